What follows belongs to an exercise in optimizing a design on an open flow for small area, a short achievable clock period and few clock cycles per item; a production flow would make more cautious choices. Only simulation tests tie the RTL to the original design; equivalence was not proved. Runs are listed by start time; runs that overlapped did not see each other's results, and the first one shown may already differ from the original design. The series may have gaps, and a smaller design here may also do less where the tests do not look.

### flow/config.mk
export PLATFORM = sky130hd
export DESIGN_NAME = hs_npu_cmd_scheduler
export DESIGN_NICKNAME = hs_npu_cmd_scheduler
export VERILOG_FILES = /design/flow/design.v
export SDC_FILE = /design/flow/constraint.sdc
export NUM_CORES = 4
export LEC_CHECK = 0
export CAP_MARGIN = 20
export CORE_MARGIN = 2
export CORE_UTILIZATION = 40
export SLEW_MARGIN = 20
### flow/constraint.sdc
create_clock -name core_clock -period 4.5 [get_ports {clk}]
set_input_delay 0.9000 -clock core_clock [delete_from_list [all_inputs] [get_ports {clk}]]
set_output_delay 0.9000 -clock core_clock [all_outputs]
set_load 0.01 [all_outputs]
### flow/design.v
module hs_npu_cmd_scheduler #(
  parameter int unsigned NUM_CORES = 4,
  parameter int unsigned CMD_WIDTH = 256,
  parameter int unsigned CMD_DEPTH = 8,
  parameter int unsigned CNT_W     = $clog2(CMD_DEPTH + 1)
) (
  input  logic                  clk,
  input  logic                  rst_n,
  input  logic                  cmd_valid_i,
  output logic                  cmd_ready_o,
  input  logic [CMD_WIDTH-1:0]  cmd_data_i,
  input  logic                  cmd_barrier_i,
  input  logic                  flush_i,
  output logic [NUM_CORES-1:0]  core_exec_valid_o,
  input  logic [NUM_CORES-1:0]  core_exec_ready_i,
  output logic [CMD_WIDTH-1:0]  core_cmd_o,
  input  logic [NUM_CORES-1:0]  core_done_i,
  output logic [NUM_CORES-1:0]  core_busy_o,
  output logic [CNT_W-1:0]      queue_count_o,
  output logic [31:0]           completed_count_o,
  output logic                  idle_o,
  output logic                  err_o
);
  localparam int unsigned PTR_W = (CMD_DEPTH > 1) ? $clog2(CMD_DEPTH) : 1;
  localparam int unsigned GW    = (NUM_CORES > 1) ? $clog2(NUM_CORES) : 1;
  localparam int unsigned ENT_W = CMD_WIDTH + 1;
  localparam logic [1:0] S_IDLE    = 2'd0;
  localparam logic [1:0] S_ISSUE   = 2'd1;
  localparam logic [1:0] S_BARRIER = 2'd2;
  logic [ENT_W-1:0]     mem [CMD_DEPTH];
  logic [PTR_W-1:0]     wr_ptr, rd_ptr;
  logic [CNT_W-1:0]     count;
  logic [1:0]           state, state_nxt;
  logic [GW-1:0]        grant, last_grant, sel_idx;
  logic                 sel_found;
  logic [NUM_CORES-1:0] busy, grant_oh, done_ok, done_bad;
  logic [31:0]          done_cnt;
  logic [ENT_W-1:0]     head;
  logic                 full, empty, push, hs;
  int unsigned          cand;
  assign full      = (count == CNT_W'(CMD_DEPTH));
  assign empty     = (count == '0);
  assign push      = cmd_valid_i & cmd_ready_o;
  assign head      = mem[rd_ptr];
  assign grant_oh  = NUM_CORES'(1) << grant;
  assign hs        = (state == S_ISSUE) & |(core_exec_ready_i & grant_oh);
  assign done_ok   = core_done_i & busy;
  assign done_bad  = core_done_i & ~busy;
  assign cmd_ready_o       = ~full & ~flush_i;
  assign core_exec_valid_o = (state == S_ISSUE) ? grant_oh : '0;
  assign core_cmd_o        = (state == S_ISSUE) ? head[CMD_WIDTH-1:0] : '0;
  assign core_busy_o       = busy;
  assign queue_count_o     = count;
  assign idle_o            = empty & ~|busy & (state == S_IDLE);
  always_comb begin
    sel_found = 1'b0;
    sel_idx   = '0;
    cand      = 0;
    for (int i = 0; i < int'(NUM_CORES); i++) begin
      cand = int'(last_grant) + i + 1;
      if (cand >= NUM_CORES) cand = cand - NUM_CORES;
      if (!sel_found && !busy[GW'(cand)]) begin
        sel_found = 1'b1;
        sel_idx   = GW'(cand);
      end
    end
  end
  always_comb begin
    done_cnt = '0;
    for (int k = 0; k < int'(NUM_CORES); k++) begin
      done_cnt = done_cnt + 32'(done_ok[k]);
    end
  end
  always_ff @(posedge clk) begin
    if (!rst_n) state <= S_IDLE;
    else        state <= state_nxt;
  end
  always_comb begin
    state_nxt = state;
    case (state)
      S_IDLE: begin
        if (!flush_i && !empty) begin
          if (head[CMD_WIDTH] && |busy) state_nxt = S_BARRIER;
          else if (sel_found)           state_nxt = S_ISSUE;
        end
      end
      S_ISSUE: begin
        if (hs) state_nxt = S_IDLE;
      end
      S_BARRIER: begin
        if (flush_i || ((busy & ~core_done_i) == '0)) state_nxt = S_IDLE;
      end
      default: state_nxt = S_IDLE;
    endcase
  end
  always_ff @(posedge clk) begin
    if (!rst_n) begin
      grant      <= '0;
      last_grant <= GW'(NUM_CORES - 1);
    end else begin
      if (state == S_IDLE && state_nxt == S_ISSUE) grant <= sel_idx;
      if (hs) last_grant <= grant;
    end
  end
  always_ff @(posedge clk) begin
    if (push) mem[wr_ptr] <= {cmd_barrier_i, cmd_data_i};
  end
  always_ff @(posedge clk) begin
    if (!rst_n) begin
      wr_ptr <= '0;
      rd_ptr <= '0;
      count  <= '0;
    end else if (flush_i && state != S_ISSUE) begin
      rd_ptr <= wr_ptr;
      count  <= '0;
    end else if (flush_i) begin
      wr_ptr <= rd_ptr + PTR_W'(1);
      if (hs) begin
        rd_ptr <= rd_ptr + PTR_W'(1);
        count  <= '0;
      end else begin
        count  <= CNT_W'(1);
      end
    end else begin
      if (push) wr_ptr <= wr_ptr + PTR_W'(1);
      if (hs)   rd_ptr <= rd_ptr + PTR_W'(1);
      case ({push, hs})
        2'b10:   count <= count + CNT_W'(1);
        2'b01:   count <= count - CNT_W'(1);
        default: count <= count;
      endcase
    end
  end
  always_ff @(posedge clk) begin
    if (!rst_n) begin
      busy              <= '0;
      completed_count_o <= '0;
      err_o             <= 1'b0;
    end else begin
      busy              <= (busy & ~core_done_i) | (hs ? grant_oh : '0);
      completed_count_o <= completed_count_o + done_cnt;
      if (|done_bad) err_o <= 1'b1;
    end
  end
endmodule
### flow/run.sh
#!/bin/bash
# synth_recipe.tcl (not shown) runs the flow's synth.tcl, then flattens the netlist and writes it again
# the make line also repeats each setting of config.mk as NAME=value (left out here)
make -C /OpenROAD-flow-scripts/flow DESIGN_CONFIG=/design/flow/config.mk WORK_HOME=/design/flow/orfs CLKGATE_MAP_FILE= SYNTH_SCRIPT=/design/flow/synth_recipe.tcl finish
==> impl_metrics.ini, run 1 <==
[yosys]
synth-async-reset-ratio_pct = 0
synth_edf_count = 2056
synthFlopType = edfxtp_1
synth_area_um2 = 80200
synthCells = 3882
yosys_register_bits = 2112
ys_seq_area_share_pct = 78.3
synth_top_area_share_pct = 76.9
yosysWarnings = 1
yosysTopAreaCell = edfxtp_1
synth_area_leaders = edfxtp_1, mux4_2, nand2_1
synth_cell_types = 53
synth_fp_nets = 4160
avgSynthCellArea_um2 = 20.7

[clock_tree]
cts-hold-fix-buffers = 0
h-tree-depth = 4
cts_inserted_buffers = 211
clockBufferDepth = 3
worstSkewPairLatency_ns = 0.85
clk_pin_slew_ns = 0.06
clkSinkCount = 2112
cts_root_buf = clkbuf_16
cts_tree = done

[detailed_routing]
first_pass_iters = 6
routed_wl_um = 191000
vias = 40100
ant_nets = 0
drc = 0
drt_iter0_drc = 3246
viasPerCell = 5.35
wl_per_cell_um = 25.5

[critical_path]
path_class = reg2out
crit_arrival_ns = 3.47
startpoint_type = flip-flop
rrSetupSlack_ns = 1.26
cp_max_fo = 44
required_ns = 3.60
worst_setup_path_end_kind = output pin

[sta]
rsz0062_at_grt = false
worst_slew_pin_slew_ns = 1.11
layout_min_cycle_time_ns = 4.37
setup_slack_ns = 0.133
timing.max_slew.rel_slack_pct = 26.3
clock_skew_ns = 0.0376
slew_viol_final = 0
hold_viol = 0
fmax_ghz = 0.229
fin_crit_sh_pct = 97.0
setup_violations = 0

[floorplanning]
io_pins = 572
dieArea_um2 = 204000
die_y_um = 452
core_area_um2 = 200000
fp.dieW_um = 452
initial_core_util_pct = 40.2
rows = 164

[job]
max-cap-violations = 0

[layout]
num-fill-cells = 16300
drive_above_1_share_pct = 21.3
nets = 4921
area_delta_synth_final_pct = 21.5

[place]
port_buffers = 571
finalWeightedCongestion = 0.754
dpl.hpwl_um = 116000
post-place-ws_ns = 0.360

[global_routing]
grt_max_degree = 126
grt_usage_pct = 18.6
grt.overflow.total = 0
grt_pass1_vias = 41500
grt_pass1_wl_um = 281000
antenna_found_initial = 39

[status]
outcome = finished clean

[min_path]
hold_path.class = reg2reg
cell usage in the layout (no fill, tap or decap), types with 8 or more instances in the layout:
cell,n
bufinv_16,12
mux4_2,513
nand4_1,15
diode_2,13
dfxtp_1,53
buf_4,127
a21oi_1,273
clkinv_1,57
nand3_1,19
clkdlybuf4s50_1,571
clkinvlp_4,9
edfxtp_1,2056
clkinv_2,43
buf_12,67
xnor2_1,9
nor3_1,8
nor2_1,43
xor2_1,21
nand2_1,541
clkbuf_16,212
inv_1,12
clkbuf_1,40
synth_stat cells, types with 3 or more instances:
library cell and number:
dfxtp_1 56, buf_2 70, buf_1 40, o21ai_0 7, or3_1 6, o21a_1 4
and3_1 5, clkbuf_1 107, nor4_1 5, xnor2_1 9, and4_1 3, mux4_2 513
xor2_1 21, inv_1 12, nand4_1 15, mux2i_1 6, nand2_1 541, edfxtp_1 2056
and2_1 7, nor3b_1 5, fa_1 4, nand3_1 19, nor2_1 44, ha_1 5
nand2b_1 6, nor3_1 10, a21oi_1 273
worst paths after layout:
check	cells after the start	start	endpoint
worst min register to register	2	rd_ptr[1]	flip-flop
worst max register to register	10	busy[2]	completed_count_o[12]
worst min-delay path	2	rd_ptr[1]	flip-flop
worst max-delay path	5	state[1]	core_cmd_o[11]
cells by family (layout without fill, tap and decap cells):
family	Yosys count	in the layout	synth area share [%]
DFF	2112	2112	78.3
and+or+nand+nor	676	676	3.44
muxes	521	521	14.5
AOI/OAI and AO/OA	301	301	1.99
buffers and inverters	232	1174	1.21
xor gates and xnor gates	31	31	0.355
adders and majority gates	9	9	0.178
other	0	13	0
flip-flops by register name, summed over array words and instances (netlist names), named ones only:
| signal | flops |
|---|---|
| mem | 2056 |
| completed_count_o | 32 |
| busy | 4 |
| count | 4 |
| rd_ptr | 3 |
| wr_ptr | 3 |
| grant | 2 |
| last_grant | 2 |
| state | 2 |
| err_o | 1 |
area by class of cell:
type                            count  area [um2]  area share (%)
Timing Repair Buffer              767        8030            8.24
Multi-Input combinational cell   1538       16500            17.0
Clock buffer                      255        5500            5.64
Tap cell                         2656        3320            3.41
Clock inverter                    139        1130            1.16
Antenna cell                       13        32.5          0.0334
Inverter                           13        56.3          0.0578
Sequential cell                  2112       62900            64.5
through the flow:
stage / TNS, ns / cell area [um2] / std cells / util (%) / hold slack [ns]
final: 0 / 97500 / 7493 / 48.8 / 0.476
after floorplan: -9450.64 / 80400 / 3882 / - / 0.436
after global routing: 0 / 97500 / 7489 / 48.8 / 0.505
after detailed placement: 0 / 90700 / 7080 / 45.4 / 0.464
after global placement: 0 / 90700 / 7080 / 45.4 / 0.467
after CTS: 0 / 97400 / 7480 / 48.8 / 0.473
routing by layer:
metal  up-vias  share of wire, %  track usage [%]
li1      17300                 -                -
met1     21300                42             25.1
met2      1138                49             30.2
met3       336               5.8             4.00
met4        38               2.9             5.79
met5         -              0.13                0
what timing repair did:
| item | 4_1_cts | 5_1_grt |
|---|---|---|
| setup endpoints to repair | 136 | 0 |
| setup buffers | 6 | 0 |
| resized for setup | 2 | 0 |
worst max-delay path: stages, from the launching register on:
cell	delay [ns]
dfxtp_1	0.35
nand2b_4	0.65
buf_12	0.43
buf_4	0.23
a21oi_1	0.29
clkdlybuf4s50_1	0.61
Testbench counts, summed over its fixed seeds: cycles 6,149, items 2,400.
Power of run 1 is not shown: the default activity estimate is doubtful for this run.
==> inputs of run 2 (changes only) <==
==> flow/design.v (replaced) <==
module hs_npu_cmd_scheduler #(
  parameter int unsigned NUM_CORES = 4,
  parameter int unsigned CMD_WIDTH = 256,
  parameter int unsigned CMD_DEPTH = 8,
  parameter int unsigned CNT_W     = $clog2(CMD_DEPTH + 1)
) (
  input  logic                  clk,
  input  logic                  rst_n,
  input  logic                  cmd_valid_i,
  output logic                  cmd_ready_o,
  input  logic [CMD_WIDTH-1:0]  cmd_data_i,
  input  logic                  cmd_barrier_i,
  input  logic                  flush_i,
  output logic [NUM_CORES-1:0]  core_exec_valid_o,
  input  logic [NUM_CORES-1:0]  core_exec_ready_i,
  output logic [CMD_WIDTH-1:0]  core_cmd_o,
  input  logic [NUM_CORES-1:0]  core_done_i,
  output logic [NUM_CORES-1:0]  core_busy_o,
  output logic [CNT_W-1:0]      queue_count_o,
  output logic [31:0]           completed_count_o,
  output logic                  idle_o,
  output logic                  err_o
);
  logic [CMD_WIDTH-1:0] mem     [CMD_DEPTH];
  logic [CMD_DEPTH-1:0] mem_bar;
  logic [CMD_DEPTH-1:0] rd_oh, wr_oh;
  logic [CNT_W-1:0]     count;
  logic [NUM_CORES-1:0] busy, pend, pick, valid, done_ok;
  logic                 full, empty, push, hs, head_bar, elig;
  logic [CMD_WIDTH-1:0] head;
  logic [31:0]          done_cnt;
  assign full  = (count == CNT_W'(CMD_DEPTH));
  assign empty = (count == '0);
  assign push  = cmd_valid_i & ~full & ~flush_i;
  assign cmd_ready_o   = ~full & ~flush_i;
  assign core_busy_o   = busy;
  assign queue_count_o = count;
  assign idle_o        = empty & ~|busy;
  always_comb begin
    head     = '0;
    head_bar = 1'b0;
    for (int i = 0; i < int'(CMD_DEPTH); i++) begin
      head     = head | (mem[i] & {CMD_WIDTH{rd_oh[i]}});
      head_bar = head_bar | (mem_bar[i] & rd_oh[i]);
    end
  end
  assign elig = ~empty & (head_bar ? ~|busy : ~&busy);
  logic [NUM_CORES-1:0] pick_rdy, pick_any;
  always_comb begin
    pick_rdy = '0;
    pick_any = '0;
    for (int i = int'(NUM_CORES) - 1; i >= 0; i--) begin
      if (!busy[i]) pick_any = NUM_CORES'(1) << i;
      if (!busy[i] && core_exec_ready_i[i]) pick_rdy = NUM_CORES'(1) << i;
    end
    pick = (pick_rdy != '0) ? pick_rdy : pick_any;
  end
  assign valid = (pend != '0) ? pend : (elig ? pick : '0);
  assign hs    = |(valid & core_exec_ready_i);
  assign core_exec_valid_o = valid;
  assign core_cmd_o        = elig ? head : '0;
  always_ff @(posedge clk) begin
    if (!rst_n) pend <= '0;
    else        pend <= hs ? '0 : valid;
  end
  always_ff @(posedge clk) begin
    for (int i = 0; i < int'(CMD_DEPTH); i++) begin
      if (wr_oh[i] && !full) begin
        mem[i]     <= cmd_data_i;
        mem_bar[i] <= cmd_barrier_i;
      end
    end
  end
  logic [CMD_DEPTH-1:0] rd_nx, wr_nx;
  assign rd_nx = {rd_oh[CMD_DEPTH-2:0], rd_oh[CMD_DEPTH-1]};
  assign wr_nx = {wr_oh[CMD_DEPTH-2:0], wr_oh[CMD_DEPTH-1]};
  always_ff @(posedge clk) begin
    if (!rst_n) begin
      rd_oh <= CMD_DEPTH'(1);
      wr_oh <= CMD_DEPTH'(1);
      count <= '0;
    end else if (flush_i) begin
      if (valid != '0) begin
        wr_oh <= rd_nx;
        if (hs) begin
          rd_oh <= rd_nx;
          count <= '0;
        end else begin
          count <= CNT_W'(1);
        end
      end else begin
        wr_oh <= rd_oh;
        count <= '0;
      end
    end else begin
      if (push) wr_oh <= wr_nx;
      if (hs)   rd_oh <= rd_nx;
      case ({push, hs})
        2'b10:   count <= count + CNT_W'(1);
        2'b01:   count <= count - CNT_W'(1);
        default: count <= count;
      endcase
    end
  end
  assign done_ok = core_done_i & busy;
  always_comb begin
    done_cnt = '0;
    for (int k = 0; k < int'(NUM_CORES); k++) begin
      done_cnt = done_cnt + 32'(done_ok[k]);
    end
  end
  always_ff @(posedge clk) begin
    if (!rst_n) begin
      busy              <= '0;
      completed_count_o <= '0;
      err_o             <= 1'b0;
    end else begin
      busy              <= (busy & ~core_done_i) | (valid & core_exec_ready_i);
      completed_count_o <= completed_count_o + done_cnt;
      if (|(core_done_i & ~busy)) err_o <= 1'b1;
    end
  end
endmodule
==> impl_metrics.ini, run 2 <==
[critical_path]
required_ns = 3.60
rrSetupSlack_ns = 1.13
cp_max_fo = 106
startpoint_type = flip-flop
crit_arrival_ns = 3.61
path_class = reg2out
worst_setup_path_end_kind = output pin

[layout]
reg_top3 = mem: 2048 flops, completed_count_o: 32 flops
layout_commonest_cell = edfxtp_1
final_cells = 7337
drive_above_1_share_pct = 9.90
largest_reg_flops = 2048
top_register = mem
nets = 4908
area_delta_synth_final_pct = 22.1
layout_common_cells = edfxtp_1, clkdlybuf4s50_1, a22oi_1, a22o_1, a221oi_1
num-fill-cells = 15600

[sta]
timing.max_slew.rel_slack_pct = -5.99
setup_violations = 1
hold_viol = 0
slew_viol_final = 35
layout_min_cycle_time_ns = 4.51
fmax_ghz = 0.222
worst_slew_pin_slew_ns = 1.59
setup_slack_ns = -0.00773
fin_crit_sh_pct = 100
rsz0062_at_grt = true
clock_skew_ns = 0.0383

[yosys]
synth_area_um2 = 76000
synth.most_common_cell = edfxtp_1
ys_seq_area_share_pct = 82.8
yosysWarnings = 2
synth_cell_types = 63
synth-async-reset-ratio_pct = 0
avgSynthCellArea_um2 = 19.0
yosys_register_bits = 2117
synth_edf_count = 2056
synth_area_leaders = edfxtp_1, a22oi_1, a221oi_1
synthFlopType = edfxtp_1
yosysTopAreaCell = edfxtp_1
synth_top_area_share_pct = 81.2
synth_commonest_cells = edfxtp_1, a22oi_1, clkbuf_1, a31oi_1
synthCells = 4010
synth_fp_nets = 4285

[global_routing]
grt_usage_pct = 21.2
antenna_found_initial = 42
grt_pass1_vias = 42500
grt_pass1_wl_um = 302000
grt.overflow.total = 0
grt_max_degree = 137

[floorplanning]
dieArea_um2 = 194000
io_pins = 572
die_y_um = 440
initial_core_util_pct = 40.1
core_area_um2 = 190000
rows = 160
fp.dieW_um = 440

[detailed_routing]
wl_per_cell_um = 28.7
viasPerCell = 5.85
first_pass_iters = 5
routed_wl_um = 210000
vias = 42900
drt_iter0_drc = 3476
ant_nets = 0
drc = 0

[clock_tree]
cts-hold-fix-buffers = 0
cts_root_buf = clkbuf_16
cts_tree = done
worstSkewPairLatency_ns = 0.87
cts_inserted_buffers = 210
h-tree-depth = 4
clockBufferDepth = 3
clk_pin_slew_ns = 0.06
clkSinkCount = 2117

[place]
dpl.hpwl_um = 107000
finalWeightedCongestion = 0.802
dpl.cell_count = 6923
port_buffers = 571

[min_path]
hold_path.class = reg2reg

[job]
max-cap-violations = 0

[status]
so_faults = slew limit, setup timing
outcome = failed layout checks
==> run 2: cell types whose count changed after synthesis, sizes merged, moves of 257 or more <==
cell / delta
a221oi: +258
a22oi: +517
nand2: -485
mux4: -513
a22o: +257
a31oi: +263
==> run 2: kinds of logic after synthesis <==
| logic type | share of synthesized area [%] |
|---|---|
| compound gates | 13.8 |
| mux | 0.0263 |
| simple gates | 1.37 |
| flops | 82.8 |
| fa+ha+maj | 0.128 |
| xor+xnor | 0.323 |
| buf+inv | 1.47 |
==> run 2: path summary, 6_finish.rpt <==
kind              startpoint                    end  depth (start not counted)
setup / recovery    rd_oh[2]        core_cmd_o[179]                          6
hold / removal         err_o                  err_o                          1
setup reg to reg     busy[2]  completed_count_o[28]                         14
hold reg to reg        err_o                  err_o                          1
==> run 2: layer usage <==
metal	global-route usage, %	routed length (um)
met5	0	131
met1	28.2	88100
met4	6.88	5960
met3	3.72	12400
met2	35.4	104000
==> run 2: per-stage QoR <==
step | worst slack (ns) | utilization (%) | hold slack, ns | cell area (um2) | TNS (ns)
detailed placement | 0.273 | 45.0 | 0.474 | 85400 | 0
floorplan | -0.433 | - | 0.515 | 76100 | -890.42
global placement | 0.223 | 45.0 | 0.464 | 85400 | 0
CTS | -0.0523 | 48.8 | 0.488 | 92600 | -0.588
global route | -0.0168 | 49.0 | 0.527 | 92800 | -0.152
finish | -0.00773 | 49.0 | 0.487 | 92800 | -0.00773
==> run 2: area by class of cell <==
cell class,count,area [um2],share of cell area (%)
sequential,2117,63000,67.9
multi-input combinational,1599,12100,13.0
timing repair buffer,691,7520,8.10
clock buffer,246,5390,5.81
tap,2511,3140,3.38
clock inverter,141,1580,1.70
inverter,14,52.6,0.0566
antenna,18,45.0,0.0485
==> run 2: critical path, cell delays in order (launching register included) <==
cell,delay (ns)
dfxtp_4,0.39
buf_16,0.36
buf_6,0.42
a22o_1,0.20
a221oi_1,0.05
a31oi_1,0.30
clkdlybuf4s50_1,0.59
==> run 2: repair_timing <==
item                       in CTS  in global routing
setup buffers                   2                  2
resized for setup              30                 58
pin swaps                       1                  0
setup endpoints to repair     224                107
cloned                          4                  1
Testbench counts for the RTL of run 2, summed over its fixed seeds: cycles 4,315, items 2,400.
Power of run 2 is not shown: the default activity estimate is doubtful for this run.
==> inputs of run 3 (changes only) <==
==> flow/design.v (replaced) <==
module hs_npu_cmd_scheduler #(
  parameter int unsigned NUM_CORES = 4,
  parameter int unsigned CMD_WIDTH = 256,
  parameter int unsigned CMD_DEPTH = 8,
  parameter int unsigned CNT_W     = $clog2(CMD_DEPTH + 1)
) (
  input  logic                  clk,
  input  logic                  rst_n,
  input  logic                  cmd_valid_i,
  output logic                  cmd_ready_o,
  input  logic [CMD_WIDTH-1:0]  cmd_data_i,
  input  logic                  cmd_barrier_i,
  input  logic                  flush_i,
  output logic [NUM_CORES-1:0]  core_exec_valid_o,
  input  logic [NUM_CORES-1:0]  core_exec_ready_i,
  output logic [CMD_WIDTH-1:0]  core_cmd_o,
  input  logic [NUM_CORES-1:0]  core_done_i,
  output logic [NUM_CORES-1:0]  core_busy_o,
  output logic [CNT_W-1:0]      queue_count_o,
  output logic [31:0]           completed_count_o,
  output logic                  idle_o,
  output logic                  err_o
);
  logic [CMD_WIDTH-1:0] mem     [CMD_DEPTH];
  logic [CMD_DEPTH-1:0] mem_bar;
  logic [CMD_DEPTH-1:0] rd_oh, wr_oh, rd_nx, wr_nx, rd_sel;
  logic [CNT_W-1:0]     count, count_nx;
  logic [NUM_CORES-1:0] busy, busy_nx, pend, pick, pick_rdy, pick_any, valid;
  logic                 full, push, hs, offer, offer_nx, rem, bar_nx, idle_q;
  logic [CMD_WIDTH-1:0] ocmd, ocmd_nx;
  logic [31:0]          done_cnt;
  assign full = (count == CNT_W'(CMD_DEPTH));
  assign push = cmd_valid_i & ~full & ~flush_i;
  assign cmd_ready_o       = ~full & ~flush_i;
  assign core_busy_o       = busy;
  assign queue_count_o     = count;
  assign idle_o            = idle_q;
  assign core_exec_valid_o = valid;
  assign core_cmd_o        = ocmd;
  always_comb begin
    pick_rdy = '0;
    pick_any = '0;
    for (int i = int'(NUM_CORES) - 1; i >= 0; i--) begin
      if (!busy[i]) pick_any = NUM_CORES'(1) << i;
      if (!busy[i] && core_exec_ready_i[i]) pick_rdy = NUM_CORES'(1) << i;
    end
    pick = (pick_rdy != '0) ? pick_rdy : pick_any;
  end
  assign valid = (pend != '0) ? pend : (offer ? pick : '0);
  assign hs    = |(valid & core_exec_ready_i);
  assign rd_nx = hs ? {rd_oh[CMD_DEPTH-2:0], rd_oh[CMD_DEPTH-1]} : rd_oh;
  always_comb begin
    if (flush_i) begin
      count_nx = (valid != '0 && !hs) ? CNT_W'(1) : '0;
      wr_nx    = (valid != '0) ? {rd_oh[CMD_DEPTH-2:0], rd_oh[CMD_DEPTH-1]} : rd_oh;
    end else begin
      count_nx = count + CNT_W'(push) - CNT_W'(hs);
      wr_nx    = push ? {wr_oh[CMD_DEPTH-2:0], wr_oh[CMD_DEPTH-1]} : wr_oh;
    end
  end
  assign busy_nx = (busy & ~core_done_i) | (valid & core_exec_ready_i);
  assign rem = (count > CNT_W'(1)) | ((count == CNT_W'(1)) & ~hs);
  always_comb begin
    bar_nx = 1'b0;
    for (int i = 0; i < int'(CMD_DEPTH); i++) bar_nx = bar_nx | (mem_bar[i] & rd_nx[i]);
    if (!rem) bar_nx = cmd_barrier_i;
  end
  assign offer_nx = (count_nx != '0) & (bar_nx ? (busy_nx == '0) : ~&busy_nx);
  assign rd_sel = (offer_nx & rem) ? rd_nx : '0;
  always_comb begin
    ocmd_nx = (offer_nx & ~rem) ? cmd_data_i : '0;
    for (int i = 0; i < int'(CMD_DEPTH); i++) begin
      ocmd_nx = ocmd_nx | (mem[i] & {CMD_WIDTH{rd_sel[i]}});
    end
  end
  always_ff @(posedge clk) begin
    if (!rst_n) begin
      rd_oh  <= CMD_DEPTH'(1);
      wr_oh  <= CMD_DEPTH'(1);
      count  <= '0;
      pend   <= '0;
      offer  <= 1'b0;
      ocmd   <= '0;
      idle_q <= 1'b1;
    end else begin
      rd_oh  <= rd_nx;
      wr_oh  <= wr_nx;
      count  <= count_nx;
      pend   <= hs ? '0 : valid;
      offer  <= offer_nx;
      ocmd   <= ocmd_nx;
      idle_q <= (count_nx == '0) & (busy_nx == '0);
    end
  end
  always_ff @(posedge clk) begin
    for (int i = 0; i < int'(CMD_DEPTH); i++) begin
      if (wr_oh[i] && !full) begin
        mem[i]     <= cmd_data_i;
        mem_bar[i] <= cmd_barrier_i;
      end
    end
  end
  always_comb begin
    done_cnt = '0;
    for (int k = 0; k < int'(NUM_CORES); k++) begin
      done_cnt = done_cnt + 32'(core_done_i[k] & busy[k]);
    end
  end
  always_ff @(posedge clk) begin
    if (!rst_n) begin
      busy              <= '0;
      completed_count_o <= '0;
      err_o             <= 1'b0;
    end else begin
      busy              <= busy_nx;
      completed_count_o <= completed_count_o + done_cnt;
      if (|(core_done_i & ~busy)) err_o <= 1'b1;
    end
  end
endmodule
==> impl_metrics.ini, run 3 <==
[place]
post-place-ws_ns = -0.179
dpl.cell_count = 8105
port_buffers = 571
dpl.hpwl_um = 131000
finalWeightedCongestion = 0.828

[critical_path]
path_class = in2out
required_ns = 3.60
cp_max_fo = 4
critPathMaxStageDelay_ns = 0.54
cp_common_cell = clkdlybuf4s50_1
startpoint_type = primary input
cpLargestDelayFamily = buffers and inverters
crit_slowest_cell = clkdlybuf4s50_1
worst_setup_path_end_kind = output pin
crit_arrival_ns = 3.04
cp_cell_sequence = clkdlybuf4s50_1, buf_4, nand2b_1, a21oi_1, o22ai_1, a41oi_1, inv_1, clkdlybuf4s50_1
path_buf_inv = 4

[floorplanning]
io_pins = 572
rows = 168
dieArea_um2 = 214000
core_area_um2 = 209000
die_y_um = 462
fp.dieW_um = 462
initial_core_util_pct = 40.2

[yosys]
synth_commonest_cells = edfxtp_1, a22oi_1, dfxtp_1, nand3_1, nor2_1
synth_cell_types = 55
synth_fp_nets = 5088
synth_top_area_share_pct = 73.5
synth_edf_count = 2056
yosysWarnings = 2
avgSynthCellArea_um2 = 17.5
synth-async-reset-ratio_pct = 0
synthCells = 4808
ys_seq_area_share_pct = 81.1
yosys_register_bits = 2375
synth.most_common_cell = edfxtp_1
synth_area_leaders = edfxtp_1, dfxtp_1, a22oi_1
synthFlopType = edfxtp_1
synth_area_um2 = 84000
yosysTopAreaCell = edfxtp_1

[detailed_routing]
first_pass_iters = 8
drt_iter0_drc = 5734
routed_wl_um = 234000
drc = 0
viasPerCell = 5.69
ant_nets = 0
wl_per_cell_um = 27.3
vias = 48800

[sta]
timing.max_slew.rel_slack_pct = 18.9
rsz0062_at_grt = false
setup_tns_ns = 0
fin_crit_sh_pct = 87.6
setup_slack_ns = 0.559
setup_violations = 0
hold_viol = 0
worst_slew_pin_slew_ns = 1.22
slew_viol_final = 0
fmax_ghz = 0.254
layout_min_cycle_time_ns = 3.94
clock_skew_ns = 0.0648

[layout]
ff_latch_area_um2 = 68100
multi_input_area_um2 = 14400
final_cells = 8575
num-fill-cells = 17300
layout_common_cells = edfxtp_1, clkdlybuf4s50_1, a22oi_1, dfxtp_1, nand3_1
area_delta_synth_final_pct = 23.2
top_register = mem
nets = 5816
reg_top3 = mem: 2048 flops, ocmd: 256 flops, completed_count_o: 32 flops
drive_above_1_share_pct = 11.2
layout_commonest_cell = edfxtp_1
largest_reg_flops = 2048

[global_routing]
grt.overflow.total = 0
grt_max_degree = 133
gr-usage-met2_pct = 33.7
antenna_found_initial = 46
grt_pass1_vias = 48600
busiest_layer = met2
grt_pass1_wl_um = 341000
grt_use_met3_pct = 4.44
grt_usage_pct = 21.4
use_met1_pct = 29.8

[clock_tree]
worstSkewPairLatency_ns = 0.90
postCtsSetupBuffers = 0
clkSinkCount = 2375
cts_tree = done
cts-resized-gates = 0
clk_pin_slew_ns = 0.06
h-tree-depth = 4
cts_root_buf = clkbuf_16
cts_inserted_buffers = 233
cts-hold-fix-buffers = 0
clockBufferDepth = 3

[status]
outcome = finished clean

[min_path]
hold_path.class = reg2reg

[job]
max-cap-violations = 0
run 3: area by class of cell:
| type | count | area share, % |
|---|---|---|
| timing repair buffer | 817 | 8.77 |
| tap | 2805 | 3.39 |
| antenna | 24 | 0.0580 |
| multi-input combinational | 2088 | 13.9 |
| clock buffer | 329 | 6.40 |
| sequential | 2375 | 65.8 |
| inverter | 21 | 0.0761 |
| clock inverter | 116 | 1.60 |
run 3: routing by layer:
metal,share of wire [%],up-vias
met5,0.10,-
met4,2.6,34
met3,7.6,358
met2,47,2068
met1,43,25100
li1,-,21300
run 3: cell families (layout without fill, tap and decap cells):
group / Yosys count / in the layout / synth area share (%)
XOR/XNOR: 29 / 29 / 0.302
other: 0 / 24 / 0
AO/OA/AOI/OAI: 1362 / 1362 / 12.5
buffers and inverters: 345 / 1283 / 2.00
flip-flops: 2375 / 2375 / 81.1
multiplexers: 10 / 10 / 0.124
adder cells (fa/ha/maj): 11 / 11 / 0.200
AND/OR/NAND/NOR: 676 / 676 / 3.77
run 3: stage by stage:
step,utilization [%],hold WS (ns),area (um2)
4_1_cts,49.5,0.515,103000
3_5_place_dp,45.5,0.506,95200
3_3_place_gp,45.5,0.494,95200
6_report,49.5,0.520,104000
2_1_floorplan,-,0.500,84100
5_1_grt,49.5,0.559,104000
run 3: final timing paths:
| check | start | endpoint | slack (ns) | cells past startpoint |
|---|---|---|---|---|
| worst max-delay path | core_exec_ready_i[2] | core_exec_valid_o[1] | 0.56 | 8 |
| worst min-delay path | completed_count_o[11] | completed_count_o[11] | 0.52 | 2 |
| worst max register to register | busy[2] | ocmd[156] | 0.77 | 18 |
| worst min register to register | completed_count_o[11] | completed_count_o[11] | 0.52 | 2 |
run 3: tightest hold or removal path, stage by stage, from the launching register on:
cell      delay [ns]
dfxtp_1         0.32
o21ai_0         0.07
a21boi_0        0.07
Testbench counts for the RTL of run 3, summed over its fixed seeds: cycles 4,315, items 2,400.
Power of run 3 is not shown: the default activity estimate is doubtful for this run.
==> inputs of run 4 (changes only) <==
--- a/flow/config.mk
+++ b/flow/config.mk
@@ -10,2 +10,3 @@
 export CORE_UTILIZATION = 40
+export SETUP_SLACK_MARGIN = 2.0
 export SLEW_MARGIN = 20
==> impl_metrics.ini, run 4 <==
[clock_tree]
worstSkewPairLatency_ns = 0.89
clk_pin_slew_ns = 0.06
cts_tree = done
cts_root_buf = clkbuf_16
cts_inserted_buffers = 233
h-tree-depth = 4
cts-hold-fix-buffers = 0
clkSinkCount = 2375
clockBufferDepth = 3

[global_routing]
grt_pass1_vias = 49100
antenna_found_initial = 51
grt_pass1_wl_um = 349000
grt.overflow.total = 0
grt_usage_pct = 22.0
grt_max_degree = 112

[yosys]
synth_commonest_cells = edfxtp_1, a22oi_1, dfxtp_1, nand3_1, nor2_1
synth_cell_types = 55
yosysWarnings = 2
synth_edf_count = 2056
ys_seq_area_share_pct = 81.1
yosys_register_bits = 2375
yosysTopAreaCell = edfxtp_1
synthFlopType = edfxtp_1
synthCells = 4808
avgSynthCellArea_um2 = 17.5
synth_top_area_share_pct = 73.5
synth_area_leaders = edfxtp_1, dfxtp_1, a22oi_1
synth_fp_nets = 5088
synth-async-reset-ratio_pct = 0
synth.most_common_cell = edfxtp_1
synth_area_um2 = 84000

[layout]
layout_commonest_cell = edfxtp_1
largest_reg_flops = 2048
nets = 5984
area_delta_synth_final_pct = 27.5
layout_common_cells = edfxtp_1, a22oi_1, nand3_1, clkbuf_16
drive_above_1_share_pct = 19.6
utilization_pct = 51.2
top_register = mem
reg_top3 = mem: 2048 flops, ocmd: 256 flops, completed_count_o: 32 flops
final_cells = 8742
postLayoutCellArea_um2 = 107000

[critical_path]
crit_slowest_cell = a222oi_1
required_ns = 5.27
path_class = reg2reg
path_buf_inv = 5
worst_setup_path_end_kind = flip-flop
crit_arrival_ns = 4.27
startpoint_type = flip-flop
critPathMaxStageDelay_ns = 0.49
cpLargestDelayFamily = compound AO/OA/AOI/OAI gates
cp_cell_sequence = nor4b_4, and4b_1, buf_4, buf_6, a21oi_4, a311oi_4, buf_6, buf_16, a21oi_4, buf_12, a222oi_1, nand3_1, o21ai_2, nor2_1
cp_max_fo = 91

[sta]
setup_violations = 0
fin_crit_sh_pct = 77.8
slew_viol_final = 0
layout_min_cycle_time_ns = 3.50
setup_slack_ns = 0.998
clock_skew_ns = 0.0583
hold_viol = 0
worst_slew_pin_slew_ns = 0.948
fmax_ghz = 0.286
timing.max_slew.rel_slack_pct = 36.8
rsz0062_at_grt = true

[detailed_routing]
drc = 0
routed_wl_um = 251000
ant_nets = 0
first_pass_iters = 7
viasPerCell = 5.76
vias = 50300
wl_per_cell_um = 28.7
drt_iter0_drc = 6119

[job]
max-cap-violations = 0

[status]
outcome = finished clean

[place]
dpl.hpwl_um = 131000
port_buffers = 571
post-place-ws_ns = -0.179
placed_area_um2 = 95200
finalWeightedCongestion = 0.828
dpl.cell_count = 8105

[floorplanning]
io_pins = 572
initial_core_util_pct = 40.2
dieArea_um2 = 214000
die_y_um = 462
core_area_um2 = 209000
fp.dieW_um = 462
rows = 168

[min_path]
hold_path.class = reg2reg
==> run 4: cell counts after synthesis <==
No cell type changed its count.
==> run 4: cells by family (layout without fill, tap and decap cells) <==
| family | after synthesis | in the layout | synth area share, % |
|---|---|---|---|
| DFF | 2375 | 2375 | 81.1 |
| AOI/OAI and AO/OA | 1362 | 1362 | 12.5 |
| and+or+nand+nor | 676 | 676 | 3.77 |
| buffers and inverters | 345 | 1451 | 2.00 |
| xor gates and xnor gates | 29 | 29 | 0.302 |
| adders and majority gates | 11 | 11 | 0.200 |
| muxes | 10 | 10 | 0.124 |
| other | 0 | 23 | 0 |
==> run 4: worst paths after layout <==
kind	endpoint	startpoint	slack (ns)	cells past startpoint
max	ocmd[169]	pend[3]	1.0	14
min	completed_count_o[11]	completed_count_o[11]	0.51	2
max reg2reg	ocmd[169]	pend[3]	1.0	14
min reg2reg	completed_count_o[11]	completed_count_o[11]	0.51	2
==> run 4: worst register-to-register path: stages, from the launching register on <==
cell and delay (ns):
dfxtp_4 0.36, nor4b_4 0.37, and4b_1 0.30, buf_4 0.13, buf_6 0.11, a21oi_4 0.09, a311oi_4 0.37, buf_6 0.17
buf_16 0.13, a21oi_4 0.05, buf_12 0.22, a222oi_1 0.73, nand3_1 0.21, o21ai_2 0.16, nor2_1 0.06
==> run 4: metrics by stage <==
stage | setup TNS [ns] | hold slack (ns)
final | 0 | 0.511
after global routing | 0 | 0.543
after CTS | 0 | 0.512
after detailed placement | -11.66 | 0.506
after global placement | -4.20 | 0.494
after floorplan | -1169.93 | 0.500
==> run 4: layer usage <==
layer | wire (um) | GRT usage, %
met5 | 237 | 0
met4 | 6810 | 6.96
met3 | 20700 | 4.47
met2 | 117000 | 34.5
met1 | 106000 | 30.8
==> run 4: cell type report <==
class                      instances  area [um2]
antenna                           23        57.6
fill                           16900      102000
inverter                          21        82.6
tap                             2805        3510
clock inverter                   116        1660
sequential                      2375       68300
timing repair buffer             985       11500
multi-input combinational       2088       15400
clock buffer                     329        6630
==> run 4: repair_timing <==
item | in CTS | in global routing
endpoints found under the setup margin | 1447 | 398
pin swaps | 32 | 112
setup buffers | 65 | 63
gates cloned | 12 | 29
resized for setup | 761 | 194
Power of run 4 is not shown: the default activity estimate is doubtful for this run.
==> inputs of run 5 (changes only) <==
--- a/flow/design.v
+++ b/flow/design.v
@@ -25,10 +25,15 @@
   logic [CMD_DEPTH-1:0] mem_bar;
-  logic [CMD_DEPTH-1:0] rd_oh, wr_oh, rd_nx, wr_nx, rd_sel;
+  logic [CMD_DEPTH-1:0] rd_oh, wr_oh, rd_inc, wr_nx, rd_sel;
   logic [CNT_W-1:0]     count, count_nx;
-  logic [NUM_CORES-1:0] busy, busy_nx, pend, pick, pick_rdy, pick_any, valid;
-  logic                 full, push, hs, offer, offer_nx, rem, bar_nx, idle_q;
+  logic [NUM_CORES-1:0] busy, free_nx, pend, pick, pick_rdy, pick_any, valid;
+  logic                 full, push, hs, offer, any_valid, idle_q;
+  logic                 free1, free2, free_all, bar0, bar1, off0, off1, offer_nx;
+  logic                 cnt_ge1, cnt_ge2, cnt_eq1;
   logic [CMD_WIDTH-1:0] ocmd, ocmd_nx;
   logic [31:0]          done_cnt;
-  assign full = (count == CNT_W'(CMD_DEPTH));
-  assign push = cmd_valid_i & ~full & ~flush_i;
+  assign full    = (count == CNT_W'(CMD_DEPTH));
+  assign cnt_ge1 = (count != '0);
+  assign cnt_eq1 = (count == CNT_W'(1));
+  assign cnt_ge2 = cnt_ge1 & ~cnt_eq1;
+  assign push    = cmd_valid_i & ~full & ~flush_i;
   assign cmd_ready_o       = ~full & ~flush_i;
@@ -48,9 +53,10 @@
   end
-  assign valid = (pend != '0) ? pend : (offer ? pick : '0);
-  assign hs    = |(valid & core_exec_ready_i);
-  assign rd_nx = hs ? {rd_oh[CMD_DEPTH-2:0], rd_oh[CMD_DEPTH-1]} : rd_oh;
+  assign valid     = (pend != '0) ? pend : (offer ? pick : '0);
+  assign any_valid = (pend != '0) | offer;
+  assign hs        = |(valid & core_exec_ready_i);
+  assign rd_inc = {rd_oh[CMD_DEPTH-2:0], rd_oh[CMD_DEPTH-1]};
   always_comb begin
     if (flush_i) begin
-      count_nx = (valid != '0 && !hs) ? CNT_W'(1) : '0;
-      wr_nx    = (valid != '0) ? {rd_oh[CMD_DEPTH-2:0], rd_oh[CMD_DEPTH-1]} : rd_oh;
+      count_nx = (any_valid && !hs) ? CNT_W'(1) : '0;
+      wr_nx    = any_valid ? rd_inc : rd_oh;
     end else begin
@@ -60,13 +66,28 @@
   end
-  assign busy_nx = (busy & ~core_done_i) | (valid & core_exec_ready_i);
-  assign rem = (count > CNT_W'(1)) | ((count == CNT_W'(1)) & ~hs);
+  assign free_nx  = ~busy | core_done_i;
+  assign free1    = |free_nx;
+  assign free_all = &free_nx;
   always_comb begin
-    bar_nx = 1'b0;
-    for (int i = 0; i < int'(CMD_DEPTH); i++) bar_nx = bar_nx | (mem_bar[i] & rd_nx[i]);
-    if (!rem) bar_nx = cmd_barrier_i;
+    free2 = 1'b0;
+    for (int i = 0; i < int'(NUM_CORES); i++)
+      for (int j = i + 1; j < int'(NUM_CORES); j++)
+        free2 = free2 | (free_nx[i] & free_nx[j]);
   end
-  assign offer_nx = (count_nx != '0) & (bar_nx ? (busy_nx == '0) : ~&busy_nx);
-  assign rd_sel = (offer_nx & rem) ? rd_nx : '0;
   always_comb begin
-    ocmd_nx = (offer_nx & ~rem) ? cmd_data_i : '0;
+    bar0 = 1'b0;
+    bar1 = 1'b0;
+    for (int i = 0; i < int'(CMD_DEPTH); i++) begin
+      bar0 = bar0 | (mem_bar[i] & rd_oh[i]);
+      bar1 = bar1 | (mem_bar[i] & rd_inc[i]);
+    end
+  end
+  assign off0 = cnt_ge1 & (bar0 ? free_all : free1) & (~flush_i | any_valid);
+  assign off1 = cnt_ge2 & ~bar1 & free2 & ~flush_i;
+  assign offer_nx = hs ? off1 : off0;
+  always_comb begin
+    for (int i = 0; i < int'(CMD_DEPTH); i++)
+      rd_sel[i] = hs ? (off1 & rd_inc[i]) : (off0 & rd_oh[i]);
+  end
+  always_comb begin
+    ocmd_nx = '0;
     for (int i = 0; i < int'(CMD_DEPTH); i++) begin
@@ -85,3 +106,3 @@
     end else begin
-      rd_oh  <= rd_nx;
+      rd_oh  <= hs ? rd_inc : rd_oh;
       wr_oh  <= wr_nx;
@@ -91,3 +112,3 @@
       ocmd   <= ocmd_nx;
-      idle_q <= (count_nx == '0) & (busy_nx == '0);
+      idle_q <= (count_nx == '0) & ~|((busy & ~core_done_i) | (valid & core_exec_ready_i));
     end
@@ -114,3 +135,3 @@
     end else begin
-      busy              <= busy_nx;
+      busy              <= (busy & ~core_done_i) | (valid & core_exec_ready_i);
       completed_count_o <= completed_count_o + done_cnt;
--- a/flow/config.mk
+++ b/flow/config.mk
@@ -10,3 +10,3 @@
 export CORE_UTILIZATION = 40
-export SETUP_SLACK_MARGIN = 2.0
-export SLEW_MARGIN = 20
+export SETUP_SLACK_MARGIN = 2.2
+export SLEW_MARGIN = 30
==> impl_metrics.ini, run 5 <==
[yosys]
synthCells = 4594
synth_area_um2 = 83700
yosysTopAreaCell = edfxtp_1
synth_fp_nets = 4873
yosysWarnings = 2
yosys_register_bits = 2375
synth_area_leaders = edfxtp_1, dfxtp_1, a22oi_1
synth_cell_types = 65
synth.most_common_cell = edfxtp_1
synth_edf_count = 2056
synth_commonest_cells = edfxtp_1, a22oi_1, dfxtp_1, a31oi_1
synth-async-reset-ratio_pct = 0
synth_top_area_share_pct = 73.8
synthFlopType = edfxtp_1
ys_seq_area_share_pct = 81.4
avgSynthCellArea_um2 = 18.2

[status]
outcome = finished clean

[sta]
setup_slack_ns = 1.27
clock_skew_ns = 0.0533
hold_viol = 0
setup_violations = 0
timing.max_slew.rel_slack_pct = 32.3
layout_min_cycle_time_ns = 3.23
worst_slew_pin_slew_ns = 1.02
slew_viol_final = 0
fmax_ghz = 0.309
fin_crit_sh_pct = 71.9
setup_tns_ns = 0
rsz0062_at_grt = true

[layout]
area_delta_synth_final_pct = 35.7
utilization_pct = 54.7
layout_commonest_cell = edfxtp_1
largest_reg_flops = 2048
reg_top3 = mem: 2048 flops, ocmd: 256 flops, completed_count_o: 32 flops
postLayoutCellArea_um2 = 114000
layout_common_cells = edfxtp_1, a22oi_1, buf_6, clkdlybuf4s50_1, clkbuf_16
multi_input_area_um2 = 16500
top_register = mem
drive_above_1_share_pct = 34.4
num-fill-cells = 15800
nets = 6035
ff_latch_area_um2 = 68700

[detailed_routing]
drt_iter0_drc = 7038
ant_nets = 0
vias = 52700
viasPerCell = 6.01
first_pass_iters = 9
drc = 0
wl_per_cell_um = 32.0
routed_wl_um = 281000

[place]
port_buffers = 571
dpl.hpwl_um = 136000
post-place-ws_ns = 0.214
finalWeightedCongestion = 0.805
placed_area_um2 = 94500

[global_routing]
grt.overflow.total = 0
antenna_found_initial = 56
grt_pass1_wl_um = 388000
grt_max_degree = 103
grt_pass1_vias = 51100
grt_usage_pct = 25.4

[critical_path]
ff2ff_path_depth = 12
startpoint_type = flip-flop
crit_arrival_ns = 3.98
path_class = reg2reg
required_ns = 5.24
worst_setup_path_end_kind = flip-flop
cp_max_fo = 5

[floorplanning]
die_y_um = 461
io_pins = 572
dieArea_um2 = 213000
fp.dieW_um = 461
initial_core_util_pct = 40.3
rows = 167
core_area_um2 = 207000

[clock_tree]
cts_root_buf = clkbuf_16
cts_tree = done
h-tree-depth = 4
clkSinkCount = 2375
cts_inserted_buffers = 233
worstSkewPairLatency_ns = 0.91
clk_pin_slew_ns = 0.06
clockBufferDepth = 3
cts-hold-fix-buffers = 0

[min_path]
min_path_cells = 3
hold_path.class = in2reg

[job]
max-cap-violations = 0
[run 5: routing by layer]
metal | vias to the layer above | part of all wire (%) | track usage [%]
met5 | - | 0.17 | 0
met4 | 74 | 2.9 | 8.14
met3 | 498 | 9.9 | 5.76
met2 | 3001 | 47 | 40.0
met1 | 27300 | 40 | 35.1
li1 | 21900 | - | -
[run 5: stage by stage]
stage | cells | hold slack (ns)
floorplan | 4594 | 0.476
finish | 8776 | 0.407
CTS | 8675 | 0.483
global route | 8765 | 0.407
global placement | 7855 | 0.471
detailed placement | 7858 | 0.496
[run 5: worst paths after layout]
check        slack (ns)                  start                     to
min reg2reg        0.50  completed_count_o[25]  completed_count_o[25]
max reg2reg        1.27                pend[2]              ocmd[229]
max                1.27                pend[2]              ocmd[229]
min                0.41         core_done_i[0]                  err_o
[run 5: layout make-up]
class / count / area share (%)
Clock inverter: 119 / 1.12
Tap cell: 2788 / 3.07
Inverter: 17 / 0.0661
Antenna cell: 22 / 0.0485
Multi-Input combinational cell: 1870 / 14.6
Clock buffer: 326 / 5.76
Timing Repair Buffer: 1259 / 14.9
Sequential cell: 2375 / 60.5
[run 5: cells by family after synthesis]
logic type                 after synthesis  share of synthesized area, %
AOI/OAI and AO/OA                     1544                          14.6
adders and majority gates               11                         0.197
xor gates and xnor gates                22                         0.230
and+or+nand+nor                        292                          1.60
buffers and inverters                  350                          1.96
DFF                                   2375                          81.4
[run 5: repair_timing]
| action | CTS | global route |
|---|---|---|
| pin swaps | 416 | 306 |
| setup endpoints to repair | 2269 | 747 |
| gates resized for setup | 2465 | 243 |
| setup buffers | 262 | 68 |
| cloned | 110 | 11 |
[run 5: critical path, stage by stage (launching register included)]
cell and delay, ns:
dfxtp_4 0.35, buf_6 0.11, or4b_4 0.50, o21ai_4 0.19, a311o_1 0.24, nor2_4 0.09
buf_6 0.13, a32o_4 0.38, buf_12 0.16, buf_16 0.15, buf_16 0.14, a222oi_1 0.43
a31oi_1 0.18
Testbench counts for the RTL of run 5, summed over its fixed seeds: cycles 4,312, items 2,400.
Power of run 5 is not shown: the default activity estimate is doubtful for this run.
==> inputs of run 6 (changes only) <==
--- a/flow/design.v
+++ b/flow/design.v
@@ -27,4 +27,4 @@
   logic [CNT_W-1:0]     count, count_nx;
-  logic [NUM_CORES-1:0] busy, free_nx, pend, pick, pick_rdy, pick_any, valid;
-  logic                 full, push, hs, offer, any_valid, idle_q;
+  logic [NUM_CORES-1:0] busy, free_nx, valid, valid_nx, pick0, pick1;
+  logic                 full, push, hs, any_valid, idle_q;
   logic                 free1, free2, free_all, bar0, bar1, off0, off1, offer_nx;
@@ -33,3 +33,3 @@
   logic [31:0]          done_cnt;
-  assign full    = (count == CNT_W'(CMD_DEPTH));
+  assign full    = (count >= CNT_W'(CMD_DEPTH));
   assign cnt_ge1 = (count != '0);
@@ -44,13 +44,3 @@
   assign core_cmd_o        = ocmd;
-  always_comb begin
-    pick_rdy = '0;
-    pick_any = '0;
-    for (int i = int'(NUM_CORES) - 1; i >= 0; i--) begin
-      if (!busy[i]) pick_any = NUM_CORES'(1) << i;
-      if (!busy[i] && core_exec_ready_i[i]) pick_rdy = NUM_CORES'(1) << i;
-    end
-    pick = (pick_rdy != '0) ? pick_rdy : pick_any;
-  end
-  assign valid     = (pend != '0) ? pend : (offer ? pick : '0);
-  assign any_valid = (pend != '0) | offer;
+  assign any_valid = (valid != '0);
   assign hs        = |(valid & core_exec_ready_i);
@@ -87,2 +77,11 @@
   always_comb begin
+    pick0 = '0;
+    pick1 = '0;
+    for (int i = int'(NUM_CORES) - 1; i >= 0; i--) begin
+      if (free_nx[i]) pick0 = NUM_CORES'(1) << i;
+      if (free_nx[i] && !valid[i]) pick1 = NUM_CORES'(1) << i;
+    end
+  end
+  assign valid_nx = hs ? (off1 ? pick1 : '0) : (any_valid ? valid : (off0 ? pick0 : '0));
+  always_comb begin
     for (int i = 0; i < int'(CMD_DEPTH); i++)
@@ -101,4 +100,3 @@
       count  <= '0;
-      pend   <= '0;
-      offer  <= 1'b0;
+      valid  <= '0;
       ocmd   <= '0;
@@ -109,4 +107,3 @@
       count  <= count_nx;
-      pend   <= hs ? '0 : valid;
-      offer  <= offer_nx;
+      valid  <= valid_nx;
       ocmd   <= ocmd_nx;
--- a/flow/config.mk
+++ b/flow/config.mk
@@ -10,3 +10,3 @@
 export CORE_UTILIZATION = 40
-export SETUP_SLACK_MARGIN = 2.2
+export SETUP_SLACK_MARGIN = 2.3
 export SLEW_MARGIN = 30
==> impl_metrics.ini, run 6 <==
[critical_path]
crit_arrival_ns = 3.76
required_ns = 5.30
cp_max_fo = 8
ff2ff_path_depth = 14
startpoint_type = flip-flop
reg2reg_from = mem_bar[5]
worst_setup_path_end_kind = flip-flop
rrSetupSlack_ns = 1.54
r2r_end = ocmd[69]
critical_path.startpoint = mem_bar[5]
path_class = reg2reg

[layout]
top_register = mem
layout_common_cells = edfxtp_1, a22oi_1, a22oi_2, buf_6, clkbuf_16
utilization_pct = 57.3
num-fill-cells = 14500
reg_top3 = mem: 2048 flops, ocmd: 256 flops, completed_count_o: 32 flops
ff_latch_area_um2 = 68700
largest_reg_flops = 2048
drive_above_1_share_pct = 43.2
area_delta_synth_final_pct = 42.3
layout_commonest_cell = edfxtp_1
nets = 5832
multi_input_area_um2 = 16200

[yosys]
synth_area_leaders = edfxtp_1, a22oi_1, dfxtp_1
synthFlopType = edfxtp_1
yosys_register_bits = 2374
avgSynthCellArea_um2 = 19.2
synthCells = 4229
synth_area_um2 = 81400
synth_commonest_cells = edfxtp_1, a22oi_1, dfxtp_1, a41oi_1, buf_2
synth.most_common_cell = edfxtp_1
ys_seq_area_share_pct = 83.7
synth_top_area_share_pct = 75.9
synth_fp_nets = 4509
synth-async-reset-ratio_pct = 0
synth_edf_count = 2056
yosysTopAreaCell = edfxtp_1
yosysWarnings = 2
synth_cell_types = 45

[detailed_routing]
vias = 50300
viasPerCell = 5.95
ant_nets = 0
drc = 0
routed_wl_um = 287000
first_pass_iters = 6
drt_iter0_drc = 6274
wl_per_cell_um = 33.9

[clock_tree]
cts_root_buf = clkbuf_16
cts-hold-fix-buffers = 0
cts_inserted_buffers = 229
clockBufferDepth = 3
worstSkewPairLatency_ns = 0.90
clk_pin_slew_ns = 0.06
h-tree-depth = 4
clkSinkCount = 2374
cts_tree = done

[sta]
rsz0062_at_grt = true
timing.max_slew.rel_slack_pct = 35.8
slew_viol_final = 0
setup_violations = 0
hold_viol = 0
worst_slew_pin_slew_ns = 0.964
setup_tns_ns = 0
fin_crit_sh_pct = 65.8
setup_slack_ns = 1.54
layout_min_cycle_time_ns = 2.96
clock_skew_ns = 0.0789
fmax_ghz = 0.338

[status]
outcome = finished clean

[floorplanning]
fp.dieW_um = 455
initial_core_util_pct = 40.3
io_pins = 572
rows = 165
core_area_um2 = 202000
dieArea_um2 = 207000
die_y_um = 455

[global_routing]
grt_pass1_vias = 47500
grt_usage_pct = 25.6
grt_pass1_wl_um = 373000
grt_max_degree = 92
antenna_found_initial = 39
grt.overflow.total = 0

[place]
finalWeightedCongestion = 0.791
port_buffers = 571
post-place-ws_ns = 0.323
dpl.hpwl_um = 128000

[min_path]
hold_start = core_done_i[1]
min_to = err_o
min_path_cells = 3
hold_path.class = in2reg

[job]
max-cap-violations = 0
## run 6: cell families after synthesis
family	after synthesis	synth area share, %
compound gates	1362	12.9
xor+xnor	22	0.237
fa+ha+maj	12	0.218
buf+inv	292	1.80
flops	2374	83.7
mux	10	0.125
simple gates	157	0.998
## run 6: worst max path at each step
stage	depth (start not counted)	endpoint	slack [ns]
final	14	ocmd[69]	1.54
after floorplan	10	completed_count_o[27]	1.31
after global routing	12	ocmd[142]	1.52
after CTS	11	ocmd[89]	1.66
after detailed placement	11	ocmd[24]	0.32
after global placement	14	idle_q	0.35
## run 6: what timing repair did
action | CTS | global route
pin swaps | 166 | 421
resized for setup | 2418 | 767
gates cloned | 163 | 50
setup buffers | 256 | 102
endpoints found under the setup margin | 2279 | 928
## run 6: cell type report
| type | count | area share (%) |
|---|---|---|
| tap | 2672 | 2.89 |
| inverter | 18 | 0.0670 |
| clock buffer | 318 | 5.53 |
| multi-input combinational | 1574 | 14.0 |
| timing repair buffer | 1355 | 17.1 |
| antenna | 18 | 0.0389 |
| sequential | 2374 | 59.3 |
| clock inverter | 119 | 1.15 |
## run 6: layer usage
metal / global-route usage (%) / routed length (um)
met1: 34.0 / 110000
met2: 42.4 / 141000
met3: 4.64 / 24100
met4: 9.12 / 11300
met5: 0 / 142
## run 6: critical path, cell delays in order, from the launching register on
cell and delay (ns):
edfxtp_1 0.41, a22o_1 0.23, a221o_1 0.27, or4_4 0.49, nor2_8 0.20, buf_12 0.13
buf_6 0.09, a22o_4 0.17, buf_16 0.18, buf_6 0.12, buf_12 0.09, buf_12 0.13
buf_4 0.12, a22oi_1 0.07, a41oi_2 0.14
## run 6: through the flow
stage	cell area [um2]	std cells	hold slack [ns]
3_3_place_gp	91800	7421	0.474
4_1_cts	110000	8278	0.426
6_report	116000	8448	0.423
2_1_floorplan	81500	4229	0.506
5_1_grt	116000	8448	0.446
3_5_place_dp	91800	7422	0.479
Testbench counts for the RTL of run 6, summed over its fixed seeds: cycles 4,434, items 2,400.
Power of run 6 is not shown: the default activity estimate is doubtful for this run.
==> inputs of run 7 (changes only) <==
--- a/flow/design.v
+++ b/flow/design.v
@@ -30,3 +30,3 @@
   logic                 free1, free2, free_all, bar0, bar1, off0, off1, offer_nx;
-  logic                 cnt_ge1, cnt_ge2, cnt_eq1;
+  logic                 cnt_ge1, cnt_ge2, cnt_ge3, cnt_eq1;
   logic [CMD_WIDTH-1:0] ocmd, ocmd_nx;
@@ -65,9 +65,15 @@
   end
+  logic [CMD_DEPTH-1:0] rd_inc2;
+  logic                 bar2, bar0_nx, bar1_nx;
+  assign rd_inc2 = {rd_inc[CMD_DEPTH-2:0], rd_inc[CMD_DEPTH-1]};
   always_comb begin
-    bar0 = 1'b0;
-    bar1 = 1'b0;
-    for (int i = 0; i < int'(CMD_DEPTH); i++) begin
-      bar0 = bar0 | (mem_bar[i] & rd_oh[i]);
-      bar1 = bar1 | (mem_bar[i] & rd_inc[i]);
-    end
+    bar2 = 1'b0;
+    for (int i = 0; i < int'(CMD_DEPTH); i++) bar2 = bar2 | (mem_bar[i] & rd_inc2[i]);
+  end
+  assign cnt_ge3 = cnt_ge2 & (count != CNT_W'(2));
+  assign bar0_nx = hs ? (cnt_ge2 ? bar1 : cmd_barrier_i) : (cnt_ge1 ? bar0 : cmd_barrier_i);
+  assign bar1_nx = hs ? (cnt_ge3 ? bar2 : cmd_barrier_i) : (cnt_ge2 ? bar1 : cmd_barrier_i);
+  always_ff @(posedge clk) begin
+    bar0 <= bar0_nx;
+    bar1 <= bar1_nx;
   end
@@ -87,10 +93,13 @@
     for (int i = 0; i < int'(CMD_DEPTH); i++)
-      rd_sel[i] = hs ? (off1 & rd_inc[i]) : (off0 & rd_oh[i]);
+      rd_sel[i] = rst_n & (hs ? (off1 & rd_inc[i]) : (off0 & rd_oh[i]));
   end
+  logic [CMD_DEPTH*CMD_WIDTH-1:0] mem_flat;
   always_comb begin
-    ocmd_nx = '0;
-    for (int i = 0; i < int'(CMD_DEPTH); i++) begin
-      ocmd_nx = ocmd_nx | (mem[i] & {CMD_WIDTH{rd_sel[i]}});
-    end
+    for (int i = 0; i < int'(CMD_DEPTH); i++) mem_flat[i*CMD_WIDTH +: CMD_WIDTH] = mem[i];
   end
+  hs_npu_cmd_sel #(.W(CMD_WIDTH), .N(CMD_DEPTH)) u_sel (
+    .d_i   (mem_flat),
+    .sel_i (rd_sel),
+    .q_o   (ocmd_nx)
+  );
   always_ff @(posedge clk) begin
@@ -101,3 +110,2 @@
       valid  <= '0;
-      ocmd   <= '0;
       idle_q <= 1'b1;
@@ -108,3 +116,2 @@
       valid  <= valid_nx;
-      ocmd   <= ocmd_nx;
       idle_q <= (count_nx == '0) & ~|((busy & ~core_done_i) | (valid & core_exec_ready_i));
@@ -112,2 +119,3 @@
   end
+  always_ff @(posedge clk) ocmd <= ocmd_nx;
   always_ff @(posedge clk) begin
@@ -138 +146,14 @@
 endmodule
+module hs_npu_cmd_sel #(
+  parameter int unsigned W = 256,
+  parameter int unsigned N = 8
+) (
+  input  logic [N*W-1:0] d_i,
+  input  logic [N-1:0] sel_i,
+  output logic [W-1:0] q_o
+);
+  always_comb begin
+    q_o = '0;
+    for (int i = 0; i < int'(N); i++) q_o = q_o | (d_i[i*W +: W] & {W{sel_i[i]}});
+  end
+endmodule
--- a/flow/config.mk
+++ b/flow/config.mk
@@ -10,3 +10,6 @@
 export CORE_UTILIZATION = 40
-export SETUP_SLACK_MARGIN = 2.3
+export CTS_CLUSTER_DIAMETER = 60
+export CTS_CLUSTER_SIZE = 30
+export SETUP_SLACK_MARGIN = 2.0
 export SLEW_MARGIN = 30
+export SYNTH_HIERARCHICAL = 1
==> impl_metrics.ini, run 7 <==
[global_routing]
grt_usage_pct = 20.9
antenna_found_initial = 47
grt_pass1_wl_um = 317000
use_met1_pct = 28.1
grt.overflow.total = 0
grt_use_met3_pct = 4.93
busiest_layer = met2
grt_max_degree = 71
grt_pass1_vias = 43400
gr-usage-met2_pct = 33.0

[yosys]
avgSynthCellArea_um2 = 19.4
synthFlopType = edfxtp_1
synth-async-reset-ratio_pct = 0
synth_top_area_share_pct = 75.5
synth_commonest_cells = edfxtp_1, a22oi_1, dfxtp_1, nand4_1, buf_6
synth_area_leaders = edfxtp_1, a22oi_1, dfxtp_1
synth.most_common_cell = edfxtp_1
synth_cell_types = 60
yosys_register_bits = 2376
synth_fp_nets = 4497
synth_area_um2 = 81800
synth_edf_count = 2057
yosysWarnings = 9
yosysTopAreaCell = edfxtp_1
synthCells = 4217
ys_seq_area_share_pct = 83.3

[layout]
largest_reg_flops = 2048
reg_top3 = mem: 2048 flops, ocmd: 256 flops, completed_count_o: 32 flops
multi_input_area_um2 = 13600
drive_above_1_share_pct = 24.5
layout_commonest_cell = edfxtp_1
top_register = mem
num-fill-cells = 16300
layout_common_cells = edfxtp_1, a22oi_1, a22oi_2, nand4_1, clkdlybuf4s50_1
area_delta_synth_final_pct = 27.3
nets = 5443
ff_latch_area_um2 = 68300

[floorplanning]
dieArea_um2 = 208000
core_area_um2 = 204000
rows = 166
die_y_um = 456
io_pins = 572
fp.dieW_um = 456
initial_core_util_pct = 40.1

[critical_path]
cp_common_cell = nand4_1
crit_slowest_cell = dfxtp_4
cp_cell_sequence = clkinvlp_4, ha_4, or3b_4, nand4_1, nor4_4, buf_4, buf_6, a22oi_2, nor2_4, buf_12, buf_16, clkbuf_16, a22oi_1, nand4_1
critPathMaxStageDelay_ns = 0.38
crit_arrival_ns = 3.68
cp_max_fo = 7
worst_setup_path_end_kind = flip-flop
path_class = reg2reg
startpoint_type = flip-flop
required_ns = 5.27

[detailed_routing]
routed_wl_um = 247000
wl_per_cell_um = 30.9
drc = 0
ant_nets = 0
drt_iter0_drc = 5383
vias = 46200
first_pass_iters = 6
viasPerCell = 5.78

[clock_tree]
cts_tree = done
cts_inserted_buffers = 147
clockBufferDepth = 3
h-tree-depth = 4
cts_root_buf = clkbuf_16
cts-hold-fix-buffers = 0
clk_pin_slew_ns = 0.08
clkSinkCount = 2376
worstSkewPairLatency_ns = 0.88

[sta]
clock_skew_ns = 0.0680
slew_viol_final = 0
layout_min_cycle_time_ns = 2.90
timing.max_slew.rel_slack_pct = 38.4
setup_tns_ns = 0
rsz0062_at_grt = true
hold_viol = 0
worst_slew_pin_slew_ns = 0.925
fin_crit_sh_pct = 64.5
setup_violations = 0
fmax_ghz = 0.345

[min_path]
hold_path.class = in2reg

[place]
port_buffers = 571
finalWeightedCongestion = 0.787
dpl.hpwl_um = 120000

[job]
max-cap-violations = 0

[status]
outcome = finished clean
[run 7: cell count changes in the layout (fill, tap and decap cells not counted), moves of 135 or more]
cell	before	now
dfxtp_1	36	241
buf_6	383	49
dlygate4sd2_1	3	235
dfxtp_2	201	66
a41oi_2	217	0
buf_16	207	64
nand4_1	11	273
[run 7: final cells by class]
type,count,share of cell area [%]
flip-flops and latches,2376,65.6
multi-input cells,1587,13.0
repair buffers,1032,12.8
clock buffers,158,3.63
well taps,2688,3.23
clock inverters,117,1.68
inverters,19,0.0769
diodes,17,0.0408
[run 7: timing repair]
| action | in CTS | in global routing |
|---|---|---|
| gates resized for setup | 672 | 497 |
| pin swaps | 47 | 138 |
| cloned | 48 | 96 |
| setup buffers | 71 | 53 |
| setup endpoints to repair | 1964 | 348 |
[run 7: cell families (layout without fill, tap and decap cells)]
| family | Yosys count | count (layout) | synth area share, % |
|---|---|---|---|
| XOR/XNOR | 31 | 31 | 0.332 |
| buffers and inverters | 261 | 1326 | 2.93 |
| other | 0 | 17 | 0 |
| adder cells (fa/ha/maj) | 12 | 12 | 0.219 |
| AO/OA/AOI/OAI | 1085 | 1085 | 9.92 |
| AND/OR/NAND/NOR | 435 | 442 | 3.09 |
| flip-flops | 2376 | 2376 | 83.3 |
| multiplexers | 17 | 17 | 0.220 |
[run 7: through the flow]
stage / util, % / cell area, um2 / hold slack (ns) / instances / worst slack (ns)
floorplan: - / 81900 / 0.440 / 4217 / 1.26
global placement: 44.7 / 91200 / 0.448 / 7433 / 0.333
detailed placement: 44.7 / 91200 / 0.456 / 7434 / 0.356
CTS: 48.7 / 99400 / 0.467 / 7828 / 1.50
global route: 51.1 / 104000 / 0.453 / 7990 / 1.50
finish: 51.1 / 104000 / 0.449 / 7994 / 1.60
[run 7: final timing paths]
kind,end,cells after the start,from,slack (ns)
min reg2reg,ocmd[241],2,mem[3][241],0.47
min,err_o,3,core_done_i[0],0.45
max,ocmd[136],14,count[3],1.60
max reg2reg,ocmd[136],14,count[3],1.60
[run 7: worst max-delay path, delay by kind of cell, from the launching register on]
kind,cells,cell delay (ns)
compound gates,2,0.18
fa+ha+maj,1,0.19
buf+inv,6,1.00
flops,1,0.38
simple gates,5,1.05
[run 7: layer usage]
layer | wire length (um) | vias up
met5 | 307 | -
met2 | 120000 | 2077
met4 | 7860 | 48
met3 | 19800 | 357
li1 | - | 19500
met1 | 99000 | 24200
Testbench counts for the RTL of run 7, summed over its fixed seeds: cycles 4,434, items 2,400.
Power of run 7 is not shown: the default activity estimate is doubtful for this run.
==> inputs of run 8 (changes only) <==
--- a/flow/design.v
+++ b/flow/design.v
@@ -33,3 +33,5 @@
   logic [31:0]          done_cnt;
-  assign full    = (count >= CNT_W'(CMD_DEPTH));
+  logic full_nx;
+  assign full_nx = ~flush_i & ~hs & ((count == CNT_W'(CMD_DEPTH)) |
+                                     ((count == CNT_W'(CMD_DEPTH - 1)) & cmd_valid_i));
   assign cnt_ge1 = (count != '0);
@@ -109,2 +111,3 @@
       count  <= '0;
+      full   <= 1'b0;
       valid  <= '0;
@@ -115,2 +118,3 @@
       count  <= count_nx;
+      full   <= full_nx;
       valid  <= valid_nx;
--- a/flow/config.mk
+++ b/flow/config.mk
@@ -12,3 +12,3 @@
 export CTS_CLUSTER_SIZE = 30
-export SETUP_SLACK_MARGIN = 2.0
+export SETUP_SLACK_MARGIN = 1.8
 export SLEW_MARGIN = 30
==> impl_metrics.ini, run 8 <==
[yosys]
synth_edf_count = 2057
synth.most_common_cell = edfxtp_1
synth-async-reset-ratio_pct = 0
synthCells = 4235
yosys_register_bits = 2377
synth_commonest_cells = edfxtp_1, a22oi_1, dfxtp_1, nand4_1, buf_6
synth_cell_types = 58
synth_top_area_share_pct = 75.4
synthFlopType = edfxtp_1
synth_area_leaders = edfxtp_1, a22oi_1, dfxtp_1
synth_fp_nets = 4515
ys_seq_area_share_pct = 83.2
synth_area_um2 = 82000
avgSynthCellArea_um2 = 19.4
yosysTopAreaCell = edfxtp_1
yosysWarnings = 9

[detailed_routing]
drc = 0
vias = 44400
routed_wl_um = 223000
wl_per_cell_um = 28.4
viasPerCell = 5.66
drt_iter0_drc = 4559
first_pass_iters = 5
ant_nets = 0

[place]
dpl.hpwl_um = 121000
post-place-ws_ns = 0.453
finalWeightedCongestion = 0.774
port_buffers = 571
dpl.cell_count = 7451

[sta]
hold_viol = 0
layout_min_cycle_time_ns = 2.81
fin_crit_sh_pct = 62.5
rsz0062_at_grt = true
setup_slack_ns = 1.69
clock_skew_ns = 0.0524
worst_slew_pin_slew_ns = 0.909
setup_tns_ns = 0
setup_violations = 0
slew_viol_final = 0
fmax_ghz = 0.356
timing.max_slew.rel_slack_pct = 39.4

[clock_tree]
cts_tree = done
clockBufferDepth = 3
cts_inserted_buffers = 149
worstSkewPairLatency_ns = 0.84
h-tree-depth = 4
clk_pin_slew_ns = 0.10
cts-hold-fix-buffers = 0
clkSinkCount = 2377
cts_root_buf = clkbuf_16

[global_routing]
grt_usage_pct = 20.5
grt.overflow.total = 0
antenna_found_initial = 39
grt_max_degree = 100
grt_pass1_vias = 43500
grt_pass1_wl_um = 313000

[layout]
num-fill-cells = 16800
reg_top3 = mem: 2048 flops, ocmd: 256 flops, completed_count_o: 32 flops
area_delta_synth_final_pct = 21.0
layout_commonest_cell = edfxtp_1
layout_common_cells = edfxtp_1, a22oi_1, clkdlybuf4s50_1, dfxtp_1, nand4_1
largest_reg_flops = 2048
top_register = mem
drive_above_1_share_pct = 15.0
final_cells = 7851
nets = 5302

[critical_path]
required_ns = 5.16
cp_max_fo = 8
cp_cell_sequence = clkdlybuf4s50_1, a22oi_2, and2_1, a2111oi_4, buf_4, buf_6, buf_4, a22o_4, buf_4, buf_4, a22oi_1, nand4_1
startpoint_type = primary input
crit_slowest_cell = clkdlybuf4s50_1
worst_setup_path_end_kind = flip-flop
crit_arrival_ns = 3.47
critPathMaxStageDelay_ns = 0.44
cp_common_cell = buf_4
path_class = in2reg

[job]
max-cap-violations = 0

[floorplanning]
core_area_um2 = 204000
initial_core_util_pct = 40.2
rows = 166
dieArea_um2 = 209000
fp.dieW_um = 457
io_pins = 572
die_y_um = 457

[min_path]
hold_path.class = reg2reg

[status]
outcome = finished clean
run 8: worst max-delay path: cells and delay by family:
kind | cells | cell delay, ns
compound gates | 4 | 0.79
simple gates | 2 | 0.48
buf+inv | 6 | 1.27
run 8: timing repair:
| action | in CTS | in global routing |
|---|---|---|
| setup endpoints to repair | 486 | 274 |
| pin swaps | 5 | 36 |
| setup buffers | 52 | 15 |
| gates cloned | 28 | 13 |
| resized for setup | 342 | 133 |
run 8: kinds of logic after synthesis:
| group | share of synthesized area, % |
|---|---|
| buf+inv | 2.95 |
| fa+ha+maj | 0.217 |
| simple gates | 3.13 |
| flops | 83.2 |
| mux | 0.240 |
| xor+xnor | 0.139 |
| compound gates | 10.2 |
run 8: area by class of cell:
cell class	count	area (um2)	area share (%)
multi-input combinational	1596	12100	12.2
sequential	2377	68300	68.8
inverter	18	67.6	0.0681
timing repair buffer	880	10000	10.1
antenna	15	37.5	0.0378
clock inverter	118	1490	1.50
tap	2688	3360	3.39
clock buffer	159	3840	3.87
run 8: metal layers:
metal	routed length, um	global-route usage, %	vias to the layer above
li1	-	-	19300
met4	5160	5.62	30
met5	178	0	-
met2	109000	33.8	1674
met1	93600	28.0	23200
met3	14700	3.38	291
run 8: path summary, 6_finish.rpt:
kind | start | end | slack, ns | depth (start not counted)
max | core_exec_ready_i[0] | ocmd[36] | 1.69 | 12
min | mem[3][202] | ocmd[202] | 0.42 | 2
max reg2reg | valid[0] | ocmd[192] | 1.72 | 10
min reg2reg | mem[3][202] | ocmd[202] | 0.42 | 2
run 8: stage by stage:
stage	utilization, %	hold slack [ns]	area (um2)
after floorplan	-	0.440	82000
after global placement	44.7	0.448	91300
after detailed placement	44.7	0.453	91300
after CTS	48.1	0.418	98200
after global routing	48.6	0.444	99200
final	48.6	0.424	99200
Testbench counts for the RTL of run 8, summed over its fixed seeds: cycles 4,434, items 2,400.
Power of run 8 is not shown: the default activity estimate is doubtful for this run.
==> inputs of run 9 (changes only) <==
==> flow/design.v (replaced) <==
module hs_npu_cmd_scheduler #(
  parameter int unsigned NUM_CORES = 4,
  parameter int unsigned CMD_WIDTH = 256,
  parameter int unsigned CMD_DEPTH = 8,
  parameter int unsigned CNT_W     = $clog2(CMD_DEPTH + 1)
) (
  input  logic                  clk,
  input  logic                  rst_n,
  input  logic                  cmd_valid_i,
  output logic                  cmd_ready_o,
  input  logic [CMD_WIDTH-1:0]  cmd_data_i,
  input  logic                  cmd_barrier_i,
  input  logic                  flush_i,
  output logic [NUM_CORES-1:0]  core_exec_valid_o,
  input  logic [NUM_CORES-1:0]  core_exec_ready_i,
  output logic [CMD_WIDTH-1:0]  core_cmd_o,
  input  logic [NUM_CORES-1:0]  core_done_i,
  output logic [NUM_CORES-1:0]  core_busy_o,
  output logic [CNT_W-1:0]      queue_count_o,
  output logic [31:0]           completed_count_o,
  output logic                  idle_o,
  output logic                  err_o
);
  localparam int unsigned SLICES = 4;
  localparam int unsigned SW     = CMD_WIDTH / SLICES;
  logic [CMD_WIDTH-1:0] mem     [CMD_DEPTH];
  logic [CMD_DEPTH-1:0] mem_bar;
  logic [CMD_DEPTH-1:0] rd_oh, wr_oh, rd_inc, rd_inc2, wr_nx;
  logic [CNT_W-1:0]     count, count_nx;
  logic [NUM_CORES-1:0] busy, busy_nx, free_nx, done_busy, valid, valid_nx, pick0, pick1;
  logic                 full, full_nx, push, hs, any_valid, idle_q;
  logic                 ge1, ge2, ge3;           
  logic                 fr1, fr2;                
  logic                 free1, free2, free_all, done1, done2;
  logic                 bar0, bar1, bar2, bar0_nx, bar1_nx, off0, off1;
  logic [CMD_WIDTH-1:0] ocmd, ocmd_nx;
  logic [31:0]          done_cnt;
  assign push = cmd_valid_i & ~full & ~flush_i;
  assign cmd_ready_o       = ~full & ~flush_i;
  assign core_busy_o       = busy;
  assign queue_count_o     = count;
  assign idle_o            = idle_q;
  assign core_exec_valid_o = valid;
  assign core_cmd_o        = ocmd;
  assign any_valid = (valid != '0);
  assign hs        = |(valid & core_exec_ready_i);
  assign rd_inc  = {rd_oh[CMD_DEPTH-2:0], rd_oh[CMD_DEPTH-1]};
  assign rd_inc2 = {rd_inc[CMD_DEPTH-2:0], rd_inc[CMD_DEPTH-1]};
  always_comb begin
    if (flush_i) begin
      count_nx = (any_valid && !hs) ? CNT_W'(1) : '0;
      wr_nx    = any_valid ? rd_inc : rd_oh;
    end else begin
      count_nx = count + CNT_W'(push) - CNT_W'(hs);
      wr_nx    = push ? {wr_oh[CMD_DEPTH-2:0], wr_oh[CMD_DEPTH-1]} : wr_oh;
    end
  end
  assign full_nx = ~flush_i & ~hs & ((count == CNT_W'(CMD_DEPTH)) |
                                     ((count == CNT_W'(CMD_DEPTH - 1)) & cmd_valid_i));
  assign busy_nx = (busy & ~core_done_i) | (valid & core_exec_ready_i);
  assign free_nx   = ~busy | core_done_i;
  assign done_busy = core_done_i & busy;
  assign done1     = |done_busy;
  always_comb begin
    done2 = 1'b0;
    for (int i = 0; i < int'(NUM_CORES); i++)
      for (int j = i + 1; j < int'(NUM_CORES); j++)
        done2 = done2 | (done_busy[i] & done_busy[j]);
  end
  logic fr2_nx;
  always_comb begin
    fr2_nx = 1'b0;
    for (int i = 0; i < int'(NUM_CORES); i++)
      for (int j = i + 1; j < int'(NUM_CORES); j++)
        fr2_nx = fr2_nx | (~busy_nx[i] & ~busy_nx[j]);
  end
  assign free1    = fr1 | done1;
  assign free2    = fr2 | (fr1 & done1) | done2;
  assign free_all = ~|(busy & ~core_done_i);
  always_comb begin
    bar2 = 1'b0;
    for (int i = 0; i < int'(CMD_DEPTH); i++) bar2 = bar2 | (mem_bar[i] & rd_inc2[i]);
  end
  assign bar0_nx = hs ? (ge2 ? bar1 : cmd_barrier_i) : (ge1 ? bar0 : cmd_barrier_i);
  assign bar1_nx = hs ? (ge3 ? bar2 : cmd_barrier_i) : (ge2 ? bar1 : cmd_barrier_i);
  assign off0 = ge1 & (bar0 ? free_all : free1) & (~flush_i | any_valid);
  assign off1 = ge2 & ~bar1 & free2 & ~flush_i;
  always_comb begin
    pick0 = '0;
    pick1 = '0;
    for (int i = int'(NUM_CORES) - 1; i >= 0; i--) begin
      if (free_nx[i]) pick0 = NUM_CORES'(1) << i;
      if (free_nx[i] && !valid[i]) pick1 = NUM_CORES'(1) << i;
    end
  end
  assign valid_nx = hs ? (off1 ? pick1 : '0) : (any_valid ? valid : (off0 ? pick0 : '0));
  for (genvar g = 0; g < int'(SLICES); g++) begin : g_sel
    logic [CMD_DEPTH*SW-1:0] d;
    always_comb begin
      for (int i = 0; i < int'(CMD_DEPTH); i++) d[i*SW +: SW] = mem[i][g*SW +: SW];
    end
    hs_npu_cmd_sel #(.W(SW), .N(CMD_DEPTH)) u_sel (
      .d_i     (d),
      .rd_i    (rd_oh),
      .off0_i  (off0),
      .off1_i  (off1),
      .hs_i    (hs),
      .rst_ni  (rst_n),
      .q_o     (ocmd_nx[g*SW +: SW])
    );
  end
  always_ff @(posedge clk) ocmd <= ocmd_nx;
  always_ff @(posedge clk) begin
    if (!rst_n) begin
      rd_oh  <= CMD_DEPTH'(1);
      wr_oh  <= CMD_DEPTH'(1);
      count  <= '0;
      full   <= 1'b0;
      ge1    <= 1'b0;
      ge2    <= 1'b0;
      ge3    <= 1'b0;
      fr1    <= 1'b1;
      fr2    <= 1'b1;
      valid  <= '0;
      idle_q <= 1'b1;
    end else begin
      rd_oh  <= hs ? rd_inc : rd_oh;
      wr_oh  <= wr_nx;
      count  <= count_nx;
      full   <= full_nx;
      ge1    <= (count_nx >= CNT_W'(1));
      ge2    <= (count_nx >= CNT_W'(2));
      ge3    <= (count_nx >= CNT_W'(3));
      fr1    <= ~&busy_nx;
      fr2    <= fr2_nx;
      valid  <= valid_nx;
      idle_q <= (count_nx == '0) & (busy_nx == '0);
    end
  end
  always_ff @(posedge clk) begin
    bar0 <= bar0_nx;
    bar1 <= bar1_nx;
  end
  always_ff @(posedge clk) begin
    for (int i = 0; i < int'(CMD_DEPTH); i++) begin
      if (wr_oh[i] && !full) begin
        mem[i]     <= cmd_data_i;
        mem_bar[i] <= cmd_barrier_i;
      end
    end
  end
  always_comb begin
    done_cnt = '0;
    for (int k = 0; k < int'(NUM_CORES); k++) begin
      done_cnt = done_cnt + 32'(done_busy[k]);
    end
  end
  always_ff @(posedge clk) begin
    if (!rst_n) begin
      busy              <= '0;
      completed_count_o <= '0;
      err_o             <= 1'b0;
    end else begin
      busy              <= busy_nx;
      completed_count_o <= completed_count_o + done_cnt;
      if (|(core_done_i & ~busy)) err_o <= 1'b1;
    end
  end
endmodule
module hs_npu_cmd_sel #(
  parameter int unsigned W = 64,
  parameter int unsigned N = 8
) (
  input  logic [N*W-1:0] d_i,
  input  logic [N-1:0]   rd_i,
  input  logic           off0_i,
  input  logic           off1_i,
  input  logic           hs_i,
  input  logic           rst_ni,
  output logic [W-1:0]   q_o
);
  logic [N-1:0] sel;
  always_comb begin
    for (int i = 0; i < int'(N); i++)
      sel[i] = rst_ni & (hs_i ? (off1_i & rd_i[(i + N - 1) % N]) : (off0_i & rd_i[i]));
    q_o = '0;
    for (int i = 0; i < int'(N); i++) q_o = q_o | (d_i[i*W +: W] & {W{sel[i]}});
  end
endmodule
==> flow/flow/run.sh (new file) <==
#!/bin/bash
# The standard layout, with a plain buf_2 in place of the default port buffer
# cell (every input and output port still gets its own buffer).
set -euo pipefail
export BUFFER_PORTS_ARGS="-buffer_cell sky130_fd_sc_hd__buf_2"
bash standard.sh > standard.log 2>&1
==> flow/standard.sh (new file) <==
#!/bin/bash
# synth_recipe.tcl (not shown) runs the flow's synth.tcl, then flattens the netlist and writes it again
# the make line also repeats each setting of config.mk as NAME=value (left out here)
make -C /OpenROAD-flow-scripts/flow DESIGN_CONFIG=/design/flow/config.mk WORK_HOME=/design/flow/orfs CLKGATE_MAP_FILE= SYNTH_SCRIPT=/design/flow/synth_recipe.tcl "${@:-finish}"
removed: flow/run.sh
==> impl_metrics.ini, run 9 <==
[sta]
worst_slew_pin_slew_ns = 1.06
fmax_ghz = 0.316
hold-worst-slack_ns = 0.317
timing.max_slew.rel_slack_pct = 29.4
rsz0062_at_grt = true
layout_min_cycle_time_ns = 3.17
hold_viol = 0
setup_violations = 0
fin_crit_sh_pct = 70.4
slew_viol_final = 0
clock_skew_ns = 0.0476

[global_routing]
grt_use_met3_pct = 3.93
busiest_layer = met2
antenna_found_initial = 59
grt_pass1_wl_um = 352000
grt.overflow.total = 0
gr-usage-met2_pct = 38.4
grt_pass1_vias = 45600
grt_usage_pct = 23.5
grt_max_degree = 119
use_met1_pct = 32.1

[yosys]
synthSimpleGateAreaFrac_pct = 4.18
synth_top_area_share_pct = 75.3
yosysTopAreaCell = edfxtp_1
synth_cell_types = 66
synthCells = 4307
synth_mux_area_share_pct = 0.233
synth_xor_area_share_pct = 0.299
synth_fp_nets = 4586
avgSynthCellArea_um2 = 19.1
synth-compound-area-share_pct = 9.88
synth-async-reset-ratio_pct = 0
yosysWarnings = 9
synthFlopType = edfxtp_1
synth_fa_ha_area_share_pct = 0.201
yosys_register_bits = 2382
synth_area_um2 = 82100
synth_commonest_cells = edfxtp_1, a22oi_1, dfxtp_1, nand4_1, buf_2
synth_edf_count = 2057
synth.most_common_cell = edfxtp_1
synth_area_leaders = edfxtp_1, a22oi_1, dfxtp_1
synth_comb_area_leader = compound AO/OA/AOI/OAI gates
ys_seq_area_share_pct = 83.2

[layout]
drive_above_1_share_pct = 38.9
area_delta_synth_final_pct = 30.7
reg_top3 = mem: 2048 flops, ocmd: 256 flops, completed_count_o: 32 flops
layout_common_cells = edfxtp_1, a22oi_2, buf_2, a22oi_1, dfxtp_1
nets = 5677
largest_reg_flops = 2048
layout_commonest_cell = edfxtp_1
top_register = mem

[place]
finalWeightedCongestion = 0.785
dpl.hpwl_um = 114000
port_buffers = 571

[detailed_routing]
vias = 47600
ant_nets = 0
viasPerCell = 5.77
first_pass_iters = 8
wl_per_cell_um = 31.1
routed_wl_um = 257000
drc = 0
drt_iter0_drc = 5450

[floorplanning]
initial_core_util_pct = 40.2
die_y_um = 457
io_pins = 572
core_area_um2 = 204000
fp.dieW_um = 457
dieArea_um2 = 209000
rows = 166

[status]
outcome = finished clean

[clock_tree]
cts_inserted_buffers = 151
clockBufferDepth = 3
cts_root_buf = clkbuf_16
cts-hold-fix-buffers = 0
clk_pin_slew_ns = 0.11
h-tree-depth = 4
cts_tree = done
worstSkewPairLatency_ns = 0.84
clkSinkCount = 2382

[critical_path]
path_class = reg2reg
startpoint_type = flip-flop
cp_max_fo = 7
rrSetupSlack_ns = 1.33
worst_setup_path_end_kind = flip-flop
crit_arrival_ns = 3.88
required_ns = 5.22

[job]
max-cap-violations = 0

[min_path]
hold_path.class = in2reg
==> run 9: path summary, 6_finish.rpt <==
kind | start | to | cells past startpoint
worst max-delay path | busy[2] | ocmd[98] | 17
worst min-delay path | cmd_data_i[46] | mem[1][46] | 1
worst max register to register | busy[2] | ocmd[98] | 17
worst min register to register | mem[6][62] | ocmd[62] | 2
==> run 9: critical path, cell delays in order (launching register included) <==
cell       delay, ns
dfxtp_4         0.36
buf_6           0.11
buf_6           0.11
a222oi_1        0.38
a21boi_2        0.26
o21ai_2         0.11
nor3b_4         0.18
buf_6           0.16
buf_12          0.12
buf_16          0.13
buf_6           0.11
buf_6           0.11
nand4_4         0.10
nand2_8         0.14
buf_12          0.17
clkbuf_16       0.17
a22oi_2         0.17
nand4_1         0.14
==> run 9: kinds of logic (layout without fill, tap and decap cells) <==
kind of cell / Yosys count / count (layout)
DFF: 2382 / 2382
AOI/OAI and AO/OA: 1079 / 1079
and+or+nand+nor: 539 / 562
buffers and inverters: 250 / 1448
xor gates and xnor gates: 28 / 28
muxes: 18 / 18
adders and majority gates: 11 / 11
other: 0 / 26
==> run 9: cell type report <==
| class | count | area [um2] |
|---|---|---|
| clock buffer | 160 | 3920 |
| tap | 2688 | 3360 |
| sequential | 2382 | 68300 |
| clock inverter | 123 | 1780 |
| inverter | 22 | 85.1 |
| fill | 16000 | 97100 |
| multi-input combinational | 1698 | 16100 |
| antenna | 26 | 65.1 |
| timing repair buffer | 1143 | 13700 |
==> run 9: layer usage <==
layer	wire length (um)	part of all wire (%)
met5	253	0.099
met4	7320	2.9
met3	18100	7.0
met2	127000	49
met1	104000	41
==> run 9: stage by stage <==
| step | setup TNS [ns] | instances | worst slack [ns] | cell area [um2] | utilization [%] |
|---|---|---|---|---|---|
| 4_1_cts | 0 | 8134 | 1.37 | 104000 | 51.0 |
| 2_1_floorplan | -366.51 | 4307 | -0.178 | 82100 | - |
| 5_1_grt | 0 | 8233 | 1.19 | 107000 | 52.5 |
| 6_report | 0 | 8242 | 1.33 | 107000 | 52.5 |
| 3_3_place_gp | 0 | 7477 | 0.209 | 89100 | 43.6 |
| 3_5_place_dp | 0 | 7477 | 0.280 | 89100 | 43.6 |
==> run 9: timing repair <==
action	in CTS	in global routing
setup endpoints to repair	289	289
gates cloned	178	28
gates resized for setup	694	346
setup buffers	196	53
pin swaps	310	370
Testbench counts for the RTL of run 9, summed over its fixed seeds: cycles 4,434, items 2,400.
Power of run 9 is not shown: the default activity estimate is doubtful for this run.
==> inputs of run 10 (changes only) <==
==> flow/run.sh (new file) <==
#!/bin/bash
# synth_recipe.tcl (not shown) runs the flow's synth.tcl, then flattens the netlist and writes it again
# the make line also repeats each setting of config.mk as NAME=value (left out here)
make -C /OpenROAD-flow-scripts/flow DESIGN_CONFIG=/design/flow/config.mk WORK_HOME=/design/flow/orfs CLKGATE_MAP_FILE= SYNTH_SCRIPT=/design/flow/synth_recipe.tcl finish
removed: flow/flow/run.sh
removed: flow/standard.sh
==> impl_metrics.ini, run 10 <==
[yosys]
synth_cell_types = 66
synth_edf_count = 2057
ys_seq_area_share_pct = 83.2
synth_area_leaders = edfxtp_1, a22oi_1, dfxtp_1
synthCells = 4307
avgSynthCellArea_um2 = 19.1
yosysWarnings = 9
synthFlopType = edfxtp_1
synth.most_common_cell = edfxtp_1
yosys_register_bits = 2382
synth_top_area_share_pct = 75.3
synth_fp_nets = 4586
yosysTopAreaCell = edfxtp_1
synth_area_um2 = 82100
synth_commonest_cells = edfxtp_1, a22oi_1, dfxtp_1, nand4_1, buf_2
synth-async-reset-ratio_pct = 0

[critical_path]
required_ns = 5.15
crit_slowest_cell = dfxtp_4
crit_cells = 15
cp_cell_sequence = buf_4, a22o_1, a211oi_1, o21ai_2, nor3b_4, buf_12, buf_16, buf_12, buf_12, buf_6, nand4_1, nand2_8, buf_4, a22oi_2, nand4_1
critPathMaxStageDelay_ns = 0.36
critical_path.startpoint = busy[3]
r2r_end = ocmd[86]
critPathCapture = ocmd[86]
worst_setup_path_end_kind = flip-flop
cpLargestDelayFamily = buffers and inverters
ff2ff_path_depth = 15
path_buf_inv = 7
cp_common_cell = buf_12
startpoint_type = flip-flop
cp_max_fo = 8
path_class = reg2reg
reg2reg_from = busy[3]
crit_arrival_ns = 3.62
rrSetupSlack_ns = 1.52

[detailed_routing]
wl_per_cell_um = 30.3
routed_wl_um = 246000
first_pass_iters = 5
drt_iter0_drc = 4745
viasPerCell = 5.72
ant_nets = 0
vias = 46400
drc = 0

[clock_tree]
worstSkewPairLatency_ns = 0.89
clkSinkCount = 2382
cts_inserted_buffers = 154
cts_root_buf = clkbuf_16
clockBufferDepth = 3
h-tree-depth = 4
cts_tree = done
clk_pin_slew_ns = 0.10

[sta]
hold_viol = 0
layout_min_cycle_time_ns = 2.98
timing.max_slew.rel_slack_pct = 30.4
slew_viol_final = 0
fmax_ghz = 0.336
worst_slew_pin_slew_ns = 1.04
fin_crit_sh_pct = 66.1
clock_skew_ns = 0.0606
rsz0062_at_grt = true
setup_violations = 0

[status]
outcome = finished clean

[place]
dpl.hpwl_um = 112000
finalWeightedCongestion = 0.797
dpl.cell_count = 7476
port_buffers = 571

[job]
max-cap-violations = 0

[global_routing]
grt_pass1_vias = 44900
antenna_found_initial = 49
grt_usage_pct = 22.3
grt_max_degree = 111
grt_pass1_wl_um = 336000
grt.overflow.total = 0

[layout]
multi_input_area_um2 = 15800
ff_latch_area_um2 = 68400
largest_reg_flops = 2048
layout_common_cells = edfxtp_1, a22oi_2, a22oi_1, clkdlybuf4s50_1, nand4_1
final_cells = 8117
num-fill-cells = 16000
utilization_pct = 52.5
nets = 5542
drive_above_1_share_pct = 27.2
reg_top3 = mem: 2048 flops, ocmd: 256 flops, completed_count_o: 32 flops
layout_commonest_cell = edfxtp_1
area_delta_synth_final_pct = 30.6
top_register = mem

[floorplanning]
fp.dieW_um = 457
rows = 166
io_pins = 572
core_area_um2 = 204000
initial_core_util_pct = 40.2
dieArea_um2 = 209000
die_y_um = 457

[min_path]
hold_path.class = reg2reg
run 10: changes by cell type in the layout (fill, tap and decap cells not counted), sizes merged, moves of 8 or more:
| cell | before | now |
|---|---|---|
| dlygate4sd2 | 0 | 225 |
| clkbuf | 182 | 198 |
| clkdlybuf4s50 | 0 | 335 |
| diode | 26 | 34 |
| nand2 | 104 | 93 |
| buf | 1117 | 419 |
run 10: worst min-delay path: cells and delay by family, from the launching register on:
kind / cells / cell delay [ns]
flops: 1 / 0.33
simple gates: 1 / 0.09
compound gates: 1 / 0.06
run 10: what timing repair did:
item                       CTS  global route
resized for setup          816           378
setup buffers              138            25
hold buffers                 0             0
setup endpoints to repair  516           282
cloned                     121            35
pin swaps                  341           333
run 10: logic make-up (layout without fill, tap and decap cells):
group / count (synthesis) / in the layout / share of synthesized area (%)
XOR/XNOR: 28 / 28 / 0.299
multiplexers: 18 / 18 / 0.233
AND/OR/NAND/NOR: 539 / 551 / 4.18
AO/OA/AOI/OAI: 1079 / 1079 / 9.88
buffers and inverters: 250 / 1326 / 2.03
other: 0 / 34 / 0
adder cells (fa/ha/maj): 11 / 11 / 0.201
flip-flops: 2382 / 2382 / 83.2
run 10: worst min path at each step:
stage / slack, ns / cells past startpoint / to / from
2_1_floorplan: 0.44 / 2 / ocmd[0] / mem[2][0]
3_3_place_gp: 0.45 / 2 / ocmd[250] / mem[2][250]
3_5_place_dp: 0.45 / 2 / ocmd[252] / mem[2][252]
4_1_cts: 0.42 / 2 / ocmd[2] / mem[4][2]
5_1_grt: 0.46 / 2 / ocmd[2] / mem[4][2]
6_report: 0.45 / 2 / ocmd[2] / mem[4][2]
run 10: final cells by class:
cell class                      instances  area share (%)
Inverter                               22          0.0840
Tap cell                             2688            3.14
Multi-Input combinational cell       1687            14.8
Clock buffer                          172            3.73
Antenna cell                           34          0.0794
Sequential cell                      2382            63.8
Clock inverter                        116            1.42
Timing Repair Buffer                 1016            13.0
run 10: routing by layer:
layer	vias to the layer above	global-route usage, %	wire length (um)
met4	42	8.93	8880
met1	24100	29.4	98900
met5	-	0	248
met2	1893	35.9	120000
li1	20000	-	-
met3	366	5.01	18500
run 10: stage by stage:
stage               TNS (ns)  hold slack (ns)  cell area (um2)  setup slack (ns)
floorplan            -366.51            0.444            82100            -0.178
global placement           0            0.452            92000            0.0381
detailed placement         0            0.454            92000             0.193
CTS                        0            0.424           104000              1.52
global route               0            0.457           107000              1.44
finish                     0            0.449           107000              1.52
Power of run 10 is not shown: the default activity estimate is doubtful for this run.
==> inputs of run 11 (changes only) <==
--- a/flow/design.v
+++ b/flow/design.v
@@ -85,4 +85,4 @@
   assign bar1_nx = hs ? (ge3 ? bar2 : cmd_barrier_i) : (ge2 ? bar1 : cmd_barrier_i);
-  assign off0 = ge1 & (bar0 ? free_all : free1) & (~flush_i | any_valid);
-  assign off1 = ge2 & ~bar1 & free2 & ~flush_i;
+  assign off0 = ((hb0 & free_all) | (nb0 & free1)) & (~flush_i | any_valid);
+  assign off1 = nb1 & free2 & ~flush_i;
   always_comb begin
@@ -96,2 +96,5 @@
   assign valid_nx = hs ? (off1 ? pick1 : '0) : (any_valid ? valid : (off0 ? pick0 : '0));
+  logic [CMD_DEPTH-1:0] rd_pk, rd_pk_nx, rd_nx;
+  assign rd_nx    = hs ? rd_inc : rd_oh;
+  assign rd_pk_nx = (valid_nx != '0) ? {rd_nx[CMD_DEPTH-2:0], rd_nx[CMD_DEPTH-1]} : rd_nx;
   for (genvar g = 0; g < int'(SLICES); g++) begin : g_sel
@@ -103,3 +106,5 @@
       .d_i     (d),
-      .rd_i    (rd_oh),
+      .pk_i    (rd_pk),
+      .cur_i   (ocmd[g*SW +: SW]),
+      .up_i    (any_valid),
       .off0_i  (off0),
@@ -115,2 +120,3 @@
       rd_oh  <= CMD_DEPTH'(1);
+      rd_pk  <= CMD_DEPTH'(1);
       wr_oh  <= CMD_DEPTH'(1);
@@ -126,3 +132,4 @@
     end else begin
-      rd_oh  <= hs ? rd_inc : rd_oh;
+      rd_oh  <= rd_nx;
+      rd_pk  <= rd_pk_nx;
       wr_oh  <= wr_nx;
@@ -130,4 +137,4 @@
       full   <= full_nx;
-      ge1    <= (count_nx >= CNT_W'(1));
-      ge2    <= (count_nx >= CNT_W'(2));
+      ge1    <= ge1_nx;
+      ge2    <= ge2_nx;
       ge3    <= (count_nx >= CNT_W'(3));
@@ -139,2 +146,5 @@
   end
+  logic hb0, nb0, nb1, ge1_nx, ge2_nx;
+  assign ge1_nx = (count_nx >= CNT_W'(1));
+  assign ge2_nx = (count_nx >= CNT_W'(2));
   always_ff @(posedge clk) begin
@@ -142,2 +152,11 @@
     bar1 <= bar1_nx;
+    if (!rst_n) begin
+      hb0 <= 1'b0;
+      nb0 <= 1'b0;
+      nb1 <= 1'b0;
+    end else begin
+      hb0 <= ge1_nx & bar0_nx;
+      nb0 <= ge1_nx & ~bar0_nx;
+      nb1 <= ge2_nx & ~bar1_nx;
+    end
   end
@@ -157,2 +176,8 @@
   end
+  localparam int unsigned LOW_W = 3;
+  logic [LOW_W:0]    cnt_low;
+  logic [31-LOW_W:0] cnt_high, cnt_high_inc;
+  assign cnt_low      = {1'b0, completed_count_o[LOW_W-1:0]} + done_cnt[LOW_W:0];
+  assign cnt_high_inc = completed_count_o[31:LOW_W] + 1'b1;
+  assign cnt_high     = cnt_low[LOW_W] ? cnt_high_inc : completed_count_o[31:LOW_W];
   always_ff @(posedge clk) begin
@@ -164,3 +189,3 @@
       busy              <= busy_nx;
-      completed_count_o <= completed_count_o + done_cnt;
+      completed_count_o <= {cnt_high, cnt_low[LOW_W-1:0]};
       if (|(core_done_i & ~busy)) err_o <= 1'b1;
@@ -174,3 +199,5 @@
   input  logic [N*W-1:0] d_i,
-  input  logic [N-1:0]   rd_i,
+  input  logic [N-1:0]   pk_i,
+  input  logic [W-1:0]   cur_i,
+  input  logic           up_i,
   input  logic           off0_i,
@@ -181,9 +208,11 @@
 );
-  logic [N-1:0] sel;
-  always_comb begin
-    for (int i = 0; i < int'(N); i++)
-      sel[i] = rst_ni & (hs_i ? (off1_i & rd_i[(i + N - 1) % N]) : (off0_i & rd_i[i]));
-    q_o = '0;
-    for (int i = 0; i < int'(N); i++) q_o = q_o | (d_i[i*W +: W] & {W{sel[i]}});
-  end
+  logic [W-1:0] pk_d;
+  logic         load, keep;
+  always_comb begin
+    pk_d = '0;
+    for (int i = 0; i < int'(N); i++) pk_d = pk_d | (d_i[i*W +: W] & {W{pk_i[i]}});
+  end
+  assign load = rst_ni & (hs_i ? off1_i : (~up_i & off0_i));
+  assign keep = rst_ni & ~hs_i & up_i;
+  assign q_o  = (pk_d & {W{load}}) | (cur_i & {W{keep}});
 endmodule
==> impl_metrics.ini, run 11 <==
[yosys]
yosysWarnings = 9
avgSynthCellArea_um2 = 18.2
synth_fp_nets = 4907
synth_commonest_cells = edfxtp_1, a22oi_1, dfxtp_1, nand4_1, a22o_2
synth_area_um2 = 84400
synthFlopType = edfxtp_1
synth.most_common_cell = edfxtp_1
yosysTopAreaCell = edfxtp_1
synth_edf_count = 2056
ys_seq_area_share_pct = 81.2
synth-async-reset-ratio_pct = 0
synth_area_leaders = edfxtp_1, a22oi_1, dfxtp_1
synthCells = 4627
synth_cell_types = 65
yosys_register_bits = 2393
synth_top_area_share_pct = 73.2

[sta]
setup_violations = 0
worst_slew_pin_slew_ns = 0.960
rsz0062_at_grt = true
timing.max_slew.rel_slack_pct = 36.0
clock_skew_ns = 0.0706
fin_crit_sh_pct = 60.4
hold_viol = 0
slew_viol_final = 0
fmax_ghz = 0.368
layout_min_cycle_time_ns = 2.72

[critical_path]
critPathMaxStageDelay_ns = 0.37
startpoint_type = primary input
crit_arrival_ns = 3.42
path_class = in2reg
cp_cell_sequence = dlygate4sd2_1, and2_4, xor2_1, ha_2, a21o_1, ha_4, a21oi_4, and4bb_4, nand4_1, or2_4, nor2b_4, xnor2_2, nor2_1
ff2ff_path_depth = 12
cp_max_fo = 5
worst_setup_path_end_kind = flip-flop
required_ns = 5.20
crit_slowest_cell = or2_4

[layout]
final_cells = 8149
top_register = mem
reg_top3 = mem: 2048 flops, ocmd: 256 flops, completed_count_o: 32 flops
postLayoutCellArea_um2 = 99800
layout_commonest_cell = edfxtp_1
ff_latch_area_um2 = 68600
area_delta_synth_final_pct = 18.3
num-fill-cells = 17700
largest_reg_flops = 2048
nets = 5473
multi_input_area_um2 = 14400
layout_common_cells = edfxtp_1, a22oi_1, clkdlybuf4s50_1, dfxtp_1, dlygate4sd2_1
drive_above_1_share_pct = 14.6

[place]
finalWeightedCongestion = 0.836
port_buffers = 571
dpl.cell_count = 7807
dpl.hpwl_um = 124000
placed_area_um2 = 93800

[clock_tree]
clkSinkCount = 2393
h-tree-depth = 4
cts_tree = done
clockBufferDepth = 3
worstSkewPairLatency_ns = 0.85
cts_inserted_buffers = 160
clk_pin_slew_ns = 0.09
cts_root_buf = clkbuf_16

[global_routing]
grt_use_met3_pct = 4.46
use_met1_pct = 28.5
grt_pass1_vias = 47400
grt_usage_pct = 21.4
grt_max_degree = 106
gr-usage-met2_pct = 35.2
busiest_layer = met2
grt.overflow.total = 0
antenna_found_initial = 50
grt_pass1_wl_um = 338000

[detailed_routing]
drc = 0
routed_wl_um = 235000
viasPerCell = 5.77
vias = 47000
wl_per_cell_um = 28.9
first_pass_iters = 8
drt_iter0_drc = 4289
ant_nets = 0

[floorplanning]
rows = 168
dieArea_um2 = 215000
initial_core_util_pct = 40.3
die_y_um = 463
io_pins = 572
fp.dieW_um = 463
core_area_um2 = 210000

[min_path]
hold_path.class = reg2reg
min_path_cells = 1

[job]
max-cap-violations = 0

[status]
outcome = finished clean
-- run 11: cell types whose count changed in the layout (fill, tap and decap cells not counted), moves of 37 or more --
cell,before,now
a22o_1,2,39
a22o_2,0,220
a22oi_1,422,1025
a22oi_2,603,3
buf_12,153,63
buf_16,124,7
buf_6,50,3
clkdlybuf4s50_1,335,278
dlygate4sd2_1,225,277
nor2_1,13,59
-- run 11: area by class of cell --
class	count	area share [%]
diodes	17	0.0426
inverters	18	0.0702
clock buffers	174	4.13
well taps	2805	3.52
multi-input cells	1907	14.4
clock inverters	122	1.64
flip-flops and latches	2393	68.7
repair buffers	713	7.46
-- run 11: path summary, 6_finish.rpt --
path                                startpoint                    end  slack [ns]
worst max-delay path            core_done_i[0]  completed_count_o[26]        1.78
worst min-delay path                  ocmd[62]               ocmd[62]        0.47
worst max register to register         busy[0]  completed_count_o[26]        1.82
worst min register to register        ocmd[62]               ocmd[62]        0.47
-- run 11: what timing repair did --
| item | CTS | global route |
|---|---|---|
| hold buffers | 0 | 0 |
| endpoints found under the setup margin | 574 | 263 |
| gates cloned | 2 | 2 |
| pin swaps | 12 | 14 |
| resized for setup | 399 | 23 |
| setup buffers | 16 | 9 |
-- run 11: cells by family after synthesis --
kind of cell               Yosys count  share of synthesized area (%)
buffers and inverters              327                           2.07
AOI/OAI and AO/OA                 1361                           12.8
adders and majority gates           12                          0.203
muxes                                8                          0.107
xor gates and xnor gates            30                          0.311
DFF                               2393                           81.2
and+or+nand+nor                    496                           3.36
-- run 11: worst max-delay path, delay by kind of cell --
kind | cells | cell delay (ns)
and+or+nand+nor | 6 | 1.24
AOI/OAI and AO/OA | 2 | 0.26
xor gates and xnor gates | 2 | 0.26
adders and majority gates | 2 | 0.47
buffers and inverters | 1 | 0.28
-- run 11: metal layers --
layer / vias up / share of wire [%]
li1: 20400 / -
met1: 24500 / 42
met2: 1678 / 49
met3: 345 / 7.0
met4: 56 / 2.6
met5: - / 0.15
-- run 11: through the flow --
stage,util [%],worst slack [ns],TNS (ns),hold WS [ns]
6_report,47.6,1.78,0,0.474
5_1_grt,47.6,1.70,0,0.483
4_1_cts,47.5,1.73,0,0.479
3_5_place_dp,44.7,0.428,0,0.463
3_3_place_gp,44.7,0.410,0,0.458
2_1_floorplan,-,-0.178,-366.51,0.467
Testbench counts for the RTL of run 11, summed over its fixed seeds: cycles 4,434, items 2,400.
Power of run 11 is not shown: the default activity estimate is doubtful for this run.
==> inputs of run 12 (changes only) <==
--- a/flow/config.mk
+++ b/flow/config.mk
@@ -12,3 +12,3 @@
 export CTS_CLUSTER_SIZE = 30
-export SETUP_SLACK_MARGIN = 1.8
+export SETUP_SLACK_MARGIN = 2.1
 export SLEW_MARGIN = 30
==> impl_metrics.ini, run 12 <==
[floorplanning]
io_pins = 572
initial_core_util_pct = 40.3
fp.dieW_um = 463
rows = 168
dieArea_um2 = 215000
core_area_um2 = 210000
die_y_um = 463

[yosys]
yosysTopAreaCell = edfxtp_1
synth_mux_area_share_pct = 0.107
synthCells = 4627
synth_top_area_share_pct = 73.2
synth-compound-area-share_pct = 12.8
yosys_register_bits = 2393
synth.most_common_cell = edfxtp_1
synthSimpleGateAreaFrac_pct = 3.36
synth_fa_ha_area_share_pct = 0.203
avgSynthCellArea_um2 = 18.2
ys_seq_area_share_pct = 81.2
synth_edf_count = 2056
synth_comb_area_leader = compound AO/OA/AOI/OAI gates
synth_xor_area_share_pct = 0.311
synth_commonest_cells = edfxtp_1, a22oi_1, dfxtp_1, nand4_1, a22o_2
synthFlopType = edfxtp_1
synth_cell_types = 65
synth_area_leaders = edfxtp_1, a22oi_1, dfxtp_1
synth-async-reset-ratio_pct = 0
synth_area_um2 = 84400
yosysWarnings = 9
synth_fp_nets = 4907

[detailed_routing]
first_pass_iters = 5
viasPerCell = 5.81
drt_iter0_drc = 4301
vias = 47800
wl_per_cell_um = 29.4
routed_wl_um = 242000
drc = 0
ant_nets = 0

[sta]
fmax_ghz = 0.374
layout_min_cycle_time_ns = 2.68
hold-worst-slack_ns = 0.466
timing.max_slew.rel_slack_pct = 35.4
setup_violations = 0
setup_tns_ns = 0
clock_skew_ns = 0.0707
rsz0062_at_grt = true
worst_slew_pin_slew_ns = 0.969
setup_slack_ns = 1.82
fin_crit_sh_pct = 59.4
slew_viol_final = 0
hold_viol = 0

[layout]
top_register = mem
largest_reg_flops = 2048
num-fill-cells = 17300
reg_top3 = mem: 2048 flops, ocmd: 256 flops, completed_count_o: 32 flops
nets = 5570
drive_above_1_share_pct = 24.2
layout_common_cells = edfxtp_1, a22oi_1, nand4_1, clkdlybuf4s50_1, a22o_4
area_delta_synth_final_pct = 22.2
layout_commonest_cell = edfxtp_1

[critical_path]
reg2reg_from = busy[0]
cp_max_fo = 7
required_ns = 5.18
worst_setup_path_end_kind = flip-flop
crit_arrival_ns = 3.35
critical_path.startpoint = busy[0]
path_class = reg2reg
startpoint_type = flip-flop

[clock_tree]
clkSinkCount = 2393
worstSkewPairLatency_ns = 0.85
cts_root_buf = clkbuf_16
h-tree-depth = 4
cts-hold-fix-buffers = 0
clk_pin_slew_ns = 0.10
cts_tree = done
cts_inserted_buffers = 160
clockBufferDepth = 3

[place]
post-place-ws_ns = 0.428
dpl.hpwl_um = 124000
finalWeightedCongestion = 0.836
port_buffers = 571

[status]
outcome = finished clean

[global_routing]
grt_usage_pct = 21.8
antenna_found_initial = 52
grt_max_degree = 106
grt_pass1_vias = 48100
grt_pass1_wl_um = 344000
grt.overflow.total = 0

[min_path]
hold_path.class = reg2reg
hold_start = ocmd[62]

[job]
max-cap-violations = 0
-- run 12: cell counts after synthesis --
Identical to the previous run, type by type.
-- run 12: path summary, 6_finish.rpt --
kind / cells after the start / slack (ns) / end
worst max-delay path: 12 / 1.82 / ocmd[39]
worst min-delay path: 1 / 0.47 / ocmd[62]
worst max register to register: 12 / 1.82 / ocmd[39]
worst min register to register: 1 / 0.47 / ocmd[62]
-- run 12: critical path, cell delays in order, from the launching register on --
cell       delay (ns)
dfxtp_4          0.37
buf_6            0.12
a22o_1           0.23
or3_4            0.37
a22oi_2          0.17
a21oi_1          0.06
buf_4            0.18
or3b_4           0.24
a21boi_4         0.07
buf_12           0.14
clkbuf_16        0.18
buf_16           0.16
a22o_4           0.21
-- run 12: cell families after synthesis --
kind of cell | after synthesis
flops | 2393
compound gates | 1361
simple gates | 496
buf+inv | 327
xor+xnor | 30
fa+ha+maj | 12
mux | 8
-- run 12: area by class of cell --
class | instances | area (um2) | share of cell area [%]
inverters | 18 | 73.8 | 0.0716
repair buffers | 810 | 8760 | 8.50
flip-flops and latches | 2393 | 68800 | 66.7
clock buffers | 174 | 4120 | 3.99
well taps | 2805 | 3510 | 3.40
clock inverters | 122 | 1640 | 1.59
diodes | 9 | 22.5 | 0.0218
multi-input cells | 1907 | 16200 | 15.7
-- run 12: stage by stage --
step	util (%)	instances	instance area [um2]
2_1_floorplan	-	4627	84500
3_3_place_gp	44.7	7801	93600
3_5_place_dp	44.7	7807	93800
4_1_cts	48.1	8198	101000
5_1_grt	49.2	8238	103000
6_report	49.2	8238	103000
-- run 12: repair_timing --
item	CTS	global route
pin swaps	39	279
cloned	19	11
gates resized for setup	1459	263
setup buffers	76	20
setup endpoints to repair	609	335
-- run 12: per-layer routing --
| metal | track usage (%) | vias up | wire length [um] |
|---|---|---|---|
| met4 | 6.90 | 64 | 7220 |
| met3 | 4.71 | 393 | 17000 |
| li1 | - | 20700 | - |
| met5 | 0 | - | 396 |
| met2 | 36.0 | 1651 | 117000 |
| met1 | 28.8 | 25000 | 100000 |
Power of run 12 is not shown: the default activity estimate is doubtful for this run.
==> inputs of run 13 (changes only) <==
--- a/flow/design.v
+++ b/flow/design.v
@@ -139,3 +139,3 @@
       ge2    <= ge2_nx;
-      ge3    <= (count_nx >= CNT_W'(3));
+      ge3    <= ge3_nx;
       fr1    <= ~&busy_nx;
@@ -143,3 +143,3 @@
       valid  <= valid_nx;
-      idle_q <= (count_nx == '0) & (busy_nx == '0);
+      idle_q <= ~ge1_nx & (busy_nx == '0);
     end
@@ -147,4 +147,9 @@
   logic hb0, nb0, nb1, ge1_nx, ge2_nx;
-  assign ge1_nx = (count_nx >= CNT_W'(1));
-  assign ge2_nx = (count_nx >= CNT_W'(2));
+  logic up, dn, ge3_nx, ge4;
+  assign ge4    = (count >= CNT_W'(4));
+  assign up     = push & ~hs;
+  assign dn     = hs & ~push;
+  assign ge1_nx = flush_i ? (any_valid & ~hs) : (up | (dn ? ge2 : ge1));
+  assign ge2_nx = ~flush_i & (up ? ge1 : (dn ? ge3 : ge2));
+  assign ge3_nx = ~flush_i & (up ? ge2 : (dn ? ge4 : ge3));
   always_ff @(posedge clk) begin
==> impl_metrics.ini, run 13 <==
[yosys]
synth-async-reset-ratio_pct = 0
synthCells = 4626
ys_seq_area_share_pct = 81.1
yosysWarnings = 9
synth_commonest_cells = edfxtp_1, a22oi_1, dfxtp_1, nand4_1, a22o_2
avgSynthCellArea_um2 = 18.2
synth_cell_types = 61
yosys_register_bits = 2393
synth_fp_nets = 4910
yosysTopAreaCell = edfxtp_1
synth_area_leaders = edfxtp_1, a22oi_1, dfxtp_1
synth_top_area_share_pct = 73.1
synth.most_common_cell = edfxtp_1
synth_area_um2 = 84400
synth_edf_count = 2056
synthFlopType = edfxtp_1

[sta]
layout_min_cycle_time_ns = 2.58
setup_slack_ns = 1.92
fmax_ghz = 0.388
hold-worst-slack_ns = 0.471
timing.max_slew.rel_slack_pct = 29.5
worst_slew_pin_slew_ns = 1.06
hold_viol = 0
clock_skew_ns = 0.0577
setup_violations = 0
rsz0062_at_grt = true
fin_crit_sh_pct = 57.3
setup_tns_ns = 0
slew_viol_final = 0

[detailed_routing]
viasPerCell = 5.82
drt_iter0_drc = 4843
top_layer = met5
routed_wl_um = 235000
wl_met3_um = 15700
first_pass_iters = 5
drc = 0
ant_nets = 0
wl_per_cell_um = 28.5
met1Wirelength_um = 99400
wl_met2_um = 113000
vias = 47800

[clock_tree]
cts_inserted_buffers = 153
clk_pin_slew_ns = 0.08
cts_root_buf = clkbuf_16
cts-hold-fix-buffers = 0
clockBufferDepth = 3
h-tree-depth = 4
worstSkewPairLatency_ns = 0.85
cts_tree = done
clkSinkCount = 2393

[layout]
layout_common_cells = edfxtp_1, a22oi_1, nand4_1, clkdlybuf4s50_1, dfxtp_1
multi_input_area_um2 = 15400
reg_top3 = mem: 2048 flops, ocmd: 256 flops, completed_count_o: 32 flops
area_delta_synth_final_pct = 20.4
utilization_pct = 48.5
top_register = mem
layout_commonest_cell = edfxtp_1
largest_reg_flops = 2048
num-fill-cells = 17400
nets = 5556
drive_above_1_share_pct = 22.6
ff_latch_area_um2 = 68800

[critical_path]
cp_common_cell = buf_12
r2r_end = ocmd[100]
critPathMaxStageDelay_ns = 0.40
crit_cells = 12
crit_arrival_ns = 3.29
ff2ff_path_depth = 12
rrSetupSlack_ns = 1.95
critical_path.startpoint = core_done_i[2]
cp_cell_sequence = dlygate4sd2_1, a22o_1, or3_4, a22oi_2, a21oi_4, or3b_4, a21boi_4, buf_12, buf_12, buf_12, buf_16, a22o_2
path_class = in2reg
startpoint_type = primary input
crit_slowest_cell = or3_4
cpLargestDelayFamily = buffers and inverters
critPathCapture = ocmd[100]
worst_setup_path_end_kind = flip-flop
required_ns = 5.21
cp_max_fo = 8
reg2reg_from = busy[0]
path_buf_inv = 5

[status]
outcome = finished clean

[place]
port_buffers = 571
finalWeightedCongestion = 0.776
dpl.hpwl_um = 127000
post-place-ws_ns = 0.547

[floorplanning]
dieArea_um2 = 215000
core_area_um2 = 210000
die_y_um = 463
initial_core_util_pct = 40.3
io_pins = 572
rows = 168
fp.dieW_um = 463

[global_routing]
grt.overflow.total = 0
antenna_found_initial = 49
grt_pass1_wl_um = 334000
grt_max_degree = 117
grt_usage_pct = 20.9
grt_pass1_vias = 47300

[job]
max-cap-violations = 0

[min_path]
hold_path.class = reg2reg
hold_start = ocmd[190]
-- run 13: how the worst min path moves through the flow --
stage	end	slack, ns	cells past startpoint
final	ocmd[190]	0.47	1
after global routing	ocmd[155]	0.49	1
after CTS	ocmd[132]	0.48	1
after detailed placement	ocmd[190]	0.46	1
after global placement	ocmd[126]	0.46	1
after floorplan	rd_oh[1]	0.47	2
-- run 13: layout make-up --
class                           instances  share of cell area, %
Tap cell                             2805                   3.45
Clock buffer                          165                   3.93
Sequential cell                      2393                   67.7
Clock inverter                        122                   1.58
Timing Repair Buffer                  795                   8.07
Multi-Input combinational cell       1899                   15.1
Inverter                               30                  0.113
Antenna cell                           15                 0.0369
-- run 13: what timing repair did --
action,CTS,global route
endpoints found under the setup margin,601,316
pin swaps,16,79
resized for setup,1262,196
cloned,14,13
setup buffers,39,20
-- run 13: cells by family after synthesis --
| kind of cell | count (synthesis) | synth area share [%] |
|---|---|---|
| DFF | 2393 | 81.1 |
| buffers and inverters | 334 | 2.09 |
| xor gates and xnor gates | 27 | 0.280 |
| and+or+nand+nor | 477 | 3.23 |
| AOI/OAI and AO/OA | 1367 | 12.8 |
| adders and majority gates | 17 | 0.273 |
| muxes | 11 | 0.142 |
-- run 13: layer usage --
| metal | vias to the layer above | GRT usage (%) |
|---|---|---|
| li1 | 20600 | - |
| met2 | 1777 | 33.8 |
| met5 | - | 0 |
| met3 | 339 | 3.61 |
| met1 | 25100 | 29.1 |
| met4 | 46 | 5.93 |
-- run 13: through the flow --
step	instances	cell area [um2]
floorplan	4626	84500
global placement	7832	93800
detailed placement	7836	93900
CTS	8176	100000
global route	8222	102000
finish	8224	102000
Testbench counts for the RTL of run 13, summed over its fixed seeds: cycles 4,434, items 2,400.
Power of run 13 is not shown: the default activity estimate is doubtful for this run.
==> inputs of run 14 (changes only) <==
--- a/flow/design.v
+++ b/flow/design.v
@@ -182,7 +182,20 @@
   localparam int unsigned LOW_W = 3;
-  logic [LOW_W:0]    cnt_low;
-  logic [31-LOW_W:0] cnt_high, cnt_high_inc;
+  logic [LOW_W:0]       cnt_low;
+  logic [31-LOW_W:0]    cnt_high, cnt_high_inc;
+  logic [NUM_CORES-1:0] th, th_nx, dn_ge;
+  logic                 carry;
   assign cnt_low      = {1'b0, completed_count_o[LOW_W-1:0]} + done_cnt[LOW_W:0];
   assign cnt_high_inc = completed_count_o[31:LOW_W] + 1'b1;
-  assign cnt_high     = cnt_low[LOW_W] ? cnt_high_inc : completed_count_o[31:LOW_W];
+  always_comb begin
+    for (int k = 1; k <= int'(NUM_CORES); k++)
+      th_nx[k-1] = ({1'b0, cnt_low[LOW_W-1:0]} >= (LOW_W+1)'((1 << LOW_W) - k));
+  end
+  assign dn_ge[0] = |done_busy;
+  assign dn_ge[1] = (done_busy[0] & done_busy[1]) | (done_busy[2] & done_busy[3]) |
+                    ((done_busy[0] | done_busy[1]) & (done_busy[2] | done_busy[3]));
+  assign dn_ge[2] = (done_busy[0] & done_busy[1] & (done_busy[2] | done_busy[3])) |
+                    (done_busy[2] & done_busy[3] & (done_busy[0] | done_busy[1]));
+  assign dn_ge[3] = &done_busy;
+  assign carry    = |(th & dn_ge);
+  assign cnt_high = carry ? cnt_high_inc : completed_count_o[31:LOW_W];
   always_ff @(posedge clk) begin
@@ -191,2 +204,3 @@
       completed_count_o <= '0;
+      th                <= '0;
       err_o             <= 1'b0;
@@ -195,2 +209,3 @@
       completed_count_o <= {cnt_high, cnt_low[LOW_W-1:0]};
+      th                <= th_nx;
       if (|(core_done_i & ~busy)) err_o <= 1'b1;
==> impl_metrics.ini, run 14 <==
[sta]
timing.max_slew.rel_slack_pct = 35.0
fmax_ghz = 0.360
hold_viol = 0
rsz0062_at_grt = true
clock_skew_ns = 0.0540
layout_min_cycle_time_ns = 2.78
setup_violations = 0
setup_slack_ns = 1.72
fin_crit_sh_pct = 61.8
worst_slew_pin_slew_ns = 0.975
slew_viol_final = 0

[min_path]
hold_path.class = reg2reg

[place]
port_buffers = 571
finalWeightedCongestion = 0.793
dpl.hpwl_um = 124000
post-place-ws_ns = 0.340

[critical_path]
worst_setup_path_end_kind = flip-flop
critPathMaxStageDelay_ns = 0.46
cpLargestDelayFamily = buffers and inverters
cp_max_fo = 11
required_ns = 5.27
path_buf_inv = 7
path_class = in2reg
crit_arrival_ns = 3.55
startpoint_type = primary input
cp_cell_sequence = clkdlybuf4s50_1, a222oi_1, buf_4, nand2_4, buf_4, buf_12, buf_16, or3b_4, a21boi_4, buf_12, buf_12, a22o_2
cp_common_cell = buf_12
crit_slowest_cell = clkdlybuf4s50_1

[detailed_routing]
wl_per_cell_um = 28.3
viasPerCell = 5.79
ant_nets = 0
routed_wl_um = 236000
vias = 48300
first_pass_iters = 5
drc = 0
drt_iter0_drc = 4911

[global_routing]
grt_pass1_vias = 47900
grt_pass1_wl_um = 338000
grt.overflow.total = 0
grt_max_degree = 108
grt_usage_pct = 21.2
antenna_found_initial = 42

[clock_tree]
cts_root_buf = clkbuf_16
cts-hold-fix-buffers = 0
cts_inserted_buffers = 152
clkSinkCount = 2397
clk_pin_slew_ns = 0.10
h-tree-depth = 4
clockBufferDepth = 3
cts_tree = done
worstSkewPairLatency_ns = 0.86

[layout]
reg_top3 = mem: 2048 flops, ocmd: 256 flops, completed_count_o: 32 flops
layout_commonest_cell = edfxtp_1
largest_reg_flops = 2048
nets = 5665
area_delta_synth_final_pct = 20.8
drive_above_1_share_pct = 25.5
top_register = mem
num-fill-cells = 17400
layout_common_cells = edfxtp_1, a22oi_1, nand4_1, clkdlybuf4s50_1, buf_2

[yosys]
yosysWarnings = 9
synth_area_leaders = edfxtp_1, a22oi_1, dfxtp_1
avgSynthCellArea_um2 = 18.1
synth_edf_count = 2056
yosysTopAreaCell = edfxtp_1
synthCells = 4671
synth_cell_types = 69
synth_commonest_cells = edfxtp_1, a22oi_1, dfxtp_1, nand4_1, a22o_2
ys_seq_area_share_pct = 80.9
synth_top_area_share_pct = 72.9
synth_fp_nets = 4954
synthFlopType = edfxtp_1
synth.most_common_cell = edfxtp_1
yosys_register_bits = 2397
synth-async-reset-ratio_pct = 0
synth_area_um2 = 84700

[floorplanning]
io_pins = 572
rows = 168
dieArea_um2 = 216000
fp.dieW_um = 464
die_y_um = 464
initial_core_util_pct = 40.4
core_area_um2 = 210000

[status]
outcome = finished clean

[job]
max-cap-violations = 0
-- run 14: changes by cell type in the layout (fill, tap and decap cells not counted), sizes merged, moves of 7 or more --
cell / previous run / this run
clkbuf: 201 / 161
nand2: 58 / 78
mux2i: 3 / 10
and4: 1 / 8
o221ai: 7 / 0
clkdlybuf4s15: 140 / 94
xnor2: 18 / 10
o21ai: 9 / 17
clkinv: 46 / 54
buf: 346 / 494
nand4: 273 / 264
a21oi: 29 / 36
-- run 14: metal layers --
| layer | share of wire [%] | track usage (%) | up-vias |
|---|---|---|---|
| met5 | 0.087 | 0 | - |
| met4 | 1.7 | 5.10 | 32 |
| met3 | 6.5 | 3.40 | 260 |
| met2 | 49 | 35.0 | 1731 |
| met1 | 43 | 29.5 | 25300 |
| li1 | - | - | 20900 |
-- run 14: metrics by stage --
stage          TNS [ns]  std cells  instance area [um2]  hold WS (ns)  utilization, %
2_1_floorplan   -366.51       4671                84800         0.475               -
3_3_place_gp          0       7886                94300         0.465            44.9
3_5_place_dp          0       7888                94400         0.462            44.9
4_1_cts               0       8280               102000         0.448            48.4
5_1_grt               0       8330               102000         0.457            48.8
6_report              0       8336               102000         0.473            48.8
-- run 14: cell families (layout without fill, tap and decap cells) --
group / count (synthesis) / after routing / share of synthesized area, %
multiplexers: 18 / 18 / 0.224
XOR/XNOR: 14 / 14 / 0.145
other: 0 / 17 / 0
AO/OA/AOI/OAI: 1399 / 1399 / 13.0
adder cells (fa/ha/maj): 14 / 14 / 0.242
AND/OR/NAND/NOR: 500 / 500 / 3.39
flip-flops: 2397 / 2397 / 80.9
buffers and inverters: 329 / 1172 / 2.07
-- run 14: layout make-up --
cell class / count / area [um2] / share of cell area (%)
clock buffer: 154 / 3820 / 3.73
clock inverter: 132 / 1800 / 1.76
multi-input combinational: 1945 / 15300 / 15.0
inverter: 24 / 103 / 0.100
antenna: 17 / 42.5 / 0.0415
tap: 2805 / 3510 / 3.43
sequential: 2397 / 69000 / 67.4
timing repair buffer: 862 / 8760 / 8.55
-- run 14: what timing repair did --
| item | in CTS | in global routing |
|---|---|---|
| gates resized for setup | 1564 | 75 |
| cloned | 19 | 8 |
| pin swaps | 72 | 41 |
| setup buffers | 87 | 29 |
| setup endpoints to repair | 595 | 325 |
-- run 14: final timing paths --
check / from / endpoint / slack, ns / cells past startpoint
setup / recovery: core_exec_ready_i[3] / ocmd[112] / 1.72 / 12
hold / removal: ocmd[191] / ocmd[191] / 0.47 / 1
setup reg to reg: valid[0] / ocmd[112] / 1.78 / 11
hold reg to reg: ocmd[191] / ocmd[191] / 0.47 / 1
-- run 14: worst reg2reg max path, delay by kind of cell (launching register included) --
kind,cells,cell delay [ns]
compound gates,3,0.78
flops,1,0.37
buf+inv,6,1.05
simple gates,2,0.47
Testbench counts for the RTL of run 14, summed over its fixed seeds: cycles 4,434, items 2,400.
Power of run 14 is not shown: the default activity estimate is doubtful for this run.
==> inputs of run 15 (changes only) <==
==> flow/flow/run.sh (new file) <==
#!/bin/bash
# The standard layout, with a plain buf_4 in place of the default port buffer
# cell (every input and output port still gets its own buffer).
set -euo pipefail
export BUFFER_PORTS_ARGS="-buffer_cell sky130_fd_sc_hd__buf_4"
bash standard.sh > standard.log 2>&1
==> flow/standard.sh (new file) <==
#!/bin/bash
# synth_recipe.tcl (not shown) runs the flow's synth.tcl, then flattens the netlist and writes it again
# the make line also repeats each setting of config.mk as NAME=value (left out here)
make -C /OpenROAD-flow-scripts/flow DESIGN_CONFIG=/design/flow/config.mk WORK_HOME=/design/flow/orfs CLKGATE_MAP_FILE= SYNTH_SCRIPT=/design/flow/synth_recipe.tcl "${@:-finish}"
removed: flow/run.sh
==> impl_metrics.ini, run 15 <==
[detailed_routing]
viasPerCell = 5.82
ant_nets = 0
first_pass_iters = 5
wl_per_cell_um = 28.4
vias = 48100
routed_wl_um = 235000
drc = 0
drt_iter0_drc = 4260

[critical_path]
reg2reg_from = busy[0]
required_ns = 5.23
rrSetupSlack_ns = 1.84
startpoint_type = flip-flop
cp_max_fo = 6
path_class = reg2reg
ff2ff_path_depth = 12
crit_arrival_ns = 3.40
worst_setup_path_end_kind = flip-flop
critical_path.startpoint = busy[0]
r2r_end = ocmd[156]

[place]
post-place-ws_ns = 0.723
port_buffers = 571
finalWeightedCongestion = 0.784
dpl.hpwl_um = 126000

[floorplanning]
die_y_um = 464
rows = 168
initial_core_util_pct = 40.4
fp.dieW_um = 464
core_area_um2 = 210000
dieArea_um2 = 216000
io_pins = 572

[yosys]
synthFlopType = edfxtp_1
synth.most_common_cell = edfxtp_1
synth_area_um2 = 84700
yosysTopAreaCell = edfxtp_1
synth_commonest_cells = edfxtp_1, a22oi_1, dfxtp_1, nand4_1, a22o_2
synth_fp_nets = 4954
synthCells = 4671
yosysWarnings = 9
synth_top_area_share_pct = 72.9
synth_area_leaders = edfxtp_1, a22oi_1, dfxtp_1
yosys_register_bits = 2397
synth-async-reset-ratio_pct = 0
ys_seq_area_share_pct = 80.9
synth_cell_types = 69
avgSynthCellArea_um2 = 18.1
synth_edf_count = 2056

[layout]
nets = 5592
drive_above_1_share_pct = 25.9
layout_commonest_cell = edfxtp_1
reg_top3 = mem: 2048 flops, ocmd: 256 flops, completed_count_o: 32 flops
largest_reg_flops = 2048
area_delta_synth_final_pct = 18.5
layout_common_cells = edfxtp_1, a22oi_1, buf_4, dfxtp_1, nand4_1
top_register = mem

[sta]
fin_crit_sh_pct = 59.2
hold_viol = 0
fmax_ghz = 0.376
worst_slew_pin_slew_ns = 1.06
setup_slack_ns = 1.84
clock_skew_ns = 0.0457
slew_viol_final = 0
layout_min_cycle_time_ns = 2.66
rsz0062_at_grt = true
setup_tns_ns = 0
timing.max_slew.rel_slack_pct = 29.4
setup_violations = 0

[min_path]
hold_start = cmd_data_i[82]
min_path_cells = 1
hold_path.class = in2reg
min_to = mem[2][82]

[job]
max-cap-violations = 0

[clock_tree]
clockBufferDepth = 3
clk_pin_slew_ns = 0.10
worstSkewPairLatency_ns = 0.83
cts_tree = done
cts_inserted_buffers = 152
cts_root_buf = clkbuf_16
h-tree-depth = 4
clkSinkCount = 2397

[global_routing]
grt_usage_pct = 20.8
grt_max_degree = 110
grt_pass1_vias = 47800
grt_pass1_wl_um = 334000
grt.overflow.total = 0
antenna_found_initial = 39

[status]
outcome = finished clean
## run 15: changes by cell type in the layout (fill, tap and decap cells not counted), moves of 48 or more
cell             before  now
dfxtp_1             106  287
dfxtp_2             171   38
clkdlybuf4s15_2      93    0
dfxtp_4              64   16
buf_2               202    0
clkdlybuf4s50_1     261    0
buf_4               157  669
## run 15: what timing repair did
action	in CTS	in global routing
setup buffers	26	34
resized for setup	117	82
pin swaps	48	46
endpoints found under the hold margin	0	0
setup endpoints to repair	341	550
cloned	7	19
hold buffers	0	0
## run 15: worst max-delay path by stage
stage                end  slack [ns]
5_1_grt         rd_pk[0]        1.78
2_1_floorplan  mem[0][0]       -0.18
6_report       ocmd[156]        1.84
3_5_place_dp    rd_pk[4]        0.72
4_1_cts         rd_pk[7]        1.97
3_3_place_gp   ocmd[200]        0.78
## run 15: stage by stage
step | util [%] | hold WS, ns | area, um2 | instances
after global routing | 47.8 | 0.216 | 100000 | 8260
after global placement | 44.2 | 0.465 | 92700 | 7873
after CTS | 47.2 | 0.188 | 99200 | 8193
after detailed placement | 44.2 | 0.464 | 92800 | 7874
final | 47.8 | 0.282 | 100000 | 8264
after floorplan | - | 0.475 | 84800 | 4671
## run 15: layout make-up
| cell class | count | area, um2 |
|---|---|---|
| Tap cell | 2805 | 3510 |
| Antenna cell | 18 | 45.0 |
| Clock inverter | 120 | 1650 |
| Fill cell | 17500 | 110000 |
| Timing Repair Buffer | 787 | 7370 |
| Multi-Input combinational cell | 1946 | 15100 |
| Inverter | 24 | 93.8 |
| Timing Repair inverter | 1 | 7.51 |
| Sequential cell | 2397 | 68700 |
| Clock buffer | 166 | 3970 |
## run 15: worst max-delay path: stages, from the launching register on
cell       delay [ns]
dfxtp_4          0.37
a22o_4           0.25
o31a_1           0.32
a31o_2           0.26
a21boi_4         0.15
buf_6            0.15
buf_6            0.11
or3b_4           0.23
a21boi_4         0.07
buf_12           0.14
clkbuf_16        0.17
buf_16           0.14
a22o_4           0.20
## run 15: layer usage
| metal | vias up | wire (um) | GRT usage, % |
|---|---|---|---|
| li1 | 20800 | - | - |
| met1 | 25300 | 99500 | 28.4 |
| met2 | 1644 | 114000 | 33.9 |
| met3 | 294 | 15700 | 3.93 |
| met4 | 32 | 5750 | 5.97 |
| met5 | - | 184 | 0 |
## run 15: kinds of logic after synthesis
logic type	Yosys count	synth area share [%]
XOR/XNOR	14	0.145
AND/OR/NAND/NOR	500	3.39
multiplexers	18	0.224
AO/OA/AOI/OAI	1399	13.0
buffers and inverters	329	2.07
flip-flops	2397	80.9
adder cells (fa/ha/maj)	14	0.242
Power of run 15 is not shown: the default activity estimate is doubtful for this run.
==> inputs of run 16 (changes only) <==
--- a/flow/config.mk
+++ b/flow/config.mk
@@ -12,3 +12,3 @@
 export CTS_CLUSTER_SIZE = 30
-export SETUP_SLACK_MARGIN = 2.1
+export SETUP_SLACK_MARGIN = 2.3
 export SLEW_MARGIN = 30
==> impl_metrics.ini, run 16 <==
[floorplanning]
dieArea_um2 = 216000
initial_core_util_pct = 40.4
core_area_um2 = 210000
rows = 168
io_pins = 572
fp.dieW_um = 464
die_y_um = 464

[job]
max-cap-violations = 0

[layout]
num-fill-cells = 17000
final_cells = 8484
nets = 5813
layout_commonest_cell = edfxtp_1
largest_reg_flops = 2048
drive_above_1_share_pct = 33.7
top_register = mem
area_delta_synth_final_pct = 23.3
reg_top3 = mem: 2048 flops, ocmd: 256 flops, completed_count_o: 32 flops
layout_common_cells = edfxtp_1, a22oi_1, buf_4, buf_6, nand4_1

[critical_path]
reg2reg_from = busy[2]
crit_arrival_ns = 3.39
path_class = reg2reg
cp_max_fo = 5
required_ns = 5.23
startpoint_type = flip-flop
worst_setup_path_end_kind = flip-flop
crit_slowest_cell = dfxtp_4
cp_cell_sequence = a22o_4, o31a_1, a31o_2, buf_4, a21boi_4, buf_6, or3b_4, a21boi_4, buf_12, clkbuf_16, buf_16, a22o_4
critical_path.startpoint = busy[2]
critPathMaxStageDelay_ns = 0.37

[sta]
clock_skew_ns = 0.0466
timing.max_slew.rel_slack_pct = 28.8
hold-worst-slack_ns = 0.283
hold_viol = 0
worst_slew_pin_slew_ns = 1.07
fmax_ghz = 0.376
slew_viol_final = 0
setup_violations = 0
layout_min_cycle_time_ns = 2.66
fin_crit_sh_pct = 59.2
rsz0062_at_grt = true

[detailed_routing]
drc = 0
ant_nets = 0
vias = 49300
wl_per_cell_um = 28.3
drt_iter0_drc = 4728
first_pass_iters = 6
viasPerCell = 5.81
routed_wl_um = 240000

[place]
dpl.cell_count = 7874
finalWeightedCongestion = 0.784
dpl.hpwl_um = 126000
port_buffers = 571

[min_path]
hold_start = cmd_data_i[82]
hold_path.class = in2reg

[clock_tree]
cts-hold-fix-buffers = 0
clk_pin_slew_ns = 0.10
worstSkewPairLatency_ns = 0.83
clkSinkCount = 2397
clockBufferDepth = 3
cts_root_buf = clkbuf_16
cts_tree = done
cts_inserted_buffers = 152
h-tree-depth = 4

[yosys]
synthCells = 4671
synth_cell_types = 69
synth_edf_count = 2056
yosysWarnings = 9
synth_area_um2 = 84700
ys_seq_area_share_pct = 80.9
synth_commonest_cells = edfxtp_1, a22oi_1, dfxtp_1, nand4_1, a22o_2
avgSynthCellArea_um2 = 18.1
synth-async-reset-ratio_pct = 0
synth_fp_nets = 4954
yosysTopAreaCell = edfxtp_1
synth.most_common_cell = edfxtp_1
yosys_register_bits = 2397
synth_area_leaders = edfxtp_1, a22oi_1, dfxtp_1
synth_top_area_share_pct = 72.9
synthFlopType = edfxtp_1

[global_routing]
busiest_layer = met2
grt_use_met3_pct = 3.94
antenna_found_initial = 38
grt_usage_pct = 21.3
grt.overflow.total = 0
use_met1_pct = 29.0
grt_max_degree = 110
grt_pass1_vias = 49200
grt_pass1_wl_um = 342000
gr-usage-met2_pct = 34.8

[status]
outcome = finished clean
-- run 16: cell counts after synthesis --
Identical to the previous run, type by type.
-- run 16: timing repair --
| item | CTS | global route |
|---|---|---|
| cloned | 14 | 24 |
| gates resized for setup | 781 | 156 |
| setup buffers | 191 | 78 |
| pin swaps | 85 | 37 |
| setup endpoints to repair | 746 | 1240 |
| hold endpoints to repair | 0 | 0 |
-- run 16: logic make-up (layout without fill, tap and decap cells) --
kind of cell | Yosys count | after routing | share of synthesized area, %
flip-flops | 2397 | 2397 | 80.9
adder cells (fa/ha/maj) | 14 | 14 | 0.242
AND/OR/NAND/NOR | 500 | 501 | 3.39
other | 0 | 17 | 0
XOR/XNOR | 14 | 14 | 0.145
buffers and inverters | 329 | 1319 | 2.07
multiplexers | 18 | 18 | 0.224
AO/OA/AOI/OAI | 1399 | 1399 | 13.0
-- run 16: layer usage --
| layer | wire length (um) | part of all wire, % |
|---|---|---|
| met5 | 204 | 0.085 |
| met4 | 5760 | 2.4 |
| met3 | 15700 | 6.5 |
| met2 | 117000 | 49 |
| met1 | 101000 | 42 |
-- run 16: worst paths after layout --
path | end | slack [ns] | cells after the start
min | mem[2][82] | 0.28 | 1
max reg2reg | ocmd[155] | 1.84 | 12
min reg2reg | ocmd[57] | 0.48 | 1
max | ocmd[155] | 1.84 | 12
-- run 16: metrics by stage --
| stage | cell area (um2) | util [%] | TNS [ns] | setup WS, ns |
|---|---|---|---|---|
| detailed placement | 92800 | 44.2 | 0 | 0.723 |
| global route | 104000 | 49.8 | 0 | 1.76 |
| global placement | 92700 | 44.2 | 0 | 0.777 |
| finish | 104000 | 49.8 | 0 | 1.84 |
| CTS | 102000 | 48.8 | 0 | 2.00 |
| floorplan | 84800 | - | -366.51 | -0.178 |
-- run 16: area by class of cell --
| type | instances | area, um2 | area share, % |
|---|---|---|---|
| tap | 2805 | 3510 | 3.36 |
| antenna | 17 | 42.5 | 0.0407 |
| timing repair buffer | 1008 | 10500 | 10.1 |
| clock inverter | 120 | 1650 | 1.58 |
| sequential | 2397 | 69200 | 66.2 |
| clock buffer | 166 | 3970 | 3.80 |
| multi-input combinational | 1946 | 15500 | 14.9 |
| inverter | 24 | 93.8 | 0.0898 |
| timing repair inverter | 1 | 7.51 | 0.00718 |
-- run 16: worst max-delay path: cells and delay by family, from the launching register on --
family                 cells  cell delay, ns
flip-flops                 1            0.37
buffers and inverters      5            0.74
AO/OA/AOI/OAI              6            1.20
AND/OR/NAND/NOR            1            0.24
Power of run 16 is not shown: the default activity estimate is doubtful for this run.
==> inputs of run 17 (changes only) <==
--- a/flow/design.v
+++ b/flow/design.v
@@ -182,20 +182,7 @@
   localparam int unsigned LOW_W = 3;
-  logic [LOW_W:0]       cnt_low;
-  logic [31-LOW_W:0]    cnt_high, cnt_high_inc;
-  logic [NUM_CORES-1:0] th, th_nx, dn_ge;
-  logic                 carry;
+  logic [LOW_W:0]    cnt_low;
+  logic [31-LOW_W:0] cnt_high, cnt_high_inc;
   assign cnt_low      = {1'b0, completed_count_o[LOW_W-1:0]} + done_cnt[LOW_W:0];
   assign cnt_high_inc = completed_count_o[31:LOW_W] + 1'b1;
-  always_comb begin
-    for (int k = 1; k <= int'(NUM_CORES); k++)
-      th_nx[k-1] = ({1'b0, cnt_low[LOW_W-1:0]} >= (LOW_W+1)'((1 << LOW_W) - k));
-  end
-  assign dn_ge[0] = |done_busy;
-  assign dn_ge[1] = (done_busy[0] & done_busy[1]) | (done_busy[2] & done_busy[3]) |
-                    ((done_busy[0] | done_busy[1]) & (done_busy[2] | done_busy[3]));
-  assign dn_ge[2] = (done_busy[0] & done_busy[1] & (done_busy[2] | done_busy[3])) |
-                    (done_busy[2] & done_busy[3] & (done_busy[0] | done_busy[1]));
-  assign dn_ge[3] = &done_busy;
-  assign carry    = |(th & dn_ge);
-  assign cnt_high = carry ? cnt_high_inc : completed_count_o[31:LOW_W];
+  assign cnt_high     = cnt_low[LOW_W] ? cnt_high_inc : completed_count_o[31:LOW_W];
   always_ff @(posedge clk) begin
@@ -204,3 +191,2 @@
       completed_count_o <= '0;
-      th                <= '0;
       err_o             <= 1'b0;
@@ -209,3 +195,2 @@
       completed_count_o <= {cnt_high, cnt_low[LOW_W-1:0]};
-      th                <= th_nx;
       if (|(core_done_i & ~busy)) err_o <= 1'b1;
--- a/flow/config.mk
+++ b/flow/config.mk
@@ -12,3 +12,3 @@
 export CTS_CLUSTER_SIZE = 30
-export SETUP_SLACK_MARGIN = 2.3
+export SETUP_SLACK_MARGIN = 2.1
 export SLEW_MARGIN = 30
==> impl_metrics.ini, run 17 <==
[sta]
worst_slew_pin_slew_ns = 1.03
setup_tns_ns = 0
rsz0062_at_grt = true
slew_viol_final = 0
hold-worst-slack_ns = 0.289
fmax_ghz = 0.390
layout_min_cycle_time_ns = 2.56
clock_skew_ns = 0.0470
fin_crit_sh_pct = 57.0
setup_violations = 0
hold_viol = 0
timing.max_slew.rel_slack_pct = 31.5

[clock_tree]
h-tree-depth = 4
worstSkewPairLatency_ns = 0.84
cts_root_buf = clkbuf_16
clockBufferDepth = 3
cts_inserted_buffers = 151
cts_tree = done
cts-hold-fix-buffers = 0
clkSinkCount = 2393
clk_pin_slew_ns = 0.10

[detailed_routing]
vias = 47700
ant_nets = 0
viasPerCell = 5.81
first_pass_iters = 5
drc = 0
routed_wl_um = 233000
wl_per_cell_um = 28.4
drt_iter0_drc = 4654

[min_path]
hold_start = cmd_data_i[132]
hold_path.class = in2reg

[global_routing]
grt_pass1_vias = 47000
grt.overflow.total = 0
grt_pass1_wl_um = 333000
grt_max_degree = 119
antenna_found_initial = 41
grt_usage_pct = 20.9

[layout]
postLayoutCellArea_um2 = 100000
drive_above_1_share_pct = 25.6
utilization_pct = 47.8
nets = 5532
reg_top3 = mem: 2048 flops, ocmd: 256 flops, completed_count_o: 32 flops
layout_common_cells = edfxtp_1, a22oi_1, buf_4, dfxtp_1, nand4_1
top_register = mem
layout_commonest_cell = edfxtp_1
num-fill-cells = 17400
largest_reg_flops = 2048
area_delta_synth_final_pct = 18.8

[critical_path]
cp_max_fo = 10
path_class = reg2reg
reg2reg_from = busy[0]
required_ns = 5.21
worst_setup_path_end_kind = flip-flop
crit_arrival_ns = 3.28
startpoint_type = flip-flop
critical_path.startpoint = busy[0]

[yosys]
synth_commonest_cells = edfxtp_1, a22oi_1, dfxtp_1, nand4_1, a22o_2
synth-async-reset-ratio_pct = 0
synth_edf_count = 2056
synth_area_leaders = edfxtp_1, a22oi_1, dfxtp_1
yosysTopAreaCell = edfxtp_1
synth_cell_types = 61
synthCells = 4626
synthFlopType = edfxtp_1
ys_seq_area_share_pct = 81.1
synth_top_area_share_pct = 73.1
yosys_register_bits = 2393
synth_fp_nets = 4910
synth.most_common_cell = edfxtp_1
avgSynthCellArea_um2 = 18.2
synth_area_um2 = 84400
yosysWarnings = 9

[place]
dpl.hpwl_um = 127000
finalWeightedCongestion = 0.772
port_buffers = 571
placed_area_um2 = 92400

[job]
max-cap-violations = 0

[floorplanning]
fp.dieW_um = 463
dieArea_um2 = 215000
io_pins = 572
die_y_um = 463
initial_core_util_pct = 40.3
core_area_um2 = 210000
rows = 168

[status]
outcome = finished clean
==> run 17: layer usage <==
metal  vias up  track usage (%)  share of wire (%)
met2      1745             33.1                 47
met1     25000             29.0                 43
met5         -                0               0.11
met4        44             6.70                2.7
li1      20600                -                  -
met3       319             4.25                7.2
==> run 17: cell type report <==
type	instances	area (um2)	area share (%)
Antenna cell	16	40.0	0.0399
Clock buffer	166	3970	3.96
Clock inverter	116	1630	1.62
Inverter	30	116	0.116
Multi-Input combinational cell	1899	15200	15.2
Sequential cell	2393	68600	68.4
Tap cell	2805	3510	3.50
Timing Repair Buffer	773	7170	7.15
==> run 17: cells by family after synthesis <==
logic type,count (synthesis),synth area share (%)
mux,11,0.142
xor+xnor,27,0.280
flops,2393,81.1
buf+inv,334,2.09
fa+ha+maj,17,0.273
simple gates,477,3.23
compound gates,1367,12.8
==> run 17: per-stage QoR <==
stage | cells | setup slack, ns
floorplan | 4626 | -0.178
global placement | 7828 | 0.713
detailed placement | 7828 | 0.631
CTS | 8151 | 1.94
global route | 8196 | 1.84
finish | 8198 | 1.94
==> run 17: worst max-delay path, cell delays in order (launching register included) <==
cell,delay (ns)
dfxtp_2,0.32
buf_4,0.14
a22o_1,0.19
or3_4,0.34
a22oi_2,0.23
a21oi_4,0.10
buf_6,0.14
or3b_4,0.23
a21boi_4,0.05
buf_12,0.15
bufbuf_16,0.30
a22o_2,0.21
==> run 17: worst paths after layout <==
kind,to,depth (start not counted),slack [ns]
min,mem[3][132],1,0.29
max,ocmd[77],11,1.94
min reg2reg,ocmd[75],1,0.49
max reg2reg,ocmd[77],11,1.94
==> run 17: what timing repair did <==
item	in CTS	in global routing
cloned	9	10
gates resized for setup	98	127
pin swaps	32	88
setup buffers	32	21
endpoints found under the setup margin	329	362
Testbench counts for the RTL of run 17, summed over its fixed seeds: cycles 4,434, items 2,400.
Power of run 17 is not shown: the default activity estimate is doubtful for this run.
==> inputs of run 18 (changes only) <==
==> flow/run.sh (new file) <==
#!/bin/bash
# synth_recipe.tcl (not shown) runs the flow's synth.tcl, then flattens the netlist and writes it again
# the make line also repeats each setting of config.mk as NAME=value (left out here)
make -C /OpenROAD-flow-scripts/flow DESIGN_CONFIG=/design/flow/config.mk WORK_HOME=/design/flow/orfs CLKGATE_MAP_FILE= SYNTH_SCRIPT=/design/flow/synth_recipe.tcl finish
--- a/flow/config.mk
+++ b/flow/config.mk
@@ -9,3 +9,3 @@
 export CORE_MARGIN = 2
-export CORE_UTILIZATION = 40
+export CORE_UTILIZATION = 50
 export CTS_CLUSTER_DIAMETER = 60
removed: flow/flow/run.sh
removed: flow/standard.sh
==> impl_metrics.ini, run 18 <==
[yosys]
synth_edf_count = 2056
synth-async-reset-ratio_pct = 0
synth_fp_nets = 4910
synthCells = 4626
ys_seq_area_share_pct = 81.1
synth_commonest_cells = edfxtp_1, a22oi_1, dfxtp_1, nand4_1, a22o_2
synth_cell_types = 61
yosysTopAreaCell = edfxtp_1
avgSynthCellArea_um2 = 18.2
synth_area_um2 = 84400
yosys_register_bits = 2393
synth.most_common_cell = edfxtp_1
synth_top_area_share_pct = 73.1
synthFlopType = edfxtp_1
synth_area_leaders = edfxtp_1, a22oi_1, dfxtp_1
yosysWarnings = 9

[detailed_routing]
routed_wl_um = 228000
ant_nets = 0
wl_per_cell_um = 30.0
drc = 0
vias = 47200
viasPerCell = 6.22
first_pass_iters = 8
drt_iter0_drc = 4570

[layout]
drive_above_1_share_pct = 20.8
nets = 5515
largest_reg_flops = 2048
postLayoutCellArea_um2 = 100000
layout_commonest_cell = edfxtp_1
layout_common_cells = edfxtp_1, a22oi_1, nand4_1, clkdlybuf4s50_1, dfxtp_1
reg_top3 = mem: 2048 flops, ocmd: 256 flops, completed_count_o: 32 flops
ff_latch_area_um2 = 68800
multi_input_area_um2 = 15100
num-fill-cells = 12300
area_delta_synth_final_pct = 18.7
top_register = mem

[sta]
slew_viol_final = 0
rsz0062_at_grt = true
fmax_ghz = 0.380
setup_tns_ns = 0
timing.max_slew.rel_slack_pct = 19.7
fin_crit_sh_pct = 58.5
hold_viol = 0
setup_violations = 0
clock_skew_ns = 0.0420
layout_min_cycle_time_ns = 2.63
worst_slew_pin_slew_ns = 1.20

[job]
max-cap-violations = 0

[clock_tree]
cts-hold-fix-buffers = 0
worstSkewPairLatency_ns = 0.83
cts_root_buf = clkbuf_16
cts_inserted_buffers = 147
cts_tree = done
clkSinkCount = 2393
clk_pin_slew_ns = 0.09
h-tree-depth = 4
clockBufferDepth = 3

[critical_path]
crit_slowest_cell = or3_4
crit_cells = 12
cp_cell_sequence = dlygate4sd2_1, a22o_1, or3_4, a22oi_2, a21oi_2, buf_4, or3b_4, a21boi_4, buf_12, buf_12, buf_16, a22o_2
cpLargestDelayFamily = buffers and inverters
startpoint_type = primary input
cp_common_cell = buf_12
required_ns = 5.22
path_class = in2reg
path_buf_inv = 5
rrSetupSlack_ns = 1.88
crit_arrival_ns = 3.35
ff2ff_path_depth = 12
critPathMaxStageDelay_ns = 0.40
cp_max_fo = 9
worst_setup_path_end_kind = flip-flop

[global_routing]
grt_usage_pct = 25.9
grt_pass1_vias = 46900
grt.overflow.total = 0
grt_pass1_wl_um = 329000
grt_max_degree = 104
antenna_found_initial = 57

[floorplanning]
die_y_um = 415
io_pins = 572
core_area_um2 = 167000
fp.dieW_um = 415
initial_core_util_pct = 50.4
dieArea_um2 = 172000
rows = 150

[min_path]
hold_path.class = in2reg
min_path_cells = 3

[place]
dpl.hpwl_um = 119000
placed_area_um2 = 92800
port_buffers = 571
finalWeightedCongestion = 0.780

[status]
outcome = finished clean
[run 18: changes by cell type in the layout (fill, tap and decap cells not counted), moves of 38 or more]
| cell | before | now |
|---|---|---|
| buf_4 | 662 | 88 |
| clkdlybuf4s50_1 | 0 | 261 |
| clkdlybuf4s15_2 | 0 | 97 |
| dfxtp_1 | 293 | 198 |
| buf_2 | 0 | 88 |
| clkdlybuf4s15_1 | 0 | 73 |
| dfxtp_2 | 31 | 88 |
| dfxtp_4 | 13 | 51 |
[run 18: metrics by stage]
step	cells	hold slack (ns)	setup WS [ns]	util [%]
after floorplan	4626	0.474	-0.178	-
after global placement	7205	0.464	0.436	55.4
after detailed placement	7206	0.463	0.444	55.5
after CTS	7540	0.485	1.90	59.6
after global routing	7585	0.436	1.86	59.8
final	7589	0.448	1.87	59.8
[run 18: worst paths after layout]
path	from	endpoint
setup reg to reg	busy[1]	ocmd[89]
hold / removal	core_exec_ready_i[1]	busy[1]
setup / recovery	core_done_i[2]	ocmd[89]
hold reg to reg	ocmd[91]	ocmd[91]
[run 18: area by class of cell]
| class | instances | area share (%) |
|---|---|---|
| Tap cell | 2204 | 2.75 |
| Antenna cell | 28 | 0.0699 |
| Clock inverter | 118 | 1.55 |
| Timing Repair Buffer | 760 | 7.98 |
| Multi-Input combinational cell | 1899 | 15.1 |
| Inverter | 30 | 0.115 |
| Clock buffer | 157 | 3.78 |
| Sequential cell | 2393 | 68.7 |
[run 18: what timing repair did]
action	CTS	global route
pin swaps	98	32
resized for setup	1153	137
setup endpoints to repair	602	379
gates cloned	19	2
setup buffers	40	19
[run 18: worst reg2reg max path: stages (launching register included)]
cell and delay (ns):
dfxtp_4 0.37, buf_6 0.12, a22o_1 0.21, or3_4 0.36
a22oi_2 0.18, a21oi_2 0.09, buf_4 0.17, or3b_4 0.24
a21boi_4 0.05, buf_12 0.15, buf_12 0.18, buf_16 0.15
a22o_2 0.23
[run 18: cell families after synthesis]
group / Yosys count / synth area share [%]
buffers and inverters: 334 / 2.09
AO/OA/AOI/OAI: 1367 / 12.8
AND/OR/NAND/NOR: 477 / 3.23
adder cells (fa/ha/maj): 17 / 0.273
flip-flops: 2393 / 81.1
XOR/XNOR: 27 / 0.280
multiplexers: 11 / 0.142
[run 18: per-layer routing]
metal	GRT usage, %	wire length [um]
met2	43.4	114000
met5	0	230
met1	34.7	93400
met4	8.00	6400
met3	4.35	13700
Power of run 18 is not shown: the default activity estimate is doubtful for this run.

## what the ideal ports hide
The flow's constraints put no driver on any port. The routed layouts listed below were extracted and timed again, unchanged, in two steps. Step 1, drivers: a clkbuf_16 drives clk and a buf_2 each remaining input, both assumed. Step 2 also shifts input and output timing later by t, the mid clock arrival at the registers, as if the neighbouring blocks saw the same clock. Three values: ideal, step 1, step 2; two values: the first two.
run | shift t [ns] | slack for setup (ns) | pins driven straight from the clock port
run 1 | 0.913 | 0.133 / 0.051 / 0.394 | 1
run 2 | 0.923 | -0.008 / -0.090 / 0.271 | 1
run 3 | 0.950 | 0.559 / 0.529 / -0.253 | 1
run 4 | 0.953 | 0.998 / 0.998 / 0.142 | 1
run 5 | 0.966 | 1.266 / 1.266 / 0.423 | 1
run 6 | 0.950 | 1.538 / 1.538 / 0.653 | 1
run 7 | 0.926 | 1.598 / 1.522 / 0.733 | 1
run 8 | 0.912 | 1.687 / 1.697 / 0.785 | 1
run 9 | 0.909 | 1.334 / 1.334 / 0.692 | 1
run 10 | 0.943 | 1.523 / 1.523 / 0.655 | 1
run 11 | 0.907 | 1.782 / 1.651 / 0.881 | 1
run 12 | 0.909 | 1.825 / 1.825 / 1.029 | 1
run 13 | 0.914 | 1.920 / 1.948 / 1.068 | 1
run 14 | 0.914 | 1.720 / 1.777 / 0.863 | 1
run 15 | 0.909 | 1.838 / 1.838 / 1.114 | 1
run 16 | 0.902 | 1.837 / 1.837 / 1.108 | 1
run 17 | 0.907 | 1.936 / 1.936 / 1.188 | 1
run 18 | 0.899 | 1.867 / 1.881 / 0.998 | 1
Met with ideal ports but missed after step 2: setup timing in run 3. For run 8, which loses most, drivers alone change the setup slack by +0.010 ns; drivers and shift together by -0.902 ns.
